From an optimization exercise on the open Yosys and OpenROAD flow, aimed at small area, a short achievable clock period and few clock cycles per item; shortcuts taken in it are not production practice. The RTL was checked by simulation tests, not by an equivalence proof against the original design. Runs are listed by start time; runs that overlapped did not see each other's results, and the first one shown may already differ from the original design. Some runs may be left out. An edit can pass the tests and still lose a function that they never use. Power is estimated from default activity; no workload was simulated.

==> design/flow/design.v <==
module pss_iter_unit (
	input  logic        clk,
	input  logic        arst_n,
	input  logic        req_start,
	input  logic        req_op,		 
	input  logic [55:0] req_num,
	input  logic [27:0] req_den,
	output logic        rsp_done,
	output logic [27:0] rsp_result
);
	localparam int IU_N_W        = 56;	 
	localparam int IU_D_W        = 28;	 
	localparam int IU_R_W        = 31;	 
	localparam int IU_RES_W      = 28;	 
	localparam int IU_SQRT_STEPS = 28;
	localparam int DIV_N_W       = 44;	 
	localparam int DIV_Q_W       = 17;	 
	localparam int IU_CNT_W      = 5;
	localparam logic IU_SQRT     = 1'b0;
	localparam logic IU_DIV      = 1'b1;
	logic                busy_q;
	logic                op_q;
	logic [IU_CNT_W-1:0] cnt_q;
	logic [IU_R_W-1:0]   rem_q;
	logic [IU_N_W-1:0]   work_q;
	logic [IU_RES_W-1:0] res_q;
	logic [IU_D_W-1:0]   den_q;
	logic [IU_R_W-1:0]   rem_sh;
	logic [IU_R_W-1:0]   sub_b;
	logic [IU_R_W:0]     diff;
	logic                ge;
	always_comb begin
		if (op_q == IU_SQRT) begin
			rem_sh = {rem_q[IU_R_W-3:0], work_q[IU_N_W-1 -: 2]};
			sub_b  = IU_R_W'({res_q, 2'b01});
		end else begin
			rem_sh = {rem_q[IU_R_W-2:0], work_q[IU_N_W-1]};
			sub_b  = IU_R_W'(den_q);
		end
		diff = {1'b0, rem_sh} - {1'b0, sub_b};
		ge   = ~diff[IU_R_W];
	end
	always_ff @(posedge clk or negedge arst_n) begin
		if (!arst_n) begin
			busy_q <= 1'b0;
			cnt_q  <= '0;
		end else if (req_start) begin
			busy_q <= 1'b1;
			cnt_q  <= (req_op == IU_SQRT) ? IU_CNT_W'(IU_SQRT_STEPS) : IU_CNT_W'(DIV_Q_W);
		end else if (busy_q) begin
			if (cnt_q == '0) begin
				busy_q <= 1'b0;
			end else begin
				cnt_q <= cnt_q - 1'b1;
			end
		end
	end
	always_ff @(posedge clk) begin
		if (req_start) begin
			op_q  <= req_op;
			den_q <= req_den;
			res_q <= '0;
			if (req_op == IU_SQRT) begin
				rem_q  <= '0;
				work_q <= req_num;
			end else begin
				rem_q  <= IU_R_W'(req_num[DIV_N_W-1:DIV_Q_W]);
				work_q <= {req_num[DIV_Q_W-1:0], (IU_N_W-DIV_Q_W)'(0)};
			end
		end else if (busy_q && cnt_q != '0) begin
			rem_q  <= ge ? diff[IU_R_W-1:0] : rem_sh;
			res_q  <= {res_q[IU_RES_W-2:0], ge};
			work_q <= (op_q == IU_SQRT) ? (work_q << 2) : (work_q << 1);
		end
	end
	assign rsp_done   = busy_q && (cnt_q == '0);
	assign rsp_result = res_q;
endmodule
module phong_sphere_pixel_shader #(
	parameter int COORD_BITS    = 11,
	parameter int SHININESS_MAX = 255
) (
	input  logic                         clk,
	input  logic                         arst_n,
	input  logic                         pixel_in_valid,
	output logic                         pixel_in_ready,
	input  logic signed [COORD_BITS-1:0] pixel_in_pixel_x,
	input  logic signed [COORD_BITS-1:0] pixel_in_pixel_y,
	input  logic signed [15:0]           pixel_in_light_pos_x,
	input  logic signed [15:0]           pixel_in_light_pos_y,
	input  logic signed [15:0]           pixel_in_light_pos_z,
	input  logic [15:0]                  pixel_in_light_red,
	input  logic [15:0]                  pixel_in_light_green,
	input  logic [15:0]                  pixel_in_light_blue,
	input  logic                         pixel_in_light_is_directional,
	input  logic                         pixel_in_last_light,
	output logic                         shade_out_valid,
	input  logic                         shade_out_ready,
	output logic [15:0]                  shade_out_red,
	output logic [15:0]                  shade_out_green,
	output logic [15:0]                  shade_out_blue,
	output logic                         shade_out_outside_sphere,
	input  logic                         cfg_valid,
	output logic                         cfg_ready,
	input  logic [2:0]                   cfg_index,
	input  logic [47:0]                  cfg_data
);
	localparam int CFG_IDX_W  = 3;
	localparam int CFG_DATA_W = 48;
	localparam logic [CFG_IDX_W-1:0] CFG_RADIUS    = 3'd0;
	localparam logic [CFG_IDX_W-1:0] CFG_AMBIENT   = 3'd1;
	localparam logic [CFG_IDX_W-1:0] CFG_DIFFUSE   = 3'd2;
	localparam logic [CFG_IDX_W-1:0] CFG_SPECULAR  = 3'd3;
	localparam logic [CFG_IDX_W-1:0] CFG_SHININESS = 3'd4;
	localparam int IU_N_W   = 56;
	localparam int IU_D_W   = 28;
	localparam int IU_RES_W = 28;
	localparam int DIV_N_W  = 44;
	localparam logic IU_SQRT = 1'b0;
	localparam logic IU_DIV  = 1'b1;
	localparam int MUL_A_W = 33;
	localparam int MUL_B_W = 28;
	localparam int PROD_W  = MUL_A_W + MUL_B_W;
	localparam int ACC_W   = PROD_W + 1;
	localparam int Z_W     = 23;
	localparam int V_W     = 27;
	localparam int NL_W    = 17;
	localparam int DOT_W   = 18;
	localparam int TERM_W  = 18;
	localparam int SUM_W   = 24;
	localparam logic [15:0] ONE_Q15 = 16'h8000;
	typedef enum logic [24:0] {
		ST_IDLE = 25'd1 << 0,
		ST_RR   = 25'd1 << 1,
		ST_XX   = 25'd1 << 2,
		ST_YY   = 25'd1 << 3,
		ST_CHK  = 25'd1 << 4,
		ST_SQZ  = 25'd1 << 5,
		ST_NDIV = 25'd1 << 6,
		ST_VMUL = 25'd1 << 7,
		ST_LMUL = 25'd1 << 8,
		ST_AMB  = 25'd1 << 9,
		ST_SQL  = 25'd1 << 10,
		ST_LDIV = 25'd1 << 11,
		ST_DOT  = 25'd1 << 12,
		ST_DRND = 25'd1 << 13,
		ST_RZM  = 25'd1 << 14,
		ST_RZ   = 25'd1 << 15,
		ST_PCHK = 25'd1 << 16,
		ST_PMUL = 25'd1 << 17,
		ST_PSQ  = 25'd1 << 18,
		ST_KD   = 25'd1 << 19,
		ST_DIF  = 25'd1 << 20,
		ST_KS   = 25'd1 << 21,
		ST_SPC  = 25'd1 << 22,
		ST_ACC  = 25'd1 << 23,
		ST_FIN  = 25'd1 << 24
	} state_t;
	function automatic logic signed [ACC_W-1:0] rnd15(input logic signed [ACC_W-1:0] v);
		logic [ACC_W-1:0] mag;
		logic [ACC_W-1:0] q;
		mag = v[ACC_W-1] ? ACC_W'(-v) : ACC_W'(v);
		q   = (mag + ACC_W'(16384)) >> 15;
		rnd15 = v[ACC_W-1] ? -$signed(q) : $signed(q);
	endfunction
	state_t                       state_q;
	logic [1:0]                   ch_q;
	logic                         go_q;
	logic [9:0]                   radius_q;
	logic [CFG_DATA_W-1:0]        ka_q, kd_q, ks_q;
	logic [7:0]                   shin_q;
	logic signed [COORD_BITS-1:0] x_q, y_q;
	logic signed [15:0]           pos_q [3];
	logic [15:0]                  rgb_q [3];
	logic                         dir_q, last_q;
	logic signed [ACC_W-1:0]      acc_q;
	logic [Z_W-1:0]               z_q;
	logic signed [NL_W-1:0]       n_q [3];
	logic signed [NL_W-1:0]       l_q [3];
	logic signed [V_W-1:0]        v_q [3];
	logic [IU_RES_W-1:0]          len_q;
	logic signed [DOT_W-1:0]      dot_q;
	logic [15:0]                  base_q, power_q;
	logic [7:0]                   e_q;
	logic [31:0]                  prod_q;
	logic [TERM_W-1:0]            term_q [3];
	logic [SUM_W-1:0]             sum_q [3];
	logic                         outside_q;
	logic                         out_valid_q;
	logic [15:0]                  out_rgb_q [3];
	logic                         out_outside_q;
	logic signed [MUL_A_W-1:0]    mul_a;
	logic signed [MUL_B_W-1:0]    mul_b;
	logic signed [PROD_W-1:0]     mul_p;
	logic [PROD_W-1:0]            mulq_p;
	logic [15:0]                  ka_c, kd_c, ks_c, coef_c;
	logic [COORD_BITS-1:0]        x_mag, y_mag;
	logic signed [V_W-1:0]        v_sel, pt_sel, rp_v;
	logic [V_W-1:0]               v_mag;
	logic [DIV_N_W-1:0]           div_num;
	logic                         div_neg;
	logic signed [NL_W-1:0]       q_s, div_val;
	logic                         iu_req_start;
	logic                         iu_req_op;
	logic [IU_N_W-1:0]            iu_req_num;
	logic [IU_D_W-1:0]            iu_req_den;
	logic                         iu_rsp_done;
	logic [IU_RES_W-1:0]          iu_rsp_result;
	logic signed [ACC_W-1:0]      dot_rnd, rz_full;
	logic [15:0]                  rz_clamp;
	logic [SUM_W:0]               sum_new [3];
	logic                         iter_state, out_free, last_ch;
	logic                         outside_c;
	assign pixel_in_ready = (state_q == ST_IDLE);
	assign cfg_ready      = 1'b1;
	assign shade_out_valid          = out_valid_q;
	assign shade_out_red            = out_rgb_q[0];
	assign shade_out_green          = out_rgb_q[1];
	assign shade_out_blue           = out_rgb_q[2];
	assign shade_out_outside_sphere = out_outside_q;
	assign ka_c    = ka_q[16*ch_q +: 16];
	assign kd_c    = kd_q[16*ch_q +: 16];
	assign ks_c    = ks_q[16*ch_q +: 16];
	assign x_mag   = x_q[COORD_BITS-1] ? COORD_BITS'(-x_q) : COORD_BITS'(x_q);
	assign y_mag   = y_q[COORD_BITS-1] ? COORD_BITS'(-y_q) : COORD_BITS'(y_q);
	assign v_sel   = v_q[ch_q];
	assign v_mag   = v_sel[V_W-1] ? V_W'(-v_sel) : V_W'(v_sel);
	assign last_ch = (ch_q == 2'd2);
	assign outside_c = (radius_q == '0) || (acc_q < 0);
	always_comb begin
		unique case (ch_q)
			2'd0:    pt_sel = V_W'(x_q) <<< 12;
			2'd1:    pt_sel = V_W'(y_q) <<< 12;
			default: pt_sel = V_W'($signed({1'b0, z_q}));
		endcase
	end
	always_comb begin
		unique case (state_q)
			ST_AMB:  coef_c = ka_c;
			ST_KD:   coef_c = kd_c;
			default: coef_c = ks_c;
		endcase
	end
	always_comb begin
		unique case (state_q)
			ST_RR, ST_VMUL: mul_a = MUL_A_W'($signed({1'b0, radius_q}));
			ST_XX:          mul_a = MUL_A_W'(x_q);
			ST_YY:          mul_a = MUL_A_W'(y_q);
			ST_LMUL:        mul_a = MUL_A_W'(v_sel);
			ST_AMB, ST_KD, ST_KS: mul_a = MUL_A_W'($signed({1'b0, coef_c}));
			ST_DOT:         mul_a = MUL_A_W'(n_q[ch_q]);
			ST_RZM:         mul_a = MUL_A_W'(dot_q);
			ST_PMUL:        mul_a = MUL_A_W'($signed({1'b0, power_q}));
			ST_PSQ:         mul_a = MUL_A_W'($signed({1'b0, base_q}));
			ST_DIF, ST_SPC: mul_a = MUL_A_W'($signed({1'b0, prod_q}));
			default:        mul_a = '0;
		endcase
		unique case (state_q)
			ST_RR:          mul_b = MUL_B_W'($signed({1'b0, radius_q}));
			ST_XX:          mul_b = MUL_B_W'(x_q);
			ST_YY:          mul_b = MUL_B_W'(y_q);
			ST_VMUL:        mul_b = MUL_B_W'(pos_q[ch_q]);
			ST_LMUL:        mul_b = MUL_B_W'(v_sel);
			ST_AMB, ST_KD, ST_KS: mul_b = MUL_B_W'($signed({1'b0, rgb_q[ch_q]}));
			ST_DOT:         mul_b = MUL_B_W'(l_q[ch_q]);
			ST_RZM:         mul_b = MUL_B_W'(n_q[2]);
			ST_PMUL, ST_PSQ: mul_b = MUL_B_W'($signed({1'b0, base_q}));
			ST_DIF:         mul_b = MUL_B_W'(dot_q);
			ST_SPC:         mul_b = MUL_B_W'($signed({1'b0, power_q}));
			default:        mul_b = '0;
		endcase
	end
	assign mul_p  = mul_a * mul_b;
	assign mulq_p = PROD_W'(mul_p) + PROD_W'(16384);
	assign rp_v   = V_W'(mul_p);
	always_comb begin
		unique case (state_q)
			ST_LDIV: begin
				div_num = (DIV_N_W'(v_mag) << 15) + DIV_N_W'(len_q >> 1);
				div_neg = v_sel[V_W-1];
			end
			default: begin
				unique case (ch_q)
					2'd0:    div_num = (DIV_N_W'(x_mag) << 15) + DIV_N_W'(radius_q[9:1]);
					2'd1:    div_num = (DIV_N_W'(y_mag) << 15) + DIV_N_W'(radius_q[9:1]);
					default: div_num = (DIV_N_W'(z_q) << 3) + DIV_N_W'(radius_q[9:1]);
				endcase
				div_neg = (ch_q == 2'd0) ? x_q[COORD_BITS-1] :
					(ch_q == 2'd1) ? y_q[COORD_BITS-1] : 1'b0;
			end
		endcase
	end
	assign iter_state   = (state_q == ST_SQZ) || (state_q == ST_SQL) ||
		(state_q == ST_NDIV) || (state_q == ST_LDIV);
	assign iu_req_start = iter_state && !go_q;
	assign iu_req_op    = ((state_q == ST_SQZ) || (state_q == ST_SQL)) ? IU_SQRT : IU_DIV;
	assign iu_req_num   = (state_q == ST_SQZ) ? {acc_q[31:0], 24'd0} :
		(state_q == ST_SQL) ? IU_N_W'(acc_q[IU_N_W-1:0]) : IU_N_W'(div_num);
	assign iu_req_den   = (state_q == ST_LDIV) ? len_q : IU_D_W'(radius_q);
	assign q_s     = $signed({1'b0, iu_rsp_result[NL_W-2:0]});
	assign div_val = div_neg ? -q_s : q_s;
	pss_iter_unit u_iter (
		.clk    (clk),
		.arst_n (arst_n),
		.req_start  (iu_req_start),
		.req_op     (iu_req_op),
		.req_num    (iu_req_num),
		.req_den    (iu_req_den),
		.rsp_done   (iu_rsp_done),
		.rsp_result (iu_rsp_result)
	);
	assign dot_rnd = rnd15(acc_q);
	assign rz_full = rnd15(acc_q <<< 1) - ACC_W'(l_q[2]);
	assign rz_clamp = (rz_full < 0) ? 16'd0 :
		(rz_full > ACC_W'(ONE_Q15)) ? ONE_Q15 : rz_full[15:0];
	always_comb begin
		for (int c = 0; c < 3; c++) begin
			sum_new[c] = {1'b0, sum_q[c]} + (SUM_W+1)'(term_q[c]);
		end
	end
	assign out_free = !out_valid_q || shade_out_ready;
	always_ff @(posedge clk or negedge arst_n) begin
		if (!arst_n) begin
			radius_q <= 10'd100;
			ka_q     <= '0;
			kd_q     <= '0;
			ks_q     <= '0;
			shin_q   <= 8'd1;
		end else if (cfg_valid) begin
			unique case (cfg_index)
				CFG_RADIUS:    radius_q <= cfg_data[9:0];
				CFG_AMBIENT:   ka_q     <= cfg_data;
				CFG_DIFFUSE:   kd_q     <= cfg_data;
				CFG_SPECULAR:  ks_q     <= cfg_data;
				CFG_SHININESS: shin_q   <= cfg_data[7:0];
				default:       ;
			endcase
		end
	end
	always_ff @(posedge clk or negedge arst_n) begin
		if (!arst_n) begin
			state_q       <= ST_IDLE;
			ch_q          <= '0;
			go_q          <= 1'b0;
			out_valid_q   <= 1'b0;
			for (int c = 0; c < 3; c++) begin
				sum_q[c] <= '0;
			end
		end else begin
			if (state_q == ST_FIN && last_q && out_free) begin
				out_valid_q <= 1'b1;
			end else if (shade_out_valid && shade_out_ready) begin
				out_valid_q <= 1'b0;
			end
			unique case (state_q)
				ST_IDLE: begin
					if (pixel_in_valid) begin
						state_q <= ST_RR;
					end
				end
				ST_RR: state_q <= ST_XX;
				ST_XX: state_q <= ST_YY;
				ST_YY: state_q <= ST_CHK;
				ST_CHK: begin
					state_q <= outside_c ? ST_FIN : ST_SQZ;
					ch_q    <= '0;
				end
				ST_SQZ, ST_SQL, ST_NDIV, ST_LDIV: begin
					if (iu_req_start) begin
						go_q <= 1'b1;
					end else if (iu_rsp_done) begin
						go_q <= 1'b0;
						if (state_q == ST_SQZ) begin
							state_q <= ST_NDIV;
						end else if (state_q == ST_SQL) begin
							state_q <= (iu_rsp_result == '0) ? ST_ACC : ST_LDIV;
						end else begin
							ch_q <= last_ch ? 2'd0 : ch_q + 2'd1;
							if (last_ch) begin
								state_q <= (state_q == ST_NDIV) ? ST_VMUL : ST_DOT;
							end
						end
					end
				end
				ST_VMUL, ST_LMUL, ST_AMB, ST_DOT: begin
					ch_q <= last_ch ? 2'd0 : ch_q + 2'd1;
					if (last_ch) begin
						unique case (state_q)
							ST_VMUL: state_q <= ST_LMUL;
							ST_LMUL: state_q <= ST_AMB;
							ST_AMB:  state_q <= ST_SQL;
							default: state_q <= ST_DRND;
						endcase
					end
				end
				ST_DRND: state_q <= ST_RZM;
				ST_RZM:  state_q <= ST_RZ;
				ST_RZ:   state_q <= ST_PCHK;
				ST_PCHK: begin
					priority if (e_q == '0) begin
						state_q <= ST_KD;
						ch_q    <= '0;
					end else if (e_q[0]) begin
						state_q <= ST_PMUL;
					end else begin
						state_q <= ST_PSQ;
					end
				end
				ST_PMUL: state_q <= ST_PSQ;
				ST_PSQ:  state_q <= ST_PCHK;
				ST_KD:   state_q <= ST_DIF;
				ST_DIF:  state_q <= ST_KS;
				ST_KS:   state_q <= ST_SPC;
				ST_SPC: begin
					ch_q    <= last_ch ? 2'd0 : ch_q + 2'd1;
					state_q <= last_ch ? ST_ACC : ST_KD;
				end
				ST_ACC: begin
					for (int c = 0; c < 3; c++) begin
						sum_q[c] <= sum_new[c][SUM_W] ? {SUM_W{1'b1}} : sum_new[c][SUM_W-1:0];
					end
					state_q <= ST_FIN;
				end
				ST_FIN: begin
					if (!last_q) begin
						state_q <= ST_IDLE;
					end else if (out_free) begin
						for (int c = 0; c < 3; c++) begin
							sum_q[c] <= '0;
						end
						state_q <= ST_IDLE;
					end
				end
				default: state_q <= ST_IDLE;
			endcase
		end
	end
	always_ff @(posedge clk) begin
		unique case (state_q)
			ST_IDLE: begin
				x_q      <= pixel_in_pixel_x;
				y_q      <= pixel_in_pixel_y;
				pos_q[0] <= pixel_in_light_pos_x;
				pos_q[1] <= pixel_in_light_pos_y;
				pos_q[2] <= pixel_in_light_pos_z;
				rgb_q[0] <= pixel_in_light_red;
				rgb_q[1] <= pixel_in_light_green;
				rgb_q[2] <= pixel_in_light_blue;
				dir_q    <= pixel_in_light_is_directional;
				last_q   <= pixel_in_last_light;
			end
			ST_RR: acc_q <= ACC_W'(mul_p);
			ST_XX, ST_YY: acc_q <= acc_q - ACC_W'(mul_p);
			ST_CHK: outside_q <= outside_c;
			ST_SQZ: begin
				if (iu_rsp_done) begin
					z_q <= iu_rsp_result[Z_W-1:0];
				end
			end
			ST_NDIV: begin
				if (iu_rsp_done) begin
					n_q[ch_q] <= div_val;
				end
			end
			ST_VMUL: v_q[ch_q] <= dir_q ? -rp_v : rp_v - pt_sel;
			ST_LMUL, ST_DOT: acc_q <= ((ch_q == 2'd0) ? ACC_W'(0) : acc_q) + ACC_W'(mul_p);
			ST_AMB: term_q[ch_q] <= mul_p[18 +: TERM_W];
			ST_SQL: begin
				if (iu_rsp_done) begin
					len_q <= iu_rsp_result;
				end
			end
			ST_LDIV: begin
				if (iu_rsp_done) begin
					l_q[ch_q] <= div_val;
				end
			end
			ST_DRND: dot_q <= dot_rnd[DOT_W-1:0];
			ST_RZM: acc_q <= ACC_W'(mul_p);
			ST_RZ: begin
				base_q  <= rz_clamp;
				power_q <= ONE_Q15;
				e_q     <= (32'(shin_q) > SHININESS_MAX) ? 8'(SHININESS_MAX) : shin_q;
			end
			ST_PMUL: power_q <= mulq_p[30:15];
			ST_PSQ: begin
				base_q <= mulq_p[30:15];
				e_q    <= e_q >> 1;
			end
			ST_KD, ST_KS: prod_q <= mul_p[31:0];
			ST_DIF: begin
				if (dot_q > 0) begin
					term_q[ch_q] <= term_q[ch_q] + mul_p[33 +: TERM_W];
				end
			end
			ST_SPC: term_q[ch_q] <= term_q[ch_q] + mul_p[33 +: TERM_W];
			ST_FIN: begin
				if (last_q && out_free) begin
					out_outside_q <= outside_q;
					for (int c = 0; c < 3; c++) begin
						out_rgb_q[c] <= outside_q ? 16'd0 :
							(sum_q[c] > SUM_W'(16'hFFFF)) ? 16'hFFFF : sum_q[c][15:0];
					end
				end
			end
			default: ;
		endcase
	end
endmodule
==> design/flow/run.sh <==
#!/bin/bash
# synth_recipe.tcl (not shown) runs the flow's synth.tcl, then flattens the netlist and writes it again
# the make line also repeats each setting of config.mk as NAME=value (left out here)
make -C /OpenROAD-flow-scripts/flow DESIGN_CONFIG=/design/flow/config.mk WORK_HOME=/design/flow/orfs CLKGATE_MAP_FILE= SYNTH_SCRIPT=/design/flow/synth_recipe.tcl finish
==> design/flow/config.mk <==
export PLATFORM = sky130hd
export DESIGN_NAME = phong_sphere_pixel_shader
export DESIGN_NICKNAME = phong_sphere_pixel_shader
export VERILOG_FILES = /design/flow/design.v
export SDC_FILE = /design/flow/constraint.sdc
export NUM_CORES = 4
export LEC_CHECK = 0
export CAP_MARGIN = 20
export CORE_MARGIN = 2
export CORE_UTILIZATION = 40
export SLEW_MARGIN = 20
==> design/flow/constraint.sdc <==
create_clock -name core_clock -period 15.0 [get_ports {clk}]
set_input_delay 3.0000 -clock core_clock [delete_from_list [all_inputs] [get_ports {clk}]]
set_output_delay 3.0000 -clock core_clock [all_outputs]
set_load 0.01 [all_outputs]
==> results of run 1 <==
==> power by group <==
part / switching, W / internal [W] / leakage [nW]
registers: 0.000444 / 0.00375 / 10.4
logic: 0.00637 / 0.00330 / 37.3
clock network: 0.00131 / 0.00175 / 1.95
==> layout by cell type, fill, tap and decap left out, types with 174 or more instances in the layout <==
| cell type | Yosys | layout |
|---|---|---|
| fa_1 | 965 | 964 |
| mux2i_1 | 206 | 206 |
| ha_1 | 523 | 520 |
| clkdlybuf4s50_1 | 0 | 225 |
| nor2_1 | 941 | 921 |
| xnor2_1 | 438 | 433 |
| dfrtp_1 | 264 | 262 |
| edfxtp_1 | 743 | 743 |
| buf_4 | 1 | 479 |
| o21ai_0 | 528 | 505 |
| inv_1 | 1174 | 1172 |
| mux2_2 | 209 | 209 |
| a21oi_1 | 509 | 504 |
| a21o_1 | 174 | 174 |
| nand2_1 | 1185 | 1178 |
==> through the flow <==
stage	setup WS [ns]	hold WS [ns]	instances	TNS [ns]	instance area, sq um
global route	-0.0428	0.522	14500	-0.0428	115000
finish	0.488	0.503	14500	0	115000
global placement	-0.00802	0.484	14200	-0.00802	110000
detailed placement	0.168	0.488	14200	0	110000
CTS	0.0415	0.503	14500	0	114000
floorplan	0.0111	0.424	10700	0	101000
==> registers in the layout (all words and copies together), names as in the netlist, 30 cells and up <==
signal and flops:
v_q 81, sum_q 72, term_q 72, acc_q 62
u_iter.work_q 56, l_q 51, n_q 51, ka_q 48
kd_q 48, ks_q 48, out_rgb_q 48, pos_q 48
rgb_q 48, prod_q 32, u_iter.rem_q 30
==> repair_timing <==
item                                    in CTS  in global routing
endpoints found under the hold margin        0                  0
gates resized for setup                      0                 88
setup buffers                                0                  7
endpoints found under the setup margin       0                 24
==> cell families (layout without fill, tap and decap cells) <==
family / count (synthesis) / in the layout / synth area share
compound gates: 2209 / 2209 / 0.143
fa+ha+maj: 1493 / 1493 / 0.256
simple gates: 3199 / 3199 / 0.145
buf+inv: 1719 / 2129 / 0.0638
other cells: 1 / 13 / 0.0000370
mux: 433 / 433 / 0.0476
flops: 1040 / 1040 / 0.292
xor+xnor: 612 / 612 / 0.0535
==> worst max-delay path by stage <==
stage                       startpoint                  end  slack (ns)  cells past startpoint
3_3_place_gp       ch_q[0]$_DFFE_PN0P_  acc_q[58]$_DFFE_PP_      -0.008                     51
5_1_grt        state_q[22]$_DFFE_PN0P_  acc_q[58]$_DFFE_PP_       -0.04                     55
4_1_cts         state_q[4]$_DFFE_PN0P_  acc_q[58]$_DFFE_PP_        0.04                     53
6_report        state_q[6]$_DFFE_PN0P_  acc_q[58]$_DFFE_PP_        0.49                     55
2_1_floorplan      ch_q[0]$_DFFE_PN0P_  acc_q[58]$_DFFE_PP_        0.01                     60
3_5_place_dp    state_q[4]$_DFFE_PN0P_  acc_q[58]$_DFFE_PP_        0.17                     53
==> per-layer routing <==
| metal | global-route usage | vias up |
|---|---|---|
| met3 | 0.0608 | 727 |
| met2 | 0.461 | 4414 |
| met1 | 0.426 | 43300 |
| met5 | 0 | - |
| li1 | - | 37400 |
| met4 | 0.121 | 6 |
==> cell type report <==
class	instances	area, sq um	area share
Multi-Input combinational cell	7947	65900	0.576
Sequential cell	1040	29600	0.258
Timing Repair Buffer	729	6300	0.0550
Inverter	1187	4460	0.0390
Tap cell	3348	4190	0.0366
Clock buffer	149	3120	0.0272
Clock inverter	64	915	0.00798
Antenna cell	12	30.0	0.000262
==> notes.md, run 1 <==
## Synthesis
• **post-synthesis cell type with the largest combined area** edfxtp_1
• **distinct cell type count after synthesis** 102
• **synthesized area per cell** 9.47 sq um
• **post-synthesis net count** 12400
• **top-count cell post-synth** nand2_1
• **dominant synthesized flop cell** edfxtp_1
• **EDFF count, synth** 743
• **portion of synthesized cell area occupied by the leading cell type** 0.220
• **commonest cells in the netlist** 1185 x nand2_1, 1174 x inv_1, 965 x fa_1, 941 x nor2_1, 743 x edfxtp_1
• **Post-Synthesis Cells** 10700
• **netlist area before placement** 101000 sq um
• **synthesized flop and latch total** 1040
• **top cells by area, synth** edfxtp_1 22%, fa_1 19%, dfrtp_1 6.5%, ha_1 6.5%, nand2_1 4.4%
• **number of warnings issued by yosys** 7
• **fraction of registers with async set/reset** 0.259
• **post-synthesis sequential area ratio** 0.292

## Outcome
• **result of the run** no timing/DRC/antenna violations

## Global routing
• **wire length of the first global-routing pass** 580000 um
• **pin count of the biggest net entering global routing** 175
• **total congestion overflow after global routing** 0
• **number of global-route vias before repair** 84100
• **antenna violations before repair** 19
• **overall fraction of global-route tracks in use** 0.304

## Floorplan
• **initial core utilization** 0.403
• **die outline area** 257000 sq um
• **floorplan core area** 252000 sq um
• **std cell rows** 184
• **die span in x** 507 um
• **IO Pins** 228
• **height of the chip** 507 um

## Timing
• **final critical delay including setup and external delays** 14.51 ns
• **f_max** 68.9 MHz
• **final worst clock skew** 0.0644 ns
• **total setup violations reported at the end of the flow** 0
• **period utilization** 0.967
• **Worst Max-Slew Pin Slew** 1.26 ns
• **fin. max-slew vios** 0
• **worst-case headroom to the max-slew limit** 0.152
• **final number of hold-violating endpoints** 0

## CTS
• **CTS clock-pin slew for the worst setup and hold paths** 0.06 ns
• **number of buffers inserted by hold repair at cts** 0
• **Sinks on Clock Net** 1040
• **Clock Latency Late Sink** 0.80 ns
• **CTS max path bufs** 3
• **H-tree depth** 3
• **CTS tree** built
• **number of buffers inserted during clock tree synthesis** 113
• **buffer cell driving the clock tree root** clkbuf_16

## Cells and area
• **Final #Nets** 12700
• **FILL cells** 23700
• **ratio of cells with drive above 1 in the final layout** 0.103
• **synthesis-to-layout area growth** 13.0%
• **end-of-flow core utilization** 0.455

## Pwr
• **P_leak** 49.7 nW
• **worst voltage drop across the vdd grid** 125 uV
• **total design power** 0.0169 W
• **power density normalized to cell area** 148 nW/um^2

## Worst setup path
• **category of the worst setup path launch point** register
• **Crit path required time** 15.50 ns
• **Reg2Reg Launch Point** state_q[6]$_DFFE_PN0P_
• **CP Class** register to register
• **Worst path top cell family by delay** compound AO/OA/AOI/OAI gates
• **Reg2Reg Depth** 55
• **endpoint class of the critical path** register
• **cell with the largest stage delay on the worst path** a21boi_0
• **WP buf/inv** 13
• **end of the worst register-to-register path** acc_q[58]$_DFFE_PP_
• **Data arrival, critical path** 15.02 ns
• **delay of the slowest cell on the worst path** 0.83 ns
• **critical-path maximum fanout** 19
• **minimum setup slack among reg-to-reg paths** 0.49 ns

## Hold path
• **class of the tightest hold or removal check** register to register
• **startpoint of the lowest-slack hold path** shin_q[7]$_DFFE_PN0P_
• **terminating pin of the worst hold path** shin_q[7]$_DFFE_PN0P_
• **Hold Path Stages** 1

## Routing
• **length of routed wiring on met1** 166000 um
• **average vias per placed instance** 5.93
• **detailed-route wire length** 398000 um
• **met2 layer wire length in the routed design** 174000 um
• **DRT antenna net count** 0
• **DR vias** 85900
• **final routed wire length divided by cell count** 27.5 um
• **Detail Route met3 WL** 39400 um
• **starting DRC count in detailed routing** 10700
• **Residual DRC** 0
• **drt first pass iters** 7
• **Top Metal Used** met5

## Placed design
• **post-DP HPWL** 318000 um
• **number of buffers added on ports** 226
• **final estimated routing congestion in global placement** 1.03

## Flow run
• **max cap viols** 0

Testbench counts, summed over its fixed seeds: cycles 275,171, items 2,010.
==> run 2: changes to the inputs <==
==> design/flow/design.v (replaced) <==
module pss_iter_unit #(
	parameter int K     = 4,
	parameter int REM_W = 30,
	parameter int RES_W = 28,
	parameter int DEN_W = 26
) (
	input  logic               op_div,
	input  logic [REM_W-1:0]   rem_i,
	input  logic [RES_W-1:0]   res_i,
	input  logic [2*K-1:0]     bits_i,	 
	input  logic [DEN_W-1:0]   den_i,
	output logic [REM_W-1:0]   rem_o,
	output logic [RES_W-1:0]   res_o
);
	always_comb begin
		logic [REM_W-1:0] rem, rem_sh, sub_b;
		logic [RES_W-1:0] res;
		logic [REM_W:0]   diff;
		logic             ge;
		rem = rem_i;
		res = res_i;
		for (int i = 0; i < K; i++) begin
			if (!op_div) begin
				rem_sh = {rem[REM_W-3:0], bits_i[2*K-1-2*i -: 2]};
				sub_b  = REM_W'({res, 2'b01});
			end else begin
				rem_sh = {rem[REM_W-2:0], bits_i[2*K-1-i]};
				sub_b  = REM_W'(den_i);
			end
			diff = {1'b0, rem_sh} - {1'b0, sub_b};
			ge   = ~diff[REM_W];
			rem  = ge ? diff[REM_W-1:0] : rem_sh;
			res  = {res[RES_W-2:0], ge};
		end
		rem_o = rem;
		res_o = res;
	end
endmodule
module phong_sphere_pixel_shader #(
	parameter int COORD_BITS    = 11,
	parameter int SHININESS_MAX = 255
) (
	input  logic                         clk,
	input  logic                         arst_n,
	input  logic                         pixel_in_valid,
	output logic                         pixel_in_ready,
	input  logic signed [COORD_BITS-1:0] pixel_in_pixel_x,
	input  logic signed [COORD_BITS-1:0] pixel_in_pixel_y,
	input  logic signed [15:0]           pixel_in_light_pos_x,
	input  logic signed [15:0]           pixel_in_light_pos_y,
	input  logic signed [15:0]           pixel_in_light_pos_z,
	input  logic [15:0]                  pixel_in_light_red,
	input  logic [15:0]                  pixel_in_light_green,
	input  logic [15:0]                  pixel_in_light_blue,
	input  logic                         pixel_in_light_is_directional,
	input  logic                         pixel_in_last_light,
	output logic                         shade_out_valid,
	input  logic                         shade_out_ready,
	output logic [15:0]                  shade_out_red,
	output logic [15:0]                  shade_out_green,
	output logic [15:0]                  shade_out_blue,
	output logic                         shade_out_outside_sphere,
	input  logic                         cfg_valid,
	output logic                         cfg_ready,
	input  logic [2:0]                   cfg_index,
	input  logic [47:0]                  cfg_data
);
	localparam int K      = 2;				 
	localparam int N_DIV  = K * ((16 + K - 1) / K);	 
	localparam int N_SQZ  = K * ((22 + K - 1) / K);	 
	localparam int N_SQL  = K * ((26 + K - 1) / K);	 
	localparam int AW     = (2 * N_SQL > 56) ? 2 * N_SQL : 56;
	localparam int REM_W  = 30;
	localparam int RES_W  = 28;
	localparam int DEN_W  = 26;
	localparam int SUM_W  = 24;
	localparam logic [15:0] ONE_Q15 = 16'h8000;
	typedef logic [4:0] state_t;
	localparam state_t S_IDLE = 5'd0;
	localparam state_t S_P0   = 5'd1;
	localparam state_t S_P1   = 5'd2;
	localparam state_t S_P2   = 5'd3;
	localparam state_t S_P3   = 5'd4;
	localparam state_t S_SQZ  = 5'd5;
	localparam state_t S_NDIV = 5'd6;
	localparam state_t S_V    = 5'd7;
	localparam state_t S_SQ   = 5'd8;
	localparam state_t S_SQW  = 5'd9;
	localparam state_t S_SQL  = 5'd10;
	localparam state_t S_LDIV = 5'd11;
	localparam state_t S_AMBW = 5'd12;
	localparam state_t S_DOT  = 5'd13;
	localparam state_t S_DOTW = 5'd14;
	localparam state_t S_DRND = 5'd15;
	localparam state_t S_RZM  = 5'd16;
	localparam state_t S_RZW  = 5'd17;
	localparam state_t S_PW   = 5'd18;
	localparam state_t S_T    = 5'd19;
	localparam state_t S_FIN  = 5'd20;
	typedef logic [3:0] cons_t;
	localparam cons_t C_NONE  = 4'd0;
	localparam cons_t C_SET   = 4'd1;
	localparam cons_t C_SUB   = 4'd2;
	localparam cons_t C_ADD0  = 4'd3;
	localparam cons_t C_ADD18 = 4'd4;
	localparam cons_t C_ADD34 = 4'd5;
	localparam cons_t C_V     = 4'd6;
	localparam cons_t C_AMB   = 4'd7;
	localparam cons_t C_PRODF = 4'd8;
	localparam cons_t C_TADD  = 4'd9;
	localparam cons_t C_RZ    = 4'd10;
	localparam cons_t C_POW   = 4'd11;
	localparam cons_t C_BASE  = 4'd12;
	function automatic logic signed [35:0] rnd15(input logic signed [35:0] v);
		logic [35:0] mag, q;
		mag = v[35] ? 36'(-v) : 36'(v);
		q   = (mag + 36'd16384) >> 15;
		rnd15 = v[35] ? -$signed(q) : $signed(q);
	endfunction
	logic [9:0]  radius_q;
	logic [47:0] ka_q, kd_q, ks_q;
	logic [7:0]  shin_q;
	logic signed [COORD_BITS-1:0] x_q, y_q;
	logic signed [15:0] pos_q [3];
	logic [15:0]        rgb_q [3];
	logic               dir_q, last_q;
	logic               cvalid_q, cout_q;
	logic [22:0]        z_q;
	logic signed [16:0] n_q [3];
	logic [25:0]        vmag_q [3];
	logic               vsgn_q [3];
	logic signed [16:0] l_q [3];
	logic signed [17:0] dot_q;
	logic [15:0]        base_q, power_q, prodh_q;
	logic [7:0]         e_q;
	logic               ph_q, zl_q;
	logic [1:0]         amb_cnt_q;
	state_t             state_q;
	logic [1:0]         ch_q, sub_q;
	logic [2:0]         t_q;
	logic signed [35:0] mp_q;
	cons_t              cons_q;
	logic [1:0]         cons_ch_q;
	logic signed [AW-1:0] acc_q;
	logic               iu_busy_q, iu_div_q, iu_done_q;
	logic [4:0]         iu_cnt_q;
	logic [REM_W-1:0]   rem_q;
	logic [RES_W-1:0]   res_q;
	logic [DEN_W-1:0]   den_q;
	logic [SUM_W-1:0]   sum_q [3];
	logic               out_valid_q, out_outside_q;
	assign cfg_ready      = 1'b1;
	assign pixel_in_ready = (state_q == S_IDLE);
	assign shade_out_valid          = out_valid_q;
	assign shade_out_outside_sphere = out_outside_q;
	assign shade_out_red   = out_outside_q ? 16'd0 : (|sum_q[0][23:16] ? 16'hFFFF : sum_q[0][15:0]);
	assign shade_out_green = out_outside_q ? 16'd0 : (|sum_q[1][23:16] ? 16'hFFFF : sum_q[1][15:0]);
	assign shade_out_blue  = out_outside_q ? 16'd0 : (|sum_q[2][23:16] ? 16'hFFFF : sum_q[2][15:0]);
	logic [REM_W-1:0] iu_rem_o;
	logic [RES_W-1:0] iu_res_o;
	pss_iter_unit #(.K(K), .REM_W(REM_W), .RES_W(RES_W), .DEN_W(DEN_W)) u_iter (
		.op_div (iu_div_q),
		.rem_i  (rem_q),
		.res_i  (res_q),
		.bits_i (acc_q[AW-1 -: 2*K]),
		.den_i  (den_q),
		.rem_o  (iu_rem_o),
		.res_o  (iu_res_o)
	);
	logic signed [AW-1:0] acc_nx;
	logic                 acc_we;
	logic signed [26:0]   v_full;
	logic [50:0]          tsum;
	logic [16:0]          tadd;
	logic signed [35:0]   rz_rnd;
	logic signed [21:0]   rz_full;
	logic [15:0]          rz_clamp;
	logic [30:0]          mq;
	logic [SUM_W:0]       sum_add;
	logic signed [26:0]   pt_c;
	always_comb begin
		unique case (cons_ch_q)
			2'd0:    pt_c = 27'(x_q) <<< 12;
			2'd1:    pt_c = 27'(y_q) <<< 12;
			default: pt_c = 27'($signed({1'b0, z_q}));
		endcase
		v_full = dir_q ? -mp_q[26:0] : mp_q[26:0] - pt_c;
		tsum   = 51'(acc_q[33:0]) + (51'(mp_q[33:0]) << 16);
		tadd   = tsum[49:33];
		rz_rnd = rnd15(mp_q <<< 1);
		rz_full = 22'(rz_rnd) - 22'(l_q[2]);
		rz_clamp = (rz_full < 0) ? 16'd0 : (rz_full > 22'sd32768) ? ONE_Q15 : rz_full[15:0];
		mq = 31'(mp_q) + 31'd16384;
		sum_add = {1'b0, sum_q[cons_ch_q]} +
			((cons_q == C_AMB) ? (SUM_W+1)'(mp_q[31:18]) : (SUM_W+1)'(tadd));
		acc_we = 1'b1;
		unique case (cons_q)
			C_SET:   acc_nx = AW'(mp_q);
			C_SUB:   acc_nx = acc_q - AW'(mp_q);
			C_ADD0:  acc_nx = acc_q + AW'(mp_q);
			C_ADD18: acc_nx = acc_q + (AW'(mp_q) <<< 18);
			C_ADD34: acc_nx = acc_q + (AW'(mp_q) <<< 34);
			default: begin acc_nx = acc_q; acc_we = 1'b0; end
		endcase
	end
	state_t             state_d;
	logic               iss;
	logic signed [17:0] ma, mb;
	cons_t              iss_cons;
	logic [1:0]         iss_ch;
	logic               hit;
	logic               iu_load, iu_load_div;
	logic [REM_W-1:0]   iu_rem0;
	logic [AW-1:0]      iu_acc0;
	logic [DEN_W-1:0]   iu_den0;
	logic [4:0]         iu_ncyc;
	logic               amb_iss;
	logic [41:0]        dnum;
	logic [DEN_W-1:0]   len_src;
	logic [1:0]         div_ch;
	logic signed [16:0] q_val;
	logic [10:0]        x_mag, y_mag;
	logic               dpos;
	logic signed [AW-1:0] s_nx;
	assign hit   = cvalid_q && (pixel_in_pixel_x == x_q) && (pixel_in_pixel_y == y_q);
	assign x_mag = x_q[COORD_BITS-1] ? 11'(-x_q) : 11'(x_q);
	assign y_mag = y_q[COORD_BITS-1] ? 11'(-y_q) : 11'(y_q);
	assign dpos  = (dot_q > 0);
	assign q_val = $signed({1'b0, res_q[15:0]});
	always_comb begin
		state_d     = state_q;
		iss         = 1'b0;
		ma          = '0;
		mb          = '0;
		iss_cons    = C_NONE;
		iss_ch      = ch_q;
		iu_load     = 1'b0;
		iu_load_div = 1'b1;
		iu_rem0     = '0;
		iu_acc0     = '0;
		iu_den0     = DEN_W'(radius_q);
		iu_ncyc     = 5'(N_DIV / K);
		amb_iss     = 1'b0;
		dnum        = '0;
		len_src     = den_q;
		div_ch      = ch_q;
		s_nx        = acc_nx;
		unique case (state_q)
			S_SQL, S_LDIV: begin
				if (state_q == S_SQL) len_src = DEN_W'(res_q);
				if (state_q == S_LDIV) div_ch = ch_q + 2'd1;
				else div_ch = 2'd0;
				dnum = (42'(vmag_q[div_ch]) << 15) + 42'(len_src >> 1);
			end
			default: begin
				if (state_q == S_NDIV) div_ch = ch_q + 2'd1;
				else div_ch = 2'd0;
				unique case (div_ch)
					2'd0:    dnum = (42'(x_mag) << 15) + 42'(radius_q[9:1]);
					2'd1:    dnum = (42'(y_mag) << 15) + 42'(radius_q[9:1]);
					default: dnum = (42'(z_q) << 3) + 42'(radius_q[9:1]);
				endcase
			end
		endcase
		unique case (state_q)
			S_IDLE: begin
				if (pixel_in_valid) begin
					if (!hit) state_d = S_P0;
					else if (cout_q) state_d = pixel_in_last_light ? S_FIN : S_IDLE;
					else state_d = S_V;
				end
			end
			S_P0: begin
				iss = 1'b1; iss_cons = C_SET;
				ma = 18'(radius_q); mb = 18'(radius_q);
				state_d = S_P1;
			end
			S_P1: begin
				iss = 1'b1; iss_cons = C_SUB;
				ma = 18'(x_q); mb = 18'(x_q);
				state_d = S_P2;
			end
			S_P2: begin
				iss = 1'b1; iss_cons = C_SUB;
				ma = 18'(y_q); mb = 18'(y_q);
				state_d = S_P3;
			end
			S_P3: begin
				if ((radius_q == '0) || (s_nx < 0)) begin
					state_d = last_q ? S_FIN : S_IDLE;
				end else begin
					iu_load     = 1'b1;
					iu_load_div = 1'b0;
					iu_ncyc     = 5'(N_SQZ / K);
					iu_acc0     = AW'({s_nx[19:0], 24'd0}) << (AW - 2 * N_SQZ);
					state_d     = S_SQZ;
				end
			end
			S_SQZ: begin
				if (iu_done_q) begin
					iu_load = 1'b1;
					iu_rem0 = REM_W'(dnum >> N_DIV);
					iu_acc0 = AW'(dnum[N_DIV-1:0]) << (AW - N_DIV);
					state_d = S_NDIV;
				end
			end
			S_NDIV: begin
				if (iu_done_q) begin
					if (ch_q == 2'd2) begin
						state_d = S_V;
					end else begin
						iu_load = 1'b1;
						iu_rem0 = REM_W'(dnum >> N_DIV);
						iu_acc0 = AW'(dnum[N_DIV-1:0]) << (AW - N_DIV);
					end
				end
			end
			S_V: begin
				iss = 1'b1; iss_cons = C_V;
				ma = 18'(radius_q); mb = 18'(pos_q[ch_q]);
				if (ch_q == 2'd2) state_d = S_SQ;
			end
			S_SQ: begin
				iss = 1'b1;
				unique case (sub_q)
					2'd0: begin
						ma = 18'(vmag_q[ch_q][16:0]); mb = 18'(vmag_q[ch_q][16:0]);
						iss_cons = (ch_q == 2'd0) ? C_SET : C_ADD0;
					end
					2'd1: begin
						ma = 18'(vmag_q[ch_q][25:17]); mb = 18'(vmag_q[ch_q][16:0]);
						iss_cons = C_ADD18;
					end
					default: begin
						ma = 18'(vmag_q[ch_q][25:17]); mb = 18'(vmag_q[ch_q][25:17]);
						iss_cons = C_ADD34;
					end
				endcase
				if (ch_q == 2'd2 && sub_q == 2'd2) state_d = S_SQW;
			end
			S_SQW: begin
				iu_load     = 1'b1;
				iu_load_div = 1'b0;
				iu_ncyc     = 5'(N_SQL / K);
				iu_acc0     = AW'(acc_nx) << (AW - 2 * N_SQL);
				state_d     = S_SQL;
			end
			S_SQL: begin
				amb_iss = 1'b1;
				if (iu_done_q) begin
					if (res_q == '0) begin
						state_d = (amb_cnt_q == 2'd3) ? (last_q ? S_FIN : S_IDLE) : S_AMBW;
					end else begin
						iu_load = 1'b1;
						iu_den0 = DEN_W'(res_q);
						iu_rem0 = REM_W'(dnum >> N_DIV);
						iu_acc0 = AW'(dnum[N_DIV-1:0]) << (AW - N_DIV);
						state_d = S_LDIV;
					end
				end
			end
			S_LDIV: begin
				amb_iss = 1'b1;
				if (iu_done_q) begin
					if (ch_q == 2'd2) begin
						state_d = (amb_cnt_q == 2'd3) ? S_DOT : S_AMBW;
					end else begin
						iu_load = 1'b1;
						iu_den0 = den_q;
						iu_rem0 = REM_W'(dnum >> N_DIV);
						iu_acc0 = AW'(dnum[N_DIV-1:0]) << (AW - N_DIV);
					end
				end
			end
			S_AMBW: begin
				amb_iss = 1'b1;
				if (amb_cnt_q == 2'd3) begin
					state_d = zl_q ? (last_q ? S_FIN : S_IDLE) : S_DOT;
				end
			end
			S_DOT: begin
				iss = 1'b1;
				iss_cons = (ch_q == 2'd0) ? C_SET : C_ADD0;
				ma = 18'(n_q[ch_q]); mb = 18'(l_q[ch_q]);
				if (ch_q == 2'd2) state_d = S_DOTW;
			end
			S_DOTW: state_d = S_DRND;
			S_DRND: state_d = S_RZM;
			S_RZM: begin
				iss = 1'b1; iss_cons = C_RZ;
				ma = dot_q; mb = 18'(n_q[2]);
				state_d = S_RZW;
			end
			S_RZW: state_d = S_PW;
			S_PW: begin
				if (!ph_q) begin
					if (e_q == 8'd0) begin
						state_d = S_T;
					end else if (e_q == 8'd1) begin
						if (cons_q != C_POW) begin
							iss = 1'b1; iss_cons = C_POW;
							ma = 18'(power_q); mb = 18'(base_q);
							state_d = S_T;
						end
					end else begin
						iss = 1'b1; iss_cons = C_BASE;
						ma = 18'(base_q); mb = 18'(base_q);
					end
				end else if (e_q[0]) begin
					iss = 1'b1; iss_cons = C_POW;
					ma = 18'(power_q); mb = 18'(base_q);
				end
			end
			S_T: begin
				iss = 1'b1;
				unique case (t_q)
					3'd0: begin
						iss_cons = C_PRODF;
						ma = 18'(kd_q[16*ch_q +: 16]); mb = 18'(rgb_q[ch_q]);
					end
					3'd1: begin
						iss_cons = C_SET;
						ma = 18'(mp_q[15:0]); mb = dot_q;
					end
					3'd2: begin
						iss_cons = C_TADD;
						ma = 18'(prodh_q); mb = dot_q;
					end
					3'd3: begin
						iss_cons = C_PRODF;
						ma = 18'(ks_q[16*ch_q +: 16]); mb = 18'(rgb_q[ch_q]);
					end
					3'd4: begin
						iss_cons = C_SET;
						ma = 18'(mp_q[15:0]); mb = 18'(power_q);
					end
					default: begin
						iss_cons = C_TADD;
						ma = 18'(prodh_q); mb = 18'(power_q);
					end
				endcase
				if (t_q == 3'd5 && ch_q == 2'd2) state_d = last_q ? S_FIN : S_IDLE;
			end
			S_FIN: begin
				if (!out_valid_q) state_d = S_IDLE;
			end
			default: state_d = S_IDLE;
		endcase
		if (amb_iss && !iss && amb_cnt_q != 2'd3 && !out_valid_q) begin
			iss      = 1'b1;
			iss_cons = C_AMB;
			iss_ch   = amb_cnt_q;
			ma = 18'(ka_q[16*amb_cnt_q +: 16]); mb = 18'(rgb_q[amb_cnt_q]);
		end
	end
	always_ff @(posedge clk or negedge arst_n) begin
		if (!arst_n) begin
			radius_q <= 10'd100;
			ka_q     <= '0;
			kd_q     <= '0;
			ks_q     <= '0;
			shin_q   <= 8'd1;
		end else if (cfg_valid) begin
			unique case (cfg_index)
				3'd0:    radius_q <= cfg_data[9:0];
				3'd1:    ka_q     <= cfg_data;
				3'd2:    kd_q     <= cfg_data;
				3'd3:    ks_q     <= cfg_data;
				3'd4:    shin_q   <= cfg_data[7:0];
				default: ;
			endcase
		end
	end
	always_ff @(posedge clk or negedge arst_n) begin
		if (!arst_n) begin
			state_q     <= S_IDLE;
			ch_q        <= '0;
			sub_q       <= '0;
			t_q         <= '0;
			ph_q        <= 1'b0;
			cons_q      <= C_NONE;
			cons_ch_q   <= '0;
			iu_busy_q   <= 1'b0;
			iu_done_q   <= 1'b0;
			iu_cnt_q    <= '0;
			cvalid_q    <= 1'b0;
			amb_cnt_q   <= '0;
			out_valid_q <= 1'b0;
			out_outside_q <= 1'b0;
			for (int c = 0; c < 3; c++) sum_q[c] <= '0;
		end else begin
			state_q   <= state_d;
			cons_q    <= iss ? iss_cons : C_NONE;
			cons_ch_q <= iss_ch;
			iu_done_q <= 1'b0;
			if (iu_load) begin
				iu_busy_q <= 1'b1;
				iu_cnt_q  <= iu_ncyc;
			end else if (iu_busy_q) begin
				iu_cnt_q <= iu_cnt_q - 5'd1;
				if (iu_cnt_q == 5'd1) begin
					iu_busy_q <= 1'b0;
					iu_done_q <= 1'b1;
				end
			end
			if (cfg_valid) cvalid_q <= 1'b0;
			if (state_q == S_P3) cvalid_q <= 1'b1;
			if (iss && iss_cons == C_AMB) amb_cnt_q <= amb_cnt_q + 2'd1;
			if (state_q == S_IDLE) amb_cnt_q <= '0;
			unique case (state_q)
				S_IDLE: begin ch_q <= '0; sub_q <= '0; t_q <= '0; end
				S_P3:   ch_q <= '0;
				S_SQZ, S_SQL: ch_q <= '0;
				S_NDIV, S_LDIV: if (iu_done_q) ch_q <= (ch_q == 2'd2) ? 2'd0 : ch_q + 2'd1;
				S_V, S_DOT: ch_q <= (ch_q == 2'd2) ? 2'd0 : ch_q + 2'd1;
				S_SQ: begin
					if (sub_q == 2'd2) begin
						sub_q <= '0;
						ch_q  <= (ch_q == 2'd2) ? 2'd0 : ch_q + 2'd1;
					end else begin
						sub_q <= sub_q + 2'd1;
					end
				end
				S_RZW: begin ph_q <= 1'b0; ch_q <= '0; t_q <= dpos ? 3'd0 : 3'd3; end
				S_PW: begin
					if (!ph_q) begin
						if (e_q > 8'd1) ph_q <= 1'b1;
					end else begin
						ph_q <= 1'b0;
					end
				end
				S_T: begin
					if (t_q == 3'd5) begin
						t_q  <= dpos ? 3'd0 : 3'd3;
						ch_q <= (ch_q == 2'd2) ? 2'd0 : ch_q + 2'd1;
					end else begin
						t_q <= t_q + 3'd1;
					end
				end
				default: ;
			endcase
			if (cons_q == C_AMB || cons_q == C_TADD) begin
				sum_q[cons_ch_q] <= sum_add[SUM_W] ? {SUM_W{1'b1}} : sum_add[SUM_W-1:0];
			end
			if (state_q == S_FIN && !out_valid_q) begin
				out_valid_q   <= 1'b1;
				out_outside_q <= cout_q;
			end else if (out_valid_q && shade_out_ready) begin
				out_valid_q <= 1'b0;
				for (int c = 0; c < 3; c++) sum_q[c] <= '0;
			end
		end
	end
	always_ff @(posedge clk) begin
		mp_q <= ma * mb;
		if (state_q == S_SQL && iu_done_q) zl_q <= (res_q == '0);
		if (state_q == S_IDLE && pixel_in_valid) begin
			x_q      <= pixel_in_pixel_x;
			y_q      <= pixel_in_pixel_y;
			pos_q[0] <= pixel_in_light_pos_x;
			pos_q[1] <= pixel_in_light_pos_y;
			pos_q[2] <= pixel_in_light_pos_z;
			rgb_q[0] <= pixel_in_light_red;
			rgb_q[1] <= pixel_in_light_green;
			rgb_q[2] <= pixel_in_light_blue;
			dir_q    <= pixel_in_light_is_directional;
			last_q   <= pixel_in_last_light;
		end
		if (state_q == S_P3) cout_q <= (radius_q == '0) || (s_nx < 0);
		if (iu_load) begin
			acc_q <= $signed(iu_acc0);
		end else if (iu_busy_q) begin
			acc_q <= iu_div_q ? (acc_q <<< K) : (acc_q <<< (2 * K));
		end else if (acc_we) begin
			acc_q <= acc_nx;
		end
		if (iu_load) begin
			iu_div_q <= iu_load_div;
			rem_q    <= iu_rem0;
			res_q    <= '0;
			den_q    <= iu_den0;
		end else if (iu_busy_q) begin
			rem_q <= iu_rem_o;
			res_q <= iu_res_o;
		end
		if (state_q == S_SQZ && iu_done_q) z_q <= res_q[22:0];
		if (state_q == S_NDIV && iu_done_q) begin
			n_q[ch_q] <= ((ch_q == 2'd0 && x_q[COORD_BITS-1]) || (ch_q == 2'd1 && y_q[COORD_BITS-1])) ?
				-q_val : q_val;
		end
		if (state_q == S_LDIV && iu_done_q) l_q[ch_q] <= vsgn_q[ch_q] ? -q_val : q_val;
		if (cons_q == C_V) begin
			vsgn_q[cons_ch_q] <= v_full[26];
			vmag_q[cons_ch_q] <= v_full[26] ? 26'(-v_full) : 26'(v_full);
		end
		if (cons_q == C_PRODF) prodh_q <= mp_q[31:16];
		if (state_q == S_DRND) dot_q <= 18'(rnd15(acc_q[35:0]));
		if (state_q == S_RZM) begin
			power_q <= ONE_Q15;
			e_q     <= (32'(shin_q) > SHININESS_MAX) ? 8'(SHININESS_MAX) : shin_q;
		end
		if (cons_q == C_RZ) base_q <= rz_clamp;
		if (cons_q == C_BASE) base_q <= mq[30:15];
		if (cons_q == C_POW) power_q <= mq[30:15];
		if (state_q == S_PW && (ph_q || (e_q == 8'd1 && cons_q != C_POW))) e_q <= e_q >> 1;
	end
endmodule
==> run 2 against run 1 <==
  * Sequential share of layout area increased by 2.2 points
  * First-iteration DRC count decreased by 26%
  * Clock-buffer cell count decreased by 24
  * Utilization decreased by 0.69 points
  * Setup slack improved by 4.0 ns
  * Via count decreased by 22%
  * Worst hold slack got worse by 0.022 ns
  * Global-route usage decreased by 0.32 points
  * Flip-flop and latch count decreased by 197
==> notes.md, run 2 <==
## Worst setup path
• **endpoint class of the critical path** register
• **CP Class** register to register
• **minimum setup slack among reg-to-reg paths** 4.49 ns
• **cell with the largest stage delay on the worst path** a31oi_1
• **end of the worst register-to-register path** mp_q[32]$_DFF_P_
• **CP endpoint** mp_q[32]$_DFF_P_
• **Data arrival, critical path** 11.08 ns
• **launching instance or port of the critical path** state_q[3]$_DFFE_PN0P_
• **Reg2Reg Launch Point** state_q[3]$_DFFE_PN0P_
• **critical-path maximum fanout** 42
• **delay of the slowest cell on the worst path** 0.79 ns
• **category of the worst setup path launch point** register
• **Crit path required time** 15.57 ns
• **Reg2Reg Depth** 32

## Synthesis
• **top cells by area, synth** edfxtp_1 21%, fa_1 9.1%, dfrtp_1 8.7%, ha_1 6.5%, nor2_1 4.6%
• **top-count cell post-synth** nor2_1
• **portion of synthesized cell area occupied by the leading cell type** 0.205
• **number of warnings issued by yosys** 8
• **synthesized flop and latch total** 843
• **netlist area before placement** 75000 sq um
• **synthesized area per cell** 9.00 sq um
• **post-synthesis sequential area ratio** 0.311
• **EDFF count, synth** 513
• **dominant synthesized flop cell** edfxtp_1
• **Post-Synthesis Cells** 8335
• **distinct cell type count after synthesis** 113
• **post-synthesis cell type with the largest combined area** edfxtp_1
• **post-synthesis net count** 9241
• **commonest cells in the netlist** 916 x nor2_1, 700 x nand2_1, 582 x inv_1, 572 x a21oi_1, 513 x edfxtp_1
• **fraction of registers with async set/reset** 0.314

## Hold path
• **class of the tightest hold or removal check** register to register

## CTS
• **CTS tree** built
• **number of buffers inserted during clock tree synthesis** 94
• **# resized after CTS** 0
• **Clock Latency Late Sink** 0.78 ns
• **number of buffers inserted by hold repair at cts** 0
• **Setup Fix Bufs, Post-CTS** 0
• **Sinks on Clock Net** 843
• **buffer cell driving the clock tree root** clkbuf_16
• **H-tree depth** 3
• **CTS max path bufs** 3
• **CTS clock-pin slew for the worst setup and hold paths** 0.06 ns

## Routing
• **starting DRC count in detailed routing** 7894
• **final routed wire length divided by cell count** 27.0 um
• **met2 layer wire length in the routed design** 130000 um
• **length of routed wiring on met1** 120000 um
• **detailed-route wire length** 295000 um
• **drt first pass iters** 10
• **average vias per placed instance** 6.15
• **DRT antenna net count** 0
• **DR vias** 67100
• **Detail Route met3 WL** 26600 um
• **Top Metal Used** met5
• **Residual DRC** 0

## Timing
• **final number of hold-violating endpoints** 0
• **f_max** 95.2 MHz
• **final-layout worst hold slack** 0.481 ns
• **period utilization** 0.701
• **post-route setup TNS** 0 ns
• **worst-case headroom to the max-slew limit** 0.155
• **final worst clock skew** 0.103 ns
• **unrepaired setup endpoints after global routing** false
• **Worst Max-Slew Pin Slew** 1.25 ns
• **total setup violations reported at the end of the flow** 0
• **final critical delay including setup and external delays** 10.51 ns
• **fin. max-slew vios** 0

## Placed design
• **final estimated routing congestion in global placement** 1.04
• **number of buffers added on ports** 226
• **post-DP HPWL** 224000 um
• **total cell area at the placement stage** 80100 sq um

## Cells and area
• **FILL cells** 17800
• **biggest regs** vmag_q x78, sum_q x72, acc_q x56
• **Final #Nets** 9259
• **final standard cell area without fillers** 83300 sq um
• **largest reg by FF count** vmag_q
• **leading cell types in the layout, fill and taps excluded** 913 x nor2_1, 699 x nand2_1, 582 x inv_1
• **commonest non-fill, non-tap cell in the layout** nor2_1
• **number of flip-flops in the largest register** 78
• **ratio of cells with drive above 1 in the final layout** 0.0903
• **synthesis-to-layout area growth** 11.1%

## Global routing
• **number of global-route vias before repair** 64300
• **pin count of the biggest net entering global routing** 87
• **antenna violations before repair** 9
• **total congestion overflow after global routing** 0
• **wire length of the first global-routing pass** 432000 um
• **overall fraction of global-route tracks in use** 0.301

## Floorplan
• **die span in x** 437 um
• **floorplan core area** 186000 sq um
• **die outline area** 191000 sq um
• **height of the chip** 437 um
• **IO Pins** 228
• **std cell rows** 158
• **initial core utilization** 0.404

## Flow run
• **max cap viols** 0

## Outcome
• **result of the run** no timing/DRC/antenna violations

run 2: cell count changes in the layout (fill, tap and decap cells not counted), moves of 135 or more:
cell,delta
edfxtp_1,-230
buf_4,-293
nand2_1,-479
ha_1,-135
fa_1,-624
inv_1,-590
run 2: cell type report:
cell class                 count  area, sq um  area share
tap                         2480         3100      0.0372
multi-input combinational   6411        47800       0.573
antenna                        3         7.51   0.0000901
timing repair buffer         412         3660      0.0440
clock buffer                 125         2620      0.0315
inverter                     591         2220      0.0266
sequential                   843        23400       0.280
clock inverter                50          578     0.00694
run 2: worst min path at each step:
stage          cells past startpoint              startpoint                    to
2_1_floorplan                      0  res_q[11]$_SDFFE_PP0P_     z_q[11]$_DFFE_PP_
3_3_place_gp                       2     e_q[7]$_SDFFE_PP0N_   e_q[7]$_SDFFE_PP0N_
3_5_place_dp                       2     e_q[7]$_SDFFE_PP0N_   e_q[7]$_SDFFE_PP0N_
4_1_cts                            2     e_q[7]$_SDFFE_PP0N_   e_q[7]$_SDFFE_PP0N_
5_1_grt                            1    kd_q[26]$_DFFE_PN0P_  kd_q[26]$_DFFE_PN0P_
6_report                           2     e_q[7]$_SDFFE_PP0N_   e_q[7]$_SDFFE_PP0N_
run 2: metrics by stage:
step,setup WS (ns),std cells,utilization
floorplan,5.82,8335,-
global placement,4.23,10700,0.431
detailed placement,4.61,10700,0.431
CTS,4.48,10900,0.448
global route,4.08,10900,0.448
finish,4.49,10900,0.448
run 2: worst max-delay path, delay by kind of cell, from the launching register on:
family          cells  cell delay (ns)
fa+ha+maj           7             3.47
buf+inv             7             0.73
simple gates        6             1.69
flops               1             0.58
compound gates     11             3.67
xor+xnor            1             0.14
run 2: cell families (layout without fill, tap and decap cells):
group           Yosys count  after routing  synth area share
mux                     528            528            0.0772
simple gates           2491           2491             0.154
other cells               1              4         0.0000500
xor+xnor                536            536            0.0629
compound gates         2125           2125             0.184
flops                   843            843             0.311
buf+inv                1081           1178            0.0548
fa+ha+maj               730            730             0.156
run 2: per-layer routing:
layer	track usage	up-vias
li1	-	29800
met1	0.403	33200
met2	0.469	3405
met3	0.0483	702
met4	0.154	2
met5	0	-
Testbench counts for the RTL of run 2, summed over its fixed seeds: cycles 131,480, items 2,010.
Power of run 2 is left out: the tool's default activity adds up to more than one toggle a clock period on the data nets, which glitch-free logic cannot reach.
==> run 3: changes to the inputs <==
==> design/flow/design.v (replaced) <==
module pss_iter_unit #(
	parameter int K     = 4,
	parameter int REM_W = 30,
	parameter int RES_W = 28,
	parameter int DEN_W = 26
) (
	input  logic               op_div,
	input  logic [REM_W-1:0]   rem_i,
	input  logic [RES_W-1:0]   res_i,
	input  logic [2*K-1:0]     bits_i,	 
	input  logic [DEN_W-1:0]   den_i,
	output logic [REM_W-1:0]   rem_o,
	output logic [RES_W-1:0]   res_o
);
	always_comb begin
		logic [REM_W-1:0] rem, rem_sh, sub_b;
		logic [RES_W-1:0] res;
		logic [REM_W:0]   diff;
		logic             ge;
		rem = rem_i;
		res = res_i;
		for (int i = 0; i < K; i++) begin
			if (!op_div) begin
				rem_sh = {rem[REM_W-3:0], bits_i[2*K-1-2*i -: 2]};
				sub_b  = REM_W'({res, 2'b01});
			end else begin
				rem_sh = {rem[REM_W-2:0], bits_i[2*K-1-i]};
				sub_b  = REM_W'(den_i);
			end
			diff = {1'b0, rem_sh} - {1'b0, sub_b};
			ge   = ~diff[REM_W];
			rem  = ge ? diff[REM_W-1:0] : rem_sh;
			res  = {res[RES_W-2:0], ge};
		end
		rem_o = rem;
		res_o = res;
	end
endmodule
module pss_div_lane #(
	parameter int K     = 2,
	parameter int N     = 16,	 
	parameter int REM_W = 28,
	parameter int DEN_W = 26
) (
	input  logic               clk,
	input  logic               load,
	input  logic               run,
	input  logic [REM_W-1:0]   rem0,
	input  logic [N-1:0]       num0,
	input  logic [DEN_W-1:0]   den,
	output logic [N-1:0]       quo
);
	logic [REM_W-1:0] rem_q, rem_o;
	logic [N-1:0]     num_q, res_o;
	pss_iter_unit #(.K(K), .REM_W(REM_W), .RES_W(N), .DEN_W(DEN_W)) u_step (
		.op_div (1'b1),
		.rem_i  (rem_q),
		.res_i  (quo),
		.bits_i ({num_q[N-1 -: K], {K{1'b0}}}),
		.den_i  (den),
		.rem_o  (rem_o),
		.res_o  (res_o)
	);
	always_ff @(posedge clk) begin
		if (load) begin
			rem_q <= rem0;
			num_q <= num0;
		end else if (run) begin
			rem_q <= rem_o;
			num_q <= num_q << K;
			quo   <= res_o;
		end
	end
endmodule
module phong_sphere_pixel_shader #(
	parameter int COORD_BITS    = 11,
	parameter int SHININESS_MAX = 255
) (
	input  logic                         clk,
	input  logic                         arst_n,
	input  logic                         pixel_in_valid,
	output logic                         pixel_in_ready,
	input  logic signed [COORD_BITS-1:0] pixel_in_pixel_x,
	input  logic signed [COORD_BITS-1:0] pixel_in_pixel_y,
	input  logic signed [15:0]           pixel_in_light_pos_x,
	input  logic signed [15:0]           pixel_in_light_pos_y,
	input  logic signed [15:0]           pixel_in_light_pos_z,
	input  logic [15:0]                  pixel_in_light_red,
	input  logic [15:0]                  pixel_in_light_green,
	input  logic [15:0]                  pixel_in_light_blue,
	input  logic                         pixel_in_light_is_directional,
	input  logic                         pixel_in_last_light,
	output logic                         shade_out_valid,
	input  logic                         shade_out_ready,
	output logic [15:0]                  shade_out_red,
	output logic [15:0]                  shade_out_green,
	output logic [15:0]                  shade_out_blue,
	output logic                         shade_out_outside_sphere,
	input  logic                         cfg_valid,
	output logic                         cfg_ready,
	input  logic [2:0]                   cfg_index,
	input  logic [47:0]                  cfg_data
);
	localparam int K      = 2;				 
	localparam int N_DIV  = K * ((16 + K - 1) / K);	 
	localparam int N_SQZ  = K * ((22 + K - 1) / K);	 
	localparam int N_SQL  = K * ((26 + K - 1) / K);	 
	localparam int AW     = (2 * N_SQL > 56) ? 2 * N_SQL : 56;
	localparam int REM_W  = 30;
	localparam int RES_W  = 28;
	localparam int DEN_W  = 26;
	localparam int SUM_W  = 24;
	localparam logic [15:0] ONE_Q15 = 16'h8000;
	typedef logic [4:0] state_t;
	localparam state_t S_IDLE = 5'd0;
	localparam state_t S_P0   = 5'd1;
	localparam state_t S_P1   = 5'd2;
	localparam state_t S_P2   = 5'd3;
	localparam state_t S_P3   = 5'd4;
	localparam state_t S_SQZ  = 5'd5;
	localparam state_t S_NDIV = 5'd6;
	localparam state_t S_V    = 5'd7;
	localparam state_t S_SQ   = 5'd8;
	localparam state_t S_SQW  = 5'd9;
	localparam state_t S_SQL  = 5'd10;
	localparam state_t S_LDIV = 5'd11;
	localparam state_t S_AMBW = 5'd12;
	localparam state_t S_DOT  = 5'd13;
	localparam state_t S_DOTW = 5'd14;
	localparam state_t S_RZM  = 5'd16;
	localparam state_t S_FIN  = 5'd17;
	typedef logic [1:0] bstate_t;
	localparam bstate_t B_IDLE = 2'd0;
	localparam bstate_t B_PW   = 2'd1;
	localparam bstate_t B_T    = 2'd2;
	localparam bstate_t B_FIN  = 2'd3;
	typedef logic [3:0] cons_t;
	localparam cons_t C_NONE  = 4'd0;
	localparam cons_t C_SET   = 4'd1;
	localparam cons_t C_SUB   = 4'd2;
	localparam cons_t C_ADD0  = 4'd3;
	localparam cons_t C_ADD18 = 4'd4;
	localparam cons_t C_ADD34 = 4'd5;
	localparam cons_t C_V     = 4'd6;
	localparam cons_t C_AMB   = 4'd7;
	localparam cons_t C_PROD  = 4'd8;
	localparam cons_t C_TSET  = 4'd9;
	localparam cons_t C_TADD  = 4'd10;
	localparam cons_t C_RZ    = 4'd11;
	localparam cons_t C_POW   = 4'd12;
	localparam cons_t C_BASE  = 4'd13;
	function automatic logic signed [35:0] rnd15(input logic signed [35:0] v);
		logic [35:0] mag, q;
		mag = v[35] ? 36'(-v) : 36'(v);
		q   = (mag + 36'd16384) >> 15;
		rnd15 = v[35] ? -$signed(q) : $signed(q);
	endfunction
	logic [9:0]  radius_q;
	logic [47:0] ka_q, kd_q, ks_q;
	logic [7:0]  shin_q;
	logic signed [COORD_BITS-1:0] x_q, y_q;
	logic signed [15:0] pos_q [3];
	logic [15:0]        rgb_q [3];
	logic               dir_q, last_q;
	logic               cvalid_q, cout_q;
	logic [22:0]        z_q;
	logic signed [16:0] n_q [3];
	logic [25:0]        vmag_q [3];
	logic               vsgn_q [3];
	logic signed [16:0] l_q [3];
	logic               zl_q;
	logic [1:0]         amb_cnt_q;
	bstate_t            bstate_q;
	logic [15:0]        rgbb_q [3];
	logic               lastb_q;
	logic signed [17:0] dot_q;
	logic               dpos_q;
	logic [15:0]        base_q, power_q;
	logic [31:0]        prod_q;
	logic [33:0]        tacc_q;
	logic [7:0]         e_q;
	logic               ph_q;
	logic [1:0]         bch_q;
	logic [2:0]         t_q;
	state_t             state_q;
	logic [1:0]         ch_q, sub_q;
	logic signed [35:0] mp_q;
	cons_t              cons_q;
	logic [1:0]         cons_ch_q;
	logic signed [AW-1:0] acc_q;
	logic               iu_busy_q, iu_div_q, iu_done_q;
	logic [4:0]         iu_cnt_q;
	logic [REM_W-1:0]   rem_q;
	logic [RES_W-1:0]   res_q;
	logic [DEN_W-1:0]   den_q;
	logic [SUM_W-1:0]   sum_q [3];
	logic               out_valid_q, out_outside_q;
	assign cfg_ready      = 1'b1;
	assign pixel_in_ready = (state_q == S_IDLE) || (state_q == S_RZM);
	assign shade_out_valid          = out_valid_q;
	assign shade_out_outside_sphere = out_outside_q;
	assign shade_out_red   = out_outside_q ? 16'd0 : (|sum_q[0][23:16] ? 16'hFFFF : sum_q[0][15:0]);
	assign shade_out_green = out_outside_q ? 16'd0 : (|sum_q[1][23:16] ? 16'hFFFF : sum_q[1][15:0]);
	assign shade_out_blue  = out_outside_q ? 16'd0 : (|sum_q[2][23:16] ? 16'hFFFF : sum_q[2][15:0]);
	logic [REM_W-1:0] iu_rem_o;
	logic [RES_W-1:0] iu_res_o;
	logic             iu_last;
	pss_iter_unit #(.K(K), .REM_W(REM_W), .RES_W(RES_W), .DEN_W(DEN_W)) u_iter (
		.op_div (iu_div_q),
		.rem_i  (rem_q),
		.res_i  (res_q),
		.bits_i (acc_q[AW-1 -: 2*K]),
		.den_i  (den_q),
		.rem_o  (iu_rem_o),
		.res_o  (iu_res_o)
	);
	assign iu_last = iu_busy_q && (iu_cnt_q == 5'd1);
	logic [3:0]         ln_cnt_q;
	logic [N_DIV-1:0]   ln_quo [2];
	logic signed [16:0] ln_val [2];
	for (genvar c = 0; c < 2; c++) begin : g_lane
		pss_div_lane #(.K(K), .N(N_DIV), .REM_W(28), .DEN_W(DEN_W)) u_lane (
			.clk  (clk),
			.load (ln_load),
			.run  (ln_cnt_q != 4'd0),
			.rem0 (28'(dnum[c] >> N_DIV)),
			.num0 (dnum[c][N_DIV-1:0]),
			.den  (den_q),
			.quo  (ln_quo[c])
		);
		assign ln_val[c] = $signed({1'b0, ln_quo[c][15:0]});
	end
	logic signed [AW-1:0] acc_nx;
	logic                 acc_we;
	logic signed [26:0]   v_full;
	logic [50:0]          tsum;
	logic [16:0]          tadd;
	logic signed [35:0]   rz_rnd;
	logic signed [21:0]   rz_full;
	logic [15:0]          rz_clamp;
	logic [30:0]          mq;
	logic [SUM_W:0]       sum_add;
	logic signed [26:0]   pt_c;
	always_comb begin
		unique case (cons_ch_q)
			2'd0:    pt_c = 27'(x_q) <<< 12;
			2'd1:    pt_c = 27'(y_q) <<< 12;
			default: pt_c = 27'($signed({1'b0, z_q}));
		endcase
		v_full = dir_q ? -mp_q[26:0] : mp_q[26:0] - pt_c;
		tsum   = 51'(tacc_q) + (51'(mp_q[33:0]) << 16);
		tadd   = tsum[49:33];
		rz_rnd = rnd15(mp_q <<< 1);
		rz_full = 22'(rz_rnd) - 22'(l_q[2]);
		rz_clamp = (rz_full < 0) ? 16'd0 : (rz_full > 22'sd32768) ? ONE_Q15 : rz_full[15:0];
		mq = 31'(mp_q) + 31'd16384;
		sum_add = {1'b0, sum_q[cons_ch_q]} +
			((cons_q == C_AMB) ? (SUM_W+1)'(mp_q[31:18]) : (SUM_W+1)'(tadd));
		acc_we = 1'b1;
		unique case (cons_q)
			C_SET:   acc_nx = AW'(mp_q);
			C_SUB:   acc_nx = acc_q - AW'(mp_q);
			C_ADD0:  acc_nx = acc_q + AW'(mp_q);
			C_ADD18: acc_nx = acc_q + (AW'(mp_q) <<< 18);
			C_ADD34: acc_nx = acc_q + (AW'(mp_q) <<< 34);
			default: begin acc_nx = acc_q; acc_we = 1'b0; end
		endcase
	end
	state_t             state_d;
	logic               a_iss;
	logic signed [17:0] a_ma, a_mb;
	cons_t              a_cons;
	logic               hit;
	logic               iu_load, iu_load_div;
	logic [REM_W-1:0]   iu_rem0;
	logic [AW-1:0]      iu_acc0;
	logic [DEN_W-1:0]   iu_den0;
	logic [4:0]         iu_ncyc;
	logic               amb_en;
	logic [41:0]        dnum [3];
	logic               ln_load;
	logic signed [16:0] q_val;
	logic [10:0]        x_mag, y_mag;
	logic signed [AW-1:0] s_nx;
	logic               b_start;
	logic               amb_ok;
	state_t             acc_state;
	logic               acc_pend, pend_set;
	logic               pend_q, pend_out_q;
	assign hit   = cvalid_q && (pixel_in_pixel_x == x_q) && (pixel_in_pixel_y == y_q);
	always_comb begin
		acc_pend = 1'b0;
		if (!hit) acc_state = S_P0;
		else if (!cout_q) acc_state = S_V;
		else if (!pixel_in_last_light) acc_state = S_IDLE;
		else if (!pend_q) begin acc_state = S_IDLE; acc_pend = 1'b1; end
		else acc_state = S_FIN;
	end
	assign x_mag = x_q[COORD_BITS-1] ? 11'(-x_q) : 11'(x_q);
	assign y_mag = y_q[COORD_BITS-1] ? 11'(-y_q) : 11'(y_q);
	assign q_val = $signed({1'b0, res_q[15:0]});
	assign s_nx  = acc_nx;
	assign amb_ok = !out_valid_q && !(bstate_q != B_IDLE && lastb_q) && !pend_q;
	always_comb begin
		state_d     = state_q;
		a_iss       = 1'b0;
		a_ma        = '0;
		a_mb        = '0;
		a_cons      = C_NONE;
		iu_load     = 1'b0;
		iu_load_div = 1'b1;
		iu_rem0     = '0;
		iu_acc0     = '0;
		iu_den0     = DEN_W'(radius_q);
		iu_ncyc     = 5'(N_DIV / K);
		amb_en      = 1'b0;
		b_start     = 1'b0;
		pend_set    = 1'b0;
		ln_load     = 1'b0;
		if (state_q == S_SQL) begin
			for (int c = 0; c < 3; c++)
				dnum[c] = (42'(vmag_q[c]) << 15) + 42'(res_q[DEN_W-1:1]);
		end else begin
			dnum[0] = (42'(x_mag) << 15) + 42'(radius_q[9:1]);
			dnum[1] = (42'(y_mag) << 15) + 42'(radius_q[9:1]);
			dnum[2] = (42'(res_q[22:0]) << 3) + 42'(radius_q[9:1]);
		end
		iu_rem0 = REM_W'(dnum[2] >> N_DIV);
		iu_acc0 = AW'(dnum[2][N_DIV-1:0]) << (AW - N_DIV);
		unique case (state_q)
			S_IDLE: begin
				if (pixel_in_valid) state_d = acc_state;
			end
			S_P0: begin
				a_iss = 1'b1; a_cons = C_SET;
				a_ma = 18'(radius_q); a_mb = 18'(radius_q);
				state_d = S_P1;
			end
			S_P1: begin
				a_iss = 1'b1; a_cons = C_SUB;
				a_ma = 18'(x_q); a_mb = 18'(x_q);
				state_d = S_P2;
			end
			S_P2: begin
				a_iss = 1'b1; a_cons = C_SUB;
				a_ma = 18'(y_q); a_mb = 18'(y_q);
				state_d = S_P3;
			end
			S_P3: begin
				if ((radius_q == '0) || (s_nx < 0)) begin
					state_d = last_q ? S_FIN : S_IDLE;
				end else begin
					iu_load     = 1'b1;
					iu_load_div = 1'b0;
					iu_rem0     = '0;
					iu_ncyc     = 5'(N_SQZ / K);
					iu_acc0     = AW'({s_nx[19:0], 24'd0}) << (AW - 2 * N_SQZ);
					ln_load     = 1'b1;
					state_d     = S_SQZ;
				end
			end
			S_SQZ: begin
				if (iu_done_q) begin
					iu_load = 1'b1;
					state_d = S_NDIV;
				end
			end
			S_NDIV: begin
				if (iu_done_q) state_d = S_V;
			end
			S_V: begin
				a_iss = 1'b1; a_cons = C_V;
				a_ma = 18'(radius_q); a_mb = 18'(pos_q[ch_q]);
				if (ch_q == 2'd2) state_d = S_SQ;
			end
			S_SQ: begin
				a_iss = 1'b1;
				unique case (sub_q)
					2'd0: begin
						a_ma = 18'(vmag_q[ch_q][16:0]); a_mb = 18'(vmag_q[ch_q][16:0]);
						a_cons = (ch_q == 2'd0) ? C_SET : C_ADD0;
					end
					2'd1: begin
						a_ma = 18'(vmag_q[ch_q][25:17]); a_mb = 18'(vmag_q[ch_q][16:0]);
						a_cons = C_ADD18;
					end
					default: begin
						a_ma = 18'(vmag_q[ch_q][25:17]); a_mb = 18'(vmag_q[ch_q][25:17]);
						a_cons = C_ADD34;
					end
				endcase
				if (ch_q == 2'd2 && sub_q == 2'd2) state_d = S_SQW;
			end
			S_SQW: begin
				iu_load     = 1'b1;
				iu_load_div = 1'b0;
				iu_rem0     = '0;
				iu_ncyc     = 5'(N_SQL / K);
				iu_acc0     = AW'(acc_nx) << (AW - 2 * N_SQL);
				state_d     = S_SQL;
			end
			S_SQL: begin
				amb_en = 1'b1;
				if (iu_done_q) begin
					if (res_q == '0) begin
						state_d = S_AMBW;
					end else begin
						iu_load = 1'b1;
						ln_load = 1'b1;
						iu_den0 = DEN_W'(res_q);
						state_d = S_LDIV;
					end
				end
			end
			S_LDIV: begin
				amb_en = 1'b1;
				if (iu_done_q) state_d = (amb_cnt_q == 2'd3) ? S_DOT : S_AMBW;
			end
			S_AMBW: begin
				amb_en = 1'b1;
				if (amb_cnt_q == 2'd3) state_d = zl_q ? (last_q ? S_FIN : S_IDLE) : S_DOT;
			end
			S_DOT: begin
				a_iss = 1'b1;
				a_cons = (ch_q == 2'd0) ? C_SET : C_ADD0;
				a_ma = 18'(n_q[ch_q]); a_mb = 18'(l_q[ch_q]);
				if (ch_q == 2'd2) state_d = S_DOTW;
			end
			S_DOTW: begin
				if (bstate_q == B_IDLE) state_d = S_RZM;
			end
			S_RZM: begin
				a_iss = 1'b1; a_cons = C_RZ;
				a_ma = dot_q; a_mb = 18'(n_q[2]);
				b_start = 1'b1;
				state_d = pixel_in_valid ? acc_state : S_IDLE;
			end
			S_FIN: begin
				if (!pend_q) begin
					pend_set = 1'b1;
					state_d  = S_IDLE;
				end
			end
			default: state_d = S_IDLE;
		endcase
	end
	logic               b_iss;
	logic signed [17:0] b_ma, b_mb;
	cons_t              b_cons;
	logic               b_adv;		 
	logic               base_busy, pow_busy;
	assign base_busy = (cons_q == C_BASE) || (cons_q == C_RZ);
	assign pow_busy  = (cons_q == C_POW);
	always_comb begin
		b_iss  = 1'b0;
		b_ma   = '0;
		b_mb   = '0;
		b_cons = C_NONE;
		unique case (bstate_q)
			B_PW: begin
				if (!ph_q) begin
					if (e_q[0]) begin
						b_iss = !base_busy && !pow_busy; b_cons = C_POW;
						b_ma = 18'(power_q); b_mb = 18'(base_q);
					end else if (e_q != 8'd0) begin
						b_iss = !base_busy; b_cons = C_BASE;
						b_ma = 18'(base_q); b_mb = 18'(base_q);
					end
				end else begin
					b_iss = 1'b1; b_cons = C_BASE;
					b_ma = 18'(base_q); b_mb = 18'(base_q);
				end
			end
			B_T: begin
				b_iss = 1'b1;
				unique case (t_q)
					3'd0: begin
						b_cons = C_PROD;
						b_ma = 18'(kd_q[16*bch_q +: 16]); b_mb = 18'(rgbb_q[bch_q]);
					end
					3'd1: begin
						b_cons = C_TSET;
						b_ma = 18'((cons_q == C_PROD) ? mp_q[15:0] : prod_q[15:0]); b_mb = dot_q;
					end
					3'd2: begin
						b_cons = C_TADD;
						b_ma = 18'(prod_q[31:16]); b_mb = dot_q;
					end
					3'd3: begin
						b_cons = C_PROD;
						b_ma = 18'(ks_q[16*bch_q +: 16]); b_mb = 18'(rgbb_q[bch_q]);
					end
					3'd4: begin
						b_cons = C_TSET;
						b_ma = 18'((cons_q == C_PROD) ? mp_q[15:0] : prod_q[15:0]); b_mb = 18'(power_q);
					end
					default: begin
						b_cons = C_TADD;
						b_ma = 18'(prod_q[31:16]); b_mb = 18'(power_q);
					end
				endcase
			end
			default: ;
		endcase
	end
	logic               iss, amb_iss;
	logic signed [17:0] ma, mb;
	cons_t              iss_cons;
	logic [1:0]         iss_ch;
	always_comb begin
		b_adv    = 1'b0;
		amb_iss  = 1'b0;
		iss      = 1'b0;
		ma       = a_ma;
		mb       = a_mb;
		iss_cons = a_cons;
		iss_ch   = ch_q;
		if (a_iss) begin
			iss = 1'b1;
		end else if (b_iss) begin
			iss = 1'b1; b_adv = 1'b1;
			ma = b_ma; mb = b_mb; iss_cons = b_cons; iss_ch = bch_q;
		end else if (amb_en && amb_cnt_q != 2'd3 && amb_ok) begin
			iss = 1'b1; amb_iss = 1'b1;
			iss_cons = C_AMB; iss_ch = amb_cnt_q;
			ma = 18'(ka_q[16*amb_cnt_q +: 16]); mb = 18'(rgb_q[amb_cnt_q]);
		end
	end
	always_ff @(posedge clk or negedge arst_n) begin
		if (!arst_n) begin
			radius_q <= 10'd100;
			ka_q     <= '0;
			kd_q     <= '0;
			ks_q     <= '0;
			shin_q   <= 8'd1;
		end else if (cfg_valid) begin
			unique case (cfg_index)
				3'd0:    radius_q <= cfg_data[9:0];
				3'd1:    ka_q     <= cfg_data;
				3'd2:    kd_q     <= cfg_data;
				3'd3:    ks_q     <= cfg_data;
				3'd4:    shin_q   <= cfg_data[7:0];
				default: ;
			endcase
		end
	end
	always_ff @(posedge clk or negedge arst_n) begin
		if (!arst_n) begin
			state_q     <= S_IDLE;
			bstate_q    <= B_IDLE;
			ch_q        <= '0;
			sub_q       <= '0;
			bch_q       <= '0;
			t_q         <= '0;
			ph_q        <= 1'b0;
			cons_q      <= C_NONE;
			cons_ch_q   <= '0;
			iu_busy_q   <= 1'b0;
			iu_done_q   <= 1'b0;
			iu_cnt_q    <= '0;
			ln_cnt_q    <= '0;
			cvalid_q    <= 1'b0;
			amb_cnt_q   <= '0;
			out_valid_q <= 1'b0;
			out_outside_q <= 1'b0;
			pend_q      <= 1'b0;
			pend_out_q  <= 1'b0;
			for (int c = 0; c < 3; c++) sum_q[c] <= '0;
		end else begin
			state_q   <= state_d;
			cons_q    <= iss ? iss_cons : C_NONE;
			cons_ch_q <= iss_ch;
			if (ln_load) ln_cnt_q <= 4'(N_DIV / K);
			else if (ln_cnt_q != 4'd0) ln_cnt_q <= ln_cnt_q - 4'd1;
			iu_done_q <= iu_last;
			if (iu_load) begin
				iu_busy_q <= 1'b1;
				iu_cnt_q  <= iu_ncyc;
			end else if (iu_busy_q) begin
				iu_cnt_q <= iu_cnt_q - 5'd1;
				if (iu_cnt_q == 5'd1) iu_busy_q <= 1'b0;
			end
			if (cfg_valid) cvalid_q <= 1'b0;
			if (state_q == S_P3) cvalid_q <= 1'b1;
			if (amb_iss) amb_cnt_q <= amb_cnt_q + 2'd1;
			if (pixel_in_ready) amb_cnt_q <= '0;
			unique case (state_q)
				S_IDLE, S_RZM, S_P3, S_SQZ, S_SQL: begin ch_q <= '0; sub_q <= '0; end
				S_V, S_DOT: ch_q <= (ch_q == 2'd2) ? 2'd0 : ch_q + 2'd1;
				S_SQ: begin
					if (sub_q == 2'd2) begin
						sub_q <= '0;
						ch_q  <= (ch_q == 2'd2) ? 2'd0 : ch_q + 2'd1;
					end else begin
						sub_q <= sub_q + 2'd1;
					end
				end
				default: ;
			endcase
			unique case (bstate_q)
				B_IDLE: begin
					if (b_start) begin
						bstate_q <= B_PW;
						ph_q     <= 1'b0;
						bch_q    <= '0;
						t_q      <= (dot_q > 0) ? 3'd0 : 3'd3;
					end
				end
				B_PW: begin
					if (!ph_q) begin
						if (e_q == 8'd0) begin
							bstate_q <= B_T;
						end else if (e_q[0]) begin
							if (b_adv) begin
								if (e_q == 8'd1) bstate_q <= B_T;
								else ph_q <= 1'b1;
							end
						end
					end else if (b_adv) begin
						ph_q <= 1'b0;
					end
				end
				B_T: begin
					if (b_adv) begin
						if (t_q == 3'd5) begin
							t_q   <= dpos_q ? 3'd0 : 3'd3;
							bch_q <= (bch_q == 2'd2) ? 2'd0 : bch_q + 2'd1;
							if (bch_q == 2'd2) bstate_q <= lastb_q ? B_FIN : B_IDLE;
						end else begin
							t_q <= t_q + 3'd1;
						end
					end
				end
				default: begin
					if (!out_valid_q) bstate_q <= B_IDLE;
				end
			endcase
			if (cons_q == C_AMB || cons_q == C_TADD) begin
				sum_q[cons_ch_q] <= sum_add[SUM_W] ? {SUM_W{1'b1}} : sum_add[SUM_W-1:0];
			end
			if (pend_set || (pixel_in_ready && pixel_in_valid && acc_pend)) begin
				pend_q     <= 1'b1;
				pend_out_q <= cout_q;
			end
			if (bstate_q == B_FIN && !out_valid_q) begin
				out_valid_q   <= 1'b1;
				out_outside_q <= 1'b0;
			end else if (pend_q && bstate_q == B_IDLE && !out_valid_q) begin
				out_valid_q   <= 1'b1;
				out_outside_q <= pend_out_q;
				pend_q        <= 1'b0;
			end else if (out_valid_q && shade_out_ready) begin
				out_valid_q <= 1'b0;
				for (int c = 0; c < 3; c++) sum_q[c] <= '0;
			end
		end
	end
	always_ff @(posedge clk) begin
		mp_q <= ma * mb;
		if (pixel_in_ready && pixel_in_valid) begin
			x_q      <= pixel_in_pixel_x;
			y_q      <= pixel_in_pixel_y;
			pos_q[0] <= pixel_in_light_pos_x;
			pos_q[1] <= pixel_in_light_pos_y;
			pos_q[2] <= pixel_in_light_pos_z;
			rgb_q[0] <= pixel_in_light_red;
			rgb_q[1] <= pixel_in_light_green;
			rgb_q[2] <= pixel_in_light_blue;
			dir_q    <= pixel_in_light_is_directional;
			last_q   <= pixel_in_last_light;
		end
		if (state_q == S_P3) cout_q <= (radius_q == '0) || (s_nx < 0);
		if (iu_load) begin
			acc_q <= $signed(iu_acc0);
		end else if (iu_busy_q) begin
			acc_q <= iu_div_q ? (acc_q <<< K) : (acc_q <<< (2 * K));
		end else if (acc_we) begin
			acc_q <= acc_nx;
		end
		if (iu_load) begin
			iu_div_q <= iu_load_div;
			rem_q    <= iu_rem0;
			if (!iu_load_div) res_q <= '0;
			else if (iu_busy_q) res_q <= iu_res_o;
			den_q    <= iu_den0;
		end else if (iu_busy_q) begin
			rem_q <= iu_rem_o;
			res_q <= iu_res_o;
		end
		if (state_q == S_SQZ && iu_done_q) z_q <= res_q[22:0];
		if (state_q == S_NDIV && iu_done_q) begin
			n_q[0] <= x_q[COORD_BITS-1] ? -ln_val[0] : ln_val[0];
			n_q[1] <= y_q[COORD_BITS-1] ? -ln_val[1] : ln_val[1];
			n_q[2] <= q_val;
		end
		if (state_q == S_SQL && iu_done_q) zl_q <= (res_q == '0);
		if (state_q == S_LDIV && iu_done_q) begin
			l_q[0] <= vsgn_q[0] ? -ln_val[0] : ln_val[0];
			l_q[1] <= vsgn_q[1] ? -ln_val[1] : ln_val[1];
			l_q[2] <= vsgn_q[2] ? -q_val : q_val;
		end
		if (cons_q == C_V) begin
			vsgn_q[cons_ch_q] <= v_full[26];
			vmag_q[cons_ch_q] <= v_full[26] ? 26'(-v_full) : 26'(v_full);
		end
		if (state_q == S_DOTW && bstate_q == B_IDLE) begin
			dot_q  <= 18'(rnd15(acc_nx[35:0]));
			dpos_q <= (rnd15(acc_nx[35:0]) > 0);
		end
		if (b_start) begin
			for (int c = 0; c < 3; c++) rgbb_q[c] <= rgb_q[c];
			lastb_q <= last_q;
			power_q <= ONE_Q15;
			e_q     <= (32'(shin_q) > SHININESS_MAX) ? 8'(SHININESS_MAX) : shin_q;
		end
		if (cons_q == C_RZ) base_q <= rz_clamp;
		if (cons_q == C_BASE) base_q <= mq[30:15];
		if (cons_q == C_POW) power_q <= mq[30:15];
		if (bstate_q == B_PW && b_adv && (ph_q || !e_q[0])) e_q <= e_q >> 1;
		if (bstate_q == B_PW && b_adv && !ph_q && e_q == 8'd1) e_q <= '0;
		if (cons_q == C_PROD) prod_q <= mp_q[31:0];
		if (cons_q == C_TSET) tacc_q <= mp_q[33:0];
	end
endmodule
--- a/design/flow/config.mk
+++ b/design/flow/config.mk
@@ -8,4 +8,5 @@
 export CAP_MARGIN = 20
 export CORE_MARGIN = 2
 export CORE_UTILIZATION = 40
+export SETUP_SLACK_MARGIN = 5
 export SLEW_MARGIN = 20
==> run 3 against run 2 <==
  * Global-route usage increased by 0.34 points
  * Register-to-register slack improved by 0.78 ns
  * First-iteration DRC count increased by 19%
  * Utilization increased by 0.63 points
==> notes.md, run 3 <==
## Worst setup path
• **endpoint class of the critical path** register
• **Crit path required time** 15.72 ns
• **cell with the largest stage delay on the worst path** a2111oi_0
• **Data arrival, critical path** 10.44 ns
• **critical-path maximum fanout** 25
• **CP Class** register to register
• **category of the worst setup path launch point** register
• **most common cell type on the critical path** fa_1
• **delay of the slowest cell on the worst path** 1.16 ns

## Cells and area
• **commonest non-fill, non-tap cell in the layout** nand2_1
• **Final #Nets** 10800
• **synthesis-to-layout area growth** 12.9%
• **FILL cells** 21200
• **largest reg by FF count** vmag_q
• **leading cell types in the layout, fill and taps excluded** 999 x nand2_1, 846 x nor2_1, 716 x edfxtp_1
• **biggest regs** vmag_q x104, sum_q x72, acc_q x56
• **ratio of cells with drive above 1 in the final layout** 0.0978
• **number of flip-flops in the largest register** 104

## Synthesis
• **post-synthesis net count** 10700
• **Post-Synthesis Cells** 9693
• **largest family of logic cells by synthesized area** compound AO/OA/AOI/OAI gates
• **post-synthesis simple-gate area fraction** 0.155
• **proportion of synthesized area in mux cells** 0.0677
• **dominant synthesized flop cell** edfxtp_1
• **commonest cells in the netlist** 1005 x nand2_1, 857 x nor2_1, 716 x edfxtp_1, 618 x inv_1, 588 x a21oi_1
• **EDFF count, synth** 716
• **top cells by area, synth** edfxtp_1 24%, fa_1 7.7%, dfrtp_1 7.6%, ha_1 7.4%, xnor2_1 4.4%
• **fraction of the mapped netlist area in adder cells** 0.151
• **top-count cell post-synth** nand2_1
• **portion of synthesized cell area occupied by the leading cell type** 0.240
• **fraction of registers with async set/reset** 0.258
• **netlist area before placement** 89500 sq um
• **XOR/XNOR Fraction of Synth Area** 0.0654
• **distinct cell type count after synthesis** 119
• **post-synthesis cell type with the largest combined area** edfxtp_1
• **number of warnings issued by yosys** 21
• **post-synthesis sequential area ratio** 0.334
• **synthesized area per cell** 9.24 sq um
• **synthesized flop and latch total** 1065
• **area fraction in compound gates after synthesis** 0.177

## Global routing
• **pin count of the biggest net entering global routing** 173
• **antenna violations before repair** 17
• **number of global-route vias before repair** 76000
• **total congestion overflow after global routing** 0
• **wire length of the first global-routing pass** 518000 um
• **overall fraction of global-route tracks in use** 0.304

## Floorplan
• **height of the chip** 477 um
• **IO Pins** 228
• **std cell rows** 173
• **floorplan core area** 222000 sq um
• **die span in x** 477 um
• **die outline area** 228000 sq um
• **initial core utilization** 0.403

## Routing
• **final routed wire length divided by cell count** 27.8 um
• **average vias per placed instance** 6.13
• **DR vias** 78800
• **DRT antenna net count** 0
• **drt first pass iters** 13
• **detailed-route wire length** 357000 um
• **starting DRC count in detailed routing** 9375
• **Residual DRC** 0

## Timing
• **final-layout worst hold slack** 0.450 ns
• **worst-case headroom to the max-slew limit** 0.0708
• **fin. max-slew vios** 0
• **total setup violations reported at the end of the flow** 0
• **final worst clock skew** 0.0715 ns
• **final number of hold-violating endpoints** 0
• **unrepaired setup endpoints after global routing** true
• **Worst Max-Slew Pin Slew** 1.36 ns
• **final critical delay including setup and external delays** 9.73 ns
• **period utilization** 0.648
• **post-route setup TNS** 0 ns
• **f_max** 103 MHz

## Placed design
• **post-DP HPWL** 267000 um
• **number of buffers added on ports** 226
• **final estimated routing congestion in global placement** 1.01

## CTS
• **CTS clock-pin slew for the worst setup and hold paths** 0.06 ns
• **CTS max path bufs** 3
• **number of buffers inserted by hold repair at cts** 0
• **Sinks on Clock Net** 1065
• **Clock Latency Late Sink** 0.84 ns
• **H-tree depth** 4
• **buffer cell driving the clock tree root** clkbuf_16
• **CTS tree** built
• **number of buffers inserted during clock tree synthesis** 130

## Flow run
• **max cap viols** 0

## Outcome
• **result of the run** no timing/DRC/antenna violations

## Hold path
• **class of the tightest hold or removal check** register to register

[run 3: metrics by stage]
stage,util,worst slack (ns),instance area (sq um),std cells
6_report,0.455,5.27,101000,12900
5_1_grt,0.455,4.97,101000,12900
3_3_place_gp,0.429,3.91,95400,12600
3_5_place_dp,0.429,3.71,95400,12600
4_1_cts,0.452,5.01,100000,12800
2_1_floorplan,-,5.06,89500,9693
[run 3: per-layer routing]
| layer | GRT usage | wire [um] | up-vias |
|---|---|---|---|
| li1 | - | - | 35100 |
| met3 | 0.0594 | 32100 | 696 |
| met1 | 0.427 | 154000 | 39300 |
| met4 | 0.127 | 17000 | 4 |
| met5 | 0 | 21 | - |
| met2 | 0.456 | 154000 | 3730 |
[run 3: cell families after synthesis]
kind of cell | Yosys count
xor+xnor | 669
flops | 1065
simple gates | 2993
mux | 518
other cells | 1
compound gates | 2416
buf+inv | 1156
fa+ha+maj | 875
[run 3: layout make-up]
cell class              instances  area (sq um)  area share
diodes                          5          12.5    0.000124
clock buffers                 163          3580      0.0354
clock inverters                78          1080      0.0107
inverters                     624          2350      0.0233
multi-input cells            7474         56000       0.554
flip-flops and latches       1065         29900       0.296
well taps                    2975          3720      0.0368
repair buffers                479          4450      0.0441
[run 3: worst max-delay path, delay by kind of cell (launching register included)]
kind / cells / cell delay [ns]
buf+inv: 3 / 0.71
simple gates: 3 / 0.66
fa+ha+maj: 7 / 2.99
xor+xnor: 1 / 0.13
compound gates: 15 / 4.44
flops: 1 / 0.67
[run 3: final timing paths]
kind,slack (ns),depth (start not counted),startpoint,end
worst max-delay path,5.27,29,state_q[2]$_DFFE_PN0P_,mp_q[35]$_DFF_P_
worst min-delay path,0.45,0,rgb_q[2][5]$_DFFE_PP_,rgbb_q[2][5]$_DFFE_PP_
worst max register to register,5.27,29,state_q[2]$_DFFE_PN0P_,mp_q[35]$_DFF_P_
worst min register to register,0.45,0,rgb_q[2][5]$_DFFE_PP_,rgbb_q[2][5]$_DFFE_PP_
max in group asynchronous,10.57,3,arst_n,bch_q[0]$_DFFE_PN0P_
min in group asynchronous,2.16,1,arst_n,sum_q[0][15]$_DFF_PN0_
[run 3: repair_timing]
item                                    4_1_cts  5_1_grt
resized for setup                            53      103
setup buffers                                 6       17
cloned                                        2        4
pin swaps                                     4        6
endpoints found under the setup margin      192      197
Testbench counts for the RTL of run 3, summed over its fixed seeds: cycles 70,060, items 2,010.
Power of run 3 is left out for the same reason.
==> run 4: changes to the inputs <==
==> design/flow/design.v (replaced) <==
module pss_iter_unit #(
	parameter int K     = 4,
	parameter int REM_W = 30,
	parameter int RES_W = 28,
	parameter int DEN_W = 26
) (
	input  logic               op_div,
	input  logic [REM_W-1:0]   rem_i,
	input  logic [RES_W-1:0]   res_i,
	input  logic [2*K-1:0]     bits_i,	 
	input  logic [DEN_W-1:0]   den_i,
	output logic [REM_W-1:0]   rem_o,
	output logic [RES_W-1:0]   res_o
);
	always_comb begin
		logic [REM_W-1:0] rem, rem_sh, sub_b;
		logic [RES_W-1:0] res;
		logic [REM_W:0]   diff;
		logic             ge;
		rem = rem_i;
		res = res_i;
		for (int i = 0; i < K; i++) begin
			if (!op_div) begin
				rem_sh = {rem[REM_W-3:0], bits_i[2*K-1-2*i -: 2]};
				sub_b  = REM_W'({res, 2'b01});
			end else begin
				rem_sh = {rem[REM_W-2:0], bits_i[2*K-1-i]};
				sub_b  = REM_W'(den_i);
			end
			diff = {1'b0, rem_sh} - {1'b0, sub_b};
			ge   = ~diff[REM_W];
			rem  = ge ? diff[REM_W-1:0] : rem_sh;
			res  = {res[RES_W-2:0], ge};
		end
		rem_o = rem;
		res_o = res;
	end
endmodule
module pss_div_lane #(
	parameter int K     = 2,
	parameter int N     = 16,	 
	parameter int REM_W = 28,
	parameter int DEN_W = 26
) (
	input  logic               clk,
	input  logic               load,
	input  logic               run,
	input  logic [REM_W+N-1:0] num0,
	input  logic [DEN_W-1:0]   den,
	output logic [N-1:0]       quo
);
	logic [REM_W-1:0] rem_q, rem_o;
	logic [N-1:0]     w_q, res_o;
	pss_iter_unit #(.K(K), .REM_W(REM_W), .RES_W(N), .DEN_W(DEN_W)) u_step (
		.op_div (1'b1),
		.rem_i  (rem_q),
		.res_i  (w_q),
		.bits_i ({w_q[N-1 -: K], {K{1'b0}}}),
		.den_i  (den),
		.rem_o  (rem_o),
		.res_o  (res_o)
	);
	assign quo = w_q;
	always_ff @(posedge clk) begin
		if (load) begin
			{rem_q, w_q} <= num0;
		end else if (run) begin
			rem_q <= rem_o;
			w_q   <= res_o;
		end
	end
endmodule
module phong_sphere_pixel_shader #(
	parameter int COORD_BITS    = 11,
	parameter int SHININESS_MAX = 255
) (
	input  logic                         clk,
	input  logic                         arst_n,
	input  logic                         pixel_in_valid,
	output logic                         pixel_in_ready,
	input  logic signed [COORD_BITS-1:0] pixel_in_pixel_x,
	input  logic signed [COORD_BITS-1:0] pixel_in_pixel_y,
	input  logic signed [15:0]           pixel_in_light_pos_x,
	input  logic signed [15:0]           pixel_in_light_pos_y,
	input  logic signed [15:0]           pixel_in_light_pos_z,
	input  logic [15:0]                  pixel_in_light_red,
	input  logic [15:0]                  pixel_in_light_green,
	input  logic [15:0]                  pixel_in_light_blue,
	input  logic                         pixel_in_light_is_directional,
	input  logic                         pixel_in_last_light,
	output logic                         shade_out_valid,
	input  logic                         shade_out_ready,
	output logic [15:0]                  shade_out_red,
	output logic [15:0]                  shade_out_green,
	output logic [15:0]                  shade_out_blue,
	output logic                         shade_out_outside_sphere,
	input  logic                         cfg_valid,
	output logic                         cfg_ready,
	input  logic [2:0]                   cfg_index,
	input  logic [47:0]                  cfg_data
);
	localparam int K      = 2;				 
	localparam int N_DIV  = K * ((16 + K - 1) / K);	 
	localparam int N_SQZ  = K * ((22 + K - 1) / K);	 
	localparam int N_SQL  = K * ((26 + K - 1) / K);	 
	localparam int AW     = (2 * N_SQL > 56) ? 2 * N_SQL : 56;
	localparam int SW     = 52;			 
	localparam int REM_W  = 30;
	localparam int RES_W  = 28;
	localparam int DEN_W  = 26;
	localparam int LREM_W = 28;			 
	localparam int SUM_W  = 24;
	localparam logic [15:0] ONE_Q15 = 16'h8000;
	typedef logic [3:0] fstate_t;
	localparam fstate_t F_IDLE  = 4'd0;
	localparam fstate_t F_P0    = 4'd1;
	localparam fstate_t F_P1    = 4'd2;
	localparam fstate_t F_P2    = 4'd3;
	localparam fstate_t F_P2W   = 4'd4;
	localparam fstate_t F_P3    = 4'd5;
	localparam fstate_t F_V     = 4'd6;
	localparam fstate_t F_SQ    = 4'd7;
	localparam fstate_t F_SQW0  = 4'd8;
	localparam fstate_t F_SQW   = 4'd9;
	localparam fstate_t F_HOLD  = 4'd10;
	localparam fstate_t F_NULL  = 4'd11;
	typedef logic [1:0] astate_t;
	localparam astate_t A_IDLE = 2'd0;
	localparam astate_t A_SQL  = 2'd1;
	localparam astate_t A_WAIT = 2'd2;
	typedef logic [2:0] nstate_t;
	localparam nstate_t N_IDLE  = 3'd0;
	localparam nstate_t N_LDIV  = 3'd1;
	localparam nstate_t N_DOT   = 3'd2;
	localparam nstate_t N_DOTW0 = 3'd3;
	localparam nstate_t N_DOTW  = 3'd4;
	localparam nstate_t N_RZM   = 3'd5;
	localparam nstate_t N_NULL  = 3'd6;
	typedef logic [1:0] bstate_t;
	localparam bstate_t B_IDLE = 2'd0;
	localparam bstate_t B_D    = 2'd1;	 
	localparam bstate_t B_S    = 2'd2;	 
	localparam bstate_t B_FIN  = 2'd3;
	typedef logic [3:0] cons_t;
	localparam cons_t C_NONE   = 4'd0;
	localparam cons_t C_SSET   = 4'd1;
	localparam cons_t C_SSUB   = 4'd2;
	localparam cons_t C_SADD0  = 4'd3;
	localparam cons_t C_SADD18 = 4'd4;
	localparam cons_t C_SADD34 = 4'd5;
	localparam cons_t C_V      = 4'd6;
	localparam cons_t C_AMB    = 4'd7;
	localparam cons_t C_DSET   = 4'd8;
	localparam cons_t C_DADD   = 4'd9;
	localparam cons_t C_RZ     = 4'd10;
	typedef logic [2:0] cons2_t;
	localparam cons2_t C2_NONE = 3'd0;
	localparam cons2_t C2_PROD = 3'd1;
	localparam cons2_t C2_TSET = 3'd2;
	localparam cons2_t C2_TADD = 3'd3;
	localparam cons2_t C2_POW  = 3'd4;
	function automatic logic signed [35:0] rnd15(input logic signed [35:0] v);
		logic [35:0] mag, q;
		mag = v[35] ? 36'(-v) : 36'(v);
		q   = (mag + 36'd16384) >> 15;
		rnd15 = v[35] ? -$signed(q) : $signed(q);
	endfunction
	logic [9:0]  radius_q;
	logic [47:0] ka_q, kd_q, ks_q;
	logic [7:0]  shin_q;
	fstate_t            fstate_q;
	logic signed [COORD_BITS-1:0] x_q, y_q;
	logic signed [15:0] pos_q [3];
	logic [15:0]        rgb_q [3];
	logic               dir_q, last_q, bank_q;
	logic [25:0]        vmag_q [3];
	logic               vsgn_q [3];
	logic signed [SW-1:0] sacc_q;
	logic [1:0]         fch_q, fsub_q;
	logic               vval_q [3];	 
	logic               v2d_q;		 
	logic               cvalid_q, cout_q;
	logic               nvalid_q, ndiv_req_q;
	logic [22:0]        z_q;
	logic               zval_q, sqz_req_q, sqz_run_q;
	logic [19:0]        s_q;		 
	logic signed [16:0] n_q [3];
	logic               nsx_q, nsy_q;	 
	astate_t            astate_q;
	logic [15:0]        rgba_q [3];
	logic               lasta_q, nulla_q, outa_q, banka_q;
	logic [25:0]        vma_q [3];
	logic               vsa_q [3];
	logic signed [16:0] na_q [3];
	logic [1:0]         amb_cnt_q;
	logic [DEN_W-1:0]   lena_q;		 
	nstate_t            nstate_q;
	logic [15:0]        rgbn_q [3];
	logic               lastn_q, outn_q, bankn_q;
	logic               vsn_q [3];
	logic signed [16:0] nn_q [3];
	logic signed [16:0] l_q [3];
	logic [1:0]         nch_q;
	logic signed [35:0] dacc_q;	 
	bstate_t            bstate_q;
	logic [15:0]        rgbb_q [3];
	logic               lastb_q, outb_q, bankb_q;
	logic signed [17:0] dot_q;
	logic [15:0]        base_q, power_q, prodh_q;
	logic [33:0]        tacc_q;
	logic [7:0]         e_q;
	logic               pw_one_q;	 
	logic [1:0]         bch_q;
	logic [1:0]         t_q;
	logic signed [17:0] ma_q, mb_q;
	cons_t              cons1_q, cons_q;
	logic [1:0]         cons1_ch_q, cons_ch_q;
	logic signed [35:0] mp_q;
	logic [32:0]        mp2_q;
	cons2_t             cons2_q;
	logic [1:0]         cons2_ch_q;
	logic signed [AW-1:0] acc_q;
	logic               iu_busy_q, iu_done_q;
	logic [4:0]         iu_cnt_q;
	logic [REM_W-1:0]   rem_q;
	logic [RES_W-1:0]   res_q;
	logic [DEN_W-1:0]   den_q;
	logic [3:0]         ln_cnt_q;
	logic               ln_done_q, ln_own_a_q;
	logic [SUM_W-1:0]   sum_q [2][3];
	logic               bankf_q, out_bank_q;
	logic               out_valid_q, out_outside_q;
	assign cfg_ready      = 1'b1;
	assign pixel_in_ready = (fstate_q == F_IDLE);
	assign shade_out_valid          = out_valid_q;
	assign shade_out_outside_sphere = out_outside_q;
	logic [SUM_W-1:0]   osum [3];
	for (genvar c = 0; c < 3; c++) begin : g_osum
		assign osum[c] = out_bank_q ? sum_q[1][c] : sum_q[0][c];
	end
	assign shade_out_red   = out_outside_q ? 16'd0 : (|osum[0][23:16] ? 16'hFFFF : osum[0][15:0]);
	assign shade_out_green = out_outside_q ? 16'd0 : (|osum[1][23:16] ? 16'hFFFF : osum[1][15:0]);
	assign shade_out_blue  = out_outside_q ? 16'd0 : (|osum[2][23:16] ? 16'hFFFF : osum[2][15:0]);
	logic [REM_W-1:0] iu_rem_o;
	logic [RES_W-1:0] iu_res_o;
	logic             iu_last;
	pss_iter_unit #(.K(K), .REM_W(REM_W), .RES_W(RES_W), .DEN_W(DEN_W)) u_iter (
		.op_div (1'b0),
		.rem_i  (rem_q),
		.res_i  (res_q),
		.bits_i (acc_q[AW-1 -: 2*K]),
		.den_i  (DEN_W'(0)),
		.rem_o  (iu_rem_o),
		.res_o  (iu_res_o)
	);
	assign iu_last = iu_busy_q && (iu_cnt_q == 5'd1);
	logic               ln_load, ln_a;
	logic [41:0]        ln_num0 [3];
	logic [DEN_W-1:0]   ln_den0;
	logic [N_DIV-1:0]   ln_quo [3];
	logic signed [16:0] ln_val [3];
	for (genvar c = 0; c < 3; c++) begin : g_lane
		pss_div_lane #(.K(K), .N(N_DIV), .REM_W(LREM_W), .DEN_W(DEN_W)) u_lane (
			.clk    (clk),
			.load   (ln_load),
			.run    (ln_cnt_q != 4'd0),
			.num0   ((LREM_W+N_DIV)'(ln_num0[c])),
			.den    (den_q),
			.quo    (ln_quo[c])
		);
		assign ln_val[c] = $signed({1'b0, ln_quo[c][15:0]});
	end
	logic signed [SW-1:0] sacc_nx;
	logic                 sacc_we;
	logic signed [35:0]   dacc_nx;
	logic signed [26:0]   v_full;
	logic signed [26:0]   pt_c;
	logic signed [35:0]   rz_rnd;
	logic signed [21:0]   rz_full;
	logic [15:0]          rz_clamp;
	logic [50:0]          tsum;
	logic [16:0]          tadd;
	logic [30:0]          mq2;
	logic                 sum_we;
	logic [1:0]           sum_ch;
	logic                 sum_bank;
	logic [16:0]          sum_term;
	logic [SUM_W:0]       sum_add;
	always_comb begin
		unique case (cons_ch_q)
			2'd0:    pt_c = 27'(x_q) <<< 12;
			2'd1:    pt_c = 27'(y_q) <<< 12;
			default: pt_c = 27'($signed({1'b0, z_q}));
		endcase
		v_full = dir_q ? -mp_q[26:0] : mp_q[26:0] - pt_c;
		rz_rnd   = rnd15(mp_q <<< 1);
		rz_full  = 22'(rz_rnd) - 22'(l_q[2]);
		rz_clamp = (rz_full < 0) ? 16'd0 : (rz_full > 22'sd32768) ? ONE_Q15 : rz_full[15:0];
		sacc_we = 1'b1;
		unique case (cons_q)
			C_SSET:   sacc_nx = SW'(mp_q);
			C_SSUB:   sacc_nx = sacc_q - SW'(mp_q);
			C_SADD0:  sacc_nx = sacc_q + SW'(mp_q);
			C_SADD18: sacc_nx = sacc_q + (SW'(mp_q) <<< 18);
			C_SADD34: sacc_nx = sacc_q + (SW'(mp_q) <<< 34);
			default:  begin sacc_nx = sacc_q; sacc_we = 1'b0; end
		endcase
		dacc_nx = (cons_q == C_DSET) ? mp_q : (cons_q == C_DADD) ? dacc_q + mp_q : dacc_q;
		tsum = 51'(tacc_q) + (51'(mp2_q) << 16);
		tadd = tsum[49:33];
		mq2  = 31'(mp2_q) + 31'd16384;
		sum_we   = 1'b0;
		sum_ch   = cons_ch_q;
		sum_bank = banka_q;
		sum_term = 17'(mp_q[31:18]);
		if (cons_q == C_AMB) begin
			sum_we = 1'b1;
		end else if (cons2_q == C2_TADD) begin
			sum_we   = 1'b1;
			sum_ch   = cons2_ch_q;
			sum_bank = bankb_q;
			sum_term = tadd;
		end
		sum_add = {1'b0, sum_q[sum_bank][sum_ch]} + (SUM_W+1)'(sum_term);
	end
	logic               hit;
	logic [10:0]        x_mag, y_mag;
	logic               handoff, f_null, a_xfer, a_free, n_free, b_free, u1_free;
	logic               a_done, amb_ok, b_start, b_null;
	logic [DEN_W-1:0]   len_a;
	assign hit   = cvalid_q && (pixel_in_pixel_x == x_q) && (pixel_in_pixel_y == y_q);
	assign x_mag = x_q[COORD_BITS-1] ? 11'(-x_q) : 11'(x_q);
	assign y_mag = y_q[COORD_BITS-1] ? 11'(-y_q) : 11'(y_q);
	assign u1_free = !iu_busy_q && !iu_done_q && (astate_q != A_SQL);
	assign a_done  = (astate_q == A_WAIT) || ((astate_q == A_SQL) && !iu_busy_q);
	assign b_free  = (bstate_q == B_IDLE);
	assign n_free  = (nstate_q == N_IDLE) || (nstate_q == N_RZM);
	assign len_a   = (astate_q == A_SQL) ? DEN_W'(res_q) : lena_q;
	assign a_xfer  = a_done && n_free && ((amb_cnt_q == 2'd3) || nulla_q) &&
		(nulla_q || len_a == '0 || (ln_cnt_q == 4'd0));
	assign a_free  = (astate_q == A_IDLE);
	assign f_null  = (fstate_q == F_NULL);
	assign handoff = (((fstate_q == F_SQW) || (fstate_q == F_HOLD)) && nvalid_q || f_null) && a_free;
	assign amb_ok  = !(out_valid_q && out_bank_q == banka_q) &&
		!(nstate_q != N_IDLE && lastn_q && bankn_q == banka_q) &&
		!(bstate_q != B_IDLE && lastb_q && bankb_q == banka_q);
	fstate_t            fstate_d;
	astate_t            astate_d;
	nstate_t            nstate_d;
	logic               f_req, n_iss, amb_iss, f_gnt;
	logic signed [17:0] f_ma, f_mb, n_ma, n_mb;
	cons_t              f_cons, n_cons;
	logic               iu_load;
	logic [AW-1:0]      iu_acc0;
	logic [4:0]         iu_ncyc;
	logic signed [SW-1:0] s_nx;
	logic               amb_en, b_tadd;
	assign s_nx = sacc_nx;
	always_comb begin
		fstate_d    = fstate_q;
		astate_d    = astate_q;
		nstate_d    = nstate_q;
		f_req       = 1'b0;
		f_ma        = '0;
		f_mb        = '0;
		f_cons      = C_NONE;
		n_iss       = 1'b0;
		n_ma        = '0;
		n_mb        = '0;
		n_cons      = C_NONE;
		iu_load     = 1'b0;
		iu_acc0     = '0;
		iu_ncyc     = 5'(N_SQL / K);
		ln_load     = 1'b0;
		ln_a        = 1'b0;
		ln_den0     = DEN_W'(radius_q);
		ln_num0[0]  = (42'(x_mag) << 15) + 42'(radius_q[9:1]);
		ln_num0[1]  = (42'(y_mag) << 15) + 42'(radius_q[9:1]);
		ln_num0[2]  = (42'(z_q) << 3) + 42'(radius_q[9:1]);
		amb_en      = 1'b0;
		b_start     = 1'b0;
		b_null      = 1'b0;
		unique case (fstate_q)
			F_IDLE: begin
				if (pixel_in_valid) begin
					if (!hit) fstate_d = F_P0;
					else if (!cout_q) fstate_d = F_V;
					else if (pixel_in_last_light) fstate_d = F_NULL;
				end
			end
			F_P0: begin
				f_req = 1'b1; f_cons = C_SSET;
				f_ma = 18'(radius_q); f_mb = 18'(radius_q);
				if (f_gnt) fstate_d = F_P1;
			end
			F_P1: begin
				f_req = 1'b1; f_cons = C_SSUB;
				f_ma = 18'(x_q); f_mb = 18'(x_q);
				if (f_gnt) fstate_d = F_P2;
			end
			F_P2: begin
				f_req = 1'b1; f_cons = C_SSUB;
				f_ma = 18'(y_q); f_mb = 18'(y_q);
				if (f_gnt) fstate_d = F_P2W;
			end
			F_P2W: fstate_d = F_P3;
			F_P3: begin
				if ((radius_q == '0) || (s_nx < 0)) fstate_d = last_q ? F_NULL : F_IDLE;
				else fstate_d = F_V;
			end
			F_V: begin
				f_ma = 18'(radius_q); f_mb = 18'(pos_q[fch_q]); f_cons = C_V;
				if (fch_q != 2'd2 || zval_q) begin
					f_req = 1'b1;
					if (f_gnt && fch_q == 2'd2) fstate_d = F_SQ;
				end else begin
					fstate_d = F_SQ;
				end
			end
			F_SQ: begin
				unique case (fsub_q)
					2'd0: begin
						f_ma = 18'(vmag_q[fch_q][16:0]); f_mb = 18'(vmag_q[fch_q][16:0]);
						f_cons = (fch_q == 2'd0) ? C_SSET : C_SADD0;
					end
					2'd1: begin
						f_ma = 18'(vmag_q[fch_q][25:17]); f_mb = 18'(vmag_q[fch_q][16:0]);
						f_cons = C_SADD18;
					end
					default: begin
						f_ma = 18'(vmag_q[fch_q][25:17]); f_mb = 18'(vmag_q[fch_q][25:17]);
						f_cons = C_SADD34;
					end
				endcase
				if (fch_q == 2'd2 && !v2d_q) begin
					f_ma = 18'(radius_q); f_mb = 18'(pos_q[2]); f_cons = C_V;
					f_req = zval_q;
				end else begin
					f_req = vval_q[fch_q];
					if (f_gnt && fch_q == 2'd2 && fsub_q == 2'd2) fstate_d = F_SQW0;
				end
			end
			F_SQW0: fstate_d = F_SQW;
			F_SQW, F_HOLD, F_NULL: begin
				if (handoff) fstate_d = F_IDLE;
				else if (fstate_q == F_SQW) fstate_d = F_HOLD;
			end
			default: fstate_d = F_IDLE;
		endcase
		unique case (nstate_q)
			N_LDIV: begin
				if (ln_done_q && ln_own_a_q) nstate_d = N_DOT;
			end
			N_DOT: begin
				n_iss = 1'b1;
				n_cons = (nch_q == 2'd0) ? C_DSET : C_DADD;
				n_ma = 18'(nn_q[nch_q]); n_mb = 18'(l_q[nch_q]);
				if (nch_q == 2'd2) nstate_d = N_DOTW0;
			end
			N_DOTW0: nstate_d = N_DOTW;
			N_DOTW: begin
				if (b_free) nstate_d = N_RZM;
			end
			N_RZM: begin
				n_iss = 1'b1; n_cons = C_RZ;
				n_ma = dot_q; n_mb = 18'(nn_q[2]);
				b_start  = 1'b1;
				nstate_d = N_IDLE;
			end
			N_NULL: begin
				if (b_free) begin
					b_null   = 1'b1;
					nstate_d = N_IDLE;
				end
			end
			default: ;
		endcase
		unique case (astate_q)
			A_SQL: begin
				amb_en = !nulla_q;
				if (!iu_busy_q && !a_xfer) astate_d = A_WAIT;
			end
			A_WAIT: begin
				amb_en = !nulla_q;
			end
			default: ;
		endcase
		if (a_xfer) begin
			astate_d = A_IDLE;
			if (nulla_q || len_a == '0) begin
				nstate_d = N_NULL;
			end else begin
				ln_load  = 1'b1;
				ln_a     = 1'b1;
				nstate_d = N_LDIV;
			end
		end
		if (handoff) begin
			astate_d = f_null ? A_WAIT : A_SQL;
			if (!f_null) begin
				iu_load = 1'b1;
				iu_ncyc = 5'(N_SQL / K);
				iu_acc0 = AW'((fstate_q == F_SQW) ? sacc_nx : sacc_q) << (AW - 2 * N_SQL);
			end
		end
		if (sqz_req_q && u1_free) begin
			iu_load = 1'b1;
			iu_ncyc = 5'(N_SQZ / K);
			iu_acc0 = AW'({s_q, 24'd0}) << (AW - 2 * N_SQZ);
		end
		if (ln_a) begin
			ln_den0 = len_a;
			for (int c = 0; c < 3; c++)
				ln_num0[c] = (42'(vma_q[c]) << 15) + 42'(len_a[DEN_W-1:1]);
		end else if (ndiv_req_q && ln_cnt_q == 4'd0 && !ln_done_q) begin
			ln_load = 1'b1;
		end
	end
	logic               b_iss;
	logic [15:0]        b_ma;
	logic [16:0]        b_mb;
	cons2_t             b_cons;
	logic               base_busy, pow_busy, pow_want, pow_iss, t_adv;
	logic [31:0]        bsq;
	logic [15:0]        bsq_rnd;
	logic               pw_step, b_stall;
	assign base_busy = (cons_q == C_RZ) || (cons1_q == C_RZ);
	assign pow_busy  = (cons2_q == C2_POW);
	always_comb begin
		bsq = '0;
		for (int i = 0; i < 16; i++) begin
			bsq = bsq + (32'(base_q[i]) << (2 * i));
			for (int j = i + 1; j < 16; j++) bsq = bsq + (32'(base_q[i] & base_q[j]) << (i + j + 1));
		end
		bsq_rnd = 16'((bsq + 32'd16384) >> 15);
	end
	assign pow_want = ((bstate_q == B_D) || (bstate_q == B_S)) && (e_q != 8'd0) &&
		e_q[0] && !pw_one_q && !base_busy && !pow_busy;
	assign pow_iss  = pow_want && !((bstate_q == B_D) && (t_q != 2'd0));
	always_comb begin
		b_iss  = 1'b0;
		b_ma   = kd_q[16*bch_q +: 16];
		b_mb   = 17'(rgbb_q[bch_q]);
		b_cons = C2_NONE;
		if (pow_iss) begin
			b_iss = 1'b1; b_cons = C2_POW;
			b_ma = power_q; b_mb = 17'(base_q);
		end else if (bstate_q == B_D) begin
			b_iss = 1'b1;
			unique case (t_q)
				2'd0: begin
					b_cons = C2_PROD;
					b_ma = kd_q[16*bch_q +: 16]; b_mb = 17'(rgbb_q[bch_q]);
				end
				2'd1: begin
					b_cons = C2_TSET;
					b_ma = mp2_q[15:0]; b_mb = dot_q[16:0];
				end
				default: begin
					b_cons = C2_TADD;
					b_ma = prodh_q; b_mb = dot_q[16:0];
				end
			endcase
		end else if (bstate_q == B_S && e_q == 8'd0) begin
			b_iss = 1'b1;
			unique case (t_q)
				2'd0: begin
					b_cons = C2_PROD;
					b_ma = ks_q[16*bch_q +: 16]; b_mb = 17'(rgbb_q[bch_q]);
				end
				2'd1: begin
					b_cons = C2_TSET;
					b_ma = mp2_q[15:0]; b_mb = 17'(power_q);
				end
				default: begin
					b_cons = C2_TADD;
					b_ma = prodh_q; b_mb = 17'(power_q);
				end
			endcase
		end
	end
	assign pw_step = ((bstate_q == B_D) || (bstate_q == B_S)) && (e_q != 8'd0) && !base_busy &&
		(!e_q[0] || pw_one_q || pow_iss);
	assign b_stall = (b_cons == C2_TADD) && (cons1_q == C_AMB);
	assign b_tadd  = b_iss && !b_stall && (b_cons == C2_TADD);
	assign t_adv   = b_iss && !b_stall && !pow_iss;
	logic signed [17:0] ma, mb;
	cons_t              iss_cons;
	logic [1:0]         iss_ch;
	always_comb begin
		amb_iss  = 1'b0;
		f_gnt    = 1'b0;
		ma       = n_ma;
		mb       = n_mb;
		iss_cons = C_NONE;
		iss_ch   = fch_q;
		if (n_iss) begin
			iss_cons = n_cons;
		end else if (amb_en && amb_cnt_q != 2'd3 && amb_ok) begin
			amb_iss  = 1'b1;
			iss_cons = C_AMB;
			iss_ch   = amb_cnt_q;
			ma = 18'(ka_q[16*amb_cnt_q +: 16]); mb = 18'(rgba_q[amb_cnt_q]);
		end else if (f_req) begin
			f_gnt    = 1'b1;
			iss_cons = f_cons;
			ma = f_ma; mb = f_mb;
		end
	end
	always_ff @(posedge clk or negedge arst_n) begin
		if (!arst_n) begin
			radius_q <= 10'd100;
			ka_q     <= '0;
			kd_q     <= '0;
			ks_q     <= '0;
			shin_q   <= 8'd1;
		end else if (cfg_valid) begin
			unique case (cfg_index)
				3'd0:    radius_q <= cfg_data[9:0];
				3'd1:    ka_q     <= cfg_data;
				3'd2:    kd_q     <= cfg_data;
				3'd3:    ks_q     <= cfg_data;
				3'd4:    shin_q   <= cfg_data[7:0];
				default: ;
			endcase
		end
	end
	always_ff @(posedge clk or negedge arst_n) begin
		if (!arst_n) begin
			fstate_q    <= F_IDLE;
			astate_q    <= A_IDLE;
			nstate_q    <= N_IDLE;
			bstate_q    <= B_IDLE;
			fch_q       <= '0;
			fsub_q      <= '0;
			nch_q       <= '0;
			bch_q       <= '0;
			t_q         <= '0;
			cons1_q     <= C_NONE;
			cons1_ch_q  <= '0;
			cons_q      <= C_NONE;
			cons_ch_q   <= '0;
			cons2_q     <= C2_NONE;
			cons2_ch_q  <= '0;
			iu_busy_q   <= 1'b0;
			iu_done_q   <= 1'b0;
			iu_cnt_q    <= '0;
			ln_cnt_q    <= '0;
			ln_done_q   <= 1'b0;
			ln_own_a_q  <= 1'b0;
			nvalid_q    <= 1'b0;
			ndiv_req_q  <= 1'b0;
			zval_q      <= 1'b0;
			sqz_req_q   <= 1'b0;
			sqz_run_q   <= 1'b0;
			v2d_q       <= 1'b0;
			for (int c = 0; c < 3; c++) vval_q[c] <= 1'b0;
			cvalid_q    <= 1'b0;
			amb_cnt_q   <= '0;
			out_valid_q <= 1'b0;
			out_outside_q <= 1'b0;
			for (int c = 0; c < 3; c++) begin sum_q[0][c] <= '0; sum_q[1][c] <= '0; end
			bankf_q     <= 1'b0;
			out_bank_q  <= 1'b0;
		end else begin
			fstate_q   <= fstate_d;
			astate_q   <= astate_d;
			nstate_q   <= nstate_d;
			cons1_q    <= iss_cons;
			cons1_ch_q <= iss_ch;
			cons_q     <= cons1_q;
			cons_ch_q  <= cons1_ch_q;
			cons2_q    <= (b_iss && !b_stall) ? b_cons : C2_NONE;
			cons2_ch_q <= bch_q;
			iu_done_q <= iu_last;
			if (iu_load) begin
				iu_busy_q <= 1'b1;
				iu_cnt_q  <= iu_ncyc;
			end else if (iu_busy_q) begin
				iu_cnt_q <= iu_cnt_q - 5'd1;
				if (iu_cnt_q == 5'd1) iu_busy_q <= 1'b0;
			end
			ln_done_q <= (ln_cnt_q == 4'd1);
			if (ln_load) begin
				ln_cnt_q   <= 4'(N_DIV / K);
				ln_own_a_q <= ln_a;
			end else if (ln_cnt_q != 4'd0) begin
				ln_cnt_q <= ln_cnt_q - 4'd1;
			end
			if (fstate_q == F_P3) nvalid_q <= 1'b0;
			if (sqz_run_q && iu_done_q) ndiv_req_q <= 1'b1;
			if (ln_load && !ln_a) ndiv_req_q <= 1'b0;
			if (ln_done_q && !ln_own_a_q) nvalid_q <= 1'b1;
			if (pixel_in_ready && pixel_in_valid && pixel_in_last_light) bankf_q <= !bankf_q;
			if (cfg_valid) cvalid_q <= 1'b0;
			if (fstate_q == F_P3) cvalid_q <= 1'b1;
			if (amb_iss) amb_cnt_q <= amb_cnt_q + 2'd1;
			if (handoff) amb_cnt_q <= '0;
			if (fstate_q == F_V && (f_gnt || (fch_q == 2'd2 && !zval_q)))
				fch_q <= (fch_q == 2'd2) ? 2'd0 : fch_q + 2'd1;
			if (fstate_q == F_V && f_gnt && fch_q == 2'd2) v2d_q <= 1'b1;
			if (fstate_q == F_SQ && f_gnt && f_cons == C_V) v2d_q <= 1'b1;
			if (fstate_q == F_IDLE) v2d_q <= 1'b0;
			if (f_gnt && f_cons == C_V) vval_q[fch_q] <= 1'b0;
			if (cons_q == C_V) vval_q[cons_ch_q] <= 1'b1;
			if (fstate_q == F_P3) zval_q <= 1'b0;
			if (fstate_q == F_P3 && !((radius_q == '0) || (s_nx < 0))) sqz_req_q <= 1'b1;
			if (sqz_req_q && u1_free) begin
				sqz_req_q <= 1'b0;
				sqz_run_q <= 1'b1;
			end
			if (sqz_run_q && iu_done_q) begin
				sqz_run_q <= 1'b0;
				zval_q    <= 1'b1;
			end
			if (f_gnt && (fstate_q == F_SQ) && f_cons != C_V) begin
				if (fsub_q == 2'd2) begin
					fsub_q <= '0;
					fch_q  <= (fch_q == 2'd2) ? 2'd0 : fch_q + 2'd1;
				end else begin
					fsub_q <= fsub_q + 2'd1;
				end
			end
			if (nstate_q == N_DOT) nch_q <= (nch_q == 2'd2) ? 2'd0 : nch_q + 2'd1;
			unique case (bstate_q)
				B_IDLE: begin
					bch_q <= '0;
					t_q   <= '0;
					if (b_start) bstate_q <= (dot_q > 0) ? B_D : B_S;
					else if (b_null && lastn_q) bstate_q <= B_FIN;
				end
				B_D, B_S: begin
					if (t_adv) begin
						if (t_q == 2'd2) begin
							t_q   <= '0;
							bch_q <= (bch_q == 2'd2) ? 2'd0 : bch_q + 2'd1;
							if (bch_q == 2'd2) begin
								if (bstate_q == B_D) bstate_q <= B_S;
								else bstate_q <= lastb_q ? B_FIN : B_IDLE;
							end
						end else begin
							t_q <= t_q + 2'd1;
						end
					end
				end
				default: begin
					if (!out_valid_q) bstate_q <= B_IDLE;
				end
			endcase
			if (sum_we) begin
				sum_q[sum_bank][sum_ch] <= sum_add[SUM_W] ? {SUM_W{1'b1}} : sum_add[SUM_W-1:0];
			end
			if (bstate_q == B_FIN && !out_valid_q) begin
				out_valid_q   <= 1'b1;
				out_outside_q <= outb_q;
				out_bank_q    <= bankb_q;
			end else if (out_valid_q && shade_out_ready) begin
				out_valid_q <= 1'b0;
				for (int c = 0; c < 3; c++) sum_q[out_bank_q][c] <= '0;
			end
		end
	end
	always_ff @(posedge clk) begin
		ma_q  <= ma;
		mb_q  <= mb;
		mp_q  <= ma_q * mb_q;
		mp2_q <= b_ma * b_mb;
		if (pixel_in_ready && pixel_in_valid) begin
			x_q      <= pixel_in_pixel_x;
			y_q      <= pixel_in_pixel_y;
			pos_q[0] <= pixel_in_light_pos_x;
			pos_q[1] <= pixel_in_light_pos_y;
			pos_q[2] <= pixel_in_light_pos_z;
			rgb_q[0] <= pixel_in_light_red;
			rgb_q[1] <= pixel_in_light_green;
			rgb_q[2] <= pixel_in_light_blue;
			dir_q    <= pixel_in_light_is_directional;
			last_q   <= pixel_in_last_light;
			bank_q   <= bankf_q;
		end
		if (fstate_q == F_P3) begin
			cout_q <= (radius_q == '0) || (s_nx < 0);
			nsx_q  <= x_q[COORD_BITS-1];
			nsy_q  <= y_q[COORD_BITS-1];
		end
		if (sacc_we) sacc_q <= sacc_nx;
		if (cons_q == C_V) begin
			vsgn_q[cons_ch_q] <= v_full[26];
			vmag_q[cons_ch_q] <= v_full[26] ? 26'(-v_full) : 26'(v_full);
		end
		if (sqz_run_q && iu_done_q) z_q <= res_q[22:0];
		if (fstate_q == F_P3) s_q <= s_nx[19:0];
		if (ln_done_q && !ln_own_a_q) begin
			n_q[0] <= nsx_q ? -ln_val[0] : ln_val[0];
			n_q[1] <= nsy_q ? -ln_val[1] : ln_val[1];
			n_q[2] <= ln_val[2];
		end
		if (handoff) begin
			for (int c = 0; c < 3; c++) begin
				rgba_q[c] <= rgb_q[c];
				vsa_q[c]  <= vsgn_q[c];
				vma_q[c]  <= vmag_q[c];
				na_q[c]   <= n_q[c];
			end
			lasta_q <= last_q;
			banka_q <= bank_q;
			nulla_q <= f_null;
			outa_q  <= f_null;
		end
		if (astate_q == A_SQL) lena_q <= DEN_W'(res_q);
		if (a_xfer) begin
			for (int c = 0; c < 3; c++) begin
				rgbn_q[c] <= rgba_q[c];
				vsn_q[c]  <= vsa_q[c];
				nn_q[c]   <= na_q[c];
			end
			lastn_q <= lasta_q;
			bankn_q <= banka_q;
			outn_q  <= outa_q;
		end
		if (nstate_q == N_LDIV && ln_done_q) begin
			for (int c = 0; c < 3; c++) l_q[c] <= vsn_q[c] ? -ln_val[c] : ln_val[c];
		end
		if (cons_q == C_DSET || cons_q == C_DADD) dacc_q <= dacc_nx;
		if (iu_load) begin
			acc_q <= $signed(iu_acc0);
		end else if (iu_busy_q) begin
			acc_q <= acc_q <<< (2 * K);
		end
		if (iu_load) begin
			rem_q <= '0;
			res_q <= '0;
		end else if (iu_busy_q) begin
			rem_q <= iu_rem_o;
			res_q <= iu_res_o;
		end
		if (ln_load) den_q <= ln_den0;
		if (nstate_q == N_DOTW && b_free) dot_q <= 18'(rnd15(dacc_nx));
		if (b_start) begin
			for (int c = 0; c < 3; c++) rgbb_q[c] <= rgbn_q[c];
			lastb_q  <= lastn_q;
			bankb_q  <= bankn_q;
			power_q  <= ONE_Q15;
			pw_one_q <= 1'b1;
			e_q      <= (32'(shin_q) > SHININESS_MAX) ? 8'(SHININESS_MAX) : shin_q;
		end
		if (b_null) begin
			lastb_q <= lastn_q;
			bankb_q <= bankn_q;
			outb_q  <= outn_q;
		end
		if (b_start) outb_q <= 1'b0;
		if (cons_q == C_RZ) base_q <= rz_clamp;
		if (pw_step) begin
			base_q <= bsq_rnd;
			e_q    <= e_q >> 1;
			if (e_q[0] && pw_one_q) begin
				power_q  <= base_q;
				pw_one_q <= 1'b0;
			end
		end
		if (cons2_q == C2_POW) power_q <= mq2[30:15];
		if (cons2_q == C2_PROD) prodh_q <= mp2_q[31:16];
		if (cons2_q == C2_TSET) tacc_q <= 34'(mp2_q);
	end
endmodule
==> run 4 against run 3 <==
  * Highest routed layer unchanged
  * Global-route usage is 3.5 points lower
  * First-iteration DRC count is 18% higher
  * Die area rose by 37%
  * Synthesized area increased by 37%
  * Clock skew grew 0.069 ns
  * Critical path depth decreased by 3
  * Clock-buffer cell count grew 86
  * Cell area rose by 35%
  * Still clean on timing, DRC and antenna
  * Utilization decreased by 0.71 points
  * Critical path type unchanged
==> notes.md, run 4 <==
## Outcome
• **result of the run** no timing/DRC/antenna violations

## Global routing
• **antenna violations before repair** 47
• **pin count of the biggest net entering global routing** 141
• **overall fraction of global-route tracks in use** 0.269
• **total congestion overflow after global routing** 0
• **number of global-route vias before repair** 93000
• **wire length of the first global-routing pass** 625000 um

## Worst setup path
• **minimum setup slack among reg-to-reg paths** 5.53 ns
• **WP buf/inv** 2
• **category of the worst setup path launch point** register
• **Reg2Reg Launch Point** mp_q[1]$_DFF_P_
• **Worst path top cell family by delay** simple AND/OR/NAND/NOR gates
• **delay of the slowest cell on the worst path** 0.92 ns
• **critical-path maximum fanout** 13
• **Reg2Reg Depth** 26
• **most common cell type on the critical path** or3_1
• **cell with the largest stage delay on the worst path** nor4b_2
• **endpoint class of the critical path** register
• **CP Class** register to register
• **end of the worst register-to-register path** base_q[3]$_DFFE_PP_
• **Data arrival, critical path** 10.11 ns
• **Crit path required time** 15.65 ns

## Synthesis
• **EDFF count, synth** 1077
• **synthesized area per cell** 9.81 sq um
• **post-synthesis sequential area ratio** 0.374
• **number of warnings issued by yosys** 39
• **distinct cell type count after synthesis** 124
• **portion of synthesized cell area occupied by the leading cell type** 0.263
• **post-synthesis net count** 14100
• **top cells by area, synth** edfxtp_1 26%, fa_1 10%, ha_1 7.8%, dfrtp_1 7.5%, xnor2_1 4.0%
• **synthesized flop and latch total** 1659
• **dominant synthesized flop cell** edfxtp_1
• **netlist area before placement** 123000 sq um
• **post-synthesis cell type with the largest combined area** edfxtp_1
• **top-count cell post-synth** nand2_1
• **Post-Synthesis Cells** 12500
• **commonest cells in the netlist** 1239 x nand2_1, 1077 x edfxtp_1, 1008 x inv_1, 990 x nor2_1, 770 x ha_1
• **fraction of registers with async set/reset** 0.225

## Cells and area
• **commonest non-fill, non-tap cell in the layout** nand2_1
• **synthesis-to-layout area growth** 11.4%
• **Final #Nets** 14200
• **ratio of cells with drive above 1 in the final layout** 0.0797
• **largest reg by FF count** sum_q
• **leading cell types in the layout, fill and taps excluded** 1237 x nand2_1, 1077 x edfxtp_1, 1003 x inv_1
• **biggest regs** sum_q x144, vmag_q x104, g_lane.u_lane.rem_q x81
• **FILL cells** 29000
• **number of flip-flops in the largest register** 144

## CTS
• **H-tree depth** 4
• **Clock Latency Late Sink** 0.91 ns
• **CTS clock-pin slew for the worst setup and hold paths** 0.07 ns
• **CTS tree** built
• **Sinks on Clock Net** 1659
• **CTS max path bufs** 4
• **buffer cell driving the clock tree root** clkbuf_16
• **number of buffers inserted during clock tree synthesis** 194
• **number of buffers inserted by hold repair at cts** 0

## Timing
• **post-route setup TNS** 0 ns
• **f_max** 106 MHz
• **Worst Max-Slew Pin Slew** 1.37 ns
• **unrepaired setup endpoints after global routing** true
• **final number of hold-violating endpoints** 0
• **worst-case headroom to the max-slew limit** 0.0797
• **period utilization** 0.631
• **total setup violations reported at the end of the flow** 0
• **fin. max-slew vios** 0
• **final worst clock skew** 0.141 ns
• **final critical delay including setup and external delays** 9.47 ns

## Routing
• **DR vias** 97400
• **detailed-route wire length** 426000 um
• **DRT antenna net count** 0
• **starting DRC count in detailed routing** 11100
• **average vias per placed instance** 5.78
• **drt first pass iters** 12
• **final routed wire length divided by cell count** 25.2 um
• **Residual DRC** 0

## Floorplan
• **floorplan core area** 306000 sq um
• **initial core utilization** 0.402
• **die span in x** 558 um
• **die outline area** 311000 sq um
• **height of the chip** 558 um
• **std cell rows** 203
• **IO Pins** 228

## Hold path
• **Hold Path Stages** 0
• **startpoint of the lowest-slack hold path** cons1_ch_q[0]$_DFF_PN0_
• **terminating pin of the worst hold path** cons_ch_q[0]$_DFF_PN0_
• **class of the tightest hold or removal check** register to register

## Placed design
• **number of buffers added on ports** 226
• **final estimated routing congestion in global placement** 0.992
• **post-DP HPWL** 320000 um

## Flow run
• **max cap viols** 0

run 4: cells by family after synthesis:
family	share of synthesized area
xor+xnor	0.0570
other cells	0.0000305
compound gates	0.152
simple gates	0.138
fa+ha+maj	0.182
mux	0.0471
flops	0.374
buf+inv	0.0503
run 4: timing repair:
item,4_1_cts,5_1_grt
setup buffers,0,8
endpoints found under the setup margin,0,117
gates resized for setup,0,36
run 4: layout make-up:
cell class / count / area (sq um) / area share
Antenna cell: 9 / 22.5 / 0.000165
Clock buffer: 249 / 5310 / 0.0388
Clock inverter: 101 / 1050 / 0.00766
Inverter: 1014 / 3820 / 0.0279
Multi-Input combinational cell: 9231 / 71200 / 0.520
Sequential cell: 1659 / 45900 / 0.335
Tap cell: 4100 / 5130 / 0.0375
Timing Repair Buffer: 497 / 4380 / 0.0320
run 4: metal layers:
metal  track usage  part of all wire  up-vias
li1              -                 -    44300
met1         0.379              0.43    48100
met2         0.397              0.42     4279
met3        0.0637              0.10      735
met4         0.103             0.042       34
met5             0           0.00083        -
run 4: stage by stage:
stage	instances	setup WS [ns]	area, sq um	hold WS [ns]	utilization
after floorplan	12500	6.30	123000	0.331	-
after global placement	16500	5.09	130000	0.334	0.426
after detailed placement	16500	5.13	130000	0.335	0.426
after CTS	16800	5.06	136000	0.349	0.447
after global routing	16900	4.95	137000	0.353	0.448
final	16900	5.53	137000	0.349	0.448
run 4: worst max path at each step:
stage / startpoint / endpoint / cells after the start
5_1_grt: den_q[1]$_DFFE_PN_ / g_lane[2].u_lane.rem_q[5]$_DFFE_PP_ / 36
6_report: mp_q[1]$_DFF_P_ / base_q[3]$_DFFE_PP_ / 26
4_1_cts: g_lane[2].u_lane.w_q[15]$_DFFE_PP_ / g_lane[2].u_lane.rem_q[5]$_DFFE_PP_ / 38
3_5_place_dp: g_lane[2].u_lane.w_q[15]$_DFFE_PP_ / g_lane[2].u_lane.rem_q[5]$_DFFE_PP_ / 38
2_1_floorplan: fstate_q[1]$_DFFE_PN0P_ / acc_q[10]$_DFFE_PP_ / 8
3_3_place_gp: g_lane[0].u_lane.w_q[15]$_DFFE_PP_ / g_lane[0].u_lane.rem_q[5]$_DFFE_PP_ / 37
Testbench counts for the RTL of run 4, summed over its fixed seeds: cycles 36,185, items 2,010.
Power of run 4 is left out for the same reason.
==> run 5: changes to the inputs <==
--- a/design/flow/design.v
+++ b/design/flow/design.v
@@ -136,6 +136,10 @@
 	localparam nstate_t N_DOTW  = 3'd4;
 	localparam nstate_t N_RZM   = 3'd5;
 	localparam nstate_t N_NULL  = 3'd6;
+	typedef logic [1:0] pstate_t;
+	localparam pstate_t P_IDLE = 2'd0;
+	localparam pstate_t P_PW   = 2'd1;
+	localparam pstate_t P_NULL = 2'd2;
 	typedef logic [1:0] bstate_t;
 	localparam bstate_t B_IDLE = 2'd0;
 	localparam bstate_t B_D    = 2'd1;	 
@@ -149,7 +153,6 @@
 	localparam cons_t C_SADD18 = 4'd4;
 	localparam cons_t C_SADD34 = 4'd5;
 	localparam cons_t C_V      = 4'd6;
-	localparam cons_t C_AMB    = 4'd7;
 	localparam cons_t C_DSET   = 4'd8;
 	localparam cons_t C_DADD   = 4'd9;
 	localparam cons_t C_RZ     = 4'd10;
@@ -159,6 +162,7 @@
 	localparam cons2_t C2_TSET = 3'd2;
 	localparam cons2_t C2_TADD = 3'd3;
 	localparam cons2_t C2_POW  = 3'd4;
+	localparam cons2_t C2_AMB  = 3'd5;
 	function automatic logic signed [35:0] rnd15(input logic signed [35:0] v);
 		logic [35:0] mag, q;
 		mag = v[35] ? 36'(-v) : 36'(v);
@@ -182,8 +186,13 @@
 	logic               cvalid_q, cout_q;
 	logic               nvalid_q, ndiv_req_q;
 	logic [22:0]        z_q;
-	logic               zval_q, sqz_req_q, sqz_run_q;
-	logic [19:0]        s_q;		 
+	logic               zval_q;
+	localparam int ZW     = 2 * N_SQZ;		 
+	localparam int ZREM_W = N_SQZ + 3;
+	logic [ZW-1:0]      zacc_q;
+	logic [ZREM_W-1:0]  zrem_q;
+	logic [N_SQZ-1:0]   zres_q;
+	logic [4:0]         zcnt_q;
 	logic signed [16:0] n_q [3];
 	logic               nsx_q, nsy_q;	 
 	astate_t            astate_q;
@@ -202,11 +211,16 @@
 	logic signed [16:0] l_q [3];
 	logic [1:0]         nch_q;
 	logic signed [35:0] dacc_q;	 
+	pstate_t            pstate_q;
+	logic [15:0]        rgbp_q [3];
+	logic               lastp_q, outp_q, bankp_q;
+	logic signed [17:0] dot_q;
+	logic [15:0]        base_q, power_q;
 	bstate_t            bstate_q;
 	logic [15:0]        rgbb_q [3];
 	logic               lastb_q, outb_q, bankb_q;
-	logic signed [17:0] dot_q;
-	logic [15:0]        base_q, power_q, prodh_q;
+	logic [16:0]        dotb_q;
+	logic [15:0]        powb_q, prodh_q;
 	logic [33:0]        tacc_q;
 	logic [7:0]         e_q;
 	logic               pw_one_q;	 
@@ -254,6 +268,19 @@
 		.res_o  (iu_res_o)
 	);
 	assign iu_last = iu_busy_q && (iu_cnt_q == 5'd1);
+	logic [ZREM_W-1:0] z_rem_o;
+	logic [N_SQZ-1:0]  z_res_o;
+	logic              z_done;
+	pss_iter_unit #(.K(K), .REM_W(ZREM_W), .RES_W(N_SQZ), .DEN_W(DEN_W)) u_zroot (
+		.op_div (1'b0),
+		.rem_i  (zrem_q),
+		.res_i  (zres_q),
+		.bits_i (zacc_q[ZW-1 -: 2*K]),
+		.den_i  (DEN_W'(0)),
+		.rem_o  (z_rem_o),
+		.res_o  (z_res_o)
+	);
+	assign z_done = (zcnt_q == 5'd1);
 	logic               ln_load, ln_a;
 	logic [41:0]        ln_num0 [3];
 	logic [DEN_W-1:0]   ln_den0;
@@ -310,10 +337,10 @@
 		tadd = tsum[49:33];
 		mq2  = 31'(mp2_q) + 31'd16384;
 		sum_we   = 1'b0;
-		sum_ch   = cons_ch_q;
+		sum_ch   = cons2_ch_q;
 		sum_bank = banka_q;
-		sum_term = 17'(mp_q[31:18]);
-		if (cons_q == C_AMB) begin
+		sum_term = 17'(mp2_q[31:18]);
+		if (cons2_q == C2_AMB) begin
 			sum_we = 1'b1;
 		end else if (cons2_q == C2_TADD) begin
 			sum_we   = 1'b1;
@@ -325,24 +352,32 @@
 	end
 	logic               hit;
 	logic [10:0]        x_mag, y_mag;
-	logic               handoff, f_null, a_xfer, a_free, n_free, b_free, u1_free;
-	logic               a_done, amb_ok, b_start, b_null;
+	logic               nq_q, nq_bank_q;
+	logic               handoff, f_null, a_xfer, a_free, n_free, p_free, b_free;
+	logic               a_done, amb_ok, p_start, p_null, p_hand, b_start, b_null;
+	logic               base_busy, pow_busy;
 	logic [DEN_W-1:0]   len_a;
 	assign hit   = cvalid_q && (pixel_in_pixel_x == x_q) && (pixel_in_pixel_y == y_q);
 	assign x_mag = x_q[COORD_BITS-1] ? 11'(-x_q) : 11'(x_q);
 	assign y_mag = y_q[COORD_BITS-1] ? 11'(-y_q) : 11'(y_q);
-	assign u1_free = !iu_busy_q && !iu_done_q && (astate_q != A_SQL);
 	assign a_done  = (astate_q == A_WAIT) || ((astate_q == A_SQL) && !iu_busy_q);
 	assign b_free  = (bstate_q == B_IDLE);
+	assign base_busy = (cons_q == C_RZ) || (cons1_q == C_RZ);
+	assign pow_busy  = (cons2_q == C2_POW);
+	assign p_hand  = b_free && (((pstate_q == P_PW) && (e_q == 8'd0) && !pow_busy) || (pstate_q == P_NULL));
+	assign p_free  = (pstate_q == P_IDLE) || p_hand;
+	assign b_start = p_hand && (pstate_q == P_PW);
+	assign b_null  = p_hand && (pstate_q == P_NULL);
 	assign n_free  = (nstate_q == N_IDLE) || (nstate_q == N_RZM);
 	assign len_a   = (astate_q == A_SQL) ? DEN_W'(res_q) : lena_q;
 	assign a_xfer  = a_done && n_free && ((amb_cnt_q == 2'd3) || nulla_q) &&
 		(nulla_q || len_a == '0 || (ln_cnt_q == 4'd0));
 	assign a_free  = (astate_q == A_IDLE);
-	assign f_null  = (fstate_q == F_NULL);
-	assign handoff = (((fstate_q == F_SQW) || (fstate_q == F_HOLD)) && nvalid_q || f_null) && a_free;
+	assign f_null  = nq_q && a_free;
+	assign handoff = (((fstate_q == F_SQW) || (fstate_q == F_HOLD)) && nvalid_q && !nq_q && a_free) || f_null;
 	assign amb_ok  = !(out_valid_q && out_bank_q == banka_q) &&
 		!(nstate_q != N_IDLE && lastn_q && bankn_q == banka_q) &&
+		!(pstate_q != P_IDLE && lastp_q && bankp_q == banka_q) &&
 		!(bstate_q != B_IDLE && lastb_q && bankb_q == banka_q);
 	fstate_t            fstate_d;
 	astate_t            astate_d;
@@ -354,7 +389,7 @@
 	logic [AW-1:0]      iu_acc0;
 	logic [4:0]         iu_ncyc;
 	logic signed [SW-1:0] s_nx;
-	logic               amb_en, b_tadd;
+	logic               amb_en;
 	assign s_nx = sacc_nx;
 	always_comb begin
 		fstate_d    = fstate_q;
@@ -378,8 +413,8 @@
 		ln_num0[1]  = (42'(y_mag) << 15) + 42'(radius_q[9:1]);
 		ln_num0[2]  = (42'(z_q) << 3) + 42'(radius_q[9:1]);
 		amb_en      = 1'b0;
-		b_start     = 1'b0;
-		b_null      = 1'b0;
+		p_start     = 1'b0;
+		p_null      = 1'b0;
 		unique case (fstate_q)
 			F_IDLE: begin
 				if (pixel_in_valid) begin
@@ -441,8 +476,11 @@
 				end
 			end
 			F_SQW0: fstate_d = F_SQW;
-			F_SQW, F_HOLD, F_NULL: begin
-				if (handoff) fstate_d = F_IDLE;
+			F_NULL: begin
+				if (!nq_q) fstate_d = F_IDLE;
+			end
+			F_SQW, F_HOLD: begin
+				if (handoff && !f_null) fstate_d = F_IDLE;
 				else if (fstate_q == F_SQW) fstate_d = F_HOLD;
 			end
 			default: fstate_d = F_IDLE;
@@ -459,17 +497,17 @@
 			end
 			N_DOTW0: nstate_d = N_DOTW;
 			N_DOTW: begin
-				if (b_free) nstate_d = N_RZM;
+				if (p_free) nstate_d = N_RZM;
 			end
 			N_RZM: begin
 				n_iss = 1'b1; n_cons = C_RZ;
 				n_ma = dot_q; n_mb = 18'(nn_q[2]);
-				b_start  = 1'b1;
+				p_start  = 1'b1;
 				nstate_d = N_IDLE;
 			end
 			N_NULL: begin
-				if (b_free) begin
-					b_null   = 1'b1;
+				if (p_free) begin
+					p_null   = 1'b1;
 					nstate_d = N_IDLE;
 				end
 			end
@@ -503,11 +541,6 @@
 				iu_acc0 = AW'((fstate_q == F_SQW) ? sacc_nx : sacc_q) << (AW - 2 * N_SQL);
 			end
 		end
-		if (sqz_req_q && u1_free) begin
-			iu_load = 1'b1;
-			iu_ncyc = 5'(N_SQZ / K);
-			iu_acc0 = AW'({s_q, 24'd0}) << (AW - 2 * N_SQZ);
-		end
 		if (ln_a) begin
 			ln_den0 = len_a;
 			for (int c = 0; c < 3; c++)
@@ -520,12 +553,10 @@
 	logic [15:0]        b_ma;
 	logic [16:0]        b_mb;
 	cons2_t             b_cons;
-	logic               base_busy, pow_busy, pow_want, pow_iss, t_adv;
+	logic               pow_want, pow_iss, t_adv;
 	logic [31:0]        bsq;
 	logic [15:0]        bsq_rnd;
-	logic               pw_step, b_stall;
-	assign base_busy = (cons_q == C_RZ) || (cons1_q == C_RZ);
-	assign pow_busy  = (cons2_q == C2_POW);
+	logic               pw_step, b_tmid;
 	always_comb begin
 		bsq = '0;
 		for (int i = 0; i < 16; i++) begin
@@ -534,9 +565,10 @@
 		end
 		bsq_rnd = 16'((bsq + 32'd16384) >> 15);
 	end
-	assign pow_want = ((bstate_q == B_D) || (bstate_q == B_S)) && (e_q != 8'd0) &&
-		e_q[0] && !pw_one_q && !base_busy && !pow_busy;
-	assign pow_iss  = pow_want && !((bstate_q == B_D) && (t_q != 2'd0));
+	assign pow_want = (pstate_q == P_PW) && (e_q != 8'd0) && e_q[0] && !pw_one_q && !base_busy && !pow_busy;
+	assign b_tmid   = ((bstate_q == B_D) || (bstate_q == B_S)) && (t_q != 2'd0);
+	assign pow_iss  = pow_want && !b_tmid;
+	assign amb_iss  = amb_en && (amb_cnt_q != 2'd3) && amb_ok && !b_tmid && !pow_iss;
 	always_comb begin
 		b_iss  = 1'b0;
 		b_ma   = kd_q[16*bch_q +: 16];
@@ -545,6 +577,9 @@
 		if (pow_iss) begin
 			b_iss = 1'b1; b_cons = C2_POW;
 			b_ma = power_q; b_mb = 17'(base_q);
+		end else if (amb_iss) begin
+			b_iss = 1'b1; b_cons = C2_AMB;
+			b_ma = ka_q[16*amb_cnt_q +: 16]; b_mb = 17'(rgba_q[amb_cnt_q]);
 		end else if (bstate_q == B_D) begin
 			b_iss = 1'b1;
 			unique case (t_q)
@@ -554,14 +589,14 @@
 				end
 				2'd1: begin
 					b_cons = C2_TSET;
-					b_ma = mp2_q[15:0]; b_mb = dot_q[16:0];
+					b_ma = mp2_q[15:0]; b_mb = dotb_q;
 				end
 				default: begin
 					b_cons = C2_TADD;
-					b_ma = prodh_q; b_mb = dot_q[16:0];
+					b_ma = prodh_q; b_mb = dotb_q;
 				end
 			endcase
-		end else if (bstate_q == B_S && e_q == 8'd0) begin
+		end else if (bstate_q == B_S) begin
 			b_iss = 1'b1;
 			unique case (t_q)
 				2'd0: begin
@@ -570,25 +605,22 @@
 				end
 				2'd1: begin
 					b_cons = C2_TSET;
-					b_ma = mp2_q[15:0]; b_mb = 17'(power_q);
+					b_ma = mp2_q[15:0]; b_mb = 17'(powb_q);
 				end
 				default: begin
 					b_cons = C2_TADD;
-					b_ma = prodh_q; b_mb = 17'(power_q);
+					b_ma = prodh_q; b_mb = 17'(powb_q);
 				end
 			endcase
 		end
 	end
-	assign pw_step = ((bstate_q == B_D) || (bstate_q == B_S)) && (e_q != 8'd0) && !base_busy &&
+	assign pw_step = (pstate_q == P_PW) && (e_q != 8'd0) && !base_busy &&
 		(!e_q[0] || pw_one_q || pow_iss);
-	assign b_stall = (b_cons == C2_TADD) && (cons1_q == C_AMB);
-	assign b_tadd  = b_iss && !b_stall && (b_cons == C2_TADD);
-	assign t_adv   = b_iss && !b_stall && !pow_iss;
+	assign t_adv   = b_iss && !pow_iss && !amb_iss;
 	logic signed [17:0] ma, mb;
 	cons_t              iss_cons;
 	logic [1:0]         iss_ch;
 	always_comb begin
-		amb_iss  = 1'b0;
 		f_gnt    = 1'b0;
 		ma       = n_ma;
 		mb       = n_mb;
@@ -596,11 +628,6 @@
 		iss_ch   = fch_q;
 		if (n_iss) begin
 			iss_cons = n_cons;
-		end else if (amb_en && amb_cnt_q != 2'd3 && amb_ok) begin
-			amb_iss  = 1'b1;
-			iss_cons = C_AMB;
-			iss_ch   = amb_cnt_q;
-			ma = 18'(ka_q[16*amb_cnt_q +: 16]); mb = 18'(rgba_q[amb_cnt_q]);
 		end else if (f_req) begin
 			f_gnt    = 1'b1;
 			iss_cons = f_cons;
@@ -630,6 +657,7 @@
 			fstate_q    <= F_IDLE;
 			astate_q    <= A_IDLE;
 			nstate_q    <= N_IDLE;
+			pstate_q    <= P_IDLE;
 			bstate_q    <= B_IDLE;
 			fch_q       <= '0;
 			fsub_q      <= '0;
@@ -651,11 +679,12 @@
 			nvalid_q    <= 1'b0;
 			ndiv_req_q  <= 1'b0;
 			zval_q      <= 1'b0;
-			sqz_req_q   <= 1'b0;
-			sqz_run_q   <= 1'b0;
+			zcnt_q      <= '0;
 			v2d_q       <= 1'b0;
 			for (int c = 0; c < 3; c++) vval_q[c] <= 1'b0;
 			cvalid_q    <= 1'b0;
+			nq_q        <= 1'b0;
+			nq_bank_q   <= 1'b0;
 			amb_cnt_q   <= '0;
 			out_valid_q <= 1'b0;
 			out_outside_q <= 1'b0;
@@ -670,8 +699,8 @@
 			cons1_ch_q <= iss_ch;
 			cons_q     <= cons1_q;
 			cons_ch_q  <= cons1_ch_q;
-			cons2_q    <= (b_iss && !b_stall) ? b_cons : C2_NONE;
-			cons2_ch_q <= bch_q;
+			cons2_q    <= b_iss ? b_cons : C2_NONE;
+			cons2_ch_q <= amb_iss ? amb_cnt_q : bch_q;
 			iu_done_q <= iu_last;
 			if (iu_load) begin
 				iu_busy_q <= 1'b1;
@@ -688,10 +717,15 @@
 				ln_cnt_q <= ln_cnt_q - 4'd1;
 			end
 			if (fstate_q == F_P3) nvalid_q <= 1'b0;
-			if (sqz_run_q && iu_done_q) ndiv_req_q <= 1'b1;
+			if (z_done) ndiv_req_q <= 1'b1;
 			if (ln_load && !ln_a) ndiv_req_q <= 1'b0;
 			if (ln_done_q && !ln_own_a_q) nvalid_q <= 1'b1;
 			if (pixel_in_ready && pixel_in_valid && pixel_in_last_light) bankf_q <= !bankf_q;
+			if (f_null) nq_q <= 1'b0;
+			if (fstate_q == F_NULL && !nq_q) begin
+				nq_q      <= 1'b1;
+				nq_bank_q <= bank_q;
+			end
 			if (cfg_valid) cvalid_q <= 1'b0;
 			if (fstate_q == F_P3) cvalid_q <= 1'b1;
 			if (amb_iss) amb_cnt_q <= amb_cnt_q + 2'd1;
@@ -704,15 +738,9 @@
 			if (f_gnt && f_cons == C_V) vval_q[fch_q] <= 1'b0;
 			if (cons_q == C_V) vval_q[cons_ch_q] <= 1'b1;
 			if (fstate_q == F_P3) zval_q <= 1'b0;
-			if (fstate_q == F_P3 && !((radius_q == '0) || (s_nx < 0))) sqz_req_q <= 1'b1;
-			if (sqz_req_q && u1_free) begin
-				sqz_req_q <= 1'b0;
-				sqz_run_q <= 1'b1;
-			end
-			if (sqz_run_q && iu_done_q) begin
-				sqz_run_q <= 1'b0;
-				zval_q    <= 1'b1;
-			end
+			if (fstate_q == F_P3 && !((radius_q == '0) || (s_nx < 0))) zcnt_q <= 5'(N_SQZ / K);
+			else if (zcnt_q != 5'd0) zcnt_q <= zcnt_q - 5'd1;
+			if (z_done) zval_q <= 1'b1;
 			if (f_gnt && (fstate_q == F_SQ) && f_cons != C_V) begin
 				if (fsub_q == 2'd2) begin
 					fsub_q <= '0;
@@ -722,12 +750,15 @@
 				end
 			end
 			if (nstate_q == N_DOT) nch_q <= (nch_q == 2'd2) ? 2'd0 : nch_q + 2'd1;
+			if (p_hand) pstate_q <= P_IDLE;
+			if (p_start) pstate_q <= P_PW;
+			if (p_null) pstate_q <= P_NULL;
 			unique case (bstate_q)
 				B_IDLE: begin
 					bch_q <= '0;
 					t_q   <= '0;
 					if (b_start) bstate_q <= (dot_q > 0) ? B_D : B_S;
-					else if (b_null && lastn_q) bstate_q <= B_FIN;
+					else if (b_null && lastp_q) bstate_q <= B_FIN;
 				end
 				B_D, B_S: begin
 					if (t_adv) begin
@@ -788,8 +819,16 @@
 			vsgn_q[cons_ch_q] <= v_full[26];
 			vmag_q[cons_ch_q] <= v_full[26] ? 26'(-v_full) : 26'(v_full);
 		end
-		if (sqz_run_q && iu_done_q) z_q <= res_q[22:0];
-		if (fstate_q == F_P3) s_q <= s_nx[19:0];
+		if (z_done) z_q <= 23'(z_res_o);
+		if (fstate_q == F_P3) begin
+			zacc_q <= ZW'({s_nx[19:0], 24'd0});
+			zrem_q <= '0;
+			zres_q <= '0;
+		end else if (zcnt_q != 5'd0) begin
+			zacc_q <= zacc_q << (2 * K);
+			zrem_q <= z_rem_o;
+			zres_q <= z_res_o;
+		end
 		if (ln_done_q && !ln_own_a_q) begin
 			n_q[0] <= nsx_q ? -ln_val[0] : ln_val[0];
 			n_q[1] <= nsy_q ? -ln_val[1] : ln_val[1];
@@ -802,8 +841,8 @@
 				vma_q[c]  <= vmag_q[c];
 				na_q[c]   <= n_q[c];
 			end
-			lasta_q <= last_q;
-			banka_q <= bank_q;
+			lasta_q <= last_q || f_null;
+			banka_q <= f_null ? nq_bank_q : bank_q;
 			nulla_q <= f_null;
 			outa_q  <= f_null;
 		end
@@ -835,21 +874,24 @@
 			res_q <= iu_res_o;
 		end
 		if (ln_load) den_q <= ln_den0;
-		if (nstate_q == N_DOTW && b_free) dot_q <= 18'(rnd15(dacc_nx));
-		if (b_start) begin
-			for (int c = 0; c < 3; c++) rgbb_q[c] <= rgbn_q[c];
-			lastb_q  <= lastn_q;
-			bankb_q  <= bankn_q;
+		if (nstate_q == N_DOTW && p_free) dot_q <= 18'(rnd15(dacc_nx));
+		if (p_start || p_null) begin
+			for (int c = 0; c < 3; c++) rgbp_q[c] <= rgbn_q[c];
+			lastp_q  <= lastn_q;
+			bankp_q  <= bankn_q;
+			outp_q   <= p_null && outn_q;
 			power_q  <= ONE_Q15;
 			pw_one_q <= 1'b1;
 			e_q      <= (32'(shin_q) > SHININESS_MAX) ? 8'(SHININESS_MAX) : shin_q;
 		end
-		if (b_null) begin
-			lastb_q <= lastn_q;
-			bankb_q <= bankn_q;
-			outb_q  <= outn_q;
+		if (p_hand) begin
+			for (int c = 0; c < 3; c++) rgbb_q[c] <= rgbp_q[c];
+			lastb_q <= lastp_q;
+			bankb_q <= bankp_q;
+			outb_q  <= outp_q;
+			dotb_q  <= dot_q[16:0];
+			powb_q  <= power_q;
 		end
-		if (b_start) outb_q <= 1'b0;
 		if (cons_q == C_RZ) base_q <= rz_clamp;
 		if (pw_step) begin
 			base_q <= bsq_rnd;
==> run 5 against run 4 <==
  * Clock-buffer cell count increased by 18
  * Clock skew decreased by 0.074 ns
  * Synthesized area increased by 5.8%
  * Non-clock buffer count decreased by 37
  * Wire length increased by 2.8%
  * Global-route usage decreased by 0.99 points
  * Die area increased by 5.7%
==> notes.md, run 5 <==
## Hold path
• **class of the tightest hold or removal check** register to register

## Cells and area
• **synthesis-to-layout area growth** 11.2%
• **ratio of cells with drive above 1 in the final layout** 0.0728
• **largest reg by FF count** sum_q
• **commonest non-fill, non-tap cell in the layout** nand2_1
• **Final #Nets** 14900
• **number of flip-flops in the largest register** 144
• **biggest regs** sum_q x144, vmag_q x104, g_lane.u_lane.rem_q x81
• **leading cell types in the layout, fill and taps excluded** 1363 x nand2_1, 1161 x edfxtp_1, 1062 x nor2_1

## Timing
• **fin. max-slew vios** 0
• **f_max** 104 MHz
• **total setup violations reported at the end of the flow** 0
• **worst-case headroom to the max-slew limit** 0.170
• **final number of hold-violating endpoints** 0
• **period utilization** 0.642
• **final worst clock skew** 0.0668 ns
• **Worst Max-Slew Pin Slew** 1.23 ns
• **post-route setup TNS** 0 ns
• **unrepaired setup endpoints after global routing** true
• **final critical delay including setup and external delays** 9.63 ns

## Flow run
• **max cap viols** 0

## Routing
• **final routed wire length divided by cell count** 24.5 um
• **detailed-route wire length** 438000 um
• **DR vias** 102000
• **DRT antenna net count** 0
• **Residual DRC** 0
• **drt first pass iters** 9
• **starting DRC count in detailed routing** 10500
• **average vias per placed instance** 5.73

## Synthesis
• **dominant synthesized flop cell** edfxtp_1
• **top-count cell post-synth** nand2_1
• **synthesized area per cell** 9.77 sq um
• **fraction of registers with async set/reset** 0.211
• **post-synthesis sequential area ratio** 0.380
• **commonest cells in the netlist** 1369 x nand2_1, 1161 x edfxtp_1, 1074 x nor2_1, 1029 x inv_1, 883 x a21oi_1
• **top cells by area, synth** edfxtp_1 27%, fa_1 9.8%, ha_1 7.9%, dfrtp_1 7.2%, xnor2_1 4.1%
• **netlist area before placement** 130000 sq um
• **number of warnings issued by yosys** 42
• **Post-Synthesis Cells** 13300
• **synthesized flop and latch total** 1793
• **portion of synthesized cell area occupied by the leading cell type** 0.268
• **post-synthesis net count** 14900
• **distinct cell type count after synthesis** 113
• **post-synthesis cell type with the largest combined area** edfxtp_1
• **EDFF count, synth** 1161

## CTS
• **number of buffers inserted during clock tree synthesis** 207
• **CTS tree** built
• **buffer cell driving the clock tree root** clkbuf_16
• **H-tree depth** 4
• **CTS max path bufs** 4
• **Clock Latency Late Sink** 0.91 ns
• **Sinks on Clock Net** 1793
• **CTS clock-pin slew for the worst setup and hold paths** 0.07 ns

## Worst setup path
• **category of the worst setup path launch point** register
• **CP Class** register to register
• **Data arrival, critical path** 10.30 ns
• **critical-path maximum fanout** 44
• **delay of the slowest cell on the worst path** 0.59 ns
• **endpoint class of the critical path** register
• **Crit path required time** 15.67 ns
• **minimum setup slack among reg-to-reg paths** 5.37 ns
• **cell with the largest stage delay on the worst path** edfxtp_1

## Global routing
• **wire length of the first global-routing pass** 646000 um
• **antenna violations before repair** 53
• **pin count of the biggest net entering global routing** 101
• **total congestion overflow after global routing** 0
• **number of global-route vias before repair** 97400
• **overall fraction of global-route tracks in use** 0.259

## Placed design
• **post-DP HPWL** 326000 um
• **number of buffers added on ports** 226
• **final estimated routing congestion in global placement** 0.959

## Floorplan
• **die outline area** 329000 sq um
• **std cell rows** 209
• **floorplan core area** 324000 sq um
• **die span in x** 574 um
• **initial core utilization** 0.401
• **height of the chip** 574 um
• **IO Pins** 228

## Outcome
• **result of the run** no timing/DRC/antenna violations

run 5: cell count changes in the layout (fill, tap and decap cells not counted), sizes merged, moves of 28 or more:
cell / delta
a21oi: +138
nand2: +128
edfxtp: +84
nor2: +84
o211ai: +79
ha: +49
o22ai: +48
xnor2: +47
dfxtp: +44
a31oi: +37
buf: -34
diode: +28
run 5: logic make-up (layout without fill, tap and decap cells):
group | count (synthesis) | after routing | synth area share
DFF | 1793 | 1793 | 0.380
other | 1 | 38 | 0.0000289
adders and majority gates | 1453 | 1453 | 0.177
and+or+nand+nor | 3831 | 3831 | 0.136
xor gates and xnor gates | 842 | 842 | 0.0569
muxes | 539 | 539 | 0.0461
buffers and inverters | 1689 | 1884 | 0.0492
AOI/OAI and AO/OA | 3141 | 3141 | 0.154
run 5: final cells by class:
type                       count  area, sq um
clock inverter               116         1310
fill                       31100       179000
tap                         4325         5410
timing repair buffer         460         4070
sequential                  1793        49400
multi-input combinational   9807        74500
inverter                    1041         3920
clock buffer                 267         5680
antenna                       37         92.6
run 5: worst paths after layout:
check / start / cells after the start / to
worst max-delay path: g_lane[2].u_lane.w_q[15]$_DFFE_PP_ / 37 / g_lane[2].u_lane.rem_q[9]$_DFFE_PP_
worst min register to register: cons1_q[2]$_DFF_PN0_ / 0 / cons_q[2]$_DFF_PN0_
worst max register to register: g_lane[2].u_lane.w_q[15]$_DFFE_PP_ / 37 / g_lane[2].u_lane.rem_q[9]$_DFFE_PP_
max in group asynchronous: arst_n / 3 / fch_q[0]$_DFF_PN0_
min in group asynchronous: arst_n / 1 / sum_q[3][9]$_DFF_PN0_
worst min-delay path: cons1_q[2]$_DFF_PN0_ / 0 / cons_q[2]$_DFF_PN0_
run 5: routing by layer:
| layer | GRT usage | vias to the layer above | wire [um] |
|---|---|---|---|
| met4 | 0.121 | 15 | 22500 |
| met1 | 0.352 | 50200 | 184000 |
| met5 | 0 | - | 106 |
| met3 | 0.0433 | 786 | 35900 |
| met2 | 0.403 | 4111 | 196000 |
| li1 | - | 47000 | - |
run 5: worst max-delay path: cells and delay by family, from the launching register on:
family	cells	cell delay (ns)
mux	3	0.89
fa+ha+maj	3	0.92
compound gates	21	5.06
simple gates	6	1.16
flops	1	0.59
buf+inv	4	0.71
run 5: stage by stage:
step	area, sq um	hold WS [ns]	worst slack [ns]	util	cells
2_1_floorplan	130000	0.331	5.18	-	13300
4_1_cts	144000	0.353	5.02	0.445	17800
6_report	144000	0.347	5.37	0.446	17800
3_3_place_gp	137000	0.333	4.57	0.424	17400
5_1_grt	144000	0.353	4.93	0.446	17800
3_5_place_dp	137000	0.335	4.50	0.424	17400
run 5: timing repair:
action | 4_1_cts | 5_1_grt
setup endpoints to repair | 25 | 114
hold buffers | 0 | 0
gates cloned | 0 | 0
pin swaps | 1 | 4
setup buffers | 1 | 4
gates resized for setup | 8 | 31
Testbench counts for the RTL of run 5, summed over its fixed seeds: cycles 32,879, items 2,010.
Power of run 5 is left out for the same reason.
==> run 6: changes to the inputs <==
--- a/design/flow/design.v
+++ b/design/flow/design.v
@@ -185,7 +185,6 @@
 	logic               v2d_q;		 
 	logic               cvalid_q, cout_q;
 	logic               nvalid_q, ndiv_req_q;
-	logic [22:0]        z_q;
 	logic               zval_q;
 	localparam int ZW     = 2 * N_SQZ;		 
 	localparam int ZREM_W = N_SQZ + 3;
@@ -202,7 +201,6 @@
 	logic               vsa_q [3];
 	logic signed [16:0] na_q [3];
 	logic [1:0]         amb_cnt_q;
-	logic [DEN_W-1:0]   lena_q;		 
 	nstate_t            nstate_q;
 	logic [15:0]        rgbn_q [3];
 	logic               lastn_q, outn_q, bankn_q;
@@ -317,7 +315,7 @@
 		unique case (cons_ch_q)
 			2'd0:    pt_c = 27'(x_q) <<< 12;
 			2'd1:    pt_c = 27'(y_q) <<< 12;
-			default: pt_c = 27'($signed({1'b0, z_q}));
+			default: pt_c = 27'($signed({1'b0, zres_q}));
 		endcase
 		v_full = dir_q ? -mp_q[26:0] : mp_q[26:0] - pt_c;
 		rz_rnd   = rnd15(mp_q <<< 1);
@@ -369,7 +367,7 @@
 	assign b_start = p_hand && (pstate_q == P_PW);
 	assign b_null  = p_hand && (pstate_q == P_NULL);
 	assign n_free  = (nstate_q == N_IDLE) || (nstate_q == N_RZM);
-	assign len_a   = (astate_q == A_SQL) ? DEN_W'(res_q) : lena_q;
+	assign len_a   = DEN_W'(res_q);
 	assign a_xfer  = a_done && n_free && ((amb_cnt_q == 2'd3) || nulla_q) &&
 		(nulla_q || len_a == '0 || (ln_cnt_q == 4'd0));
 	assign a_free  = (astate_q == A_IDLE);
@@ -411,7 +409,7 @@
 		ln_den0     = DEN_W'(radius_q);
 		ln_num0[0]  = (42'(x_mag) << 15) + 42'(radius_q[9:1]);
 		ln_num0[1]  = (42'(y_mag) << 15) + 42'(radius_q[9:1]);
-		ln_num0[2]  = (42'(z_q) << 3) + 42'(radius_q[9:1]);
+		ln_num0[2]  = (42'(zres_q) << 3) + 42'(radius_q[9:1]);
 		amb_en      = 1'b0;
 		p_start     = 1'b0;
 		p_null      = 1'b0;
@@ -735,8 +733,8 @@
 			if (fstate_q == F_V && f_gnt && fch_q == 2'd2) v2d_q <= 1'b1;
 			if (fstate_q == F_SQ && f_gnt && f_cons == C_V) v2d_q <= 1'b1;
 			if (fstate_q == F_IDLE) v2d_q <= 1'b0;
-			if (f_gnt && f_cons == C_V) vval_q[fch_q] <= 1'b0;
-			if (cons_q == C_V) vval_q[cons_ch_q] <= 1'b1;
+			for (int c = 0; c < 3; c++) if (f_gnt && f_cons == C_V && fch_q == 2'(c)) vval_q[c] <= 1'b0;
+			for (int c = 0; c < 3; c++) if (cons_q == C_V && cons_ch_q == 2'(c)) vval_q[c] <= 1'b1;
 			if (fstate_q == F_P3) zval_q <= 1'b0;
 			if (fstate_q == F_P3 && !((radius_q == '0) || (s_nx < 0))) zcnt_q <= 5'(N_SQZ / K);
 			else if (zcnt_q != 5'd0) zcnt_q <= zcnt_q - 5'd1;
@@ -815,11 +813,12 @@
 			nsy_q  <= y_q[COORD_BITS-1];
 		end
 		if (sacc_we) sacc_q <= sacc_nx;
-		if (cons_q == C_V) begin
-			vsgn_q[cons_ch_q] <= v_full[26];
-			vmag_q[cons_ch_q] <= v_full[26] ? 26'(-v_full) : 26'(v_full);
+		for (int c = 0; c < 3; c++) begin
+			if (cons_q == C_V && cons_ch_q == 2'(c)) begin
+				vsgn_q[c] <= v_full[26];
+				vmag_q[c] <= v_full[26] ? 26'(-v_full) : 26'(v_full);
+			end
 		end
-		if (z_done) z_q <= 23'(z_res_o);
 		if (fstate_q == F_P3) begin
 			zacc_q <= ZW'({s_nx[19:0], 24'd0});
 			zrem_q <= '0;
@@ -846,7 +845,6 @@
 			nulla_q <= f_null;
 			outa_q  <= f_null;
 		end
-		if (astate_q == A_SQL) lena_q <= DEN_W'(res_q);
 		if (a_xfer) begin
 			for (int c = 0; c < 3; c++) begin
 				rgbn_q[c] <= rgba_q[c];
==> run 6 against run 5 <==
  * Utilization rose by 0.056 points
  * Die area shrank 2.4%
  * Synthesized cell count down 1.6%
  * Clock-buffer cell count down 8
  * Highest routed layer unchanged
==> notes.md, run 6 <==
## Outcome
• **result of the run** no timing/DRC/antenna violations

## CTS
• **number of buffers inserted during clock tree synthesis** 200
• **H-tree depth** 4
• **number of buffers inserted by hold repair at cts** 0
• **Clock Latency Late Sink** 0.91 ns
• **CTS clock-pin slew for the worst setup and hold paths** 0.06 ns
• **CTS tree** built
• **Sinks on Clock Net** 1719
• **CTS max path bufs** 4
• **buffer cell driving the clock tree root** clkbuf_16

## Floorplan
• **std cell rows** 206
• **die span in x** 567 um
• **IO Pins** 228
• **die outline area** 322000 sq um
• **height of the chip** 567 um
• **initial core utilization** 0.402
• **floorplan core area** 315000 sq um

## Worst setup path
• **launching instance or port of the critical path** amb_cnt_q[1]$_DFFE_PN0P_
• **delay of the slowest cell on the worst path** 0.90 ns
• **CP endpoint** mp2_q[32]$_DFF_P_
• **category of the worst setup path launch point** register
• **Data arrival, critical path** 10.38 ns
• **Crit path required time** 15.80 ns
• **critical-path maximum fanout** 21
• **endpoint class of the critical path** register
• **Worst path top cell family by delay** adder cells
• **Reg2Reg Launch Point** amb_cnt_q[1]$_DFFE_PN0P_
• **end of the worst register-to-register path** mp2_q[32]$_DFF_P_
• **Stages on worst setup path** 30
• **WP buf/inv** 6
• **CP Class** register to register
• **minimum setup slack among reg-to-reg paths** 5.42 ns
• **cell with the largest stage delay on the worst path** ha_1
• **Reg2Reg Depth** 30

## Synthesis
• **post-synthesis cell type with the largest combined area** edfxtp_1
• **post-synthesis sequential area ratio** 0.374
• **top-count cell post-synth** nand2_1
• **portion of synthesized cell area occupied by the leading cell type** 0.264
• **fraction of registers with async set/reset** 0.220
• **EDFF count, synth** 1113
• **dominant synthesized flop cell** edfxtp_1
• **commonest cells in the netlist** 1350 x nand2_1, 1113 x edfxtp_1, 1006 x nor2_1, 1003 x inv_1, 820 x ha_1
• **top cells by area, synth** edfxtp_1 26%, fa_1 10%, ha_1 8.1%, dfrtp_1 7.4%, nand2_1 4.0%
• **post-synthesis net count** 14700
• **distinct cell type count after synthesis** 108
• **number of warnings issued by yosys** 46
• **synthesized area per cell** 9.70 sq um
• **netlist area before placement** 127000 sq um
• **Post-Synthesis Cells** 13100
• **synthesized flop and latch total** 1719

## Placed design
• **dpl cells** 17000
• **post-DP HPWL** 313000 um
• **number of buffers added on ports** 226
• **final estimated routing congestion in global placement** 0.961
• **worst slack after detailed placement** 4.08 ns

## Global routing
• **overall fraction of global-route tracks in use** 0.254
• **number of global-route vias before repair** 96600
• **total congestion overflow after global routing** 0
• **pin count of the biggest net entering global routing** 140
• **wire length of the first global-routing pass** 625000 um
• **antenna violations before repair** 23

## Routing
• **starting DRC count in detailed routing** 10800
• **detailed-route wire length** 420000 um
• **final routed wire length divided by cell count** 24.1 um
• **average vias per placed instance** 5.77
• **DRT antenna net count** 0
• **DR vias** 101000
• **Residual DRC** 0
• **drt first pass iters** 8

## Cells and area
• **leading cell types in the layout, fill and taps excluded** 1343 x nand2_1, 1113 x edfxtp_1, 997 x nor2_1
• **number of flip-flops in the largest register** 144
• **Non-Filler Instances** 17400
• **largest reg by FF count** sum_q
• **Final #Nets** 14700
• **synthesis-to-layout area growth** 11.0%
• **commonest non-fill, non-tap cell in the layout** nand2_1
• **biggest regs** sum_q x144, g_lane.u_lane.rem_q x81
• **FILL cells** 30300
• **ratio of cells with drive above 1 in the final layout** 0.0718

## Timing
• **worst-case headroom to the max-slew limit** 0.0763
• **worst setup slack after layout** 5.42 ns
• **final critical delay including setup and external delays** 9.58 ns
• **f_max** 104 MHz
• **Worst Max-Slew Pin Slew** 1.37 ns
• **period utilization** 0.639
• **final number of hold-violating endpoints** 0
• **fin. max-slew vios** 0
• **unrepaired setup endpoints after global routing** false
• **total setup violations reported at the end of the flow** 0
• **post-route setup TNS** 0 ns
• **final worst clock skew** 0.0986 ns

## Hold path
• **class of the tightest hold or removal check** register to register

## Flow run
• **max cap viols** 0

-- run 6: cell count changes after synthesis, moves of 27 or more --
cell	change
a21oi_1	-85
nor2b_1	+47
mux2i_1	-38
a21o_1	-27
nor2_1	-68
a22oi_1	+33
o21ai_0	+56
edfxtp_1	-48
xnor2_1	-31
o211ai_1	-57
-- run 6: final cells by class --
cell class,count,area [sq um],area share
inverter,1010,3800,0.0270
sequential,1719,47500,0.337
clock inverter,105,1240,0.00880
tap,4160,5200,0.0370
clock buffer,259,5440,0.0386
timing repair buffer,459,4070,0.0289
antenna,18,45.0,0.000320
multi-input combinational,9700,73500,0.522
-- run 6: worst min path at each step --
| stage | slack [ns] | depth (start not counted) | end | start |
|---|---|---|---|---|
| after floorplan | 0.33 | 0 | cons_ch_q[0]$_DFF_PN0_ | cons1_ch_q[0]$_DFF_PN0_ |
| after global placement | 0.33 | 0 | cons_ch_q[1]$_DFF_PN0_ | cons1_ch_q[1]$_DFF_PN0_ |
| after detailed placement | 0.34 | 0 | cons_ch_q[0]$_DFF_PN0_ | cons1_ch_q[0]$_DFF_PN0_ |
| after CTS | 0.35 | 0 | cons_ch_q[0]$_DFF_PN0_ | cons1_ch_q[0]$_DFF_PN0_ |
| after global routing | 0.36 | 0 | na_q[0][14]$_DFFE_PP_ | n_q[0][14]$_DFFE_PP_ |
| final | 0.35 | 0 | na_q[0][14]$_DFFE_PP_ | n_q[0][14]$_DFFE_PP_ |
-- run 6: logic make-up (layout without fill, tap and decap cells) --
logic type                 after synthesis  after routing  share of synthesized area
and+or+nand+nor                       3823           3824                      0.140
adders and majority gates             1455           1455                      0.181
xor gates and xnor gates               829            829                     0.0578
DFF                                   1719           1719                      0.374
other                                    1             19                  0.0000296
buffers and inverters                 1662           1833                     0.0494
muxes                                  476            476                     0.0397
AOI/OAI and AO/OA                     3114           3115                      0.158
-- run 6: layer usage --
layer	track usage	part of all wire	vias to the layer above
met2	0.389	0.44	3929
met3	0.0403	0.083	770
met5	0	0.00012	-
met1	0.356	0.43	49500
met4	0.110	0.047	8
li1	-	-	46300
-- run 6: metrics by stage --
step                      utilization  hold slack, ns  cell area [sq um]
final                           0.447           0.348             141000
after global routing            0.447           0.355             141000
after CTS                       0.446           0.350             140000
after detailed placement        0.424           0.336             134000
after global placement          0.424           0.333             134000
after floorplan                     -           0.331             127000
-- run 6: timing repair --
action / in CTS / in global routing
pin swaps: 0 / 1
gates resized for setup: 9 / 23
setup endpoints to repair: 7 / 84
setup buffers: 0 / 10
gates cloned: 0 / 3
Testbench counts for the RTL of run 6, summed over its fixed seeds: cycles 32,879, items 2,010.
Power of run 6 is left out for the same reason.
==> run 7: changes to the inputs <==
--- a/design/flow/config.mk
+++ b/design/flow/config.mk
@@ -8,5 +8,6 @@
 export CAP_MARGIN = 20
 export CORE_MARGIN = 2
 export CORE_UTILIZATION = 40
+export PLACE_DENSITY = 0.72
 export SETUP_SLACK_MARGIN = 5
 export SLEW_MARGIN = 20
==> run 7 against run 6 <==
  * Critical path depth increased by 7
  * Utilization decreased by 0.10 points
  * Still clean
  * Clock-buffer cell count decreased by 17
  * Critical path type unchanged
  * Flip-flop and latch count unchanged
  * Wire length decreased by 1.7%
  * Register-to-register slack got worse by 0.10 ns
  * Die area unchanged
==> notes.md, run 7 <==
## Outcome
• **result of the run** no timing/DRC/antenna violations

## Timing
• **Worst Max-Slew Pin Slew** 1.26 ns
• **f_max** 103 MHz
• **final worst clock skew** 0.0593 ns
• **unrepaired setup endpoints after global routing** true
• **post-route setup TNS** 0 ns
• **period utilization** 0.646
• **fin. max-slew vios** 0
• **worst-case headroom to the max-slew limit** 0.153
• **final critical delay including setup and external delays** 9.68 ns
• **final number of hold-violating endpoints** 0
• **total setup violations reported at the end of the flow** 0

## Cells and area
• **leading cell types in the layout, fill and taps excluded** 1341 x nand2_1, 1113 x edfxtp_1, 997 x inv_1
• **number of flip-flops in the largest register** 144
• **biggest regs** sum_q x144, g_lane.u_lane.rem_q x81
• **ratio of cells with drive above 1 in the final layout** 0.0721
• **largest reg by FF count** sum_q
• **commonest non-fill, non-tap cell in the layout** nand2_1
• **synthesis-to-layout area growth** 10.8%
• **Final #Nets** 14700

## Worst setup path
• **Reg2Reg Launch Point** g_lane[2].u_lane.w_q[15]$_DFFE_PP_
• **WP buf/inv** 4
• **Crit path required time** 15.59 ns
• **Reg2Reg Depth** 37
• **minimum setup slack among reg-to-reg paths** 5.32 ns
• **cell with the largest stage delay on the worst path** edfxtp_1
• **category of the worst setup path launch point** register
• **most common cell type on the critical path** a21oi_1
• **delay of the slowest cell on the worst path** 0.59 ns
• **critical-path maximum fanout** 44
• **Data arrival, critical path** 10.27 ns
• **Worst path top cell family by delay** compound AO/OA/AOI/OAI gates
• **CP Class** register to register
• **endpoint class of the critical path** register
• **end of the worst register-to-register path** g_lane[2].u_lane.rem_q[18]$_DFFE_PP_

## Flow run
• **max cap viols** 0

## Placed design
• **final estimated routing congestion in global placement** 0.979
• **post-DP HPWL** 307000 um
• **number of buffers added on ports** 226

## CTS
• **CTS tree** built
• **CTS clock-pin slew for the worst setup and hold paths** 0.08 ns
• **Clock Latency Late Sink** 0.90 ns
• **Sinks on Clock Net** 1719
• **buffer cell driving the clock tree root** clkbuf_16
• **CTS max path bufs** 4
• **H-tree depth** 4
• **number of buffers inserted by hold repair at cts** 0
• **number of buffers inserted during clock tree synthesis** 189

## Global routing
• **overall fraction of global-route tracks in use** 0.248
• **antenna violations before repair** 27
• **number of global-route vias before repair** 96900
• **total congestion overflow after global routing** 0
• **pin count of the biggest net entering global routing** 139
• **wire length of the first global-routing pass** 614000 um

## Synthesis
• **post-synthesis cell type with the largest combined area** edfxtp_1
• **post-synthesis net count** 14700
• **Post-Synthesis Cells** 13100
• **post-synthesis sequential area ratio** 0.374
• **top cells by area, synth** edfxtp_1 26%, fa_1 10%, ha_1 8.1%, dfrtp_1 7.4%, nand2_1 4.0%
• **netlist area before placement** 127000 sq um
• **top-count cell post-synth** nand2_1
• **portion of synthesized cell area occupied by the leading cell type** 0.264
• **synthesized area per cell** 9.70 sq um
• **commonest cells in the netlist** 1350 x nand2_1, 1113 x edfxtp_1, 1006 x nor2_1, 1003 x inv_1, 820 x ha_1
• **number of warnings issued by yosys** 46
• **dominant synthesized flop cell** edfxtp_1
• **distinct cell type count after synthesis** 108
• **synthesized flop and latch total** 1719
• **fraction of registers with async set/reset** 0.220
• **EDFF count, synth** 1113

## Floorplan
• **IO Pins** 228
• **die outline area** 322000 sq um
• **std cell rows** 206
• **height of the chip** 567 um
• **initial core utilization** 0.402
• **die span in x** 567 um
• **floorplan core area** 315000 sq um

## Routing
• **DR vias** 102000
• **drt first pass iters** 9
• **Residual DRC** 0
• **detailed-route wire length** 412000 um
• **DRT antenna net count** 0
• **starting DRC count in detailed routing** 12000
• **average vias per placed instance** 5.86
• **final routed wire length divided by cell count** 23.7 um

## Hold path
• **terminating pin of the worst hold path** cons_ch_q[0]$_DFF_PN0_
• **Hold Path Stages** 0
• **class of the tightest hold or removal check** register to register
• **startpoint of the lowest-slack hold path** cons1_ch_q[0]$_DFF_PN0_

run 7: cell counts after synthesis:
Identical to the previous run, type by type.
run 7: how the worst max path moves through the flow:
stage	start	end	slack, ns	depth (start not counted)
detailed placement	t_q[1]$_DFFE_PN0P_	mp2_q[31]$_DFF_P_	4.23	35
finish	g_lane[2].u_lane.w_q[15]$_DFFE_PP_	g_lane[2].u_lane.rem_q[18]$_DFFE_PP_	5.32	37
global placement	t_q[1]$_DFFE_PN0P_	mp2_q[31]$_DFF_P_	4.35	36
floorplan	bch_q[1]$_DFFE_PN0P_	mp2_q[31]$_DFF_P_	5.28	36
global route	g_lane[2].u_lane.w_q[15]$_DFFE_PP_	g_lane[2].u_lane.rem_q[5]$_DFFE_PP_	4.96	37
CTS	cons2_q[1]$_DFF_PN0_	mp2_q[31]$_DFF_P_	4.97	35
run 7: kinds of logic (layout without fill, tap and decap cells):
kind of cell,Yosys count,count (layout),share of synthesized area
AND/OR/NAND/NOR,3823,3823,0.140
AO/OA/AOI/OAI,3114,3116,0.158
multiplexers,476,476,0.0397
other,1,8,0.0000296
flip-flops,1719,1719,0.374
adder cells (fa/ha/maj),1455,1455,0.181
XOR/XNOR,829,829,0.0578
buffers and inverters,1662,1794,0.0494
run 7: cell type report:
cell class / count / area (sq um)
Sequential cell: 1719 / 47500
Inverter: 1010 / 3800
Clock inverter: 99 / 1050
Timing Repair Buffer: 443 / 4000
Tap cell: 4160 / 5200
Clock buffer: 242 / 5340
Fill cell: 29400 / 175000
Multi-Input combinational cell: 9700 / 73600
Antenna cell: 7 / 17.5
run 7: what timing repair did:
action                     CTS  global route
cloned                       0             3
setup endpoints to repair   34            86
pin swaps                    0             1
gates resized for setup     10            39
setup buffers                0             7
run 7: metal layers:
layer / up-vias / part of all wire / GRT usage
li1: 46300 / - / -
met1: 49800 / 0.41 / 0.333
met2: 4924 / 0.43 / 0.376
met3: 909 / 0.11 / 0.0604
met4: 28 / 0.054 / 0.116
met5: - / 0.00044 / 0
run 7: worst reg2reg max path, delay by kind of cell, from the launching register on:
family                     cells  cell delay [ns]
AOI/OAI and AO/OA             24             6.21
adders and majority gates      3             0.91
buffers and inverters          4             0.66
and+or+nand+nor                5             0.63
DFF                            1             0.59
muxes                          1             0.40
run 7: through the flow:
stage          instance area, sq um  std cells  setup slack [ns]   util  hold WS, ns
3_3_place_gp                 134000      17000              4.35  0.424        0.332
4_1_cts                      140000      17400              4.97  0.445        0.342
3_5_place_dp                 134000      17000              4.23  0.424        0.337
2_1_floorplan                127000      13100              5.28      -        0.331
5_1_grt                      140000      17400              4.96  0.446        0.356
6_report                     140000      17400              5.32  0.446        0.341
Power of run 7 is left out for the same reason.
==> run 8: changes to the inputs <==
--- a/design/flow/design.v
+++ b/design/flow/design.v
@@ -151,7 +151,6 @@
 	localparam cons_t C_SSUB   = 4'd2;
 	localparam cons_t C_SADD0  = 4'd3;
 	localparam cons_t C_SADD18 = 4'd4;
-	localparam cons_t C_SADD34 = 4'd5;
 	localparam cons_t C_V      = 4'd6;
 	localparam cons_t C_DSET   = 4'd8;
 	localparam cons_t C_DADD   = 4'd9;
@@ -180,6 +179,7 @@
 	logic [25:0]        vmag_q [3];
 	logic               vsgn_q [3];
 	logic signed [SW-1:0] sacc_q;
+	logic [19:0]        hsq_q;		 
 	logic [1:0]         fch_q, fsub_q;
 	logic               vval_q [3];	 
 	logic               v2d_q;		 
@@ -299,6 +299,7 @@
 	logic                 sacc_we;
 	logic signed [35:0]   dacc_nx;
 	logic signed [26:0]   v_full;
+	logic [25:0]          v_abs;
 	logic signed [26:0]   pt_c;
 	logic signed [35:0]   rz_rnd;
 	logic signed [21:0]   rz_full;
@@ -318,6 +319,7 @@
 			default: pt_c = 27'($signed({1'b0, zres_q}));
 		endcase
 		v_full = dir_q ? -mp_q[26:0] : mp_q[26:0] - pt_c;
+		v_abs  = v_full[26] ? 26'(-v_full) : 26'(v_full);
 		rz_rnd   = rnd15(mp_q <<< 1);
 		rz_full  = 22'(rz_rnd) - 22'(l_q[2]);
 		rz_clamp = (rz_full < 0) ? 16'd0 : (rz_full > 22'sd32768) ? ONE_Q15 : rz_full[15:0];
@@ -327,7 +329,6 @@
 			C_SSUB:   sacc_nx = sacc_q - SW'(mp_q);
 			C_SADD0:  sacc_nx = sacc_q + SW'(mp_q);
 			C_SADD18: sacc_nx = sacc_q + (SW'(mp_q) <<< 18);
-			C_SADD34: sacc_nx = sacc_q + (SW'(mp_q) <<< 34);
 			default:  begin sacc_nx = sacc_q; sacc_we = 1'b0; end
 		endcase
 		dacc_nx = (cons_q == C_DSET) ? mp_q : (cons_q == C_DADD) ? dacc_q + mp_q : dacc_q;
@@ -456,21 +457,17 @@
 						f_ma = 18'(vmag_q[fch_q][16:0]); f_mb = 18'(vmag_q[fch_q][16:0]);
 						f_cons = (fch_q == 2'd0) ? C_SSET : C_SADD0;
 					end
-					2'd1: begin
+					default: begin
 						f_ma = 18'(vmag_q[fch_q][25:17]); f_mb = 18'(vmag_q[fch_q][16:0]);
 						f_cons = C_SADD18;
 					end
-					default: begin
-						f_ma = 18'(vmag_q[fch_q][25:17]); f_mb = 18'(vmag_q[fch_q][25:17]);
-						f_cons = C_SADD34;
-					end
 				endcase
 				if (fch_q == 2'd2 && !v2d_q) begin
 					f_ma = 18'(radius_q); f_mb = 18'(pos_q[2]); f_cons = C_V;
 					f_req = zval_q;
 				end else begin
 					f_req = vval_q[fch_q];
-					if (f_gnt && fch_q == 2'd2 && fsub_q == 2'd2) fstate_d = F_SQW0;
+					if (f_gnt && fch_q == 2'd2 && fsub_q == 2'd1) fstate_d = F_SQW0;
 				end
 			end
 			F_SQW0: fstate_d = F_SQW;
@@ -536,7 +533,7 @@
 			if (!f_null) begin
 				iu_load = 1'b1;
 				iu_ncyc = 5'(N_SQL / K);
-				iu_acc0 = AW'((fstate_q == F_SQW) ? sacc_nx : sacc_q) << (AW - 2 * N_SQL);
+				iu_acc0 = AW'(((fstate_q == F_SQW) ? sacc_nx : sacc_q) + (SW'(hsq_q) << 34)) << (AW - 2 * N_SQL);
 			end
 		end
 		if (ln_a) begin
@@ -740,7 +737,7 @@
 			else if (zcnt_q != 5'd0) zcnt_q <= zcnt_q - 5'd1;
 			if (z_done) zval_q <= 1'b1;
 			if (f_gnt && (fstate_q == F_SQ) && f_cons != C_V) begin
-				if (fsub_q == 2'd2) begin
+				if (fsub_q == 2'd1) begin
 					fsub_q <= '0;
 					fch_q  <= (fch_q == 2'd2) ? 2'd0 : fch_q + 2'd1;
 				end else begin
@@ -816,9 +813,10 @@
 		for (int c = 0; c < 3; c++) begin
 			if (cons_q == C_V && cons_ch_q == 2'(c)) begin
 				vsgn_q[c] <= v_full[26];
-				vmag_q[c] <= v_full[26] ? 26'(-v_full) : 26'(v_full);
+				vmag_q[c] <= v_abs;
 			end
 		end
+		if (cons_q == C_V) hsq_q <= ((cons_ch_q == 2'd0) ? 20'd0 : hsq_q) + 20'(v_abs[25:17] * v_abs[25:17]);
 		if (fstate_q == F_P3) begin
 			zacc_q <= ZW'({s_nx[19:0], 24'd0});
 			zrem_q <= '0;
--- a/design/flow/config.mk
+++ b/design/flow/config.mk
@@ -8,6 +8,5 @@
 export CAP_MARGIN = 20
 export CORE_MARGIN = 2
 export CORE_UTILIZATION = 40
-export PLACE_DENSITY = 0.72
 export SETUP_SLACK_MARGIN = 5
 export SLEW_MARGIN = 20
==> run 8 against run 7 <==
  * Synthesized area increased by 2.0%
  * Clock-buffer cell count increased by 11
  * Still clean on timing, DRC and antenna
  * Final cell count increased by 3.2%
  * Cell area increased by 2.6%
==> notes.md, run 8 <==
## Outcome
• **result of the run** no timing/DRC/antenna violations

## Timing
• **unrepaired setup endpoints after global routing** true
• **final number of hold-violating endpoints** 0
• **final worst clock skew** 0.0649 ns
• **final critical delay including setup and external delays** 9.62 ns
• **period utilization** 0.641
• **Worst Max-Slew Pin Slew** 1.21 ns
• **fin. max-slew vios** 0
• **post-route setup TNS** 0 ns
• **total setup violations reported at the end of the flow** 0
• **worst-case headroom to the max-slew limit** 0.189
• **f_max** 104 MHz

## Synthesis
• **post-synthesis sequential area ratio** 0.371
• **commonest cells in the netlist** 1446 x nand2_1, 1131 x edfxtp_1, 1094 x inv_1, 1018 x nor2_1, 904 x a21oi_1
• **top-count cell post-synth** nand2_1
• **number of warnings issued by yosys** 46
• **dominant synthesized flop cell** edfxtp_1
• **top cells by area, synth** edfxtp_1 26%, fa_1 11%, ha_1 8.3%, dfrtp_1 7.3%, nand2_1 4.2%
• **distinct cell type count after synthesis** 105
• **synthesized area per cell** 9.65 sq um
• **Post-Synthesis Cells** 13400
• **netlist area before placement** 129000 sq um
• **fraction of registers with async set/reset** 0.218
• **post-synthesis cell type with the largest combined area** edfxtp_1
• **post-synthesis net count** 15100
• **synthesized flop and latch total** 1737
• **portion of synthesized cell area occupied by the leading cell type** 0.263
• **EDFF count, synth** 1131

## Worst setup path
• **Crit path required time** 15.73 ns
• **category of the worst setup path launch point** register
• **WP buf/inv** 6
• **Stages on worst setup path** 34
• **endpoint class of the critical path** register
• **CP Class** register to register
• **Worst path top cell family by delay** adder cells
• **Reg2Reg Depth** 34
• **delay of the slowest cell on the worst path** 0.55 ns
• **cell with the largest stage delay on the worst path** nor4bb_1
• **most common cell type on the critical path** fa_1
• **Data arrival, critical path** 10.36 ns
• **critical-path maximum fanout** 51

## Global routing
• **met3 track demand over resource** 0.0426
• **total congestion overflow after global routing** 0
• **grt peak-use layer** met2
• **global routing usage on met2** 0.395
• **number of global-route vias before repair** 98600
• **antenna violations before repair** 21
• **overall fraction of global-route tracks in use** 0.253
• **pin count of the biggest net entering global routing** 92
• **wire length of the first global-routing pass** 635000 um
• **met1 GRT Util** 0.343

## Routing
• **starting DRC count in detailed routing** 10200
• **average vias per placed instance** 5.69
• **drt first pass iters** 6
• **Residual DRC** 0
• **detailed-route wire length** 427000 um
• **final routed wire length divided by cell count** 23.8 um
• **DRT antenna net count** 0
• **DR vias** 102000

## Floorplan
• **std cell rows** 208
• **die span in x** 573 um
• **IO Pins** 228
• **initial core utilization** 0.403
• **height of the chip** 573 um
• **die outline area** 328000 sq um
• **floorplan core area** 321000 sq um

## CTS
• **buffer cell driving the clock tree root** clkbuf_16
• **Sinks on Clock Net** 1737
• **CTS tree** built
• **H-tree depth** 4
• **Clock Latency Late Sink** 0.91 ns
• **CTS max path bufs** 4
• **number of buffers inserted during clock tree synthesis** 202
• **CTS clock-pin slew for the worst setup and hold paths** 0.07 ns

## Cells and area
• **commonest non-fill, non-tap cell in the layout** nand2_1
• **ratio of cells with drive above 1 in the final layout** 0.0735
• **synthesis-to-layout area growth** 11.4%
• **flip-flop and latch area** 48000 sq um
• **number of flip-flops in the largest register** 144
• **largest reg by FF count** sum_q
• **Multi-input gate area** 75500 sq um
• **biggest regs** sum_q x144, g_lane.u_lane.rem_q x81
• **Final #Nets** 15200
• **FILL cells** 30800
• **Non-Filler Instances** 17900
• **leading cell types in the layout, fill and taps excluded** 1435 x nand2_1, 1131 x edfxtp_1, 1084 x inv_1

## Placed design
• **number of buffers added on ports** 226
• **dpl cells** 17500
• **post-DP HPWL** 319000 um
• **final estimated routing congestion in global placement** 0.964

## Hold path
• **class of the tightest hold or removal check** register to register
• **Hold Path Stages** 0

## Flow run
• **max cap viols** 0

==> run 8: cell types whose count changed after synthesis, sizes merged, moves of 31 or more <==
cell,change
inv,+88
fa,+46
o22ai,-38
a21oi,+107
and2,-33
nand2,+95
a21o,+35
ha,+41
mux2i,-38
xor2,+31
nand3,-32
==> run 8: metal layers <==
metal	vias to the layer above	part of all wire
met1	50500	0.43
met4	8	0.050
met3	806	0.074
met2	3687	0.45
li1	47100	-
met5	-	0.00012
==> run 8: through the flow <==
| step | hold WS, ns | utilization | worst slack [ns] | instance area, sq um |
|---|---|---|---|---|
| 6_report | 0.356 | 0.449 | 5.38 | 144000 |
| 5_1_grt | 0.377 | 0.448 | 4.95 | 144000 |
| 4_1_cts | 0.355 | 0.446 | 4.93 | 143000 |
| 3_5_place_dp | 0.338 | 0.425 | 4.12 | 136000 |
| 3_3_place_gp | 0.353 | 0.425 | 4.26 | 136000 |
| 2_1_floorplan | 0.331 | - | 5.70 | 129000 |
==> run 8: logic make-up after synthesis <==
family | share of synthesized area
muxes | 0.0359
and+or+nand+nor | 0.138
xor gates and xnor gates | 0.0595
adders and majority gates | 0.189
other | 0.0000290
AOI/OAI and AO/OA | 0.156
DFF | 0.371
buffers and inverters | 0.0509
==> run 8: path summary, 6_finish.rpt <==
kind / slack (ns) / to / startpoint
min in group asynchronous: 2.15 / kd_q[1]$_DFFE_PN0P_ / arst_n
max in group asynchronous: 10.59 / sum_q[3][18]$_DFF_PN0_ / arst_n
max reg2reg: 5.38 / mp2_q[31]$_DFF_P_ / cons_q[0]$_DFF_PN0_
max: 5.38 / mp2_q[31]$_DFF_P_ / cons_q[0]$_DFF_PN0_
min: 0.36 / cons_ch_q[1]$_DFF_PN0_ / cons1_ch_q[1]$_DFF_PN0_
min reg2reg: 0.36 / cons_ch_q[1]$_DFF_PN0_ / cons1_ch_q[1]$_DFF_PN0_
==> run 8: layout make-up <==
cell class,count,share of cell area
multi-input cells,9919,0.523
flip-flops and latches,1737,0.333
clock buffers,253,0.0380
well taps,4305,0.0374
repair buffers,475,0.0290
inverters,1099,0.0288
clock inverters,118,0.00974
diodes,38,0.000660
==> run 8: what timing repair did <==
action                                  4_1_cts  5_1_grt
cloned                                        0        2
hold buffers                                  0        0
pin swaps                                     2       17
resized for setup                            19       80
endpoints found under the setup margin       37       98
setup buffers                                 2       33
Testbench counts for the RTL of run 8, summed over its fixed seeds: cycles 32,352, items 2,010.
Power of run 8 is left out for the same reason.

-- static timing again, ports no longer ideal --
The results above use ideal ports. As a check the final layouts listed here were re-extracted and re-timed, cells and wires unchanged. Step 1 (the two cells are an assumption about what drives the block):
set clk [get_ports {clk}]
set_driving_cell -lib_cell sky130_fd_sc_hd__clkbuf_16 $clk
set_driving_cell -lib_cell sky130_fd_sc_hd__buf_2 [delete_from_list [all_inputs] $clk]
Step 2 times the ports against the registers' clock, not the clock port: input delays grow and output delays shrink by t, the midpoint of the rising clock arrivals with the driver on. Three values: ideal, step 1, step 2; two values: the first two.
| run | t, ns | slack for setup (ns) | worst register clock-pin slew, ns |
|---|---|---|---|
| run 1 | 0.849 | 0.488 / 0.488 / 0.488 | 0.07 / 0.07 |
| run 2 | 0.822 | 4.491 / 4.491 / 4.491 | 0.08 / 0.08 |
| run 3 | 0.889 | 5.274 / 5.274 / 5.274 | 0.07 / 0.07 |
| run 4 | 0.940 | 5.534 / 5.534 / 5.534 | 0.07 / 0.07 |
| run 5 | 0.987 | 5.373 / 5.373 / 5.373 | 0.07 / 0.07 |
| run 6 | 0.961 | 5.421 / 5.421 / 5.421 | 0.07 / 0.07 |
| run 7 | 0.976 | 5.317 / 5.317 / 5.317 | 0.08 / 0.08 |
| run 8 | 0.981 | 5.378 / 5.378 / 5.378 | 0.10 / 0.10 |
After both steps setup and hold are still met in every run listed.
